From an optimization exercise on the open Yosys and OpenROAD flow, aimed at small area, a short achievable clock period and few clock cycles per item; shortcuts taken in it are not production practice. At most, simulation tests tie the RTL to the original design; equivalence was not proved. Runs are listed by start time; runs that overlapped did not see each other's results, and the first one shown may already differ from the original design. Some runs may be left out. An edit can pass the tests and still lose a function that they never use. Function not checked in run 3: the RTL went through the layout flow alone.

**design/flow/config.mk**
```make
export PLATFORM = sky130hd
export DESIGN_NAME = pedometer_step_detector
export DESIGN_NICKNAME = pedometer_step_detector
export VERILOG_FILES = /design/flow/design.v
export SDC_FILE = /design/flow/constraint.sdc
export NUM_CORES = 4
export LEC_CHECK = 0
export CAP_MARGIN = 20
export CORE_MARGIN = 2
export CORE_UTILIZATION = 40
export SLEW_MARGIN = 20
```
**design/flow/constraint.sdc**
```tcl
create_clock -name core_clock -period 10.0 [get_ports {clk}]
set_input_delay 2.0000 -clock core_clock [delete_from_list [all_inputs] [get_ports {clk}]]
set_output_delay 2.0000 -clock core_clock [all_outputs]
set_load 0.01 [all_outputs]
```
**design/flow/design.v**
```verilog
`timescale 1ns / 1ps
`default_nettype none
package psd_pkg;
    localparam int CFG_IDX_W  = 3;
    localparam int CFG_DATA_W = 16;
    typedef logic [CFG_IDX_W-1:0] cfg_idx_t;
    localparam cfg_idx_t REG_THRESHOLD    = 3'd0;
    localparam cfg_idx_t REG_MIN_INTERVAL = 3'd1;
    localparam cfg_idx_t REG_MAX_HIGH     = 3'd2;
    localparam cfg_idx_t REG_MIN_SWING    = 3'd3;
    localparam cfg_idx_t REG_SMOOTHING    = 3'd4;
    localparam logic [15:0] THRESHOLD_RESET    = 16'd1150;
    localparam logic [15:0] MIN_INTERVAL_RESET = 16'd500;
    localparam logic [15:0] MAX_HIGH_RESET     = 16'd2000;
    localparam logic [15:0] MIN_SWING_RESET    = 16'd150;
    localparam logic [8:0]  SMOOTHING_RESET    = 9'd51;
    typedef struct packed {
        logic [15:0] threshold_mg;
        logic [15:0] min_interval_ms;
        logic [15:0] max_high_ms;
        logic [15:0] min_swing_mg;
        logic [8:0]  smoothing_q8;
    } cfg_regs_t;
    localparam logic [23:0] LEVEL_RESET  = 24'd256000;
    localparam logic [23:0] TROUGH_RESET = 24'd512000;
    localparam logic [18:0] STRIDE_NUM   = 19'd375000;
    localparam logic [10:0] STRIDE_MIN   = 11'd400;
    localparam logic [10:0] STRIDE_MAX   = 11'd1200;
    localparam logic [8:0]  WEIGHT_FULL  = 9'd256;
    localparam logic [32:0] ROUND_HALF   = 33'd128;
    localparam logic [4:0] SQRT_LAST = 5'd15;
    localparam logic [4:0] DIV_LAST  = 5'd18;
    typedef logic [4:0] step_t;
    localparam step_t ST_IDLE      = 5'd0;
    localparam step_t ST_SQ_X      = 5'd1;
    localparam step_t ST_SQ_Y      = 5'd2;
    localparam step_t ST_SQ_Z      = 5'd3;
    localparam step_t ST_SUM       = 5'd4;
    localparam step_t ST_SQRT_INIT = 5'd5;
    localparam step_t ST_SQRT_LOOP = 5'd6;
    localparam step_t ST_FLT_A     = 5'd7;
    localparam step_t ST_FLT_B     = 5'd8;
    localparam step_t ST_FLT_C     = 5'd9;
    localparam step_t ST_LEVEL     = 5'd10;
    localparam step_t ST_EXTREMES  = 5'd11;
    localparam step_t ST_TIMEOUT   = 5'd12;
    localparam step_t ST_EDGE      = 5'd13;
    localparam step_t ST_FALL      = 5'd14;
    localparam step_t ST_DIV_INIT  = 5'd15;
    localparam step_t ST_DIV_LOOP  = 5'd16;
    localparam step_t ST_CLAMP     = 5'd17;
    localparam step_t ST_DIST      = 5'd18;
    localparam step_t ST_FINISH    = 5'd19;
    typedef logic [3:0] dp_op_t;
    localparam dp_op_t OP_NONE      = 4'd0;
    localparam dp_op_t OP_LOAD      = 4'd1;
    localparam dp_op_t OP_SQRT_INIT = 4'd2;
    localparam dp_op_t OP_SQRT_ITER = 4'd3;
    localparam dp_op_t OP_LEVEL     = 4'd4;
    localparam dp_op_t OP_EXTREMES  = 4'd5;
    localparam dp_op_t OP_TIMEOUT   = 4'd6;
    localparam dp_op_t OP_EDGE      = 4'd7;
    localparam dp_op_t OP_FALL      = 4'd8;
    localparam dp_op_t OP_DIV_INIT  = 4'd9;
    localparam dp_op_t OP_DIV_ITER  = 4'd10;
    localparam dp_op_t OP_CLAMP     = 4'd11;
    localparam dp_op_t OP_DIST      = 4'd12;
    localparam dp_op_t OP_EMIT      = 4'd13;
    typedef logic [2:0] mul_sel_t;
    localparam mul_sel_t MUL_NONE = 3'd0;
    localparam mul_sel_t MUL_SQX  = 3'd1;
    localparam mul_sel_t MUL_SQY  = 3'd2;
    localparam mul_sel_t MUL_SQZ  = 3'd3;
    localparam mul_sel_t MUL_FNEW = 3'd4;
    localparam mul_sel_t MUL_FOLD = 3'd5;
    typedef logic [1:0] acc_op_t;
    localparam acc_op_t ACC_HOLD     = 2'd0;
    localparam acc_op_t ACC_LOAD     = 2'd1;
    localparam acc_op_t ACC_ADD      = 2'd2;
    localparam acc_op_t ACC_LOAD_RND = 2'd3;
    typedef logic [2:0] cond_t;
    localparam cond_t COND_NEVER    = 3'd0;
    localparam cond_t COND_FIRE     = 3'd1;
    localparam cond_t COND_LOOP     = 3'd2;
    localparam cond_t COND_NO_FALL  = 3'd3;
    localparam cond_t COND_NO_STEP  = 3'd4;
    localparam cond_t COND_OUT_FREE = 3'd5;
    typedef struct packed {
        dp_op_t   op;
        mul_sel_t mul;
        acc_op_t  acc;
        cond_t    cond;
        logic     stay;
        step_t    target;
    } ucode_t;
    typedef struct packed {
        logic fire;
        logic loop;
        logic fall;
        logic step_ok;
        logic out_free;
    } status_t;
    function automatic ucode_t ucode(input step_t step);
        ucode_t w;
        w.op     = OP_NONE;
        w.mul    = MUL_NONE;
        w.acc    = ACC_HOLD;
        w.cond   = COND_NEVER;
        w.stay   = 1'b0;
        w.target = ST_IDLE;
        case (step)
            ST_IDLE:
            begin
                w.op     = OP_LOAD;
                w.cond   = COND_FIRE;
                w.stay   = 1'b1;
                w.target = ST_SQ_X;
            end
            ST_SQ_X:
            begin
                w.mul = MUL_SQX;
            end
            ST_SQ_Y:
            begin
                w.mul = MUL_SQY;
                w.acc = ACC_LOAD;
            end
            ST_SQ_Z:
            begin
                w.mul = MUL_SQZ;
                w.acc = ACC_ADD;
            end
            ST_SUM:
            begin
                w.acc = ACC_ADD;
            end
            ST_SQRT_INIT:
            begin
                w.op = OP_SQRT_INIT;
            end
            ST_SQRT_LOOP:
            begin
                w.op     = OP_SQRT_ITER;
                w.cond   = COND_LOOP;
                w.target = ST_SQRT_LOOP;
            end
            ST_FLT_A:
            begin
                w.mul = MUL_FNEW;
            end
            ST_FLT_B:
            begin
                w.mul = MUL_FOLD;
                w.acc = ACC_LOAD_RND;
            end
            ST_FLT_C:
            begin
                w.acc = ACC_ADD;
            end
            ST_LEVEL:
            begin
                w.op = OP_LEVEL;
            end
            ST_EXTREMES:
            begin
                w.op = OP_EXTREMES;
            end
            ST_TIMEOUT:
            begin
                w.op = OP_TIMEOUT;
            end
            ST_EDGE:
            begin
                w.op     = OP_EDGE;
                w.cond   = COND_NO_FALL;
                w.target = ST_FINISH;
            end
            ST_FALL:
            begin
                w.op = OP_FALL;
            end
            ST_DIV_INIT:
            begin
                w.op     = OP_DIV_INIT;
                w.cond   = COND_NO_STEP;
                w.target = ST_FINISH;
            end
            ST_DIV_LOOP:
            begin
                w.op     = OP_DIV_ITER;
                w.cond   = COND_LOOP;
                w.target = ST_DIV_LOOP;
            end
            ST_CLAMP:
            begin
                w.op = OP_CLAMP;
            end
            ST_DIST:
            begin
                w.op = OP_DIST;
            end
            ST_FINISH:
            begin
                w.op     = OP_EMIT;
                w.cond   = COND_OUT_FREE;
                w.stay   = 1'b1;
                w.target = ST_IDLE;
            end
            default:
            begin
                w.cond   = COND_FIRE;
                w.target = ST_IDLE;
            end
        endcase
        ucode = w;
    endfunction
endpackage
`default_nettype wire
`timescale 1ns / 1ps
`default_nettype none
module psd_sequencer
(
    input  wire logic             clk,
    input  wire logic             rst_n,
    input  wire psd_pkg::status_t status,
    output psd_pkg::ucode_t       ctrl
);
    psd_pkg::step_t pc_reg;
    psd_pkg::step_t pc_next;
    logic           take;
    always_comb
    begin
        ctrl = psd_pkg::ucode(pc_reg);
    end
    always_comb
    begin
        case (ctrl.cond)
            psd_pkg::COND_NEVER:    take = 1'b0;
            psd_pkg::COND_FIRE:     take = status.fire;
            psd_pkg::COND_LOOP:     take = status.loop;
            psd_pkg::COND_NO_FALL:  take = !status.fall;
            psd_pkg::COND_NO_STEP:  take = !status.step_ok;
            psd_pkg::COND_OUT_FREE: take = status.out_free;
            default:                take = 1'b0;
        endcase
    end
    always_comb
    begin
        if (take)
        begin
            pc_next = ctrl.target;
        end
        else if (ctrl.stay)
        begin
            pc_next = pc_reg;
        end
        else
        begin
            pc_next = pc_reg + 5'd1;
        end
    end
    always_ff @(posedge clk or negedge rst_n)
    begin
        if (!rst_n)
        begin
            pc_reg <= psd_pkg::ST_IDLE;
        end
        else
        begin
            pc_reg <= pc_next;
        end
    end
endmodule
`default_nettype wire
`timescale 1ns / 1ps
`default_nettype none
module psd_datapath
(
    input  wire logic               clk,
    input  wire logic               rst_n,
    input  wire psd_pkg::cfg_regs_t cfg_regs,
    input  wire psd_pkg::ucode_t    ctrl,
    output psd_pkg::status_t        status,
    input  wire logic               sample_valid,
    output logic                    sample_ready,
    input  wire logic signed [15:0] sample_accel_x,
    input  wire logic signed [15:0] sample_accel_y,
    input  wire logic signed [15:0] sample_accel_z,
    input  wire logic [31:0]        sample_time_ms,
    output logic                    result_valid,
    input  wire logic               result_ready,
    output logic                    result_step_event,
    output logic [10:0]             result_step_length_mm,
    output logic [31:0]             result_steps_total,
    output logic [31:0]             result_distance_mm,
    output logic [23:0]             result_smoothed_magnitude
);
    logic signed [15:0] ax_reg;
    logic signed [15:0] ay_reg;
    logic signed [15:0] az_reg;
    logic [31:0]        now_reg;
    logic [23:0] mul_a;
    logic [15:0] mul_b;
    logic [39:0] prod_reg;
    logic [32:0] acc_reg;
    logic [32:0] acc_next;
    logic [31:0] rad_reg;
    logic [17:0] rem_reg;
    logic [15:0] root_reg;
    logic [4:0]  cnt_reg;
    logic [18:0] num_reg;
    logic [18:0] drem_reg;
    logic [23:0] filt_reg;
    logic [23:0] peak_reg;
    logic [23:0] trough_reg;
    logic        armed_reg;
    logic [31:0] rise_reg;
    logic [31:0] last_reg;
    logic        tmo_reg;
    logic [31:0] elap_reg;
    logic        ok_reg;
    logic        event_reg;
    logic [10:0] stride_reg;
    logic [31:0] tally_reg;
    logic [31:0] dist_reg;
    logic        out_valid_reg;
    logic        out_event_reg;
    logic [10:0] out_stride_reg;
    logic [31:0] out_tally_reg;
    logic [31:0] out_dist_reg;
    logic [23:0] out_level_reg;
    logic        fire;
    logic        out_free;
    logic        emit;
    logic [15:0] abs_x;
    logic [15:0] abs_y;
    logic [15:0] abs_z;
    logic [8:0]  w_new;
    logic [8:0]  w_old;
    logic [23:0] thr_q;
    logic [19:0] sq_trial;
    logic [19:0] sq_sub;
    logic        sq_ge;
    logic [19:0] sq_diff;
    logic [19:0] dv_trial;
    logic        dv_ge;
    logic [19:0] dv_diff;
    logic [31:0] rise_delta;
    logic        swing_ok;
    logic [10:0] stride_clamp;
    logic [32:0] dist_sum;
    assign sample_ready = (ctrl.op == psd_pkg::OP_LOAD);
    assign fire          = sample_valid && sample_ready;
    assign out_free      = !out_valid_reg || result_ready;
    assign emit          = (ctrl.op == psd_pkg::OP_EMIT) && out_free;
    assign status.fire     = fire;
    assign status.loop     = (cnt_reg != 5'd0);
    assign status.fall     = armed_reg && (filt_reg < thr_q);
    assign status.step_ok  = ok_reg;
    assign status.out_free = out_free;
    assign abs_x = ax_reg[15] ? 16'(-ax_reg) : ax_reg;
    assign abs_y = ay_reg[15] ? 16'(-ay_reg) : ay_reg;
    assign abs_z = az_reg[15] ? 16'(-az_reg) : az_reg;
    assign w_new = (cfg_regs.smoothing_q8 > psd_pkg::WEIGHT_FULL) ?
                   psd_pkg::WEIGHT_FULL : cfg_regs.smoothing_q8;
    assign w_old = psd_pkg::WEIGHT_FULL - w_new;
    assign thr_q = {cfg_regs.threshold_mg, 8'd0};
    always_comb
    begin
        case (ctrl.mul)
            psd_pkg::MUL_SQX:
            begin
                mul_a = {8'd0, abs_x};
                mul_b = abs_x;
            end
            psd_pkg::MUL_SQY:
            begin
                mul_a = {8'd0, abs_y};
                mul_b = abs_y;
            end
            psd_pkg::MUL_SQZ:
            begin
                mul_a = {8'd0, abs_z};
                mul_b = abs_z;
            end
            psd_pkg::MUL_FNEW:
            begin
                mul_a = {root_reg, 8'd0};
                mul_b = {7'd0, w_new};
            end
            psd_pkg::MUL_FOLD:
            begin
                mul_a = filt_reg;
                mul_b = {7'd0, w_old};
            end
            default:
            begin
                mul_a = 24'd0;
                mul_b = 16'd0;
            end
        endcase
    end
    always_comb
    begin
        case (ctrl.acc)
            psd_pkg::ACC_LOAD:     acc_next = prod_reg[32:0];
            psd_pkg::ACC_ADD:      acc_next = acc_reg + prod_reg[32:0];
            psd_pkg::ACC_LOAD_RND: acc_next = prod_reg[32:0] + psd_pkg::ROUND_HALF;
            default:               acc_next = acc_reg;
        endcase
    end
    assign sq_trial = {rem_reg, rad_reg[31:30]};
    assign sq_sub   = {2'd0, root_reg, 2'b01};
    assign sq_ge    = (sq_trial >= sq_sub);
    assign sq_diff  = sq_trial - sq_sub;
    assign dv_trial = {drem_reg, num_reg[18]};
    assign dv_ge    = ({12'd0, dv_trial} >= elap_reg);
    assign dv_diff  = dv_trial - elap_reg[19:0];
    assign rise_delta = now_reg - rise_reg;
    assign swing_ok   = (peak_reg > trough_reg) &&
                        ((peak_reg - trough_reg) > {cfg_regs.min_swing_mg, 8'd0});
    always_comb
    begin
        if (num_reg < {8'd0, psd_pkg::STRIDE_MIN})
        begin
            stride_clamp = psd_pkg::STRIDE_MIN;
        end
        else if (num_reg > {8'd0, psd_pkg::STRIDE_MAX})
        begin
            stride_clamp = psd_pkg::STRIDE_MAX;
        end
        else
        begin
            stride_clamp = num_reg[10:0];
        end
    end
    assign dist_sum = {1'b0, dist_reg} + {22'd0, stride_reg};
    always_ff @(posedge clk or negedge rst_n)
    begin
        if (!rst_n)
        begin
            filt_reg      <= psd_pkg::LEVEL_RESET;
            peak_reg      <= 24'd0;
            trough_reg    <= psd_pkg::TROUGH_RESET;
            armed_reg     <= 1'b0;
            rise_reg      <= 32'd0;
            last_reg      <= 32'd0;
            tally_reg     <= 32'd0;
            dist_reg      <= 32'd0;
            cnt_reg       <= 5'd0;
            out_valid_reg <= 1'b0;
        end
        else
        begin
            case (ctrl.op)
                psd_pkg::OP_SQRT_INIT:
                begin
                    cnt_reg <= psd_pkg::SQRT_LAST;
                end
                psd_pkg::OP_SQRT_ITER, psd_pkg::OP_DIV_ITER:
                begin
                    cnt_reg <= cnt_reg - 5'd1;
                end
                psd_pkg::OP_DIV_INIT:
                begin
                    cnt_reg <= psd_pkg::DIV_LAST;
                end
                psd_pkg::OP_LEVEL:
                begin
                    filt_reg <= acc_reg[31:8];
                end
                psd_pkg::OP_EXTREMES:
                begin
                    if (filt_reg > peak_reg)
                    begin
                        peak_reg <= filt_reg;
                    end
                    if (filt_reg < trough_reg)
                    begin
                        trough_reg <= filt_reg;
                    end
                end
                psd_pkg::OP_TIMEOUT:
                begin
                    if (tmo_reg)
                    begin
                        armed_reg  <= 1'b0;
                        peak_reg   <= 24'd0;
                        trough_reg <= psd_pkg::TROUGH_RESET;
                    end
                end
                psd_pkg::OP_EDGE:
                begin
                    if (!armed_reg && (filt_reg > thr_q))
                    begin
                        armed_reg <= 1'b1;
                        rise_reg  <= now_reg;
                    end
                end
                psd_pkg::OP_FALL:
                begin
                    armed_reg  <= 1'b0;
                    peak_reg   <= 24'd0;
                    trough_reg <= psd_pkg::TROUGH_RESET;
                end
                psd_pkg::OP_CLAMP:
                begin
                    last_reg <= now_reg;
                    if (tally_reg != 32'hFFFF_FFFF)
                    begin
                        tally_reg <= tally_reg + 32'd1;
                    end
                end
                psd_pkg::OP_DIST:
                begin
                    dist_reg <= dist_sum[32] ? 32'hFFFF_FFFF : dist_sum[31:0];
                end
                default:
                begin
                end
            endcase
            if (emit)
            begin
                out_valid_reg <= 1'b1;
            end
            else if (result_ready)
            begin
                out_valid_reg <= 1'b0;
            end
        end
    end
    always_ff @(posedge clk)
    begin
        if (ctrl.mul != psd_pkg::MUL_NONE)
        begin
            prod_reg <= 40'(mul_a) * 40'(mul_b);
        end
        acc_reg <= acc_next;
        case (ctrl.op)
            psd_pkg::OP_LOAD:
            begin
                if (fire)
                begin
                    ax_reg     <= sample_accel_x;
                    ay_reg     <= sample_accel_y;
                    az_reg     <= sample_accel_z;
                    now_reg    <= sample_time_ms;
                    event_reg  <= 1'b0;
                    stride_reg <= 11'd0;
                end
            end
            psd_pkg::OP_SQRT_INIT:
            begin
                rad_reg  <= acc_reg[31:0];
                rem_reg  <= 18'd0;
                root_reg <= 16'd0;
            end
            psd_pkg::OP_SQRT_ITER:
            begin
                rem_reg  <= sq_ge ? sq_diff[17:0] : sq_trial[17:0];
                root_reg <= {root_reg[14:0], sq_ge};
                rad_reg  <= {rad_reg[29:0], 2'b00};
            end
            psd_pkg::OP_EXTREMES:
            begin
                tmo_reg <= armed_reg && (rise_delta > {16'd0, cfg_regs.max_high_ms});
            end
            psd_pkg::OP_TIMEOUT:
            begin
                elap_reg <= now_reg - last_reg;
            end
            psd_pkg::OP_FALL:
            begin
                ok_reg <= (elap_reg > {16'd0, cfg_regs.min_interval_ms}) && swing_ok;
            end
            psd_pkg::OP_DIV_INIT:
            begin
                num_reg  <= psd_pkg::STRIDE_NUM;
                drem_reg <= 19'd0;
            end
            psd_pkg::OP_DIV_ITER:
            begin
                drem_reg <= dv_ge ? dv_diff[18:0] : dv_trial[18:0];
                num_reg  <= {num_reg[17:0], dv_ge};
            end
            psd_pkg::OP_CLAMP:
            begin
                event_reg  <= 1'b1;
                stride_reg <= stride_clamp;
            end
            default:
            begin
            end
        endcase
        if (emit)
        begin
            out_event_reg  <= event_reg;
            out_stride_reg <= stride_reg;
            out_tally_reg  <= tally_reg;
            out_dist_reg   <= dist_reg;
            out_level_reg  <= filt_reg;
        end
    end
    assign result_valid              = out_valid_reg;
    assign result_step_event         = out_event_reg;
    assign result_step_length_mm     = out_stride_reg;
    assign result_steps_total        = out_tally_reg;
    assign result_distance_mm        = out_dist_reg;
    assign result_smoothed_magnitude = out_level_reg;
endmodule
`default_nettype wire
`timescale 1ns / 1ps
`default_nettype none
module pedometer_step_detector
(
    input  wire logic               clk,
    input  wire logic               rst_n,
    input  wire logic               cfg_valid,
    output logic                    cfg_ready,
    input  wire logic [2:0]         cfg_index,
    input  wire logic [15:0]        cfg_data,
    input  wire logic               sample_valid,
    output logic                    sample_ready,
    input  wire logic signed [15:0] sample_accel_x,
    input  wire logic signed [15:0] sample_accel_y,
    input  wire logic signed [15:0] sample_accel_z,
    input  wire logic [31:0]        sample_time_ms,
    output logic                    result_valid,
    input  wire logic               result_ready,
    output logic                    result_step_event,
    output logic [10:0]             result_step_length_mm,
    output logic [31:0]             result_steps_total,
    output logic [31:0]             result_distance_mm,
    output logic [23:0]             result_smoothed_magnitude
);
    psd_pkg::cfg_regs_t cfg_regs_reg;
    psd_pkg::ucode_t    ctrl;
    psd_pkg::status_t   status;
    assign cfg_ready = 1'b1;
    always_ff @(posedge clk or negedge rst_n)
    begin
        if (!rst_n)
        begin
            cfg_regs_reg.threshold_mg    <= psd_pkg::THRESHOLD_RESET;
            cfg_regs_reg.min_interval_ms <= psd_pkg::MIN_INTERVAL_RESET;
            cfg_regs_reg.max_high_ms     <= psd_pkg::MAX_HIGH_RESET;
            cfg_regs_reg.min_swing_mg    <= psd_pkg::MIN_SWING_RESET;
            cfg_regs_reg.smoothing_q8    <= psd_pkg::SMOOTHING_RESET;
        end
        else if (cfg_valid)
        begin
            case (cfg_index)
                psd_pkg::REG_THRESHOLD:    cfg_regs_reg.threshold_mg    <= cfg_data;
                psd_pkg::REG_MIN_INTERVAL: cfg_regs_reg.min_interval_ms <= cfg_data;
                psd_pkg::REG_MAX_HIGH:     cfg_regs_reg.max_high_ms     <= cfg_data;
                psd_pkg::REG_MIN_SWING:    cfg_regs_reg.min_swing_mg    <= cfg_data;
                psd_pkg::REG_SMOOTHING:    cfg_regs_reg.smoothing_q8    <= cfg_data[8:0];
                default:
                begin
                end
            endcase
        end
    end
    psd_sequencer u_sequencer
    (
        .clk    (clk),
        .rst_n  (rst_n),
        .status (status),
        .ctrl   (ctrl)
    );
    psd_datapath u_datapath
    (
        .clk      (clk),
        .rst_n    (rst_n),
        .cfg_regs (cfg_regs_reg),
        .ctrl     (ctrl),
        .status   (status),
        .sample_valid              (sample_valid),
        .sample_ready              (sample_ready),
        .sample_accel_x            (sample_accel_x),
        .sample_accel_y            (sample_accel_y),
        .sample_accel_z            (sample_accel_z),
        .sample_time_ms            (sample_time_ms),
        .result_valid              (result_valid),
        .result_ready              (result_ready),
        .result_step_event         (result_step_event),
        .result_step_length_mm     (result_step_length_mm),
        .result_steps_total        (result_steps_total),
        .result_distance_mm        (result_distance_mm),
        .result_smoothed_magnitude (result_smoothed_magnitude)
    );
endmodule
`default_nettype wire
```
**design/flow/run.sh**
```bash
#!/bin/bash
# synth_recipe.tcl (not shown) runs the flow's synth.tcl, then flattens the netlist and writes it again
# the make line also repeats each setting of config.mk as NAME=value (left out here)
make -C /OpenROAD-flow-scripts/flow DESIGN_CONFIG=/design/flow/config.mk WORK_HOME=/design/flow/orfs CLKGATE_MAP_FILE= SYNTH_SCRIPT=/design/flow/synth_recipe.tcl finish
```
==> impl_metrics.yaml, run 1 <==
final_layout:
  area_growth_pct: 14.4
  final_common_cell: "inv_1"
  final_layout_size_suffix_gt1_share_pct: 7.51
  largest_register_ffs: 73
  most-common-layout-cells: "635 x inv_1, 634 x nand2_1, 394 x edfxtp_1"
  num-nets-final: 5954
clock_network:
  cts_tree: "done"
  cts_hold_repair.buffers: 0
  clockRootBuffer: "clkbuf_16"
  max-clock-path-buffers: 3
  clock-sinks: 679
  worst_skew_pair.late_latency_ns: 0.68
  htreeDepth: 3
  tritoncts.num_buffers: 81
  clkSlewWorstSetupHoldPaths_ns: 0.06
synth:
  synth-edff-count: 394
  dominantRegCellSynth: "edfxtp_1"
  gate_count_of_the_mapped_netlist: 4946
  synth.yosys.seq_area_share_pct: 38.9
  asyncSetResetFlopFracSynth_pct: 42.0
  synth.yosys.warnings: 3
  netlist_top_cells_area: "edfxtp_1 24%, dfrtp_1 13%, fa_1 12%"
  yosys.cell_types.count: 87
  synth.top_cell.area_share_pct: 24.2
  synth_top_cell_by_area: "edfxtp_1"
  postSynthRegisterBits: 679
  syn-mean-instance-area_um2: 9.88
  syn_area_um2: 48900
sta:
  finalCriticalPeriod_ns: 9.24
  fin_skew_ns: 0.0472
  final.setup.tns_ns: 0
  timing.final.max_slew_violations: 0
  clock.fmax_ghz: 0.108
  finalCritPeriodShare_pct: 92.4
  setup_viol_count_final: 0
  rsz0062_at_grt: "no"
  relSlewSlack_pct: 31.3
  max_slew.worst_pin.slew_ns: 1.02
  final_hold_viol_count: 0
die:
  floorplan.core_area_um2: 122000
  design.die.area_um2: 125000
  die_h_um: 353
  std_cell_rows: 128
  fp.dieW_um: 353
  pin_count: 207
  initial_utilization_pct: 40.2
min_path:
  holdCritStartpoint: "u_datapath.event_reg$_DFFE_PP_"
  hold_path_class: "reg -> reg"
setup_path:
  regToRegStartpoint: "u_sequencer.pc_reg[0]$_DFFE_PN0P_"
  timing.critical_path.slowest_stage_cell: "fa_1"
  startpoint_type: "flip-flop"
  path_class: "reg -> reg"
  slowest_delay_ns: 0.59
  critPathRequiredTime_ns: 10.41
  worstSetupEndpointType: "flip-flop"
  timing.critical_path.mode_cell: "fa_1"
  setup.worst_path.start: "u_sequencer.pc_reg[0]$_DFFE_PN0P_"
  critPathArrivalTime_ns: 9.65
  critical_path.max_fanout: 29
global_routing:
  grt_antenna_before_repair: 7
  first_global_vias: 36100
  global_route.usage.total_pct: 21.7
  grt_first_pass_wirelength_mm: 212
  aggregate_global_routing_overflow: 0
  pin_count_of_the_biggest_net_entering_global_routing: 142
routing:
  route.detailed.drc: 0
  average_wire_per_standard_cell_um: 19.6
  drt.antenna.violating_nets: 0
  wirelength_mm: 135
  post_drt_via_cell_ratio: 5.31
  drt_iter0_drc: 2945
  drt_pass1_iterations: 5
  detailroute.via_count: 36600
placement:
  dpl.hpwl_mm: 104
  buffer_ports.inserted: 205
  global_placer_s_final_weighted_congestion: 0.942
outcome:
  status: "no timing/DRC/antenna violations"
job:
  drv_cap: 0
## synth_stat cells (13+ instances only)
| master | count |
|---|---|
| xor2_1 | 84 |
| mux2i_1 | 40 |
| o21ai_0 | 230 |
| o31ai_1 | 25 |
| a22o_1 | 24 |
| or2_2 | 20 |
| fa_1 | 286 |
| dfstp_2 | 39 |
| a211oi_1 | 25 |
| clkbuf_1 | 117 |
| edfxtp_1 | 394 |
| a21o_1 | 103 |
| o211ai_1 | 20 |
| o21a_1 | 50 |
| a22oi_1 | 22 |
| a31oi_1 | 22 |
| mux2_2 | 94 |
| xnor2_1 | 169 |
| nand3_1 | 87 |
| ha_1 | 372 |
| o22ai_1 | 19 |
| inv_1 | 637 |
| o21bai_1 | 25 |
| nand4_1 | 56 |
| buf_2 | 13 |
| nor4_1 | 19 |
| nor3_1 | 61 |
| and2_1 | 36 |
| nand2_1 | 637 |
| and3_1 | 43 |
| or3_1 | 33 |
| a21oi_1 | 247 |
| dfrtp_1 | 246 |
| nor2_1 | 364 |
| nor2b_1 | 52 |
| nand2b_1 | 40 |
## area by class of cell
class	count	area, um^2
Timing Repair Buffer	278	2620
Multi-Input combinational cell	3513	27000
Sequential cell	679	19000
Clock buffer	101	2180
Tap cell	1625	2030
Inverter	639	2400
Clock inverter	51	612
Fill cell	11400	65600
Antenna cell	3	7.51
## worst paths after layout
kind | cells after the start | slack (ns) | endpoint
max | 29 | 0.76 | u_datapath.prod_reg[31]$_DFFE_PP_
min | 0 | 0.43 | u_datapath.out_event_reg$_DFFE_PP_
max reg2reg | 29 | 0.76 | u_datapath.prod_reg[31]$_DFFE_PP_
min reg2reg | 0 | 0.43 | u_datapath.out_event_reg$_DFFE_PP_
max in group asynchronous | 2 | 7.25 | u_datapath.filt_reg[20]$_DFFE_PN0N_
min in group asynchronous | 1 | 1.36 | u_datapath.rise_reg[24]$_DFFE_PN0P_
## routing by layer
| metal | vias to the layer above | share of wire (%) | track usage [%] |
|---|---|---|---|
| li1 | 17400 | - | - |
| met1 | 17900 | 47 | 31.8 |
| met2 | 1070 | 44 | 33.2 |
| met3 | 190 | 6.4 | 3.46 |
| met4 | 4 | 2.7 | 6.31 |
| met5 | - | 0.015 | 0 |
## kinds of logic (layout without fill, tap and decap cells)
kind of cell | count (synthesis) | count (layout) | synth area share, %
xor gates and xnor gates | 253 | 253 | 4.54
DFF | 679 | 679 | 38.9
muxes | 134 | 134 | 2.99
adders and majority gates | 658 | 658 | 21.2
other | 2 | 35 | 0.0154
and+or+nand+nor | 1500 | 1500 | 13.9
AOI/OAI and AO/OA | 936 | 936 | 12.3
buffers and inverters | 784 | 1069 | 6.08
## repair_timing
item / 4_1_cts / 5_1_grt
setup endpoints to repair: 0 / 3
setup buffers: 0 / 0
resized for setup: 0 / 4
## worst max-delay path, delay by kind of cell, from the launching register on
kind | cells | cell delay [ns]
fa+ha+maj | 8 | 3.74
compound gates | 11 | 3.07
simple gates | 4 | 0.86
buf+inv | 5 | 0.66
flops | 1 | 0.52
xor+xnor | 1 | 0.09
## through the flow
stage | cell area, um^2 | util (%) | hold slack [ns] | cells | setup slack, ns
after floorplan | 49000 | - | 0.400 | 4976 | 1.40
after global placement | 53100 | 43.7 | 0.412 | 6734 | 0.934
after detailed placement | 53100 | 43.7 | 0.419 | 6734 | 0.719
after CTS | 55900 | 46.0 | 0.427 | 6886 | 0.652
after global routing | 55900 | 46.0 | 0.449 | 6887 | 0.108
final | 55900 | 46.0 | 0.429 | 6889 | 0.756
Testbench counts, summed over its fixed seeds: cycles 146,349, items 4,800.
Power of run 1 is not shown: the default activity estimate is doubtful for this run.
==> run 2: changes to the inputs <==
==> design/flow/design.v (replaced) <==
`timescale 1ns / 1ps
`default_nettype none
package psd_pkg;
    localparam logic [2:0] REG_THRESHOLD    = 3'd0;
    localparam logic [2:0] REG_MIN_INTERVAL = 3'd1;
    localparam logic [2:0] REG_MAX_HIGH     = 3'd2;
    localparam logic [2:0] REG_MIN_SWING    = 3'd3;
    localparam logic [2:0] REG_SMOOTHING    = 3'd4;
    localparam logic [15:0] THRESHOLD_RESET    = 16'd1150;
    localparam logic [15:0] MIN_INTERVAL_RESET = 16'd500;
    localparam logic [15:0] MAX_HIGH_RESET     = 16'd2000;
    localparam logic [15:0] MIN_SWING_RESET    = 16'd150;
    localparam logic [8:0]  WEIGHT_RESET       = 9'd51;    
    localparam logic [23:0] LEVEL_RESET  = 24'd256000;
    localparam logic [23:0] TROUGH_RESET = 24'd512000;
    localparam logic [18:0] STRIDE_NUM   = 19'd375000;
    localparam logic [10:0] STRIDE_MIN   = 11'd400;
    localparam logic [10:0] STRIDE_MAX   = 11'd1200;
    localparam logic [31:0] DIV_LO_E     = 32'd313;
    localparam logic [31:0] DIV_HI_E     = 32'd937;
    localparam int DT_W = 10;
endpackage
`default_nettype wire
`timescale 1ns / 1ps
`default_nettype none
`default_nettype wire
`timescale 1ns / 1ps
`default_nettype none
module psd_sqrt_seg #(
    parameter int FIRST = 0,
    parameter int LAST  = 16
)
(
    input  wire logic [31:0] rad,
    input  wire logic [17:0] rem_i,
    input  wire logic [15:0] root_i,
    output logic      [17:0] rem_o,
    output logic      [15:0] root_o
);
    logic [LAST:FIRST][17:0] rem_b;
    logic [LAST:FIRST][15:0] root_b;
    assign rem_b[FIRST]  = rem_i;
    assign root_b[FIRST] = root_i;
    for (genvar i = FIRST; i < LAST; i++)
    begin : g_row
        logic [17:0] sub_full;
        logic [i+2:0] trial;
        logic [i+2:0] sub;
        logic [i+3:0] diff;
        logic         ge;
        logic [i+1:0] rem_n;
        assign sub_full = {root_b[i], 2'b01};
        assign trial    = {rem_b[i][i:0], rad[31-2*i -: 2]};
        assign sub      = sub_full[i+2:0];
        assign diff     = {1'b0, trial} - {1'b0, sub};
        assign ge       = !diff[i+3];
        assign rem_n    = ge ? diff[i+1:0] : trial[i+1:0];
        assign rem_b[i+1]  = 18'(rem_n);
        assign root_b[i+1] = 16'({root_b[i][i:0], ge});
    end
    assign rem_o  = rem_b[LAST];
    assign root_o = root_b[LAST];
endmodule
module psd_div_seg #(
    parameter int FIRST = 0,
    parameter int LAST  = 11
)
(
    input  wire logic [9:0]  e,
    input  wire logic [9:0]  rem_i,
    input  wire logic [10:0] q_i,
    output logic      [9:0]  rem_o,
    output logic      [10:0] q_o
);
    localparam logic [18:0] NUM = 19'd375000;
    logic [LAST:FIRST][9:0]  rem_b;
    logic [LAST:FIRST][10:0] q_b;
    assign rem_b[FIRST] = rem_i;
    assign q_b[FIRST]   = q_i;
    for (genvar j = FIRST; j < LAST; j++)
    begin : g_row
        logic [10:0] trial;
        logic [11:0] diff;
        logic        ge;
        assign trial = {rem_b[j], NUM[10-j]};
        assign diff  = {1'b0, trial} - {2'b00, e};
        assign ge    = !diff[11];
        assign rem_b[j+1] = ge ? diff[9:0] : trial[9:0];
        assign q_b[j+1]   = {q_b[j][9:0], ge};
    end
    assign rem_o = rem_b[LAST];
    assign q_o   = q_b[LAST];
endmodule
`default_nettype wire
`timescale 1ns / 1ps
`default_nettype none
module pedometer_step_detector
(
    input  wire logic               clk,
    input  wire logic               rst_n,
    input  wire logic               cfg_valid,
    output logic                    cfg_ready,
    input  wire logic [2:0]         cfg_index,
    input  wire logic [15:0]        cfg_data,
    input  wire logic               sample_valid,
    output logic                    sample_ready,
    input  wire logic signed [15:0] sample_accel_x,
    input  wire logic signed [15:0] sample_accel_y,
    input  wire logic signed [15:0] sample_accel_z,
    input  wire logic [31:0]        sample_time_ms,
    output logic                    result_valid,
    input  wire logic               result_ready,
    output logic                    result_step_event,
    output logic [10:0]             result_step_length_mm,
    output logic [31:0]             result_steps_total,
    output logic [31:0]             result_distance_mm,
    output logic [23:0]             result_smoothed_magnitude
);
    localparam int SQ_CUT1  = 7;     
    localparam int SQ_CUT2  = 12;    
    localparam int DV_CUT1  = 2;     
    localparam int DV_CUT2  = 7;     
    logic [15:0] cfg_thr;
    logic [15:0] cfg_gap;
    logic [15:0] cfg_high;
    logic [15:0] cfg_swing;
    logic [8:0]  cfg_w;         
    logic [8:0]  cfg_v;         
    assign cfg_ready = 1'b1;
    always_ff @(posedge clk or negedge rst_n)
    begin
        if (!rst_n)
        begin
            cfg_thr   <= psd_pkg::THRESHOLD_RESET;
            cfg_gap   <= psd_pkg::MIN_INTERVAL_RESET;
            cfg_high  <= psd_pkg::MAX_HIGH_RESET;
            cfg_swing <= psd_pkg::MIN_SWING_RESET;
            cfg_w     <= psd_pkg::WEIGHT_RESET;
            cfg_v     <= 9'd256 - psd_pkg::WEIGHT_RESET;
        end
        else if (cfg_valid)
        begin
            case (cfg_index)
                psd_pkg::REG_THRESHOLD:    cfg_thr   <= cfg_data;
                psd_pkg::REG_MIN_INTERVAL: cfg_gap   <= cfg_data;
                psd_pkg::REG_MAX_HIGH:     cfg_high  <= cfg_data;
                psd_pkg::REG_MIN_SWING:    cfg_swing <= cfg_data;
                psd_pkg::REG_SMOOTHING:
                begin
                    if (cfg_data[8] && (cfg_data[7:0] != 8'd0))
                    begin
                        cfg_w <= 9'd256;
                        cfg_v <= 9'd0;
                    end
                    else
                    begin
                        cfg_w <= cfg_data[8:0];
                        cfg_v <= 9'd256 - cfg_data[8:0];
                    end
                end
                default:
                begin
                end
            endcase
        end
    end
    logic en;           
    logic k_v;          
    logic a_v, b_v, c_v, d_v, e_v, f_v, g_v, i_v;
    logic a_big;
    logic drained;
    logic hold_a;
    logic fire;
    assign en           = !k_v;
    assign drained      = !(b_v || c_v || d_v || e_v || f_v || g_v);
    assign hold_a       = a_v && a_big && !drained;
    assign sample_ready = en && !hold_a;
    assign fire         = sample_valid && sample_ready;
    always_ff @(posedge clk or negedge rst_n)
    begin
        if (!rst_n)
        begin
            a_v <= 1'b0;
            b_v <= 1'b0;
            c_v <= 1'b0;
            d_v <= 1'b0;
            e_v <= 1'b0;
            f_v <= 1'b0;
            g_v <= 1'b0;
            i_v <= 1'b0;
        end
        else if (en)
        begin
            if (!hold_a)
            begin
                a_v <= sample_valid;
            end
            b_v <= a_v && !hold_a;
            c_v <= b_v;
            d_v <= c_v;
            e_v <= d_v;
            f_v <= e_v;
            g_v <= f_v;
            i_v <= g_v;
        end
    end
    logic [15:0]     a_x, a_y, a_z;
    logic [31:0]     a_t;
    logic [psd_pkg::DT_W-1:0] a_d;
    logic            t_seen;
    logic [15:0]     abs_x, abs_y, abs_z;
    logic [31:0]     dt_in;
    assign abs_x = sample_accel_x[15] ? 16'(-sample_accel_x) : sample_accel_x;
    assign abs_y = sample_accel_y[15] ? 16'(-sample_accel_y) : sample_accel_y;
    assign abs_z = sample_accel_z[15] ? 16'(-sample_accel_z) : sample_accel_z;
    assign dt_in = sample_time_ms - a_t;
    always_ff @(posedge clk or negedge rst_n)
    begin
        if (!rst_n)
        begin
            t_seen <= 1'b0;
        end
        else if (fire)
        begin
            t_seen <= 1'b1;
        end
    end
    always_ff @(posedge clk)
    begin
        if (fire)
        begin
            a_x   <= abs_x;
            a_y   <= abs_y;
            a_z   <= abs_z;
            a_t   <= sample_time_ms;
            a_d   <= dt_in[psd_pkg::DT_W-1:0];
            a_big <= !t_seen || (dt_in[31:psd_pkg::DT_W] != '0);
        end
    end
    logic [31:0]     b_e;
    logic [psd_pkg::DT_W-1:0] b_d;
    always_ff @(posedge clk)
    begin
        if (en)
        begin
            b_e <= 32'(a_x * a_x) + 32'(a_y * a_y) + 32'(a_z * a_z);
            b_d <= a_big ? '0 : a_d;
        end
    end
    logic [17:0]     c_rem_n, d_rem_n, e_rem_n;
    logic [15:0]     c_root_n, d_root_n, e_root_n;
    logic [31:0]     c_rad, d_rad;
    logic [17:0]     c_rem, d_rem;
    logic [15:0]     c_root, d_root;
    logic [15:0]     e_root;
    logic [psd_pkg::DT_W-1:0] c_d, d_d, e_d;
    psd_sqrt_seg #(.FIRST(0), .LAST(SQ_CUT1)) u_sq_c
    (
        .rad    (b_e),
        .rem_i  (18'd0),
        .root_i (16'd0),
        .rem_o  (c_rem_n),
        .root_o (c_root_n)
    );
    psd_sqrt_seg #(.FIRST(SQ_CUT1), .LAST(SQ_CUT2)) u_sq_d
    (
        .rad    (c_rad),
        .rem_i  (c_rem),
        .root_i (c_root),
        .rem_o  (d_rem_n),
        .root_o (d_root_n)
    );
    psd_sqrt_seg #(.FIRST(SQ_CUT2), .LAST(16)) u_sq_e
    (
        .rad    (d_rad),
        .rem_i  (d_rem),
        .root_i (d_root),
        .rem_o  (e_rem_n),
        .root_o (e_root_n)
    );
    always_ff @(posedge clk)
    begin
        if (en)
        begin
            c_rad  <= {b_e[31-2*SQ_CUT1:0], {(2*SQ_CUT1){1'b0}}} >> (2*SQ_CUT1);
            c_rem  <= c_rem_n;
            c_root <= c_root_n;
            c_d    <= b_d;
            d_rad  <= {c_rad[31-2*SQ_CUT2:0], {(2*SQ_CUT2){1'b0}}} >> (2*SQ_CUT2);
            d_rem  <= d_rem_n;
            d_root <= d_root_n;
            d_d    <= c_d;
            e_root <= e_root_n;
            e_d    <= d_d;
        end
    end
    logic [23:0]     f_p;
    logic [psd_pkg::DT_W-1:0] f_d;
    always_ff @(posedge clk)
    begin
        if (en)
        begin
            f_p <= 24'(cfg_w[7:0] * e_root) + (cfg_w[8] ? {e_root, 8'd0} : 24'd0);
            f_d <= e_d;
        end
    end
    logic [23:0] level;
    logic [31:0] g_t;
    logic [31:0] mix;
    logic [23:0] level_n;
    logic [31:0] now_g;
    logic [31:0] el_g;
    logic [31:0] rd_g;
    logic        g_gt, g_tmoa, g_tmob, g_elo, g_ehi;
    logic [9:0]  g_e10;
    logic [9:0]  g_rem;
    logic [10:0] g_q;
    logic [9:0]  g_rem_n;
    logic [10:0] g_q_n;
    logic        sync;
    logic [23:0] peak, trough;
    logic        armed;
    logic [31:0] rise, last;
    logic        h_rflag;       
    assign mix     = {f_p, 8'd128} + 32'(cfg_v[7:0] * level);
    assign level_n = (cfg_w == 9'd0) ? level : mix[31:8];
    assign now_g   = g_t + 32'(f_d);
    assign el_g    = now_g - last;
    assign rd_g    = now_g - rise;
    assign sync    = en && a_v && a_big && drained;
    psd_div_seg #(.FIRST(0), .LAST(DV_CUT1)) u_dv_g
    (
        .e     (el_g[9:0]),
        .rem_i (10'(psd_pkg::STRIDE_NUM >> 11)),
        .q_i   (11'd0),
        .rem_o (g_rem_n),
        .q_o   (g_q_n)
    );
    always_ff @(posedge clk or negedge rst_n)
    begin
        if (!rst_n)
        begin
            level <= psd_pkg::LEVEL_RESET;
        end
        else if (en && f_v)
        begin
            level <= level_n;
        end
    end
    always_ff @(posedge clk)
    begin
        if (sync)
        begin
            g_t <= a_t;
        end
        else if (en && f_v)
        begin
            g_t <= now_g;
        end
        if (en)
        begin
            g_gt   <= el_g > {16'd0, cfg_gap};
            g_tmoa <= rd_g > {16'd0, cfg_high};
            g_tmob <= {{(32-psd_pkg::DT_W){1'b0}}, f_d} > {16'd0, cfg_high};
            g_elo  <= el_g < psd_pkg::DIV_LO_E;
            g_ehi  <= el_g > psd_pkg::DIV_HI_E;
            g_e10  <= el_g[9:0];
            g_rem  <= g_rem_n;
            g_q    <= g_q_n;
        end
    end
    logic        tmo, a1, rise_ev, fall, swing_ok, step;
    logic [24:0] trough_s, level_s;
    logic        clear;
    logic [23:0] pk, tr;
    logic [23:0] thr_q;
    logic [24:0] swing_q;
    logic [23:0] i_level;
    logic        i_step;
    logic        i_elo, i_ehi;
    logic [9:0]  i_e10;
    logic [9:0]  i_rem;
    logic [10:0] i_q;
    logic [9:0]  h_rem_n;
    logic [10:0] h_q_n;
    assign thr_q    = {cfg_thr, 8'd0};
    assign swing_q  = {1'b0, cfg_swing, 8'd0};
    assign tmo      = armed && (h_rflag ? g_tmob : g_tmoa);
    assign a1       = armed && !tmo;
    assign rise_ev  = !a1 && (level > thr_q);
    assign fall     = a1 && (level < thr_q);
    assign pk       = (level > peak) ? level : peak;
    assign tr       = (level < trough) ? level : trough;
    assign trough_s = {1'b0, trough} + swing_q;
    assign level_s  = {1'b0, level} + swing_q;
    assign swing_ok = ({1'b0, peak} > trough_s) || ({1'b0, peak} > level_s) ||
                      ({1'b0, level} > trough_s);
    assign step     = fall && g_gt && swing_ok;
    assign clear    = tmo || fall;
    psd_div_seg #(.FIRST(DV_CUT1), .LAST(DV_CUT2)) u_dv_h
    (
        .e     (g_e10),
        .rem_i (g_rem),
        .q_i   (g_q),
        .rem_o (h_rem_n),
        .q_o   (h_q_n)
    );
    always_ff @(posedge clk or negedge rst_n)
    begin
        if (!rst_n)
        begin
            peak   <= 24'd0;
            trough <= psd_pkg::TROUGH_RESET;
            armed  <= 1'b0;
            rise   <= 32'd0;
            last   <= 32'd0;
        end
        else if (en && g_v)
        begin
            peak   <= clear ? 24'd0 : pk;
            trough <= clear ? psd_pkg::TROUGH_RESET : tr;
            armed  <= rise_ev || (a1 && !fall);
            if (rise_ev)
            begin
                rise <= g_t;
            end
            if (step)
            begin
                last <= g_t;
            end
        end
    end
    always_ff @(posedge clk)
    begin
        if (en)
        begin
            h_rflag <= g_v && rise_ev;
            i_level <= level;
            i_step  <= step;
            i_elo   <= g_elo;
            i_ehi   <= g_ehi;
            i_e10   <= g_e10;
            i_rem   <= h_rem_n;
            i_q     <= h_q_n;
        end
    end
    logic [9:0]  i_rem_n;
    logic [10:0] i_q_n;
    logic [10:0] i_stride;
    psd_div_seg #(.FIRST(DV_CUT2), .LAST(11)) u_dv_i
    (
        .e     (i_e10),
        .rem_i (i_rem),
        .q_i   (i_q),
        .rem_o (i_rem_n),
        .q_o   (i_q_n)
    );
    assign i_stride = !i_step ? 11'd0 :
                      i_elo   ? psd_pkg::STRIDE_MAX :
                      i_ehi   ? psd_pkg::STRIDE_MIN : i_q_n;
    logic        o_v;
    logic        o_event;
    logic [10:0] o_stride;
    logic [23:0] o_level;
    logic [31:0] o_steps;
    logic [31:0] o_dist;
    logic        k_event;
    logic [10:0] k_stride;
    logic [23:0] k_level;
    logic        o_free;
    logic        load_o;
    logic        s_event;
    logic [10:0] s_stride;
    logic [23:0] s_level;
    logic [32:0] dist_sum;
    assign o_free   = !o_v || result_ready;
    assign load_o   = o_free && (k_v || i_v);
    assign s_event  = k_v ? k_event  : i_step;
    assign s_stride = k_v ? k_stride : i_stride;
    assign s_level  = k_v ? k_level  : i_level;
    assign dist_sum = {1'b0, o_dist} + {22'd0, s_stride};
    always_ff @(posedge clk or negedge rst_n)
    begin
        if (!rst_n)
        begin
            o_v     <= 1'b0;
            k_v     <= 1'b0;
            o_steps <= 32'd0;
            o_dist  <= 32'd0;
        end
        else
        begin
            if (load_o)
            begin
                o_v <= 1'b1;
                if (s_event)
                begin
                    if (o_steps != 32'hFFFF_FFFF)
                    begin
                        o_steps <= o_steps + 32'd1;
                    end
                    o_dist <= dist_sum[32] ? 32'hFFFF_FFFF : dist_sum[31:0];
                end
            end
            else if (result_ready)
            begin
                o_v <= 1'b0;
            end
            if (k_v)
            begin
                k_v <= !o_free;
            end
            else
            begin
                k_v <= i_v && !o_free;
            end
        end
    end
    always_ff @(posedge clk)
    begin
        if (load_o)
        begin
            o_event  <= s_event;
            o_stride <= s_stride;
            o_level  <= s_level;
        end
        if (!k_v && !o_free)
        begin
            k_event  <= i_step;
            k_stride <= i_stride;
            k_level  <= i_level;
        end
    end
    assign result_valid              = o_v;
    assign result_step_event         = o_event;
    assign result_step_length_mm     = o_stride;
    assign result_steps_total        = o_steps;
    assign result_distance_mm        = o_dist;
    assign result_smoothed_magnitude = o_level;
endmodule
`default_nettype wire
==> run 2 against run 1 <==
Now fails the layout checks on setup timing. Global-route usage decreased by 1.9 points. Area after synthesis is 66% higher. Via count is 60% higher. Critical path depth rose by 40. Worst hold slack got worse by 0.015 ns. Worst setup slack worse by 1.9 ns. Register-to-register slack lost 1.9 ns. Final area increased by 68%. Core utilization increased by 0.43 points. Critical path type unchanged. Highest routed layer unchanged.
==> impl_metrics.yaml, run 2 <==
routing:
  drt_pass1_iterations: 5
  drt_iter0_drc: 3041
  post_drt_via_cell_ratio: 5.09
  wirelength_mm: 203
  average_wire_per_standard_cell_um: 17.6
  drt.antenna.violating_nets: 0
  detailroute.via_count: 58700
  route.detailed.drc: 0
synth:
  synth.yosys.warnings: 1
  netlist_top_cells_area: "fa_1 22%, edfxtp_1 17%, ha_1 14%"
  syn-mean-instance-area_um2: 9.88
  synth.most_common_cell: "inv_1"
  syn_area_um2: 81300
  yosys.cell_types.count: 102
  synth.yosys.seq_area_share_pct: 26.2
  dominantRegCellSynth: "edfxtp_1"
  gate_count_of_the_mapped_netlist: 8228
  synth.top_cell.area_share_pct: 21.5
  synth_top_cell_by_area: "fa_1"
  postSynthRegisterBits: 757
  synth-edff-count: 465
  post_synth_most_frequent_cells: "1460 x inv_1, 902 x ha_1, 875 x fa_1, 728 x nand2_1, 465 x edfxtp_1"
  asyncSetResetFlopFracSynth_pct: 38.6
final_layout:
  most-common-layout-cells: "1450 x inv_1, 884 x ha_1, 870 x fa_1"
  area_growth_pct: 15.4
  num-nets-final: 10600
  final_common_cell: "inv_1"
  layoutNonFillerInstCount: 11500
  final_layout_size_suffix_gt1_share_pct: 12.1
sta:
  clock.fmax_ghz: 0.0897
  timing.final.max_slew_violations: 0
  fin_skew_ns: 0.0709
  finalCritPeriodShare_pct: 112
  finalCriticalPeriod_ns: 11.15
  relSlewSlack_pct: 25.8
  max_slew.worst_pin.slew_ns: 1.11
  least_setup_slack_across_all_paths_after_layout_ns: -1.15
  setup_viol_count_final: 43
  final_hold_viol_count: 0
  rsz0062_at_grt: "yes"
setup_path:
  reg2reg_to: "i_rem[4]$_DFFE_PN_"
  path_class: "reg -> reg"
  reg2reg_depth: 69
  worst-r2r-setup-slack_ns: -1.15
  worstSetupEndpointType: "flip-flop"
  slowest_delay_ns: 0.39
  critical_path.max_fanout: 8
  critical_path.endpoint: "i_rem[4]$_DFFE_PN_"
  critPathRequiredTime_ns: 10.50
  setup.worst_path.start: "g_e10[1]$_DFFE_PN_"
  startpoint_type: "flip-flop"
  timing.critical_path.mode_cell: "buf_4"
  regToRegStartpoint: "g_e10[1]$_DFFE_PN_"
  timing.critical_path.slowest_stage_cell: "edfxtp_1"
  critPathArrivalTime_ns: 11.65
placement:
  buffer_ports.inserted: 205
  post-place-cells: 11200
  dpl.hpwl_mm: 162
  global_placer_s_final_weighted_congestion: 0.913
min_path:
  hold_path_class: "reg -> reg"
  worstHoldPathCells: 0
die:
  fp.dieW_um: 455
  die_h_um: 455
  std_cell_rows: 165
  floorplan.core_area_um2: 202000
  initial_utilization_pct: 40.2
  design.die.area_um2: 207000
  pin_count: 207
global_routing:
  grt_antenna_before_repair: 10
  first_global_vias: 61700
  grt_first_pass_wirelength_mm: 330
  global_route.usage.total_pct: 19.9
  pin_count_of_the_biggest_net_entering_global_routing: 166
  aggregate_global_routing_overflow: 0
clock_network:
  clockRootBuffer: "clkbuf_16"
  worst_skew_pair.late_latency_ns: 0.75
  tritoncts.num_buffers: 93
  clkSlewWorstSetupHoldPaths_ns: 0.06
  clock-sinks: 757
  cts_hold_repair.buffers: 0
  cts_tree: "done"
  max-clock-path-buffers: 3
  htreeDepth: 3
job:
  drv_cap: 0
outcome:
  failed_checks: "setup timing"
  status: "complete, but fails checks"
-- run 2: cell types whose count changed in the layout (fill, tap and decap cells not counted), sizes merged, moves of 71 or more --
cell,delta
a21oi,+113
and2,+357
buf,+374
edfxtp,+71
fa,+589
ha,+530
inv,+833
mux2,+82
nand2,+94
o21ai,+100
xnor2,+149
-- run 2: kinds of logic after synthesis --
| family | after synthesis | synth area share (%) |
|---|---|---|
| compound gates | 1297 | 10.2 |
| xor+xnor | 455 | 4.90 |
| fa+ha+maj | 1777 | 35.4 |
| buf+inv | 1676 | 7.78 |
| flops | 757 | 26.2 |
| mux | 216 | 2.96 |
| other cells | 2 | 0.00924 |
| simple gates | 2048 | 12.5 |
-- run 2: critical path, delay by kind of cell (launching register included) --
family | cells | cell delay (ns)
multiplexers | 2 | 0.57
flip-flops | 1 | 0.39
XOR/XNOR | 1 | 0.22
adder cells (fa/ha/maj) | 6 | 1.44
AO/OA/AOI/OAI | 32 | 5.11
buffers and inverters | 17 | 2.03
AND/OR/NAND/NOR | 11 | 1.13
-- run 2: repair_timing --
| item | in CTS | in global routing |
|---|---|---|
| pin swaps | 89 | 60 |
| setup buffers | 106 | 23 |
| gates resized for setup | 71 | 104 |
| setup endpoints to repair | 43 | 67 |
| cloned | 3 | 0 |
-- run 2: final cells by class --
| class | count | area [um^2] |
|---|---|---|
| Inverter | 1463 | 5510 |
| Multi-Input combinational cell | 5796 | 54700 |
| Clock inverter | 69 | 921 |
| Fill cell | 18700 | 108000 |
| Tap cell | 2672 | 3340 |
| Clock buffer | 107 | 2480 |
| Sequential cell | 757 | 21300 |
| Timing Repair Buffer | 652 | 5550 |
| Antenna cell | 4 | 10.0 |
-- run 2: per-layer routing --
| metal | share of wire, % | track usage [%] | up-vias | wire length [um] |
|---|---|---|---|---|
| li1 | - | - | 28200 | - |
| met1 | 44 | 25.9 | 29200 | 90100 |
| met2 | 49 | 34.6 | 1018 | 99700 |
| met3 | 3.3 | 2.14 | 292 | 6770 |
| met4 | 3.1 | 5.88 | 2 | 6280 |
| met5 | 0.0064 | 0 | - | 13 |
-- run 2: worst min path at each step --
stage / from / to / slack, ns
after global placement: e_d[4]$_DFFE_PN_ / f_d[4]$_DFFE_PN_ / 0.40
after detailed placement: b_d[6]$_SDFFCE_PP0N_ / c_d[6]$_DFFE_PN_ / 0.40
after floorplan: b_d[0]$_SDFFCE_PP0N_ / c_d[0]$_DFFE_PN_ / 0.40
after global routing: c_rad[3]$_DFFE_PN_ / d_rad[3]$_DFFE_PN_ / 0.42
after CTS: d_d[6]$_DFFE_PN_ / e_d[6]$_DFFE_PN_ / 0.41
final: d_d[6]$_DFFE_PN_ / e_d[6]$_DFFE_PN_ / 0.41
-- run 2: through the flow --
step           setup slack, ns  TNS [ns]  cell area (um^2)  hold WS, ns  utilization [%]
2_1_floorplan            -1.39    -19.21             81700        0.400                -
3_3_place_gp             -1.60    -36.78             88700        0.400             43.9
3_5_place_dp             -1.57    -45.88             88700        0.405             43.9
4_1_cts                  -1.26    -22.88             93200        0.413             46.1
5_1_grt                  -1.68    -41.61             93800        0.422             46.4
6_report                 -1.15    -18.93             93800        0.414             46.4
Testbench counts for the RTL of run 2, summed over its fixed seeds: cycles 4,872, items 4,800.
Power of run 2 is not shown: default switching activity piles up to over one toggle a cycle in this logic, so the estimate is an artifact.
--- run 3: outline of the changes from run 2 ---
design/flow/design.v: 541 -> 1852 lines; modules unchanged: 2
  psd_sumsq: new, 696 lines, shown in part
  psd_wmul: new, 236 lines
  psd_lvl: new, 360 lines, not shown
  pedometer_step_detector: edited, 444 -> 463 lines
==> module psd_sumsq as of run 3, first 28 of 696 lines <==
module psd_sumsq
(
    input  wire logic [15:0] x,
    input  wire logic [15:0] y,
    input  wire logic [15:0] z,
    output logic      [31:0] sum
);
    logic t0, t1, t2, t3, t4, t5, t6, t7, t8, t9, t10, t11;
    logic t12, t13, t14, t15, t16, t17, t18, t19, t20, t21, t22, t23;
    logic t24, t25, t26, t27, t28, t29, t30, t31, t32, t33, t34, t35;
    logic t36, t37, t38, t39, t40, t41, t42, t43, t44, t45, t46, t47;
    logic t48, t49, t50, t51, t52, t53, t54, t55, t56, t57, t58, t59;
    logic t60, t61, t62, t63, t64, t65, t66, t67, t68, t69, t70, t71;
    logic t72, t73, t74, t75, t76, t77, t78, t79, t80, t81, t82, t83;
    logic t84, t85, t86, t87, t88, t89, t90, t91, t92, t93, t94, t95;
    logic t96, t97, t98, t99, t100, t101, t102, t103, t104, t105, t106, t107;
    logic t108, t109, t110, t111, t112, t113, t114, t115, t116, t117, t118, t119;
    logic t120, t121, t122, t123, t124, t125, t126, t127, t128, t129, t130, t131;
    logic t132, t133, t134, t135, t136, t137, t138, t139, t140, t141, t142, t143;
    logic t144, t145, t146, t147, t148, t149, t150, t151, t152, t153, t154, t155;
    logic t156, t157, t158, t159, t160, t161, t162, t163, t164, t165, t166, t167;
    logic t168, t169, t170, t171, t172, t173, t174, t175, t176, t177, t178, t179;
    logic t180, t181, t182, t183, t184, t185, t186, t187, t188, t189, t190, t191;
    logic t192, t193, t194, t195, t196, t197, t198, t199, t200, t201, t202, t203;
    logic t204, t205, t206, t207, t208, t209, t210, t211, t212, t213, t214, t215;
    logic t216, t217, t218, t219, t220, t221, t222, t223, t224, t225, t226, t227;
    logic t228, t229, t230, t231, t232, t233, t234, t235, t236, t237, t238, t239;
    logic t240, t241, t242, t243, t244, t245, t246, t247, t248, t249, t250, t251;
==> module psd_wmul as of run 3 <==
module psd_wmul
(
    input  wire logic [8:0]  w,
    input  wire logic [15:0] r,
    output logic      [23:0] p
);
    logic t0, t1, t2, t3, t4, t5, t6, t7, t8, t9, t10, t11;
    logic t12, t13, t14, t15, t16, t17, t18, t19, t20, t21, t22, t23;
    logic t24, t25, t26, t27, t28, t29, t30, t31, t32, t33, t34, t35;
    logic t36, t37, t38, t39, t40, t41, t42, t43, t44, t45, t46, t47;
    logic t48, t49, t50, t51, t52, t53, t54, t55, t56, t57, t58, t59;
    logic t60, t61, t62, t63, t64, t65, t66, t67, t68, t69, t70, t71;
    logic t72, t73, t74, t75, t76, t77, t78, t79, t80, t81, t82, t83;
    logic t84, t85, t86, t87, t88, t89, t90, t91, t92, t93, t94, t95;
    logic t96, t97, t98, t99, t100, t101, t102, t103, t104, t105, t106, t107;
    logic t108, t109, t110, t111, t112, t113, t114, t115, t116, t117, t118, t119;
    logic t120, t121, t122, t123, t124, t125, t126, t127, t128, t129, t130, t131;
    logic t132, t133, t134, t135, t136, t137, t138, t139, t140, t141, t142, t143;
    logic t144, t145, t146, t147, t148, t149, t150, t151, t152, t153, t154, t155;
    logic t156, t157, t158, t159, t160, t161, t162, t163, t164, t165, t166, t167;
    logic t168, t169, t170, t171, t172, t173, t174, t175, t176, t177, t178, t179;
    logic t180, t181, t182, t183, t184, t185, t186, t187, t188, t189, t190, t191;
    logic t192, t193, t194, t195, t196, t197, t198, t199, t200, t201, t202, t203;
    logic t204, t205, t206, t207, t208, t209;
    assign t0 = (w[0] & r[6]) ^ (w[1] & r[5]);
    assign t1 = (w[0] & r[6]) & (w[1] & r[5]);
    assign t2 = (w[0] & r[7]) ^ (w[1] & r[6]) ^ (w[2] & r[5]);
    assign t3 = ((w[0] & r[7]) & (w[1] & r[6])) | ((w[0] & r[7]) & (w[2] & r[5])) | ((w[1] & r[6]) & (w[2] & r[5]));
    assign t4 = (w[3] & r[4]) ^ (w[4] & r[3]);
    assign t5 = (w[3] & r[4]) & (w[4] & r[3]);
    assign t6 = (w[0] & r[8]) ^ (w[1] & r[7]) ^ (w[2] & r[6]);
    assign t7 = ((w[0] & r[8]) & (w[1] & r[7])) | ((w[0] & r[8]) & (w[2] & r[6])) | ((w[1] & r[7]) & (w[2] & r[6]));
    assign t8 = (w[3] & r[5]) ^ (w[4] & r[4]) ^ (w[5] & r[3]);
    assign t9 = ((w[3] & r[5]) & (w[4] & r[4])) | ((w[3] & r[5]) & (w[5] & r[3])) | ((w[4] & r[4]) & (w[5] & r[3]));
    assign t10 = (w[6] & r[2]) ^ (w[7] & r[1]);
    assign t11 = (w[6] & r[2]) & (w[7] & r[1]);
    assign t12 = (w[0] & r[9]) ^ (w[1] & r[8]) ^ (w[2] & r[7]);
    assign t13 = ((w[0] & r[9]) & (w[1] & r[8])) | ((w[0] & r[9]) & (w[2] & r[7])) | ((w[1] & r[8]) & (w[2] & r[7]));
    assign t14 = (w[3] & r[6]) ^ (w[4] & r[5]) ^ (w[5] & r[4]);
    assign t15 = ((w[3] & r[6]) & (w[4] & r[5])) | ((w[3] & r[6]) & (w[5] & r[4])) | ((w[4] & r[5]) & (w[5] & r[4]));
    assign t16 = (w[6] & r[3]) ^ (w[7] & r[2]) ^ (w[8] & r[1]);
    assign t17 = ((w[6] & r[3]) & (w[7] & r[2])) | ((w[6] & r[3]) & (w[8] & r[1])) | ((w[7] & r[2]) & (w[8] & r[1]));
    assign t18 = (w[0] & r[10]) ^ (w[1] & r[9]) ^ (w[2] & r[8]);
    assign t19 = ((w[0] & r[10]) & (w[1] & r[9])) | ((w[0] & r[10]) & (w[2] & r[8])) | ((w[1] & r[9]) & (w[2] & r[8]));
    assign t20 = (w[3] & r[7]) ^ (w[4] & r[6]) ^ (w[5] & r[5]);
    assign t21 = ((w[3] & r[7]) & (w[4] & r[6])) | ((w[3] & r[7]) & (w[5] & r[5])) | ((w[4] & r[6]) & (w[5] & r[5]));
    assign t22 = (w[6] & r[4]) ^ (w[7] & r[3]) ^ (w[8] & r[2]);
    assign t23 = ((w[6] & r[4]) & (w[7] & r[3])) | ((w[6] & r[4]) & (w[8] & r[2])) | ((w[7] & r[3]) & (w[8] & r[2]));
    assign t24 = (w[0] & r[11]) ^ (w[1] & r[10]) ^ (w[2] & r[9]);
    assign t25 = ((w[0] & r[11]) & (w[1] & r[10])) | ((w[0] & r[11]) & (w[2] & r[9])) | ((w[1] & r[10]) & (w[2] & r[9]));
    assign t26 = (w[3] & r[8]) ^ (w[4] & r[7]) ^ (w[5] & r[6]);
    assign t27 = ((w[3] & r[8]) & (w[4] & r[7])) | ((w[3] & r[8]) & (w[5] & r[6])) | ((w[4] & r[7]) & (w[5] & r[6]));
    assign t28 = (w[6] & r[5]) ^ (w[7] & r[4]) ^ (w[8] & r[3]);
    assign t29 = ((w[6] & r[5]) & (w[7] & r[4])) | ((w[6] & r[5]) & (w[8] & r[3])) | ((w[7] & r[4]) & (w[8] & r[3]));
    assign t30 = (w[0] & r[12]) ^ (w[1] & r[11]) ^ (w[2] & r[10]);
    assign t31 = ((w[0] & r[12]) & (w[1] & r[11])) | ((w[0] & r[12]) & (w[2] & r[10])) | ((w[1] & r[11]) & (w[2] & r[10]));
    assign t32 = (w[3] & r[9]) ^ (w[4] & r[8]) ^ (w[5] & r[7]);
    assign t33 = ((w[3] & r[9]) & (w[4] & r[8])) | ((w[3] & r[9]) & (w[5] & r[7])) | ((w[4] & r[8]) & (w[5] & r[7]));
    assign t34 = (w[6] & r[6]) ^ (w[7] & r[5]) ^ (w[8] & r[4]);
    assign t35 = ((w[6] & r[6]) & (w[7] & r[5])) | ((w[6] & r[6]) & (w[8] & r[4])) | ((w[7] & r[5]) & (w[8] & r[4]));
    assign t36 = (w[0] & r[13]) ^ (w[1] & r[12]) ^ (w[2] & r[11]);
    assign t37 = ((w[0] & r[13]) & (w[1] & r[12])) | ((w[0] & r[13]) & (w[2] & r[11])) | ((w[1] & r[12]) & (w[2] & r[11]));
    assign t38 = (w[3] & r[10]) ^ (w[4] & r[9]) ^ (w[5] & r[8]);
    assign t39 = ((w[3] & r[10]) & (w[4] & r[9])) | ((w[3] & r[10]) & (w[5] & r[8])) | ((w[4] & r[9]) & (w[5] & r[8]));
    assign t40 = (w[6] & r[7]) ^ (w[7] & r[6]) ^ (w[8] & r[5]);
    assign t41 = ((w[6] & r[7]) & (w[7] & r[6])) | ((w[6] & r[7]) & (w[8] & r[5])) | ((w[7] & r[6]) & (w[8] & r[5]));
    assign t42 = (w[0] & r[14]) ^ (w[1] & r[13]) ^ (w[2] & r[12]);
    assign t43 = ((w[0] & r[14]) & (w[1] & r[13])) | ((w[0] & r[14]) & (w[2] & r[12])) | ((w[1] & r[13]) & (w[2] & r[12]));
    assign t44 = (w[3] & r[11]) ^ (w[4] & r[10]) ^ (w[5] & r[9]);
    assign t45 = ((w[3] & r[11]) & (w[4] & r[10])) | ((w[3] & r[11]) & (w[5] & r[9])) | ((w[4] & r[10]) & (w[5] & r[9]));
    assign t46 = (w[6] & r[8]) ^ (w[7] & r[7]) ^ (w[8] & r[6]);
    assign t47 = ((w[6] & r[8]) & (w[7] & r[7])) | ((w[6] & r[8]) & (w[8] & r[6])) | ((w[7] & r[7]) & (w[8] & r[6]));
    assign t48 = (w[0] & r[15]) ^ (w[1] & r[14]) ^ (w[2] & r[13]);
    assign t49 = ((w[0] & r[15]) & (w[1] & r[14])) | ((w[0] & r[15]) & (w[2] & r[13])) | ((w[1] & r[14]) & (w[2] & r[13]));
    assign t50 = (w[3] & r[12]) ^ (w[4] & r[11]) ^ (w[5] & r[10]);
    assign t51 = ((w[3] & r[12]) & (w[4] & r[11])) | ((w[3] & r[12]) & (w[5] & r[10])) | ((w[4] & r[11]) & (w[5] & r[10]));
    assign t52 = (w[6] & r[9]) ^ (w[7] & r[8]) ^ (w[8] & r[7]);
    assign t53 = ((w[6] & r[9]) & (w[7] & r[8])) | ((w[6] & r[9]) & (w[8] & r[7])) | ((w[7] & r[8]) & (w[8] & r[7]));
    assign t54 = (w[1] & r[15]) ^ (w[2] & r[14]) ^ (w[3] & r[13]);
    assign t55 = ((w[1] & r[15]) & (w[2] & r[14])) | ((w[1] & r[15]) & (w[3] & r[13])) | ((w[2] & r[14]) & (w[3] & r[13]));
    assign t56 = (w[4] & r[12]) ^ (w[5] & r[11]) ^ (w[6] & r[10]);
    assign t57 = ((w[4] & r[12]) & (w[5] & r[11])) | ((w[4] & r[12]) & (w[6] & r[10])) | ((w[5] & r[11]) & (w[6] & r[10]));
    assign t58 = (w[7] & r[9]) ^ (w[8] & r[8]);
    assign t59 = (w[7] & r[9]) & (w[8] & r[8]);
    assign t60 = (w[2] & r[15]) ^ (w[3] & r[14]) ^ (w[4] & r[13]);
    assign t61 = ((w[2] & r[15]) & (w[3] & r[14])) | ((w[2] & r[15]) & (w[4] & r[13])) | ((w[3] & r[14]) & (w[4] & r[13]));
    assign t62 = (w[5] & r[12]) ^ (w[6] & r[11]) ^ (w[7] & r[10]);
    assign t63 = ((w[5] & r[12]) & (w[6] & r[11])) | ((w[5] & r[12]) & (w[7] & r[10])) | ((w[6] & r[11]) & (w[7] & r[10]));
    assign t64 = (w[3] & r[15]) ^ (w[4] & r[14]) ^ (w[5] & r[13]);
    assign t65 = ((w[3] & r[15]) & (w[4] & r[14])) | ((w[3] & r[15]) & (w[5] & r[13])) | ((w[4] & r[14]) & (w[5] & r[13]));
    assign t66 = (w[0] & r[4]) ^ (w[1] & r[3]);
    assign t67 = (w[0] & r[4]) & (w[1] & r[3]);
    assign t68 = (w[0] & r[5]) ^ (w[1] & r[4]) ^ (w[2] & r[3]);
    assign t69 = ((w[0] & r[5]) & (w[1] & r[4])) | ((w[0] & r[5]) & (w[2] & r[3])) | ((w[1] & r[4]) & (w[2] & r[3]));
    assign t70 = (w[3] & r[2]) ^ (w[4] & r[1]);
    assign t71 = (w[3] & r[2]) & (w[4] & r[1]);
    assign t72 = t0 ^ (w[2] & r[4]) ^ (w[3] & r[3]);
    assign t73 = (t0 & (w[2] & r[4])) | (t0 & (w[3] & r[3])) | ((w[2] & r[4]) & (w[3] & r[3]));
    assign t74 = (w[4] & r[2]) ^ (w[5] & r[1]) ^ (w[6] & r[0]);
    assign t75 = ((w[4] & r[2]) & (w[5] & r[1])) | ((w[4] & r[2]) & (w[6] & r[0])) | ((w[5] & r[1]) & (w[6] & r[0]));
    assign t76 = t2 ^ t4 ^ (w[5] & r[2]);
    assign t77 = (t2 & t4) | (t2 & (w[5] & r[2])) | (t4 & (w[5] & r[2]));
    assign t78 = (w[6] & r[1]) ^ (w[7] & r[0]) ^ t1;
    assign t79 = ((w[6] & r[1]) & (w[7] & r[0])) | ((w[6] & r[1]) & t1) | ((w[7] & r[0]) & t1);
    assign t80 = t6 ^ t8 ^ t10;
    assign t81 = (t6 & t8) | (t6 & t10) | (t8 & t10);
    assign t82 = (w[8] & r[0]) ^ t3 ^ t5;
    assign t83 = ((w[8] & r[0]) & t3) | ((w[8] & r[0]) & t5) | (t3 & t5);
    assign t84 = t12 ^ t14 ^ t16;
    assign t85 = (t12 & t14) | (t12 & t16) | (t14 & t16);
    assign t86 = t7 ^ t9 ^ t11;
    assign t87 = (t7 & t9) | (t7 & t11) | (t9 & t11);
    assign t88 = t18 ^ t20 ^ t22;
    assign t89 = (t18 & t20) | (t18 & t22) | (t20 & t22);
    assign t90 = t13 ^ t15 ^ t17;
    assign t91 = (t13 & t15) | (t13 & t17) | (t15 & t17);
    assign t92 = t24 ^ t26 ^ t28;
    assign t93 = (t24 & t26) | (t24 & t28) | (t26 & t28);
    assign t94 = t19 ^ t21 ^ t23;
    assign t95 = (t19 & t21) | (t19 & t23) | (t21 & t23);
    assign t96 = t30 ^ t32 ^ t34;
    assign t97 = (t30 & t32) | (t30 & t34) | (t32 & t34);
    assign t98 = t25 ^ t27 ^ t29;
    assign t99 = (t25 & t27) | (t25 & t29) | (t27 & t29);
    assign t100 = t36 ^ t38 ^ t40;
    assign t101 = (t36 & t38) | (t36 & t40) | (t38 & t40);
    assign t102 = t31 ^ t33 ^ t35;
    assign t103 = (t31 & t33) | (t31 & t35) | (t33 & t35);
    assign t104 = t42 ^ t44 ^ t46;
    assign t105 = (t42 & t44) | (t42 & t46) | (t44 & t46);
    assign t106 = t37 ^ t39 ^ t41;
    assign t107 = (t37 & t39) | (t37 & t41) | (t39 & t41);
    assign t108 = t48 ^ t50 ^ t52;
    assign t109 = (t48 & t50) | (t48 & t52) | (t50 & t52);
    assign t110 = t43 ^ t45 ^ t47;
    assign t111 = (t43 & t45) | (t43 & t47) | (t45 & t47);
    assign t112 = t54 ^ t56 ^ t58;
    assign t113 = (t54 & t56) | (t54 & t58) | (t56 & t58);
    assign t114 = t49 ^ t51 ^ t53;
    assign t115 = (t49 & t51) | (t49 & t53) | (t51 & t53);
    assign t116 = t60 ^ t62 ^ (w[8] & r[9]);
    assign t117 = (t60 & t62) | (t60 & (w[8] & r[9])) | (t62 & (w[8] & r[9]));
    assign t118 = t55 ^ t57 ^ t59;
    assign t119 = (t55 & t57) | (t55 & t59) | (t57 & t59);
    assign t120 = t64 ^ (w[6] & r[12]) ^ (w[7] & r[11]);
    assign t121 = (t64 & (w[6] & r[12])) | (t64 & (w[7] & r[11])) | ((w[6] & r[12]) & (w[7] & r[11]));
    assign t122 = (w[8] & r[10]) ^ t61 ^ t63;
    assign t123 = ((w[8] & r[10]) & t61) | ((w[8] & r[10]) & t63) | (t61 & t63);
    assign t124 = (w[4] & r[15]) ^ (w[5] & r[14]) ^ (w[6] & r[13]);
    assign t125 = ((w[4] & r[15]) & (w[5] & r[14])) | ((w[4] & r[15]) & (w[6] & r[13])) | ((w[5] & r[14]) & (w[6] & r[13]));
    assign t126 = (w[7] & r[12]) ^ (w[8] & r[11]) ^ t65;
    assign t127 = ((w[7] & r[12]) & (w[8] & r[11])) | ((w[7] & r[12]) & t65) | ((w[8] & r[11]) & t65);
    assign t128 = (w[5] & r[15]) ^ (w[6] & r[14]) ^ (w[7] & r[13]);
    assign t129 = ((w[5] & r[15]) & (w[6] & r[14])) | ((w[5] & r[15]) & (w[7] & r[13])) | ((w[6] & r[14]) & (w[7] & r[13]));
    assign t130 = (w[0] & r[3]) ^ (w[1] & r[2]);
    assign t131 = (w[0] & r[3]) & (w[1] & r[2]);
    assign t132 = t66 ^ (w[2] & r[2]) ^ (w[3] & r[1]);
    assign t133 = (t66 & (w[2] & r[2])) | (t66 & (w[3] & r[1])) | ((w[2] & r[2]) & (w[3] & r[1]));
    assign t134 = t68 ^ t70 ^ (w[5] & r[0]);
    assign t135 = (t68 & t70) | (t68 & (w[5] & r[0])) | (t70 & (w[5] & r[0]));
    assign t136 = t72 ^ t74 ^ t69;
    assign t137 = (t72 & t74) | (t72 & t69) | (t74 & t69);
    assign t138 = t76 ^ t78 ^ t73;
    assign t139 = (t76 & t78) | (t76 & t73) | (t78 & t73);
    assign t140 = t80 ^ t82 ^ t77;
    assign t141 = (t80 & t82) | (t80 & t77) | (t82 & t77);
    assign t142 = t84 ^ t86 ^ t81;
    assign t143 = (t84 & t86) | (t84 & t81) | (t86 & t81);
    assign t144 = t88 ^ t90 ^ t85;
    assign t145 = (t88 & t90) | (t88 & t85) | (t90 & t85);
    assign t146 = t92 ^ t94 ^ t89;
    assign t147 = (t92 & t94) | (t92 & t89) | (t94 & t89);
    assign t148 = t96 ^ t98 ^ t93;
    assign t149 = (t96 & t98) | (t96 & t93) | (t98 & t93);
    assign t150 = t100 ^ t102 ^ t97;
    assign t151 = (t100 & t102) | (t100 & t97) | (t102 & t97);
    assign t152 = t104 ^ t106 ^ t101;
    assign t153 = (t104 & t106) | (t104 & t101) | (t106 & t101);
    assign t154 = t108 ^ t110 ^ t105;
    assign t155 = (t108 & t110) | (t108 & t105) | (t110 & t105);
    assign t156 = t112 ^ t114 ^ t109;
    assign t157 = (t112 & t114) | (t112 & t109) | (t114 & t109);
    assign t158 = t116 ^ t118 ^ t113;
    assign t159 = (t116 & t118) | (t116 & t113) | (t118 & t113);
    assign t160 = t120 ^ t122 ^ t117;
    assign t161 = (t120 & t122) | (t120 & t117) | (t122 & t117);
    assign t162 = t124 ^ t126 ^ t121;
    assign t163 = (t124 & t126) | (t124 & t121) | (t126 & t121);
    assign t164 = t128 ^ (w[8] & r[12]) ^ t125;
    assign t165 = (t128 & (w[8] & r[12])) | (t128 & t125) | ((w[8] & r[12]) & t125);
    assign t166 = (w[6] & r[15]) ^ (w[7] & r[14]) ^ (w[8] & r[13]);
    assign t167 = ((w[6] & r[15]) & (w[7] & r[14])) | ((w[6] & r[15]) & (w[8] & r[13])) | ((w[7] & r[14]) & (w[8] & r[13]));
    assign t168 = (w[0] & r[2]) ^ (w[1] & r[1]);
    assign t169 = (w[0] & r[2]) & (w[1] & r[1]);
    assign t170 = t130 ^ (w[2] & r[1]) ^ (w[3] & r[0]);
    assign t171 = (t130 & (w[2] & r[1])) | (t130 & (w[3] & r[0])) | ((w[2] & r[1]) & (w[3] & r[0]));
    assign t172 = t132 ^ (w[4] & r[0]) ^ t131;
    assign t173 = (t132 & (w[4] & r[0])) | (t132 & t131) | ((w[4] & r[0]) & t131);
    assign t174 = t134 ^ t67 ^ t133;
    assign t175 = (t134 & t67) | (t134 & t133) | (t67 & t133);
    assign t176 = t136 ^ t71 ^ t135;
    assign t177 = (t136 & t71) | (t136 & t135) | (t71 & t135);
    assign t178 = t138 ^ t75 ^ t137;
    assign t179 = (t138 & t75) | (t138 & t137) | (t75 & t137);
    assign t180 = t140 ^ t79 ^ t139;
    assign t181 = (t140 & t79) | (t140 & t139) | (t79 & t139);
    assign t182 = t142 ^ t83 ^ t141;
    assign t183 = (t142 & t83) | (t142 & t141) | (t83 & t141);
    assign t184 = t144 ^ t87 ^ t143;
    assign t185 = (t144 & t87) | (t144 & t143) | (t87 & t143);
    assign t186 = t146 ^ t91 ^ t145;
    assign t187 = (t146 & t91) | (t146 & t145) | (t91 & t145);
    assign t188 = t148 ^ t95 ^ t147;
    assign t189 = (t148 & t95) | (t148 & t147) | (t95 & t147);
    assign t190 = t150 ^ t99 ^ t149;
    assign t191 = (t150 & t99) | (t150 & t149) | (t99 & t149);
    assign t192 = t152 ^ t103 ^ t151;
    assign t193 = (t152 & t103) | (t152 & t151) | (t103 & t151);
    assign t194 = t154 ^ t107 ^ t153;
    assign t195 = (t154 & t107) | (t154 & t153) | (t107 & t153);
    assign t196 = t156 ^ t111 ^ t155;
    assign t197 = (t156 & t111) | (t156 & t155) | (t111 & t155);
    assign t198 = t158 ^ t115 ^ t157;
    assign t199 = (t158 & t115) | (t158 & t157) | (t115 & t157);
    assign t200 = t160 ^ t119 ^ t159;
    assign t201 = (t160 & t119) | (t160 & t159) | (t119 & t159);
    assign t202 = t162 ^ t123 ^ t161;
    assign t203 = (t162 & t123) | (t162 & t161) | (t123 & t161);
    assign t204 = t164 ^ t127 ^ t163;
    assign t205 = (t164 & t127) | (t164 & t163) | (t127 & t163);
    assign t206 = t166 ^ t129 ^ t165;
    assign t207 = (t166 & t129) | (t166 & t165) | (t129 & t165);
    assign t208 = (w[7] & r[15]) ^ (w[8] & r[14]) ^ t167;
    assign t209 = ((w[7] & r[15]) & (w[8] & r[14])) | ((w[7] & r[15]) & t167) | ((w[8] & r[14]) & t167);
    assign p = {(w[8] & r[15]), t208, t206, t204, t202, t200, t198, t196, t194, t192, t190, t188, t186, t184, t182, t180, t178, t176, t174, t172, t170, t168, (w[0] & r[1]), (w[0] & r[0])} + {t209, t207, t205, t203, t201, t199, t197, t195, t193, t191, t189, t187, t185, t183, t181, t179, t177, t175, t173, t171, t169, (w[2] & r[0]), (w[1] & r[0]), 1'b0};
endmodule
==> module pedometer_step_detector, changes in run 3 <==
@@ -143,10 +143,18 @@
     end
     logic [31:0]     b_e;
+    logic [31:0]     b_e_n;
     logic [psd_pkg::DT_W-1:0] b_d;
+    psd_sumsq u_sumsq
+    (
+        .x   (a_x),
+        .y   (a_y),
+        .z   (a_z),
+        .sum (b_e_n)
+    );
     always_ff @(posedge clk)
     begin
         if (en)
         begin
-            b_e <= 32'(a_x * a_x) + 32'(a_y * a_y) + 32'(a_z * a_z);
+            b_e <= b_e_n;
             b_d <= a_big ? '0 : a_d;
         end
@@ -200,10 +208,17 @@
     end
     logic [23:0]     f_p;
+    logic [23:0]     f_p_n;
     logic [psd_pkg::DT_W-1:0] f_d;
+    psd_wmul u_wmul
+    (
+        .w (cfg_w),
+        .r (e_root),
+        .p (f_p_n)
+    );
     always_ff @(posedge clk)
     begin
         if (en)
         begin
-            f_p <= 24'(cfg_w[7:0] * e_root) + (cfg_w[8] ? {e_root, 8'd0} : 24'd0);
+            f_p <= f_p_n;
             f_d <= e_d;
         end
@@ -211,5 +226,4 @@
     logic [23:0] level;
     logic [31:0] g_t;
-    logic [31:0] mix;
     logic [23:0] level_n;
     logic [31:0] now_g;
@@ -227,6 +241,11 @@
     logic [31:0] rise, last;
     logic        h_rflag;       
-    assign mix     = {f_p, 8'd128} + 32'(cfg_v[7:0] * level);
-    assign level_n = (cfg_w == 9'd0) ? level : mix[31:8];
+    psd_lvl u_lvl
+    (
+        .v (cfg_v[7:0]),
+        .l (level),
+        .p (f_p),
+        .n (level_n)
+    );
     assign now_g   = g_t + 32'(f_d);
     assign el_g    = now_g - last;
@@ -247,5 +266,5 @@
             level <= psd_pkg::LEVEL_RESET;
         end
-        else if (en && f_v)
+        else if (en && f_v && (cfg_w != 9'd0))
         begin
             level <= level_n;
--- a/design/flow/config.mk
+++ b/design/flow/config.mk
@@ -6,6 +6,8 @@
 export NUM_CORES = 4
 export LEC_CHECK = 0
+export ABC_CLOCK_PERIOD_IN_PS = 4000
 export CAP_MARGIN = 20
 export CORE_MARGIN = 2
 export CORE_UTILIZATION = 40
+export SETUP_SLACK_MARGIN = 5
 export SLEW_MARGIN = 20
==> run 3 against run 2 <==
Still fails the layout checks on setup timing. Flip-flop and latch count unchanged. Area after synthesis is 14% lower. Worst setup slack better by 0.49 ns. Maximum frequency rose by 4.6%. Worst hold slack got worse by 0.0078 ns. Cell count shrank 10%.
==> impl_metrics.yaml, run 3 <==
outcome:
  status: "complete, but fails checks"
  failed_checks: "setup timing"
clock_network:
  cts_tree: "done"
  htreeDepth: 3
  tritoncts.num_buffers: 93
  clockRootBuffer: "clkbuf_16"
  max-clock-path-buffers: 3
  clock-sinks: 757
  cts_hold_repair.buffers: 0
  worst_skew_pair.late_latency_ns: 0.73
  clkSlewWorstSetupHoldPaths_ns: 0.06
synth:
  postSynthRegisterBits: 757
  asyncSetResetFlopFracSynth_pct: 38.6
  post_synth_most_frequent_cells: "896 x inv_1, 670 x ha_1, 626 x nand2_1, 539 x fa_1, 465 x edfxtp_1"
  synth_top_cell_by_area: "edfxtp_1"
  syn-mean-instance-area_um2: 9.80
  dominantRegCellSynth: "edfxtp_1"
  netlist_top_cells_area: "edfxtp_1 20%, fa_1 15%, ha_1 12%"
  yosys.cell_types.count: 110
  synth.yosys.seq_area_share_pct: 30.5
  synth.most_common_cell: "inv_1"
  synth.top_cell.area_share_pct: 20.0
  synth-edff-count: 465
  synth.yosys.warnings: 1
  gate_count_of_the_mapped_netlist: 7142
  syn_area_um2: 70000
global_routing:
  pin_count_of_the_biggest_net_entering_global_routing: 148
  first_global_vias: 54300
  grt_first_pass_wirelength_mm: 296
  grt_antenna_before_repair: 1
  aggregate_global_routing_overflow: 0
  global_route.usage.total_pct: 20.6
sta:
  finalCritPeriodShare_pct: 107
  least_setup_slack_across_all_paths_after_layout_ns: -0.665
  rsz0062_at_grt: "yes"
  max_slew.worst_pin.slew_ns: 1.33
  fin_skew_ns: 0.0404
  timing.final.max_slew_violations: 0
  finalCriticalPeriod_ns: 10.66
  clock.fmax_ghz: 0.0938
  setup_viol_count_final: 43
  relSlewSlack_pct: 11.0
  final_hold_slack_ns: 0.406
  final_hold_viol_count: 0
placement:
  post-place-cells: 9783
  place_ws_ns: -1.30
  buffer_ports.inserted: 205
  dpl.hpwl_mm: 135
  global_placer_s_final_weighted_congestion: 0.874
die:
  die_h_um: 422
  pin_count: 207
  floorplan.core_area_um2: 174000
  initial_utilization_pct: 40.3
  std_cell_rows: 153
  fp.dieW_um: 422
  design.die.area_um2: 178000
setup_path:
  startpoint_type: "flip-flop"
  reg2reg_depth: 64
  path_class: "reg -> reg"
  cp_num_cells: 64
  worst-r2r-setup-slack_ns: -0.66
  slowest_delay_ns: 0.44
  cp_top_family: "compound AO/OA/AOI/OAI gates"
  critPathRequiredTime_ns: 10.45
  timing.critical_path.slowest_stage_cell: "edfxtp_1"
  critPathArrivalTime_ns: 11.11
  timing.critical_path.mode_cell: "a21oi_2"
  critical_path.endpoint: "i_rem[7]$_DFFE_PN_"
  worstSetupEndpointType: "flip-flop"
  worstPathBufferInverterCount: 5
  reg2reg_to: "i_rem[7]$_DFFE_PN_"
  setup.worst_path.start: "g_rem[0]$_SDFFCE_PP0N_"
  critical_path.max_fanout: 6
  regToRegStartpoint: "g_rem[0]$_SDFFCE_PP0N_"
final_layout:
  most-common-layout-cells: "866 x inv_1, 589 x nand2_1, 589 x buf_4"
  num-nets-final: 9235
  area_growth_pct: 24.2
  final_common_cell: "inv_1"
  layoutNonFillerInstCount: 10300
  antenna_cells: 0
  final_layout_size_suffix_gt1_share_pct: 20.9
  postLayoutCoreUtil_pct: 50.0
routing:
  route.detailed.drc: 0
  average_wire_per_standard_cell_um: 18.4
  wirelength_mm: 190
  drt.antenna.violating_nets: 0
  detailroute.via_count: 54200
  drt_iter0_drc: 3224
  drt_pass1_iterations: 6
  post_drt_via_cell_ratio: 5.25
job:
  drv_cap: 0
min_path:
  hold_path_class: "reg -> reg"
run 3: layout make-up:
cell class                 instances  area, um^2
sequential                       757       21300
clock buffer                     118        2570
timing repair buffer             878        7570
multi-input combinational       5290       48400
fill                           15800       86900
clock inverter                    55         656
tap                             2325        2910
inverter                         902        3470
run 3: stage by stage:
step,cell area (um^2),TNS (ns)
global placement,77400,-40.01
finish,86900,-20.06
global route,86900,-48.88
CTS,82900,-28.25
detailed placement,77400,-50.00
floorplan,71200,-11.27
run 3: per-layer routing:
| layer | vias up | GRT usage [%] | wire (um) |
|---|---|---|---|
| li1 | 25800 | - | - |
| met1 | 26900 | 26.9 | 83000 |
| met2 | 1179 | 35.7 | 93800 |
| met3 | 346 | 2.50 | 7230 |
| met4 | 0 | 5.95 | 5880 |
| met5 | - | 0 | 0 |
run 3: what timing repair did:
| action | in CTS | in global routing |
|---|---|---|
| resized for setup | 252 | 454 |
| setup endpoints to repair | 183 | 194 |
| hold endpoints to repair | 0 | 0 |
| cloned | 2 | 6 |
| pin swaps | 178 | 282 |
| setup buffers | 131 | 230 |
run 3: worst min path at each step:
| stage | slack, ns | end | cells past startpoint | start |
|---|---|---|---|---|
| 6_report | 0.41 | e_d[5]$_DFFE_PN_ | 0 | d_d[5]$_DFFE_PN_ |
| 3_3_place_gp | 0.40 | d_rad[6]$_DFFE_PN_ | 0 | c_rad[6]$_DFFE_PN_ |
| 3_5_place_dp | 0.40 | d_d[6]$_DFFE_PN_ | 0 | c_d[6]$_DFFE_PN_ |
| 5_1_grt | 0.42 | e_d[5]$_DFFE_PN_ | 0 | d_d[5]$_DFFE_PN_ |
| 4_1_cts | 0.41 | e_d[5]$_DFFE_PN_ | 0 | d_d[5]$_DFFE_PN_ |
| 2_1_floorplan | 0.40 | c_d[0]$_DFFE_PN_ | 0 | b_d[0]$_SDFFCE_PP0N_ |
run 3: kinds of logic (layout without fill, tap and decap cells):
| logic type | count (synthesis) | count (layout) | synth area share, % |
|---|---|---|---|
| buffers and inverters | 1100 | 1953 | 5.98 |
| other | 1 | 1 | 0.00536 |
| multiplexers | 219 | 219 | 3.45 |
| flip-flops | 757 | 757 | 30.5 |
| adder cells (fa/ha/maj) | 1209 | 1209 | 27.4 |
| AO/OA/AOI/OAI | 1341 | 1344 | 12.3 |
| AND/OR/NAND/NOR | 2077 | 2079 | 14.9 |
| XOR/XNOR | 438 | 438 | 5.48 |
Power of run 3 is left out for the same reason.
==> run 4: changes to the inputs <==
--- a/design/flow/design.v
+++ b/design/flow/design.v
@@ -1409,8 +1409,10 @@
     output logic [23:0]             result_smoothed_magnitude
 );
-    localparam int SQ_CUT1  = 7;     
-    localparam int SQ_CUT2  = 12;    
-    localparam int DV_CUT1  = 2;     
-    localparam int DV_CUT2  = 7;     
+    localparam int SQ_CUT1  = 6;     
+    localparam int SQ_CUT2  = 10;    
+    localparam int SQ_CUT3  = 13;    
+    localparam int DV_CUT1  = 3;     
+    localparam int DV_CUT2  = 6;     
+    localparam int DV_CUT3  = 9;     
     logic [15:0] cfg_thr;
     logic [15:0] cfg_gap;
@@ -1457,13 +1459,13 @@
         end
     end
-    logic en;           
-    logic k_v;          
-    logic a_v, b_v, c_v, d_v, e_v, f_v, g_v, i_v;
+    logic en;
+    logic a_v, b_v, c_v, d_v, e_v, r_v, f_v, g_v, i_v, j_v;
     logic a_big;
     logic drained;
     logic hold_a;
     logic fire;
-    assign en           = !k_v;
-    assign drained      = !(b_v || c_v || d_v || e_v || f_v || g_v);
+    logic o_v;
+    assign en           = !o_v || result_ready;
+    assign drained      = !(b_v || c_v || d_v || e_v || r_v || f_v || g_v);
     assign hold_a       = a_v && a_big && !drained;
     assign sample_ready = en && !hold_a;
@@ -1478,7 +1480,10 @@
             d_v <= 1'b0;
             e_v <= 1'b0;
+            r_v <= 1'b0;
             f_v <= 1'b0;
             g_v <= 1'b0;
             i_v <= 1'b0;
+            j_v <= 1'b0;
+            o_v <= 1'b0;
         end
         else if (en)
@@ -1492,15 +1497,18 @@
             d_v <= c_v;
             e_v <= d_v;
-            f_v <= e_v;
+            r_v <= e_v;
+            f_v <= r_v;
             g_v <= f_v;
             i_v <= g_v;
+            j_v <= i_v;
+            o_v <= j_v;
         end
     end
-    logic [15:0]     a_x, a_y, a_z;
-    logic [31:0]     a_t;
+    logic [15:0] a_x, a_y, a_z;
+    logic [31:0] a_t;
     logic [psd_pkg::DT_W-1:0] a_d;
-    logic            t_seen;
-    logic [15:0]     abs_x, abs_y, abs_z;
-    logic [31:0]     dt_in;
+    logic        t_seen;
+    logic [15:0] abs_x, abs_y, abs_z;
+    logic [31:0] dt_in;
     assign abs_x = sample_accel_x[15] ? 16'(-sample_accel_x) : sample_accel_x;
     assign abs_y = sample_accel_y[15] ? 16'(-sample_accel_y) : sample_accel_y;
@@ -1530,6 +1538,6 @@
         end
     end
-    logic [31:0]     b_e;
-    logic [31:0]     b_e_n;
+    logic [31:0] b_e;
+    logic [31:0] b_e_n;
     logic [psd_pkg::DT_W-1:0] b_d;
     psd_sumsq u_sumsq
@@ -1548,11 +1556,11 @@
         end
     end
-    logic [17:0]     c_rem_n, d_rem_n, e_rem_n;
-    logic [15:0]     c_root_n, d_root_n, e_root_n;
-    logic [31:0]     c_rad, d_rad;
-    logic [17:0]     c_rem, d_rem;
-    logic [15:0]     c_root, d_root;
-    logic [15:0]     e_root;
-    logic [psd_pkg::DT_W-1:0] c_d, d_d, e_d;
+    logic [17:0] c_rem_n, d_rem_n, e_rem_n, r_rem_n;
+    logic [15:0] c_root_n, d_root_n, e_root_n, r_root_n;
+    logic [31:0] c_rad, d_rad, e_rad;
+    logic [17:0] c_rem, d_rem, e_rem;
+    logic [15:0] c_root, d_root, e_root;
+    logic [15:0] r_root;
+    logic [psd_pkg::DT_W-1:0] c_d, d_d, e_d, r_d;
     psd_sqrt_seg #(.FIRST(0), .LAST(SQ_CUT1)) u_sq_c
     (
@@ -1571,5 +1579,5 @@
         .root_o (d_root_n)
     );
-    psd_sqrt_seg #(.FIRST(SQ_CUT2), .LAST(16)) u_sq_e
+    psd_sqrt_seg #(.FIRST(SQ_CUT2), .LAST(SQ_CUT3)) u_sq_e
     (
         .rad    (d_rad),
@@ -1579,27 +1587,39 @@
         .root_o (e_root_n)
     );
+    psd_sqrt_seg #(.FIRST(SQ_CUT3), .LAST(16)) u_sq_r
+    (
+        .rad    (e_rad),
+        .rem_i  (e_rem),
+        .root_i (e_root),
+        .rem_o  (r_rem_n),
+        .root_o (r_root_n)
+    );
     always_ff @(posedge clk)
     begin
         if (en)
         begin
-            c_rad  <= {b_e[31-2*SQ_CUT1:0], {(2*SQ_CUT1){1'b0}}} >> (2*SQ_CUT1);
+            c_rad  <= b_e & ((32'd1 << (32 - 2*SQ_CUT1)) - 32'd1);
             c_rem  <= c_rem_n;
             c_root <= c_root_n;
             c_d    <= b_d;
-            d_rad  <= {c_rad[31-2*SQ_CUT2:0], {(2*SQ_CUT2){1'b0}}} >> (2*SQ_CUT2);
+            d_rad  <= c_rad & ((32'd1 << (32 - 2*SQ_CUT2)) - 32'd1);
             d_rem  <= d_rem_n;
             d_root <= d_root_n;
             d_d    <= c_d;
+            e_rad  <= d_rad & ((32'd1 << (32 - 2*SQ_CUT3)) - 32'd1);
+            e_rem  <= e_rem_n;
             e_root <= e_root_n;
             e_d    <= d_d;
+            r_root <= r_root_n;
+            r_d    <= e_d;
         end
     end
-    logic [23:0]     f_p;
-    logic [23:0]     f_p_n;
+    logic [23:0] f_p;
+    logic [23:0] f_p_n;
     logic [psd_pkg::DT_W-1:0] f_d;
     psd_wmul u_wmul
     (
         .w (cfg_w),
-        .r (e_root),
+        .r (r_root),
         .p (f_p_n)
     );
@@ -1609,13 +1629,14 @@
         begin
             f_p <= f_p_n;
-            f_d <= e_d;
+            f_d <= r_d;
         end
     end
     logic [23:0] level;
-    logic [31:0] g_t;
     logic [23:0] level_n;
+    logic [31:0] g_t;
     logic [31:0] now_g;
     logic [31:0] el_g;
     logic [31:0] rd_g;
+    logic [9:0]  e10_g;
     logic        g_gt, g_tmoa, g_tmob, g_elo, g_ehi;
     logic [9:0]  g_e10;
@@ -1636,11 +1657,12 @@
         .n (level_n)
     );
-    assign now_g   = g_t + 32'(f_d);
-    assign el_g    = now_g - last;
-    assign rd_g    = now_g - rise;
-    assign sync    = en && a_v && a_big && drained;
+    assign now_g = g_t + 32'(f_d);
+    assign el_g  = now_g - last;
+    assign rd_g  = now_g - rise;
+    assign e10_g = g_t[9:0] + 10'(f_d) - last[9:0];
+    assign sync  = en && a_v && a_big && drained;
     psd_div_seg #(.FIRST(0), .LAST(DV_CUT1)) u_dv_g
     (
-        .e     (el_g[9:0]),
+        .e     (e10_g),
         .rem_i (10'(psd_pkg::STRIDE_NUM >> 11)),
         .q_i   (11'd0),
@@ -1676,5 +1698,5 @@
             g_elo  <= el_g < psd_pkg::DIV_LO_E;
             g_ehi  <= el_g > psd_pkg::DIV_HI_E;
-            g_e10  <= el_g[9:0];
+            g_e10  <= e10_g;
             g_rem  <= g_rem_n;
             g_q    <= g_q_n;
@@ -1756,8 +1778,13 @@
         end
     end
+    logic [23:0] j_level;
+    logic        j_step;
+    logic        j_elo, j_ehi;
+    logic [9:0]  j_e10;
+    logic [9:0]  j_rem;
+    logic [10:0] j_q;
     logic [9:0]  i_rem_n;
     logic [10:0] i_q_n;
-    logic [10:0] i_stride;
-    psd_div_seg #(.FIRST(DV_CUT2), .LAST(11)) u_dv_i
+    psd_div_seg #(.FIRST(DV_CUT2), .LAST(DV_CUT3)) u_dv_i
     (
         .e     (i_e10),
@@ -1767,8 +1794,20 @@
         .q_o   (i_q_n)
     );
-    assign i_stride = !i_step ? 11'd0 :
-                      i_elo   ? psd_pkg::STRIDE_MAX :
-                      i_ehi   ? psd_pkg::STRIDE_MIN : i_q_n;
-    logic        o_v;
+    always_ff @(posedge clk)
+    begin
+        if (en)
+        begin
+            j_level <= i_level;
+            j_step  <= i_step;
+            j_elo   <= i_elo;
+            j_ehi   <= i_ehi;
+            j_e10   <= i_e10;
+            j_rem   <= i_rem_n;
+            j_q     <= i_q_n;
+        end
+    end
+    logic [9:0]  j_rem_n;
+    logic [10:0] j_q_n;
+    logic [10:0] j_stride;
     logic        o_event;
     logic [10:0] o_stride;
@@ -1776,53 +1815,42 @@
     logic [31:0] o_steps;
     logic [31:0] o_dist;
-    logic        k_event;
-    logic [10:0] k_stride;
-    logic [23:0] k_level;
-    logic        o_free;
+    logic [11:0] dist_lo;
+    logic [20:0] dist_hi1;
+    logic        dist_sat;
     logic        load_o;
-    logic        s_event;
-    logic [10:0] s_stride;
-    logic [23:0] s_level;
-    logic [32:0] dist_sum;
-    assign o_free   = !o_v || result_ready;
-    assign load_o   = o_free && (k_v || i_v);
-    assign s_event  = k_v ? k_event  : i_step;
-    assign s_stride = k_v ? k_stride : i_stride;
-    assign s_level  = k_v ? k_level  : i_level;
-    assign dist_sum = {1'b0, o_dist} + {22'd0, s_stride};
+    psd_div_seg #(.FIRST(DV_CUT3), .LAST(11)) u_dv_j
+    (
+        .e     (j_e10),
+        .rem_i (j_rem),
+        .q_i   (j_q),
+        .rem_o (j_rem_n),
+        .q_o   (j_q_n)
+    );
+    assign j_stride = j_elo ? psd_pkg::STRIDE_MAX :
+                      j_ehi ? psd_pkg::STRIDE_MIN : j_q_n;
+    assign dist_lo  = {1'b0, o_dist[10:0]} + {1'b0, j_stride};
+    assign dist_hi1 = o_dist[31:11] + 21'd1;
+    assign dist_sat = dist_lo[11] && (o_dist[31:11] == 21'h1F_FFFF);
+    assign load_o   = en && j_v;
     always_ff @(posedge clk or negedge rst_n)
     begin
         if (!rst_n)
         begin
-            o_v     <= 1'b0;
-            k_v     <= 1'b0;
             o_steps <= 32'd0;
             o_dist  <= 32'd0;
         end
-        else
+        else if (load_o && j_step)
         begin
-            if (load_o)
-            begin
-                o_v <= 1'b1;
-                if (s_event)
-                begin
-                    if (o_steps != 32'hFFFF_FFFF)
-                    begin
-                        o_steps <= o_steps + 32'd1;
-                    end
-                    o_dist <= dist_sum[32] ? 32'hFFFF_FFFF : dist_sum[31:0];
-                end
-            end
-            else if (result_ready)
+            if (o_steps != 32'hFFFF_FFFF)
             begin
-                o_v <= 1'b0;
+                o_steps <= o_steps + 32'd1;
             end
-            if (k_v)
+            if (dist_sat)
             begin
-                k_v <= !o_free;
+                o_dist <= 32'hFFFF_FFFF;
             end
             else
             begin
-                k_v <= i_v && !o_free;
+                o_dist <= {dist_lo[11] ? dist_hi1 : o_dist[31:11], dist_lo[10:0]};
             end
         end
@@ -1832,13 +1860,7 @@
         if (load_o)
         begin
-            o_event  <= s_event;
-            o_stride <= s_stride;
-            o_level  <= s_level;
-        end
-        if (!k_v && !o_free)
-        begin
-            k_event  <= i_step;
-            k_stride <= i_stride;
-            k_level  <= i_level;
+            o_event  <= j_step;
+            o_stride <= j_step ? j_stride : 11'd0;
+            o_level  <= j_level;
         end
     end
--- a/design/flow/config.mk
+++ b/design/flow/config.mk
@@ -6,8 +6,7 @@
 export NUM_CORES = 4
 export LEC_CHECK = 0
-export ABC_CLOCK_PERIOD_IN_PS = 4000
 export CAP_MARGIN = 20
 export CORE_MARGIN = 2
 export CORE_UTILIZATION = 40
-export SETUP_SLACK_MARGIN = 5
+export SETUP_SLACK_MARGIN = 3
 export SLEW_MARGIN = 20
==> run 4 against run 3 <==
The run now finishes clean. Synthesized cell count is 2.1% higher. Die area is 3.4% higher. Via count is 0.68% lower. Core utilization is 3.1 points lower. Final area is 2.7% lower. Non-clock buffer count is 357 lower. Clock-buffer cell count is 7 higher. Clock skew is 0.016 ns lower. Register-to-register slack better by 3.5 ns. Maximum frequency is 48% higher. Critical endpoint is now b_e[31]$_DFFE_PN_. Highest routed layer is now met5.
==> impl_metrics.yaml, run 4 <==
setup_path:
  timing.critical_path.mode_cell: "fa_1"
  slowest_delay_ns: 0.54
  startpoint_type: "flip-flop"
  setup.worst_path.start: "a_x[1]$_DFFE_PP_"
  regToRegStartpoint: "a_x[1]$_DFFE_PP_"
  worstPathBufferInverterCount: 7
  critical_path.max_fanout: 4
  worstSetupEndpointType: "flip-flop"
  critPathRequiredTime_ns: 10.46
  timing.critical_path.slowest_stage_cell: "fa_1"
  cp_top_family: "adder cells"
  path_class: "reg -> reg"
  critPathArrivalTime_ns: 7.67
routing:
  route.detailed.drc: 0
  drt.antenna.violating_nets: 0
  detailroute.via_count: 53900
  drt_iter0_drc: 3065
  wirelength_mm: 190
  average_wire_per_standard_cell_um: 18.6
  post_drt_via_cell_ratio: 5.30
  drt_pass1_iterations: 5
clock_network:
  clkSlewWorstSetupHoldPaths_ns: 0.06
  tritoncts.num_buffers: 97
  clockRootBuffer: "clkbuf_16"
  htreeDepth: 3
  cts_hold_repair.buffers: 0
  clock-sinks: 821
  cts_tree: "done"
  worst_skew_pair.late_latency_ns: 0.72
  max-clock-path-buffers: 3
sta:
  finalCritPeriodShare_pct: 72.1
  setup_viol_count_final: 0
  final.setup.tns_ns: 0
  fin_skew_ns: 0.0245
  finalCriticalPeriod_ns: 7.21
  relSlewSlack_pct: 26.9
  final_hold_viol_count: 0
  clock.fmax_ghz: 0.139
  rsz0062_at_grt: "yes"
  timing.final.max_slew_violations: 0
  max_slew.worst_pin.slew_ns: 1.09
placement:
  dpl.hpwl_mm: 138
  global_placer_s_final_weighted_congestion: 0.866
  place_area_um2: 77300
  buffer_ports.inserted: 205
die:
  die_h_um: 429
  pin_count: 207
  floorplan.core_area_um2: 180000
  fp.dieW_um: 429
  std_cell_rows: 156
  initial_utilization_pct: 40.1
  design.die.area_um2: 184000
synth:
  netlist_top_cells_area: "edfxtp_1 22%, fa_1 15%, ha_1 12%"
  synth.top_cell.area_share_pct: 21.9
  dominantRegCellSynth: "edfxtp_1"
  syn-mean-instance-area_um2: 9.92
  synth_top_cell_by_area: "edfxtp_1"
  asyncSetResetFlopFracSynth_pct: 35.7
  post_synth_most_frequent_cells: "935 x inv_1, 680 x ha_1, 607 x nand2_1, 548 x fa_1, 528 x edfxtp_1"
  synth.yosys.seq_area_share_pct: 32.1
  synth-edff-count: 528
  synth.most_common_cell: "inv_1"
  yosys.cell_types.count: 98
  gate_count_of_the_mapped_netlist: 7294
  synth.yosys.warnings: 1
  syn_area_um2: 72400
  postSynthRegisterBits: 821
final_layout:
  fin_area_um2: 84600
  most-common-layout-cells: "905 x inv_1, 632 x ha_1, 595 x nand2_1"
  final_layout_size_suffix_gt1_share_pct: 13.1
  num-nets-final: 9045
  final_common_cell: "inv_1"
  area_growth_pct: 16.9
global_routing:
  first_global_vias: 54700
  pin_count_of_the_biggest_net_entering_global_routing: 152
  grt_antenna_before_repair: 17
  aggregate_global_routing_overflow: 0
  global_route.usage.total_pct: 20.3
  grt_first_pass_wirelength_mm: 300
min_path:
  holdCritStartpoint: "d_d[1]$_DFFE_PN_"
  hold_path_class: "reg -> reg"
job:
  drv_cap: 0
outcome:
  status: "no timing/DRC/antenna violations"
-- run 4: metrics by stage --
| stage | util (%) | setup slack (ns) | instances | hold WS, ns |
|---|---|---|---|---|
| after floorplan | - | 3.00 | 7294 | 0.400 |
| after CTS | 45.6 | 2.79 | 10000 | 0.403 |
| final | 46.9 | 2.79 | 10200 | 0.403 |
| after global routing | 46.9 | 2.61 | 10200 | 0.407 |
| after detailed placement | 42.8 | 1.31 | 9721 | 0.405 |
| after global placement | 42.8 | 1.33 | 9721 | 0.400 |
-- run 4: cell families (layout without fill, tap and decap cells) --
logic type,after synthesis,count (layout),share of synthesized area [%]
DFF,821,821,32.1
buffers and inverters,1143,1641,5.99
other,1,10,0.00518
and+or+nand+nor,2088,2090,14.5
muxes,163,163,2.48
xor gates and xnor gates,469,469,5.69
adders and majority gates,1228,1228,26.9
AOI/OAI and AO/OA,1381,1381,12.3
-- run 4: final cells by class --
| type | count | area (um^2) |
|---|---|---|
| Antenna cell | 9 | 22.5 |
| Clock buffer | 125 | 2640 |
| Clock inverter | 55 | 591 |
| Fill cell | 16900 | 95800 |
| Inverter | 939 | 3560 |
| Multi-Input combinational cell | 5332 | 46900 |
| Sequential cell | 821 | 23200 |
| Tap cell | 2370 | 2970 |
| Timing Repair Buffer | 521 | 4700 |
| Timing Repair inverter | 1 | 7.51 |
-- run 4: path summary, 6_finish.rpt --
kind	to	slack, ns	depth (start not counted)
setup / recovery	b_e[31]$_DFFE_PN_	2.79	29
hold / removal	e_d[1]$_DFFE_PN_	0.40	0
setup reg to reg	b_e[31]$_DFFE_PN_	2.79	29
hold reg to reg	e_d[1]$_DFFE_PN_	0.40	0
max in group asynchronous	last[26]$_DFFE_PN0P_	7.38	2
min in group asynchronous	level[6]$_DFFE_PN0P_	1.27	1
-- run 4: routing by layer --
metal	global-route usage, %	part of all wire, %
met4	6.06	2.9
met2	34.8	49
met3	2.54	4.1
met5	0	0.0069
met1	26.8	44
-- run 4: worst reg2reg max path: cells and delay by family, from the launching register on --
| kind | cells | cell delay (ns) |
|---|---|---|
| adders and majority gates | 8 | 3.73 |
| AOI/OAI and AO/OA | 10 | 1.58 |
| DFF | 1 | 0.52 |
| buffers and inverters | 7 | 0.65 |
| xor gates and xnor gates | 1 | 0.10 |
| and+or+nand+nor | 3 | 0.38 |
-- run 4: repair_timing --
action                     4_1_cts  5_1_grt
pin swaps                      102      211
setup endpoints to repair      114      111
setup buffers                  133      121
gates cloned                     6        2
resized for setup              169      302
Testbench counts for the RTL of run 4, summed over its fixed seeds: cycles 4,888, items 4,800.
Power of run 4 is left out for the same reason.
==> run 5: changes to the inputs <==
--- a/design/flow/design.v
+++ b/design/flow/design.v
@@ -14,9 +14,6 @@
     localparam logic [23:0] LEVEL_RESET  = 24'd256000;
     localparam logic [23:0] TROUGH_RESET = 24'd512000;
-    localparam logic [18:0] STRIDE_NUM   = 19'd375000;
     localparam logic [10:0] STRIDE_MIN   = 11'd400;
     localparam logic [10:0] STRIDE_MAX   = 11'd1200;
-    localparam logic [31:0] DIV_LO_E     = 32'd313;
-    localparam logic [31:0] DIV_HI_E     = 32'd937;
     localparam int DT_W = 10;
 endpackage
@@ -1316,4 +1313,12 @@
     assign n = s[31:8];
 endmodule
+module psd_stride_rom
+(
+    input  wire logic [9:0]  e,
+    output logic      [10:0] q
+);
+    localparam logic [11263:0] TAB = 11264'h320640c8190320640c8190320640c8190320640c8190320640c8190320640c8190320640c8190320640c8190320640c8190320640c8190320640c8190320640c8190320640c8190320640c8190320640c8190320640c8190320640c8190320640c8190320640c8190320640c8190320640c8190320640c8190322644c899232464cc9994328650ca99532c658cb997330660cc199332668cd19b336670ce19c33a674cf19e33e67cd01a0342684d11a234468cd19a4348694d29a634c69cd39a83506a4d49aa3546acd59ac3586b4d69ae35c6bcd79b03606c4d89b23646ccd99b43686d4da9b636c6dcdb9b83706e4dc9ba3746ecdd9bc3786f4de9be37c6fce01c0382704e11c238670ce21c438a714e31c738e720e41c9392728e51cb398730e69cd39c738e79d03a0744e89d23a474cea1d43aa754eb1d73ae760ec1d93b4768ed9db3b8774ee9de3bc77cf01e03c2788f11e33c6790f29e53cc79cf39e83d07a4f51ea3d67b0f61ed3dc7b8f79f03e07c4f91f23e67d0fa1f53ec7d8fb9f83f07e4fd1fa3f67f0fe1fd3fc7f8ffa004008050120340681102a0540c81d0420841282905a0b41883506a0e41e8410821142484d09a1442a8590b2174308650d21a4368710ea1d43c87d1022144288911a2444a895132274508a514a2a4568b116a2e45c8bd182314648cd19a3446a8d91ba384728e51d23b4788f51f23f48090120a4248691122a4648e92124a4949492d2624d49c93d282514a494d2a2554ac95d2c2584b29692da5c4ba9792fa604c298931a644ca99933a684d29a935a6c4da9b937a714e49cd3a2754ec9dd3c2794f49ed3e27d4fc9fd40a82506a1142a8650ea2144a8b518a354728f520a4549a9452aa594ba98534a6d4e29d53ca8150aa2546a91532a7550aa555aac55aab9582b1564acd5aab656eae55d2bb578af95fac0584b0d622c658eb21652cb59ab3967ad15a4b4d6aad65b0b656d2dc5bab7d702e25c6b95732e85d2bad762ee5debc5792f45eabdd7c2fa5f6bf57f300604c0d82b06610c2985b0d61cc418931362ac5d8c31a638c758fb21644c9193328652cad96b2f660cc99a336670ce59db3d67ed05a1b4568cd21a534c69cd41a93546acd61ad35c6bcd81b13646ccda1b536c6dcdc1b93746ecde1bd37c6fce05c1b8570ee25c5b8e720e49ca397732e6dceba0744e91d3ba9756eb9d83b276aedddd3bc77ef05e23c6790f2de73d07a6f55ec3da7baf81f13e57d0fa9f6bf07e4fd5fc3fb7fb00201c0681302e0741182905e0d41d84108e134298590be194358710ee1f44288b12225c4e8a51562c45c8bf18a334698d91c239c778f51fa40c859112324849392f26e4f4a294d2aa574b09612c2584b09612c2584b09612c2584b09612c2584b09612c2584b09612c2584b09612c2584b09612c2584b09612c2584b09612c2584b09612c2584b09612c2584b09612c2584b09612c2584b09612c2584b09612c2584b09612c2584b09612c2584b09612c2584b09612c2584b09612c2584b09612c2584b09612c2584b09612c2584b09612c2584b09612c2584b09612c2584b09612c2584b09612c2584b09612c2584b09612c2584b09612c2584b09612c2584b09612c2584b09612c2584b09612c2584b09612c2584b09612c2584b09612c2584b09612c2584b09612c2584b09612c2584b09612c2584b09612c2584b09612c2584b09612c2584b09612c2584b09612c2584b09612c2584b09612c2584b09612c2584b09612c2584b09612c2584b09612c2584b09612c2584b09612c2584b09612c2584b09612c2584b09612c2584b09612c2584b09612c2584b09612c2584b09612c2584b09612c2584b09612c2584b09612c2584b09612c2584b09612c2584b09612c2584b09612c2584b09612c2584b09612c2584b09612c2584b09612c2584b09612c2584b09612c2584b09612c2584b09612c2584b0;
+    assign q = TAB[e * 11 +: 11];
+endmodule
 `default_nettype wire
 `timescale 1ns / 1ps
@@ -1354,34 +1359,4 @@
     assign root_o = root_b[LAST];
 endmodule
-module psd_div_seg #(
-    parameter int FIRST = 0,
-    parameter int LAST  = 11
-)
-(
-    input  wire logic [9:0]  e,
-    input  wire logic [9:0]  rem_i,
-    input  wire logic [10:0] q_i,
-    output logic      [9:0]  rem_o,
-    output logic      [10:0] q_o
-);
-    localparam logic [18:0] NUM = 19'd375000;
-    logic [LAST:FIRST][9:0]  rem_b;
-    logic [LAST:FIRST][10:0] q_b;
-    assign rem_b[FIRST] = rem_i;
-    assign q_b[FIRST]   = q_i;
-    for (genvar j = FIRST; j < LAST; j++)
-    begin : g_row
-        logic [10:0] trial;
-        logic [11:0] diff;
-        logic        ge;
-        assign trial = {rem_b[j], NUM[10-j]};
-        assign diff  = {1'b0, trial} - {2'b00, e};
-        assign ge    = !diff[11];
-        assign rem_b[j+1] = ge ? diff[9:0] : trial[9:0];
-        assign q_b[j+1]   = {q_b[j][9:0], ge};
-    end
-    assign rem_o = rem_b[LAST];
-    assign q_o   = q_b[LAST];
-endmodule
 `default_nettype wire
 `timescale 1ns / 1ps
@@ -1412,7 +1387,4 @@
     localparam int SQ_CUT2  = 10;    
     localparam int SQ_CUT3  = 13;    
-    localparam int DV_CUT1  = 3;     
-    localparam int DV_CUT2  = 6;     
-    localparam int DV_CUT3  = 9;     
     logic [15:0] cfg_thr;
     logic [15:0] cfg_gap;
@@ -1460,5 +1432,5 @@
     end
     logic en;
-    logic a_v, b_v, c_v, d_v, e_v, r_v, f_v, g_v, i_v, j_v;
+    logic a_v, b_v, c_v, d_v, e_v, r_v, f_v, g_v;
     logic a_big;
     logic drained;
@@ -1483,6 +1455,4 @@
             f_v <= 1'b0;
             g_v <= 1'b0;
-            i_v <= 1'b0;
-            j_v <= 1'b0;
             o_v <= 1'b0;
         end
@@ -1500,7 +1470,5 @@
             f_v <= r_v;
             g_v <= f_v;
-            i_v <= g_v;
-            j_v <= i_v;
-            o_v <= j_v;
+            o_v <= g_v;
         end
     end
@@ -1639,10 +1607,7 @@
     logic [31:0] rd_g;
     logic [9:0]  e10_g;
-    logic        g_gt, g_tmoa, g_tmob, g_elo, g_ehi;
-    logic [9:0]  g_e10;
-    logic [9:0]  g_rem;
-    logic [10:0] g_q;
-    logic [9:0]  g_rem_n;
-    logic [10:0] g_q_n;
+    logic [10:0] rom_g;
+    logic        g_gt, g_tmoa, g_tmob;
+    logic [10:0] g_stride;
     logic        sync;
     logic [23:0] peak, trough;
@@ -1662,11 +1627,8 @@
     assign e10_g = g_t[9:0] + 10'(f_d) - last[9:0];
     assign sync  = en && a_v && a_big && drained;
-    psd_div_seg #(.FIRST(0), .LAST(DV_CUT1)) u_dv_g
+    psd_stride_rom u_rom
     (
-        .e     (e10_g),
-        .rem_i (10'(psd_pkg::STRIDE_NUM >> 11)),
-        .q_i   (11'd0),
-        .rem_o (g_rem_n),
-        .q_o   (g_q_n)
+        .e (e10_g),
+        .q (rom_g)
     );
     always_ff @(posedge clk or negedge rst_n)
@@ -1696,9 +1658,5 @@
             g_tmoa <= rd_g > {16'd0, cfg_high};
             g_tmob <= {{(32-psd_pkg::DT_W){1'b0}}, f_d} > {16'd0, cfg_high};
-            g_elo  <= el_g < psd_pkg::DIV_LO_E;
-            g_ehi  <= el_g > psd_pkg::DIV_HI_E;
-            g_e10  <= e10_g;
-            g_rem  <= g_rem_n;
-            g_q    <= g_q_n;
+            g_stride <= (el_g[31:10] != '0) ? psd_pkg::STRIDE_MIN : rom_g;
         end
     end
@@ -1709,12 +1667,4 @@
     logic [23:0] thr_q;
     logic [24:0] swing_q;
-    logic [23:0] i_level;
-    logic        i_step;
-    logic        i_elo, i_ehi;
-    logic [9:0]  i_e10;
-    logic [9:0]  i_rem;
-    logic [10:0] i_q;
-    logic [9:0]  h_rem_n;
-    logic [10:0] h_q_n;
     assign thr_q    = {cfg_thr, 8'd0};
     assign swing_q  = {1'b0, cfg_swing, 8'd0};
@@ -1731,12 +1681,4 @@
     assign step     = fall && g_gt && swing_ok;
     assign clear    = tmo || fall;
-    psd_div_seg #(.FIRST(DV_CUT1), .LAST(DV_CUT2)) u_dv_h
-    (
-        .e     (g_e10),
-        .rem_i (g_rem),
-        .q_i   (g_q),
-        .rem_o (h_rem_n),
-        .q_o   (h_q_n)
-    );
     always_ff @(posedge clk or negedge rst_n)
     begin
@@ -1769,45 +1711,6 @@
         begin
             h_rflag <= g_v && rise_ev;
-            i_level <= level;
-            i_step  <= step;
-            i_elo   <= g_elo;
-            i_ehi   <= g_ehi;
-            i_e10   <= g_e10;
-            i_rem   <= h_rem_n;
-            i_q     <= h_q_n;
-        end
-    end
-    logic [23:0] j_level;
-    logic        j_step;
-    logic        j_elo, j_ehi;
-    logic [9:0]  j_e10;
-    logic [9:0]  j_rem;
-    logic [10:0] j_q;
-    logic [9:0]  i_rem_n;
-    logic [10:0] i_q_n;
-    psd_div_seg #(.FIRST(DV_CUT2), .LAST(DV_CUT3)) u_dv_i
-    (
-        .e     (i_e10),
-        .rem_i (i_rem),
-        .q_i   (i_q),
-        .rem_o (i_rem_n),
-        .q_o   (i_q_n)
-    );
-    always_ff @(posedge clk)
-    begin
-        if (en)
-        begin
-            j_level <= i_level;
-            j_step  <= i_step;
-            j_elo   <= i_elo;
-            j_ehi   <= i_ehi;
-            j_e10   <= i_e10;
-            j_rem   <= i_rem_n;
-            j_q     <= i_q_n;
         end
     end
-    logic [9:0]  j_rem_n;
-    logic [10:0] j_q_n;
-    logic [10:0] j_stride;
     logic        o_event;
     logic [10:0] o_stride;
@@ -1819,18 +1722,8 @@
     logic        dist_sat;
     logic        load_o;
-    psd_div_seg #(.FIRST(DV_CUT3), .LAST(11)) u_dv_j
-    (
-        .e     (j_e10),
-        .rem_i (j_rem),
-        .q_i   (j_q),
-        .rem_o (j_rem_n),
-        .q_o   (j_q_n)
-    );
-    assign j_stride = j_elo ? psd_pkg::STRIDE_MAX :
-                      j_ehi ? psd_pkg::STRIDE_MIN : j_q_n;
-    assign dist_lo  = {1'b0, o_dist[10:0]} + {1'b0, j_stride};
+    assign dist_lo  = {1'b0, o_dist[10:0]} + {1'b0, g_stride};
     assign dist_hi1 = o_dist[31:11] + 21'd1;
     assign dist_sat = dist_lo[11] && (o_dist[31:11] == 21'h1F_FFFF);
-    assign load_o   = en && j_v;
+    assign load_o   = en && g_v;
     always_ff @(posedge clk or negedge rst_n)
     begin
@@ -1840,5 +1733,5 @@
             o_dist  <= 32'd0;
         end
-        else if (load_o && j_step)
+        else if (load_o && step)
         begin
             if (o_steps != 32'hFFFF_FFFF)
@@ -1860,7 +1753,7 @@
         if (load_o)
         begin
-            o_event  <= j_step;
-            o_stride <= j_step ? j_stride : 11'd0;
-            o_level  <= j_level;
+            o_event  <= step;
+            o_stride <= step ? g_stride : 11'd0;
+            o_level  <= level;
         end
     end
==> run 5 against run 4 <==
Largest cell class unchanged. Die area is 5.5% lower. Non-clock buffer count is 122 lower. Worst hold slack gained 0.0091 ns. Global-route usage is 1.4 points higher. Clock-buffer cell count shrank 19. Cell count is 3.3% lower. Highest routed layer is now met4. Area after synthesis decreased by 5.6%. Clock skew shrank 0.0034 ns. Maximum frequency up 2.9%. Synthesized cell count rose by 0.49%.
==> impl_metrics.yaml, run 5 <==
setup_path:
  regToRegStartpoint: "c_root[4]$_DFFE_PN_"
  setup.worst_path.start: "c_root[4]$_DFFE_PN_"
  startpoint_type: "flip-flop"
  timing.critical_path.slowest_stage_cell: "edfxtp_1"
  reg2reg_depth: 35
  worst-r2r-setup-slack_ns: 2.99
  worstSetupEndpointType: "flip-flop"
  slowest_delay_ns: 0.41
  reg2reg_to: "d_rem[10]$_DFFE_PN_"
  critical_path.endpoint: "d_rem[10]$_DFFE_PN_"
  critPathRequiredTime_ns: 10.46
  path_class: "reg -> reg"
  critPathArrivalTime_ns: 7.47
  critical_path.max_fanout: 6
synth:
  synth-edff-count: 405
  post_synth_most_frequent_cells: "891 x inv_1, 660 x nand2_1, 602 x ha_1, 544 x fa_1, 472 x and2_1"
  synth.yosys.seq_area_share_pct: 28.5
  synth.most_common_cell: "inv_1"
  gate_count_of_the_mapped_netlist: 7330
  synth.top_cell.area_share_pct: 17.8
  synth.yosys.warnings: 1
  synth_top_cell_by_area: "edfxtp_1"
  yosys.cell_types.count: 102
  asyncSetResetFlopFracSynth_pct: 41.8
  netlist_top_cells_area: "edfxtp_1 18%, fa_1 16%, ha_1 11%"
  syn_area_um2: 68300
  syn-mean-instance-area_um2: 9.32
  postSynthRegisterBits: 696
  dominantRegCellSynth: "edfxtp_1"
global_routing:
  pin_count_of_the_biggest_net_entering_global_routing: 150
  aggregate_global_routing_overflow: 0
  grt_first_pass_wirelength_mm: 302
  first_global_vias: 54400
  global_route.usage.total_pct: 21.7
  grt_antenna_before_repair: 14
sta:
  timing.final.max_slew_violations: 0
  finalCriticalPeriod_ns: 7.01
  final.setup.tns_ns: 0
  setup_viol_count_final: 0
  fin_skew_ns: 0.0211
  final_hold_viol_count: 0
  rsz0062_at_grt: "yes"
  max_slew.worst_pin.slew_ns: 0.966
  clock.fmax_ghz: 0.143
  finalCritPeriodShare_pct: 70.1
  relSlewSlack_pct: 35.4
clock_network:
  cts_tree: "done"
  max-clock-path-buffers: 3
  clkSlewWorstSetupHoldPaths_ns: 0.06
  cts_hold_repair.buffers: 0
  clockRootBuffer: "clkbuf_16"
  tritoncts.num_buffers: 82
  clock-sinks: 696
  htreeDepth: 3
  worst_skew_pair.late_latency_ns: 0.72
die:
  die_h_um: 417
  initial_utilization_pct: 40.3
  fp.dieW_um: 417
  floorplan.core_area_um2: 169000
  pin_count: 207
  design.die.area_um2: 174000
  std_cell_rows: 151
routing:
  detailroute.via_count: 53800
  average_wire_per_standard_cell_um: 19.3
  post_drt_via_cell_ratio: 5.47
  route.detailed.drc: 0
  drt.antenna.violating_nets: 0
  drt_pass1_iterations: 6
  wirelength_mm: 190
  drt_iter0_drc: 4307
final_layout:
  fillerInstances: 16000
  num-nets-final: 8789
  most-common-layout-cells: "873 x inv_1, 652 x nand2_1, 567 x ha_1"
  final_common_cell: "inv_1"
  final_layout_size_suffix_gt1_share_pct: 9.14
  area_growth_pct: 13.9
  sequential_cell_area_um2: 19500
  multi_input_area_um2: 45800
placement:
  buffer_ports.inserted: 205
  dpl.hpwl_mm: 138
  global_placer_s_final_weighted_congestion: 0.908
min_path:
  hold_path_class: "reg -> reg"
outcome:
  status: "no timing/DRC/antenna violations"
job:
  drv_cap: 0
run 5: changes by cell type in the layout (fill, tap and decap cells not counted), sizes merged, moves of 52 or more:
| cell | previous run | this run |
|---|---|---|
| ha | 680 | 602 |
| edfxtp | 528 | 405 |
| nand2 | 608 | 661 |
| inv | 944 | 892 |
| a21oi | 348 | 441 |
| buf | 316 | 195 |
run 5: timing repair:
action | in CTS | in global routing
endpoints found under the setup margin | 56 | 100
setup buffers | 88 | 43
cloned | 5 | 1
gates resized for setup | 101 | 135
pin swaps | 45 | 89
run 5: metrics by stage:
stage | std cells | setup WS, ns | util [%] | hold slack, ns | instance area (um^2)
after floorplan | 7330 | 3.00 | - | 0.400 | 68400
after global placement | 9535 | 1.03 | 42.9 | 0.401 | 72800
after detailed placement | 9535 | 1.03 | 42.9 | 0.405 | 72800
after CTS | 9780 | 2.89 | 45.3 | 0.417 | 76800
after global routing | 9830 | 2.69 | 45.9 | 0.420 | 77800
final | 9836 | 2.99 | 45.9 | 0.412 | 77800
run 5: layer usage:
layer  part of all wire [%]  GRT usage, %
met1                     44          29.1
met2                     47          36.2
met3                    4.8          2.80
met4                    3.3          7.10
met5                      0             0
run 5: worst min-delay path by stage:
stage / startpoint / endpoint / slack [ns] / depth (start not counted)
after CTS: e_d[4]$_DFFE_PN_ / r_d[4]$_DFFE_PN_ / 0.42 / 0
after global placement: r_d[6]$_DFFE_PN_ / f_d[6]$_DFFE_PN_ / 0.40 / 0
after detailed placement: b_e[18]$_DFFE_PN_ / c_rad[18]$_DFFE_PN_ / 0.40 / 0
final: r_d[8]$_DFFE_PN_ / f_d[8]$_DFFE_PN_ / 0.41 / 0
after global routing: e_d[3]$_DFFE_PN_ / r_d[3]$_DFFE_PN_ / 0.42 / 0
after floorplan: b_d[0]$_SDFFCE_PP0N_ / c_d[0]$_DFFE_PN_ / 0.40 / 0
run 5: area by class of cell:
type | count | share of cell area, %
multi-input combinational | 5466 | 58.8
sequential | 696 | 25.1
timing repair buffer | 399 | 4.65
inverter | 893 | 4.35
tap | 2218 | 3.57
clock buffer | 106 | 2.86
clock inverter | 46 | 0.677
antenna | 11 | 0.0354
timing repair inverter | 1 | 0.00643
run 5: logic make-up after synthesis:
logic type | after synthesis | synth area share (%)
xor gates and xnor gates | 406 | 5.21
muxes | 117 | 1.89
adders and majority gates | 1146 | 27.0
DFF | 696 | 28.5
other | 1 | 0.00549
buffers and inverters | 1173 | 6.50
AOI/OAI and AO/OA | 1571 | 14.6
and+or+nand+nor | 2220 | 16.3
run 5: worst max-delay path, delay by kind of cell, from the launching register on:
kind / cells / cell delay, ns
flops: 1 / 0.41
compound gates: 15 / 2.61
xor+xnor: 2 / 0.27
buf+inv: 4 / 0.49
mux: 1 / 0.25
fa+ha+maj: 4 / 1.10
simple gates: 9 / 1.60
Testbench counts for the RTL of run 5, summed over its fixed seeds: cycles 4,872, items 4,800.
Power of run 5 is left out for the same reason.
==> run 6: changes to the inputs <==
--- a/design/flow/config.mk
+++ b/design/flow/config.mk
@@ -9,4 +9,4 @@
 export CORE_MARGIN = 2
 export CORE_UTILIZATION = 40
-export SETUP_SLACK_MARGIN = 3
+export SETUP_SLACK_MARGIN = 4
 export SLEW_MARGIN = 20
==> run 6 against run 5 <==
Highest routed layer unchanged. Wire length increased by 4.1%. Sequential share of layout area decreased by 1.2 points. Cell count increased by 2.6%.
==> impl_metrics.yaml, run 6 <==
clock_network:
  htreeDepth: 3
  clkSlewWorstSetupHoldPaths_ns: 0.06
  worst_skew_pair.late_latency_ns: 0.72
  clockRootBuffer: "clkbuf_16"
  cts_tree: "done"
  max-clock-path-buffers: 3
  tritoncts.num_buffers: 86
  clock-sinks: 696
sta:
  fin_skew_ns: 0.0439
  relSlewSlack_pct: 24.5
  final.setup.tns_ns: 0
  timing.final.max_slew_violations: 0
  setup_viol_count_final: 0
  finalCritPeriodShare_pct: 69.8
  clock.fmax_ghz: 0.143
  rsz0062_at_grt: "yes"
  finalCriticalPeriod_ns: 6.98
  max_slew.worst_pin.slew_ns: 1.13
  final_hold_viol_count: 0
routing:
  post_drt_via_cell_ratio: 5.45
  drt.antenna.violating_nets: 0
  drt_iter0_drc: 3945
  average_wire_per_standard_cell_um: 19.6
  wirelength_mm: 198
  drt_pass1_iterations: 5
  route.detailed.drc: 0
  detailroute.via_count: 55000
global_routing:
  aggregate_global_routing_overflow: 0
  grt.met3_usage_pct: 2.80
  gr-usage-met2_pct: 37.2
  top_usage_layer: "met2"
  grt_first_pass_wirelength_mm: 310
  first_global_vias: 55800
  grt_antenna_before_repair: 8
  pin_count_of_the_biggest_net_entering_global_routing: 168
  gr-usage-met1_pct: 30.0
  global_route.usage.total_pct: 22.2
synth:
  gate_count_of_the_mapped_netlist: 7330
  synth.most_common_cell: "inv_1"
  syn_area_um2: 68300
  asyncSetResetFlopFracSynth_pct: 41.8
  syn-mean-instance-area_um2: 9.32
  netlist_top_cells_area: "edfxtp_1 18%, fa_1 16%, ha_1 11%"
  synth_top_cell_by_area: "edfxtp_1"
  synth.top_cell.area_share_pct: 17.8
  dominantRegCellSynth: "edfxtp_1"
  synth.yosys.warnings: 1
  yosys.cell_types.count: 102
  synth.yosys.seq_area_share_pct: 28.5
  postSynthRegisterBits: 696
  post_synth_most_frequent_cells: "891 x inv_1, 660 x nand2_1, 602 x ha_1, 544 x fa_1, 472 x and2_1"
  synth-edff-count: 405
job:
  drv_cap: 0
final_layout:
  final_common_cell: "inv_1"
  num-nets-final: 9045
  sequential_cell_area_um2: 19600
  most-common-layout-cells: "851 x inv_1, 639 x nand2_1, 535 x fa_1"
  multi_input_area_um2: 47300
  postLayoutCoreUtil_pct: 48.3
  area_growth_pct: 19.7
  fin_area_um2: 81800
  final_layout_size_suffix_gt1_share_pct: 15.4
  fillerInstances: 15500
setup_path:
  slowest_delay_ns: 0.43
  reg2reg_to: "d_rem[10]$_DFFE_PN_"
  timing.critical_path.slowest_stage_cell: "edfxtp_1"
  startpoint_type: "flip-flop"
  timing.critical_path.mode_cell: "ha_4"
  path_class: "reg -> reg"
  worstSetupEndpointType: "flip-flop"
  reg2reg_depth: 33
  critPathRequiredTime_ns: 10.47
  worst-r2r-setup-slack_ns: 3.02
  regToRegStartpoint: "c_root[3]$_DFFE_PN_"
  critical_path.max_fanout: 7
  critPathArrivalTime_ns: 7.45
placement:
  dpl.hpwl_mm: 138
  global_placer_s_final_weighted_congestion: 0.895
  place_area_um2: 73200
  buffer_ports.inserted: 205
die:
  fp.dieW_um: 417
  initial_utilization_pct: 40.3
  die_h_um: 417
  design.die.area_um2: 174000
  floorplan.core_area_um2: 169000
  pin_count: 207
  std_cell_rows: 151
min_path:
  holdCritStartpoint: "b_e[8]$_DFFE_PN_"
  hold_path_class: "reg -> reg"
  hold_end: "c_rad[8]$_DFFE_PN_"
  worstHoldPathCells: 0
outcome:
  status: "no timing/DRC/antenna violations"
## run 6: cell types whose count changed in the layout (fill, tap and decap cells not counted), moves of 16 or more
cell,before,now
buf_4,174,372
a21oi_1,412,370
a21oi_2,18,54
buf_6,16,51
ha_1,567,532
ha_4,31,56
inv_1,873,851
inv_2,11,31
and2_4,5,22
and2_1,466,450
nor2_1,352,336
## run 6: how the worst max path moves through the flow
stage / from / end
after floorplan: c_rem[1]$_DFFE_PN_ / d_rem[10]$_DFFE_PN_
after global placement: c_root[4]$_DFFE_PN_ / d_rem[4]$_DFFE_PN_
after detailed placement: c_root[4]$_DFFE_PN_ / d_rem[4]$_DFFE_PN_
after CTS: c_root[3]$_DFFE_PN_ / d_rem[10]$_DFFE_PN_
after global routing: c_root[1]$_DFFE_PN_ / d_rem[10]$_DFFE_PN_
final: c_root[3]$_DFFE_PN_ / d_rem[10]$_DFFE_PN_
## run 6: layout make-up
class / count / area share [%]
repair inverters: 4 / 0.0413
clock inverters: 47 / 0.699
diodes: 5 / 0.0153
flip-flops and latches: 696 / 23.9
multi-input cells: 5468 / 57.8
clock buffers: 114 / 2.92
inverters: 893 / 4.16
well taps: 2218 / 3.39
repair buffers: 646 / 7.09
## run 6: worst max-delay path, delay by kind of cell, from the launching register on
kind | cells | cell delay (ns)
XOR/XNOR | 2 | 0.27
flip-flops | 1 | 0.43
AND/OR/NAND/NOR | 10 | 1.63
AO/OA/AOI/OAI | 11 | 2.23
buffers and inverters | 4 | 0.53
adder cells (fa/ha/maj) | 4 | 1.08
multiplexers | 2 | 0.56
## run 6: what timing repair did
| action | CTS | global route |
|---|---|---|
| gates resized for setup | 307 | 245 |
| hold buffers | 0 | 0 |
| gates cloned | 15 | 4 |
| setup buffers | 243 | 132 |
| endpoints found under the setup margin | 164 | 150 |
| pin swaps | 140 | 185 |
## run 6: stage by stage
stage                     setup WS (ns)  hold slack [ns]  instances
after floorplan                    3.25            0.400       7330
after global placement             1.53            0.400       9531
after detailed placement           1.47            0.405       9531
after CTS                          3.09            0.410       9950
after global routing               2.76            0.418      10100
final                              3.02            0.413      10100
## run 6: cell families (layout without fill, tap and decap cells)
family	count (synthesis)	in the layout	synth area share, %
other	1	6	0.00549
flip-flops	696	696	28.5
AO/OA/AOI/OAI	1571	1576	14.6
buffers and inverters	1173	1704	6.50
AND/OR/NAND/NOR	2220	2222	16.3
multiplexers	117	117	1.89
adder cells (fa/ha/maj)	1146	1146	27.0
XOR/XNOR	406	406	5.21
## run 6: layer usage
layer	share of wire, %	vias to the layer above
li1	-	26000
met1	45	27300
met2	48	1469
met3	4.6	316
met4	2.9	0
met5	0	-
Power of run 6 is left out for the same reason.
==> run 7: changes to the inputs <==
--- a/design/flow/design.v
+++ b/design/flow/design.v
@@ -26,5 +26,6 @@
     input  wire logic [15:0] y,
     input  wire logic [15:0] z,
-    output logic      [31:0] sum
+    output logic      [31:0] ra,
+    output logic      [31:0] rb
 );
     logic t0, t1, t2, t3, t4, t5, t6, t7, t8, t9, t10, t11;
@@ -715,5 +716,6 @@
     assign t632 = x[15] ^ y[15] ^ z[15];
     assign t633 = (x[15] & y[15]) | (x[15] & z[15]) | (y[15] & z[15]);
-    assign sum = {t633, t632, t630, t628, t626, t624, t622, t620, t618, t616, t614, t612, t610, t608, t606, t604, t602, t600, t598, t596, t594, t592, t590, t588, t586, t584, t582, t580, t578, t576, t575, t574} + {1'b0, t631, t629, t627, t625, t623, t621, t619, t617, t615, t613, t611, t609, t607, t605, t603, t601, t599, t597, t595, t593, t591, t589, t587, t585, t583, t581, t579, t577, z[1], 1'b0, z[0]};
+    assign ra = {t633, t632, t630, t628, t626, t624, t622, t620, t618, t616, t614, t612, t610, t608, t606, t604, t602, t600, t598, t596, t594, t592, t590, t588, t586, t584, t582, t580, t578, t576, t575, t574};
+    assign rb = {1'b0, t631, t629, t627, t625, t623, t621, t619, t617, t615, t613, t611, t609, t607, t605, t603, t601, t599, t597, t595, t593, t591, t589, t587, t585, t583, t581, t579, t577, z[1], 1'b0, z[0]};
 endmodule
 module psd_wmul
@@ -1384,7 +1386,9 @@
     output logic [23:0]             result_smoothed_magnitude
 );
-    localparam int SQ_CUT1  = 6;     
-    localparam int SQ_CUT2  = 10;    
-    localparam int SQ_CUT3  = 13;    
+    localparam int SQ_C  = 4;
+    localparam int SQ_D  = 7;
+    localparam int SQ_E  = 10;
+    localparam int SQ_R1 = 12;
+    localparam int SQ_R2 = 14;
     logic [15:0] cfg_thr;
     logic [15:0] cfg_gap;
@@ -1432,28 +1436,32 @@
     end
     logic en;
-    logic a_v, b_v, c_v, d_v, e_v, r_v, f_v, g_v;
+    logic a_v, b_v, c_v, d_v, e_v, r1_v, r2_v, r3_v, f_v, g_v;
     logic a_big;
     logic drained;
     logic hold_a;
     logic fire;
+    logic sync;
     logic o_v;
     assign en           = !o_v || result_ready;
-    assign drained      = !(b_v || c_v || d_v || e_v || r_v || f_v || g_v);
+    assign drained      = !(b_v || c_v || d_v || e_v || r1_v || r2_v || r3_v || f_v || g_v);
     assign hold_a       = a_v && a_big && !drained;
     assign sample_ready = en && !hold_a;
     assign fire         = sample_valid && sample_ready;
+    assign sync         = en && a_v && a_big && drained;
     always_ff @(posedge clk or negedge rst_n)
     begin
         if (!rst_n)
         begin
-            a_v <= 1'b0;
-            b_v <= 1'b0;
-            c_v <= 1'b0;
-            d_v <= 1'b0;
-            e_v <= 1'b0;
-            r_v <= 1'b0;
-            f_v <= 1'b0;
-            g_v <= 1'b0;
-            o_v <= 1'b0;
+            a_v  <= 1'b0;
+            b_v  <= 1'b0;
+            c_v  <= 1'b0;
+            d_v  <= 1'b0;
+            e_v  <= 1'b0;
+            r1_v <= 1'b0;
+            r2_v <= 1'b0;
+            r3_v <= 1'b0;
+            f_v  <= 1'b0;
+            g_v  <= 1'b0;
+            o_v  <= 1'b0;
         end
         else if (en)
@@ -1463,18 +1471,19 @@
                 a_v <= sample_valid;
             end
-            b_v <= a_v && !hold_a;
-            c_v <= b_v;
-            d_v <= c_v;
-            e_v <= d_v;
-            r_v <= e_v;
-            f_v <= r_v;
-            g_v <= f_v;
-            o_v <= g_v;
+            b_v  <= a_v && !hold_a;
+            c_v  <= b_v;
+            d_v  <= c_v;
+            e_v  <= d_v;
+            r1_v <= e_v;
+            r2_v <= r1_v;
+            r3_v <= r2_v;
+            f_v  <= r3_v;
+            g_v  <= f_v;
+            o_v  <= g_v;
         end
     end
     logic [15:0] a_x, a_y, a_z;
     logic [31:0] a_t;
-    logic [psd_pkg::DT_W-1:0] a_d;
-    logic        t_seen;
+    logic [31:0] a_d;
     logic [15:0] abs_x, abs_y, abs_z;
     logic [31:0] dt_in;
@@ -1487,9 +1496,9 @@
         if (!rst_n)
         begin
-            t_seen <= 1'b0;
+            a_t <= 32'd0;
         end
         else if (fire)
         begin
-            t_seen <= 1'b1;
+            a_t <= sample_time_ms;
         end
     end
@@ -1501,35 +1510,43 @@
             a_y   <= abs_y;
             a_z   <= abs_z;
-            a_t   <= sample_time_ms;
-            a_d   <= dt_in[psd_pkg::DT_W-1:0];
-            a_big <= !t_seen || (dt_in[31:psd_pkg::DT_W] != '0);
+            a_d   <= dt_in;
+            a_big <= dt_in[31:psd_pkg::DT_W] != '0;
         end
     end
-    logic [31:0] b_e;
-    logic [31:0] b_e_n;
+    logic [31:0] sq_ra, sq_rb;
+    logic [16:0] lo_sum;
+    logic [15:0] b_lo, b_ha, b_hb;
+    logic        b_c;
     logic [psd_pkg::DT_W-1:0] b_d;
     psd_sumsq u_sumsq
     (
-        .x   (a_x),
-        .y   (a_y),
-        .z   (a_z),
-        .sum (b_e_n)
+        .x  (a_x),
+        .y  (a_y),
+        .z  (a_z),
+        .ra (sq_ra),
+        .rb (sq_rb)
     );
+    assign lo_sum = {1'b0, sq_ra[15:0]} + {1'b0, sq_rb[15:0]};
     always_ff @(posedge clk)
     begin
         if (en)
         begin
-            b_e <= b_e_n;
-            b_d <= a_big ? '0 : a_d;
+            b_lo <= lo_sum[15:0];
+            b_c  <= lo_sum[16];
+            b_ha <= sq_ra[31:16];
+            b_hb <= sq_rb[31:16];
+            b_d  <= a_big ? '0 : a_d[psd_pkg::DT_W-1:0];
         end
     end
-    logic [17:0] c_rem_n, d_rem_n, e_rem_n, r_rem_n;
-    logic [15:0] c_root_n, d_root_n, e_root_n, r_root_n;
-    logic [31:0] c_rad, d_rad, e_rad;
-    logic [17:0] c_rem, d_rem, e_rem;
-    logic [15:0] c_root, d_root, e_root;
-    logic [15:0] r_root;
-    logic [psd_pkg::DT_W-1:0] c_d, d_d, e_d, r_d;
-    psd_sqrt_seg #(.FIRST(0), .LAST(SQ_CUT1)) u_sq_c
+    logic [31:0] b_e;
+    logic [17:0] c_rem_n, d_rem_n, e_rem_n, r1_rem_n, r2_rem_n, r3_rem_n;
+    logic [15:0] c_root_n, d_root_n, e_root_n, r1_root_n, r2_root_n, r3_root_n;
+    logic [31:0] c_rad, d_rad, e_rad, r1_rad, r2_rad;
+    logic [17:0] c_rem, d_rem, e_rem, r1_rem, r2_rem;
+    logic [15:0] c_root, d_root, e_root, r1_root, r2_root;
+    logic [15:0] r3_root;
+    logic [psd_pkg::DT_W-1:0] c_d, d_d, e_d, r1_d, r2_d, r3_d;
+    assign b_e = {b_ha + b_hb + {15'd0, b_c}, b_lo};
+    psd_sqrt_seg #(.FIRST(0), .LAST(SQ_C)) u_sq_c
     (
         .rad    (b_e),
@@ -1539,5 +1556,5 @@
         .root_o (c_root_n)
     );
-    psd_sqrt_seg #(.FIRST(SQ_CUT1), .LAST(SQ_CUT2)) u_sq_d
+    psd_sqrt_seg #(.FIRST(SQ_C), .LAST(SQ_D)) u_sq_d
     (
         .rad    (c_rad),
@@ -1547,5 +1564,5 @@
         .root_o (d_root_n)
     );
-    psd_sqrt_seg #(.FIRST(SQ_CUT2), .LAST(SQ_CUT3)) u_sq_e
+    psd_sqrt_seg #(.FIRST(SQ_D), .LAST(SQ_E)) u_sq_e
     (
         .rad    (d_rad),
@@ -1555,11 +1572,27 @@
         .root_o (e_root_n)
     );
-    psd_sqrt_seg #(.FIRST(SQ_CUT3), .LAST(16)) u_sq_r
+    psd_sqrt_seg #(.FIRST(SQ_E), .LAST(SQ_R1)) u_sq_r1
     (
         .rad    (e_rad),
         .rem_i  (e_rem),
         .root_i (e_root),
-        .rem_o  (r_rem_n),
-        .root_o (r_root_n)
+        .rem_o  (r1_rem_n),
+        .root_o (r1_root_n)
+    );
+    psd_sqrt_seg #(.FIRST(SQ_R1), .LAST(SQ_R2)) u_sq_r2
+    (
+        .rad    (r1_rad),
+        .rem_i  (r1_rem),
+        .root_i (r1_root),
+        .rem_o  (r2_rem_n),
+        .root_o (r2_root_n)
+    );
+    psd_sqrt_seg #(.FIRST(SQ_R2), .LAST(16)) u_sq_r3
+    (
+        .rad    (r2_rad),
+        .rem_i  (r2_rem),
+        .root_i (r2_root),
+        .rem_o  (r3_rem_n),
+        .root_o (r3_root_n)
     );
     always_ff @(posedge clk)
@@ -1567,18 +1600,26 @@
         if (en)
         begin
-            c_rad  <= b_e & ((32'd1 << (32 - 2*SQ_CUT1)) - 32'd1);
-            c_rem  <= c_rem_n;
-            c_root <= c_root_n;
-            c_d    <= b_d;
-            d_rad  <= c_rad & ((32'd1 << (32 - 2*SQ_CUT2)) - 32'd1);
-            d_rem  <= d_rem_n;
-            d_root <= d_root_n;
-            d_d    <= c_d;
-            e_rad  <= d_rad & ((32'd1 << (32 - 2*SQ_CUT3)) - 32'd1);
-            e_rem  <= e_rem_n;
-            e_root <= e_root_n;
-            e_d    <= d_d;
-            r_root <= r_root_n;
-            r_d    <= e_d;
+            c_rad   <= b_e & ((32'd1 << (32 - 2*SQ_C)) - 32'd1);
+            c_rem   <= c_rem_n;
+            c_root  <= c_root_n;
+            c_d     <= b_d;
+            d_rad   <= c_rad & ((32'd1 << (32 - 2*SQ_D)) - 32'd1);
+            d_rem   <= d_rem_n;
+            d_root  <= d_root_n;
+            d_d     <= c_d;
+            e_rad   <= d_rad & ((32'd1 << (32 - 2*SQ_E)) - 32'd1);
+            e_rem   <= e_rem_n;
+            e_root  <= e_root_n;
+            e_d     <= d_d;
+            r1_rad  <= e_rad & ((32'd1 << (32 - 2*SQ_R1)) - 32'd1);
+            r1_rem  <= r1_rem_n;
+            r1_root <= r1_root_n;
+            r1_d    <= e_d;
+            r2_rad  <= r1_rad & ((32'd1 << (32 - 2*SQ_R2)) - 32'd1);
+            r2_rem  <= r2_rem_n;
+            r2_root <= r2_root_n;
+            r2_d    <= r1_d;
+            r3_root <= r3_root_n;
+            r3_d    <= r2_d;
         end
     end
@@ -1589,5 +1630,5 @@
     (
         .w (cfg_w),
-        .r (r_root),
+        .r (r3_root),
         .p (f_p_n)
     );
@@ -1597,21 +1638,19 @@
         begin
             f_p <= f_p_n;
-            f_d <= r_d;
+            f_d <= r3_d;
         end
     end
     logic [23:0] level;
     logic [23:0] level_n;
-    logic [31:0] g_t;
-    logic [31:0] now_g;
+    logic [psd_pkg::DT_W-1:0] g_d;
+    logic [psd_pkg::DT_W:0]   s_g;
     logic [31:0] el_g;
     logic [31:0] rd_g;
-    logic [9:0]  e10_g;
     logic [10:0] rom_g;
-    logic        g_gt, g_tmoa, g_tmob;
-    logic [10:0] g_stride;
-    logic        sync;
+    logic        g_gt, g_tmoa, g_tmob, g_ebig;
+    logic [10:0] g_rom;
     logic [23:0] peak, trough;
     logic        armed;
-    logic [31:0] rise, last;
+    logic [31:0] ar, al;
     logic        h_rflag;       
     psd_lvl u_lvl
@@ -1622,12 +1661,10 @@
         .n (level_n)
     );
-    assign now_g = g_t + 32'(f_d);
-    assign el_g  = now_g - last;
-    assign rd_g  = now_g - rise;
-    assign e10_g = g_t[9:0] + 10'(f_d) - last[9:0];
-    assign sync  = en && a_v && a_big && drained;
+    assign s_g  = {1'b0, g_v ? g_d : '0} + {1'b0, f_d};
+    assign el_g = al + 32'(s_g);
+    assign rd_g = ar + 32'(s_g);
     psd_stride_rom u_rom
     (
-        .e (e10_g),
+        .e (el_g[9:0]),
         .q (rom_g)
     );
@@ -1645,26 +1682,23 @@
     always_ff @(posedge clk)
     begin
-        if (sync)
-        begin
-            g_t <= a_t;
-        end
-        else if (en && f_v)
-        begin
-            g_t <= now_g;
-        end
         if (en)
         begin
+            g_d    <= f_d;
             g_gt   <= el_g > {16'd0, cfg_gap};
             g_tmoa <= rd_g > {16'd0, cfg_high};
             g_tmob <= {{(32-psd_pkg::DT_W){1'b0}}, f_d} > {16'd0, cfg_high};
-            g_stride <= (el_g[31:10] != '0) ? psd_pkg::STRIDE_MIN : rom_g;
+            g_ebig <= el_g[31:10] != '0;
+            g_rom  <= rom_g;
         end
     end
     logic        tmo, a1, rise_ev, fall, swing_ok, step;
-    logic [24:0] trough_s, level_s;
     logic        clear;
     logic [23:0] pk, tr;
     logic [23:0] thr_q;
     logic [24:0] swing_q;
+    logic [26:0] sw1, sw2, sw3;
+    logic [31:0] h_add;
+    logic [31:0] x_r, x_l;
+    logic [10:0] h_stride;
     assign thr_q    = {cfg_thr, 8'd0};
     assign swing_q  = {1'b0, cfg_swing, 8'd0};
@@ -1675,10 +1709,14 @@
     assign pk       = (level > peak) ? level : peak;
     assign tr       = (level < trough) ? level : trough;
-    assign trough_s = {1'b0, trough} + swing_q;
-    assign level_s  = {1'b0, level} + swing_q;
-    assign swing_ok = ({1'b0, peak} > trough_s) || ({1'b0, peak} > level_s) ||
-                      ({1'b0, level} > trough_s);
+    assign sw1      = {3'd0, peak}  + {3'b111, ~trough} + {2'b11, ~swing_q} + 27'd1;
+    assign sw2      = {3'd0, peak}  + {3'b111, ~level}  + {2'b11, ~swing_q} + 27'd1;
+    assign sw3      = {3'd0, level} + {3'b111, ~trough} + {2'b11, ~swing_q} + 27'd1;
+    assign swing_ok = !sw1[26] || !sw2[26] || !sw3[26];
     assign step     = fall && g_gt && swing_ok;
     assign clear    = tmo || fall;
+    assign h_stride = g_ebig ? psd_pkg::STRIDE_MIN : g_rom;
+    assign h_add = g_v ? {{(32-psd_pkg::DT_W){1'b0}}, g_d} : a_d;
+    assign x_r   = ar + h_add;
+    assign x_l   = al + h_add;
     always_ff @(posedge clk or negedge rst_n)
     begin
@@ -1688,6 +1726,6 @@
             trough <= psd_pkg::TROUGH_RESET;
             armed  <= 1'b0;
-            rise   <= 32'd0;
-            last   <= 32'd0;
+            ar     <= 32'd0;
+            al     <= 32'd0;
         end
         else if (en && g_v)
@@ -1696,12 +1734,11 @@
             trough <= clear ? psd_pkg::TROUGH_RESET : tr;
             armed  <= rise_ev || (a1 && !fall);
-            if (rise_ev)
-            begin
-                rise <= g_t;
-            end
-            if (step)
-            begin
-                last <= g_t;
-            end
+            ar     <= rise_ev ? 32'd0 : x_r;
+            al     <= step ? 32'd0 : x_l;
+        end
+        else if (sync)
+        begin
+            ar <= x_r;
+            al <= x_l;
         end
     end
@@ -1722,5 +1759,5 @@
     logic        dist_sat;
     logic        load_o;
-    assign dist_lo  = {1'b0, o_dist[10:0]} + {1'b0, g_stride};
+    assign dist_lo  = {1'b0, o_dist[10:0]} + {1'b0, h_stride};
     assign dist_hi1 = o_dist[31:11] + 21'd1;
     assign dist_sat = dist_lo[11] && (o_dist[31:11] == 21'h1F_FFFF);
@@ -1754,5 +1791,5 @@
         begin
             o_event  <= step;
-            o_stride <= step ? g_stride : 11'd0;
+            o_stride <= step ? h_stride : 11'd0;
             o_level  <= level;
         end
==> run 7 against run 6 <==
Global-route usage shrank 0.85 points. Register-to-register slack gained 0.98 ns. Clock skew shrank 0.017 ns. First-iteration DRC count shrank 1.9%. Critical endpoint is now g_rom[1]$_DFFE_PN_. Still clean on timing, DRC and antenna. Die area grew 6.3%. Worst setup slack gained 0.98 ns. Core utilization shrank 2.8 points. Largest cell class unchanged. Cell count grew 0.46%.
==> impl_metrics.yaml, run 7 <==
setup_path:
  crit_path_cell_trace: "and2_1, ha_1, inv_1, fa_1, inv_1, ha_1, a21o_1, a21oi_1, xnor2_2, buf_4, inv_2, buf_4, nor2_2, o211ai_1, o211ai_1, o21ai_0, a211oi_1, a311oi_1, o32ai_1"
  timing.critical_path.slowest_stage_cell: "nor2_2"
  cp_top_family: "compound AO/OA/AOI/OAI gates"
  critPathRequiredTime_ns: 10.44
  critPathArrivalTime_ns: 6.44
  slowest_delay_ns: 0.56
  startpoint_type: "flip-flop"
  worstSetupEndpointType: "flip-flop"
  worstPathBufferInverterCount: 5
  critical_path.max_fanout: 49
  path_class: "reg -> reg"
clock_network:
  worst_skew_pair.late_latency_ns: 0.73
  clock-sinks: 800
  cts_hold_repair.buffers: 0
  htreeDepth: 3
  clkSlewWorstSetupHoldPaths_ns: 0.06
  tritoncts.num_buffers: 97
  cts_tree: "done"
  clockRootBuffer: "clkbuf_16"
  max-clock-path-buffers: 3
synth:
  synth.top_cell.area_share_pct: 19.7
  post_synth_mux_area_share_pct: 1.08
  asyncSetResetFlopFracSynth_pct: 40.5
  gate_count_of_the_mapped_netlist: 7498
  post_synth_most_frequent_cells: "899 x inv_1, 720 x nand2_1, 660 x ha_1, 588 x fa_1, 493 x and2_1"
  yosys.cell_types.count: 106
  synth_top_cell_by_area: "edfxtp_1"
  synth-edff-count: 476
  postSynthRegisterBits: 800
  netlist_top_cells_area: "edfxtp_1 20%, fa_1 16%, ha_1 11%"
  synthXorXnorAreaFrac_pct: 5.00
  synth-compound-area-share_pct: 14.2
  syn-mean-instance-area_um2: 9.70
  synth.yosys.warnings: 1
  synth.yosys.seq_area_share_pct: 30.9
  synth.most_common_cell: "inv_1"
  dominantRegCellSynth: "edfxtp_1"
  combinational_family_with_the_most_area_after_synthesis: "adder cells"
  synth_fa_ha_area_share_pct: 27.5
  synth_simple_gate_area_share_pct: 15.1
  syn_area_um2: 72700
final_layout:
  most-common-layout-cells: "897 x inv_1, 716 x nand2_1, 652 x ha_1"
  num-nets-final: 9037
  area_growth_pct: 13.0
  final_layout_size_suffix_gt1_share_pct: 7.44
  final_common_cell: "inv_1"
  antenna_cells: 0
  layoutNonFillerInstCount: 10100
die:
  initial_utilization_pct: 40.2
  std_cell_rows: 156
  floorplan.core_area_um2: 181000
  pin_count: 207
  fp.dieW_um: 430
  die_h_um: 430
  design.die.area_um2: 185000
routing:
  post_drt_via_cell_ratio: 5.45
  wirelength_mm: 200
  drt_iter0_drc: 3872
  detailroute.via_count: 55200
  drt.antenna.violating_nets: 0
  route.detailed.drc: 0
  average_wire_per_standard_cell_um: 19.7
  drt_pass1_iterations: 6
global_routing:
  grt_antenna_before_repair: 5
  pin_count_of_the_biggest_net_entering_global_routing: 143
  first_global_vias: 55700
  grt_first_pass_wirelength_mm: 314
  global_route.usage.total_pct: 21.4
  aggregate_global_routing_overflow: 0
sta:
  final_hold_viol_count: 0
  setup_viol_count_final: 0
  relSlewSlack_pct: 23.6
  max_slew.worst_pin.slew_ns: 1.14
  fin_skew_ns: 0.0268
  final.setup.tns_ns: 0
  timing.final.max_slew_violations: 0
  finalCriticalPeriod_ns: 6.00
  finalCritPeriodShare_pct: 60.0
  rsz0062_at_grt: "yes"
  clock.fmax_ghz: 0.167
outcome:
  status: "no timing/DRC/antenna violations"
placement:
  global_placer_s_final_weighted_congestion: 0.896
  buffer_ports.inserted: 205
  dpl.hpwl_mm: 146
  post-place-cells: 9869
job:
  drv_cap: 0
min_path:
  hold_path_class: "reg -> reg"
## run 7: cells by family after synthesis
logic type	Yosys count
compound gates	1593
xor+xnor	415
fa+ha+maj	1248
buf+inv	1195
flops	800
mux	70
other cells	1
simple gates	2176
## run 7: worst register-to-register path, delay by kind of cell (launching register included)
family,cells,cell delay [ns]
compound gates,8,1.96
buf+inv,5,1.52
fa+ha+maj,3,0.95
simple gates,2,0.71
flops,1,0.43
xor+xnor,1,0.15
## run 7: repair_timing
action / in CTS / in global routing
endpoints found under the hold margin: 0 / 0
setup buffers: 46 / 39
gates cloned: 0 / 1
endpoints found under the setup margin: 37 / 67
resized for setup: 38 / 87
pin swaps: 6 / 26
## run 7: final cells by class
type | instances | area, um^2
repair inverters | 1 | 11.3
well taps | 2370 | 2970
repair buffers | 372 | 3450
multi-input cells | 5503 | 46300
clock buffers | 118 | 2600
inverters | 910 | 3450
flip-flops and latches | 800 | 22500
fillers | 17000 | 98600
clock inverters | 63 | 887
## run 7: path summary, 6_finish.rpt
check / from / endpoint / slack (ns) / cells past startpoint
hold / removal: d_rad[9]$_DFFE_PN_ / e_rad[9]$_DFFE_PN_ / 0.40 / 0
hold reg to reg: d_rad[9]$_DFFE_PN_ / e_rad[9]$_DFFE_PN_ / 0.40 / 0
min in group asynchronous: rst_n / trough[10]$_DFFE_PN0P_ / 1.21 / 1
setup / recovery: g_v$_DFFE_PN0N_ / g_rom[1]$_DFFE_PN_ / 4.00 / 19
setup reg to reg: g_v$_DFFE_PN0N_ / g_rom[1]$_DFFE_PN_ / 4.00 / 19
max in group asynchronous: rst_n / o_dist[18]$_DFFE_PN0P_ / 7.46 / 2
## run 7: per-stage QoR
stage	instance area [um^2]	utilization [%]	setup WS [ns]	hold WS, ns
after floorplan	72700	-	4.05	0.400
after detailed placement	77400	42.8	2.78	0.405
final	82100	45.4	4.00	0.403
after global placement	77400	42.8	2.95	0.400
after CTS	81400	45.0	4.00	0.404
after global routing	82100	45.4	3.89	0.407
## run 7: per-layer routing
layer	up-vias	GRT usage, %	routed length, um
li1	26100	-	-
met1	27300	26.4	82300
met2	1510	37.6	99500
met3	384	2.63	9150
met4	0	8.94	9160
met5	-	0	0
Testbench counts for the RTL of run 7, summed over its fixed seeds: cycles 4,888, items 4,800.
Power of run 7 is left out for the same reason.
==> run 8: changes to the inputs <==
--- a/design/flow/config.mk
+++ b/design/flow/config.mk
@@ -9,4 +9,4 @@
 export CORE_MARGIN = 2
 export CORE_UTILIZATION = 40
-export SETUP_SLACK_MARGIN = 4
+export SETUP_SLACK_MARGIN = 3
 export SLEW_MARGIN = 20
==> run 8 against run 7 <==
Die area is the same. First-iteration DRC count up 4.1%. Clock skew fell by 0.0087 ns. Final area down 1.8%. Wire length fell by 1.9%. Flip-flop and latch count unchanged. Non-clock buffer count fell by 93. Highest routed layer unchanged.
==> impl_metrics.yaml, run 8 <==
sta:
  clock.fmax_ghz: 0.154
  max_slew.worst_pin.slew_ns: 1.13
  rsz0062_at_grt: "no"
  setup_viol_count_final: 0
  fin_skew_ns: 0.0181
  final_hold_viol_count: 0
  finalCritPeriodShare_pct: 64.9
  final.setup.tns_ns: 0
  finalCriticalPeriod_ns: 6.49
  timing.final.max_slew_violations: 0
  relSlewSlack_pct: 24.5
die:
  fp.dieW_um: 430
  pin_count: 207
  floorplan.core_area_um2: 181000
  std_cell_rows: 156
  die_h_um: 430
  design.die.area_um2: 185000
  initial_utilization_pct: 40.2
synth:
  synth-compound-area-share_pct: 14.2
  synth.top_cell.area_share_pct: 19.7
  synth_fa_ha_area_share_pct: 27.5
  syn_area_um2: 72700
  combinational_family_with_the_most_area_after_synthesis: "adder cells"
  synth-edff-count: 476
  synth.yosys.warnings: 1
  asyncSetResetFlopFracSynth_pct: 40.5
  synth_top_cell_by_area: "edfxtp_1"
  synth_simple_gate_area_share_pct: 15.1
  synth.most_common_cell: "inv_1"
  netlist_top_cells_area: "edfxtp_1 20%, fa_1 16%, ha_1 11%"
  synthXorXnorAreaFrac_pct: 5.00
  postSynthRegisterBits: 800
  dominantRegCellSynth: "edfxtp_1"
  synth.yosys.seq_area_share_pct: 30.9
  post_synth_most_frequent_cells: "899 x inv_1, 720 x nand2_1, 660 x ha_1, 588 x fa_1, 493 x and2_1"
  post_synth_mux_area_share_pct: 1.08
  gate_count_of_the_mapped_netlist: 7498
  yosys.cell_types.count: 106
  syn-mean-instance-area_um2: 9.70
placement:
  buffer_ports.inserted: 205
  dpl.hpwl_mm: 147
  global_placer_s_final_weighted_congestion: 0.915
outcome:
  status: "no timing/DRC/antenna violations"
final_layout:
  most-common-layout-cells: "898 x inv_1, 720 x nand2_1, 659 x ha_1"
  final_layout_size_suffix_gt1_share_pct: 5.31
  area_growth_pct: 11.0
  multi_input_area_um2: 45900
  fillerInstances: 17300
  num-nets-final: 8941
  sequential_cell_area_um2: 22500
  final_common_cell: "inv_1"
clock_network:
  htreeDepth: 3
  worst_skew_pair.late_latency_ns: 0.72
  clock-sinks: 800
  max-clock-path-buffers: 3
  clockRootBuffer: "clkbuf_16"
  clkSlewWorstSetupHoldPaths_ns: 0.06
  cts_tree: "done"
  tritoncts.num_buffers: 95
setup_path:
  worstSetupEndpointType: "flip-flop"
  critPathRequiredTime_ns: 10.60
  worst-r2r-setup-slack_ns: 3.51
  critPathArrivalTime_ns: 7.09
  path_class: "reg -> reg"
  critical_path.max_fanout: 31
  startpoint_type: "flip-flop"
routing:
  drt_pass1_iterations: 6
  route.detailed.drc: 0
  drt_iter0_drc: 4031
  post_drt_via_cell_ratio: 5.45
  wirelength_mm: 196
  detailroute.via_count: 54800
  drt.antenna.violating_nets: 0
  average_wire_per_standard_cell_um: 19.6
global_routing:
  first_global_vias: 55900
  grt_first_pass_wirelength_mm: 312
  grt_antenna_before_repair: 6
  aggregate_global_routing_overflow: 0
  pin_count_of_the_biggest_net_entering_global_routing: 176
  global_route.usage.total_pct: 21.2
job:
  drv_cap: 0
min_path:
  hold_path_class: "reg -> reg"
run 8: cell counts after synthesis:
Identical to the previous run, type by type.
run 8: through the flow:
stage / hold WS (ns) / instance area (um^2) / setup WS (ns) / std cells / utilization [%]
6_report: 0.410 / 80700 / 3.51 / 10000 / 44.6
5_1_grt: 0.411 / 80700 / 3.01 / 10000 / 44.6
4_1_cts: 0.417 / 80600 / 3.15 / 10000 / 44.6
3_5_place_dp: 0.405 / 77300 / 3.18 / 9860 / 42.8
3_3_place_gp: 0.400 / 77300 / 3.23 / 9860 / 42.8
2_1_floorplan: 0.400 / 72700 / 3.93 / 7498 / -
run 8: final timing paths:
path	end	startpoint	depth (start not counted)
worst min-delay path	d_rad[0]$_DFFE_PN_	c_rad[0]$_DFFE_PN_	0
worst max register to register	level[23]$_DFFE_PN0P_	cfg_w[0]$_DFFE_PN1P_	20
worst max-delay path	level[23]$_DFFE_PN0P_	cfg_w[0]$_DFFE_PN1P_	20
min in group asynchronous	o_dist[26]$_DFFE_PN0P_	rst_n	1
worst min register to register	d_rad[0]$_DFFE_PN_	c_rad[0]$_DFFE_PN_	0
max in group asynchronous	g_v$_DFFE_PN0N_	rst_n	2
run 8: final cells by class:
cell class                 count  area share, %
sequential                   800           27.8
antenna                        2        0.00620
multi-input combinational   5503           56.9
clock buffer                 131           3.33
clock inverter                48          0.766
timing repair buffer         279           3.27
tap                         2370           3.68
inverter                     910           4.25
run 8: critical path, stage by stage (launching register included):
cell       delay (ns)
dfstp_2          0.65
buf_4            0.39
nand2_1          0.14
fa_1             0.55
inv_1            0.06
fa_1             0.54
inv_1            0.06
fa_1             0.50
fa_1             0.54
inv_1            0.04
ha_1             0.32
and2_1           0.17
a221o_1          0.34
a22o_1           0.34
o2111ai_1        0.45
o31ai_1          0.21
a21oi_1          0.27
o21bai_1         0.13
a21oi_1          0.29
nor3_1           0.09
a211o_1          0.28
run 8: repair_timing:
action	4_1_cts	5_1_grt
gates resized for setup	0	4
hold buffers	0	0
setup buffers	0	2
endpoints found under the hold margin	0	0
setup endpoints to repair	0	14
run 8: layer usage:
| metal | GRT usage (%) | vias up | wire [um] |
|---|---|---|---|
| met5 | 0 | - | 0 |
| met4 | 9.42 | 0 | 9700 |
| met3 | 2.51 | 424 | 8430 |
| met2 | 37.2 | 1462 | 97400 |
| met1 | 26.1 | 27000 | 80900 |
| li1 | - | 25900 | - |
run 8: cells by family (layout without fill, tap and decap cells):
kind of cell               count (synthesis)  count (layout)
other                                      1               3
xor gates and xnor gates                 415             415
buffers and inverters                   1195            1368
AOI/OAI and AO/OA                       1593            1593
DFF                                      800             800
muxes                                     70              70
adders and majority gates               1248            1248
and+or+nand+nor                         2176            2176
Power of run 8 is left out for the same reason.
==> run 9: changes to the inputs <==
--- a/design/flow/design.v
+++ b/design/flow/design.v
@@ -16,5 +16,5 @@
     localparam logic [10:0] STRIDE_MIN   = 11'd400;
     localparam logic [10:0] STRIDE_MAX   = 11'd1200;
-    localparam int DT_W = 10;
+    localparam int DT_W = 8;
 endpackage
 `default_nettype wire
--- a/design/flow/config.mk
+++ b/design/flow/config.mk
@@ -9,4 +9,4 @@
 export CORE_MARGIN = 2
 export CORE_UTILIZATION = 40
-export SETUP_SLACK_MARGIN = 3
+export SETUP_SLACK_MARGIN = 4.5
 export SLEW_MARGIN = 20
==> run 9 against run 8 <==
Critical path depth is 1 lower. Via count rose by 2.6%. Register-to-register slack improved by 0.91 ns. Synthesized cell count rose by 0.33%. Worst setup slack improved by 0.91 ns. Cell count is 1.9% higher. Sequential share of layout area is 1.4 points lower.
==> impl_metrics.yaml, run 9 <==
placement:
  global_placer_s_final_weighted_congestion: 0.906
  dpl.hpwl_mm: 142
  buffer_ports.inserted: 205
global_routing:
  top_usage_layer: "met2"
  grt_antenna_before_repair: 12
  grt.met3_usage_pct: 2.85
  first_global_vias: 57300
  pin_count_of_the_biggest_net_entering_global_routing: 101
  global_route.usage.total_pct: 21.4
  gr-usage-met2_pct: 36.7
  gr-usage-met1_pct: 27.5
  grt_first_pass_wirelength_mm: 316
  aggregate_global_routing_overflow: 0
clock_network:
  htreeDepth: 3
  cts_tree: "done"
  clockRootBuffer: "clkbuf_16"
  max-clock-path-buffers: 3
  clock-sinks: 782
  clkSlewWorstSetupHoldPaths_ns: 0.06
  worst_skew_pair.late_latency_ns: 0.75
  tritoncts.num_buffers: 95
  cts_hold_repair.buffers: 0
die:
  floorplan.core_area_um2: 180000
  design.die.area_um2: 184000
  pin_count: 207
  die_h_um: 429
  fp.dieW_um: 429
  std_cell_rows: 156
  initial_utilization_pct: 40.1
sta:
  finalCritPeriodShare_pct: 55.8
  clock.fmax_ghz: 0.179
  finalCriticalPeriod_ns: 5.58
  final.setup.tns_ns: 0
  setup_viol_count_final: 0
  rsz0062_at_grt: "yes"
  relSlewSlack_pct: 27.8
  fin_skew_ns: 0.0612
  max_slew.worst_pin.slew_ns: 1.08
  timing.final.max_slew_violations: 0
  final_hold_viol_count: 0
synth:
  synth.top_cell.area_share_pct: 19.0
  postSynthRegisterBits: 782
  syn_area_um2: 72400
  asyncSetResetFlopFracSynth_pct: 41.4
  synth.yosys.warnings: 1
  yosys.cell_types.count: 104
  dominantRegCellSynth: "edfxtp_1"
  synth_top_cell_by_area: "edfxtp_1"
  synth.most_common_cell: "inv_1"
  netlist_top_cells_area: "edfxtp_1 19%, fa_1 16%, ha_1 11%"
  gate_count_of_the_mapped_netlist: 7523
  syn-mean-instance-area_um2: 9.62
  synth.yosys.seq_area_share_pct: 30.3
  post_synth_most_frequent_cells: "920 x inv_1, 683 x nand2_1, 651 x ha_1, 588 x fa_1, 485 x and2_1"
  synth-edff-count: 458
final_layout:
  area_growth_pct: 14.9
  num-nets-final: 9116
  final_common_cell: "inv_1"
  final_layout_size_suffix_gt1_share_pct: 9.83
  most-common-layout-cells: "895 x inv_1, 675 x nand2_1, 603 x ha_1"
  fillerInstances: 17000
routing:
  drt.antenna.violating_nets: 0
  drt_iter0_drc: 4112
  detailroute.via_count: 56200
  route.detailed.drc: 0
  post_drt_via_cell_ratio: 5.49
  average_wire_per_standard_cell_um: 19.5
  wirelength_mm: 200
  drt_pass1_iterations: 5
setup_path:
  startpoint_type: "flip-flop"
  critPathArrivalTime_ns: 6.05
  critPathRequiredTime_ns: 10.47
  worstSetupEndpointType: "flip-flop"
  path_class: "reg -> reg"
  critical_path.max_fanout: 4
job:
  drv_cap: 0
min_path:
  hold_path_class: "reg -> reg"
outcome:
  status: "no timing/DRC/antenna violations"
==> run 9: final timing paths <==
check	to	slack, ns	startpoint	depth (start not counted)
max in group asynchronous	g_v$_DFFE_PN0N_	7.02	rst_n	2
setup reg to reg	b_lo[15]$_DFFE_PN_	4.42	a_x[9]$_DFFE_PP_	19
hold / removal	r2_d[7]$_DFFE_PN_	0.41	r1_d[7]$_DFFE_PN_	0
setup / recovery	b_lo[15]$_DFFE_PN_	4.42	a_x[9]$_DFFE_PP_	19
min in group asynchronous	trough[4]$_DFFE_PN0P_	1.30	rst_n	1
hold reg to reg	r2_d[7]$_DFFE_PN_	0.41	r1_d[7]$_DFFE_PN_	0
==> run 9: metrics by stage <==
step	instances	worst slack (ns)	hold WS [ns]	instance area [um^2]	utilization [%]
after floorplan	7523	4.43	0.400	72500	-
after global placement	9867	3.18	0.400	77000	42.7
after detailed placement	9867	3.14	0.405	77000	42.7
after CTS	10100	4.40	0.402	81600	45.3
after global routing	10200	4.22	0.416	83200	46.1
final	10200	4.42	0.409	83200	46.1
==> run 9: logic make-up (layout without fill, tap and decap cells) <==
| group | count (synthesis) | count (layout) | synth area share (%) |
|---|---|---|---|
| AND/OR/NAND/NOR | 2210 | 2210 | 15.4 |
| other | 1 | 9 | 0.00518 |
| AO/OA/AOI/OAI | 1585 | 1586 | 14.5 |
| XOR/XNOR | 398 | 398 | 4.82 |
| flip-flops | 782 | 782 | 30.3 |
| buffers and inverters | 1231 | 1560 | 6.41 |
| adder cells (fa/ha/maj) | 1243 | 1243 | 27.6 |
| multiplexers | 73 | 73 | 1.10 |
==> run 9: cell type report <==
| cell class | count | area, um^2 | area share, % |
|---|---|---|---|
| multi-input combinational | 5511 | 47200 | 56.7 |
| sequential | 782 | 22000 | 26.4 |
| timing repair buffer | 453 | 4250 | 5.11 |
| inverter | 929 | 3520 | 4.23 |
| tap | 2370 | 2970 | 3.56 |
| clock buffer | 124 | 2650 | 3.18 |
| clock inverter | 53 | 626 | 0.752 |
| antenna | 8 | 20.0 | 0.0241 |
| timing repair inverter | 1 | 5.00 | 0.00601 |
==> run 9: what timing repair did <==
item,4_1_cts,5_1_grt
setup endpoints to repair,127,183
gates resized for setup,126,216
setup buffers,97,75
pin swaps,39,122
cloned,4,3
==> run 9: worst max-delay path, cell delays in order, from the launching register on <==
cell and delay (ns):
edfxtp_1 0.48, and2_4 0.21, fa_1 0.56, inv_2 0.05, fa_1 0.49, fa_1 0.52, inv_2 0.05, fa_1 0.50
inv_1 0.05, fa_1 0.49, inv_1 0.05, fa_1 0.50, inv_2 0.04, fa_1 0.51, inv_2 0.05, ha_4 0.16
or3_4 0.33, o21ai_2 0.07, a21oi_2 0.05, xor2_1 0.15
==> run 9: per-layer routing <==
layer  share of wire, %  up-vias
met3                5.5      390
met5             0.0065        -
met2                 49     1616
met4                3.5        2
li1                   -    26300
met1                 42    27900
Testbench counts for the RTL of run 9, summed over its fixed seeds: cycles 4,888, items 4,800.
Power of run 9 is left out for the same reason.
==> run 10: changes to the inputs <==
--- a/design/flow/config.mk
+++ b/design/flow/config.mk
@@ -9,4 +9,4 @@
 export CORE_MARGIN = 2
 export CORE_UTILIZATION = 40
-export SETUP_SLACK_MARGIN = 4.5
+export SETUP_SLACK_MARGIN = 5
 export SLEW_MARGIN = 20
==> run 10 against run 9 <==
Final area rose by 3.6%. Sequential share of layout area down 0.91 points. Wire length increased by 3.9%. First-iteration DRC count increased by 3.7%. Clock-buffer cell count fell by 1. Global-route usage grew 0.75 points. Critical path depth increased by 1. Non-clock buffer count increased by 175. Maximum frequency increased by 0.14%. Core utilization grew 1.7 points. Cell count increased by 1.7%. Highest routed layer unchanged.
==> impl_metrics.yaml, run 10 <==
outcome:
  status: "no timing/DRC/antenna violations"
setup_path:
  startpoint_type: "flip-flop"
  critical_path.max_fanout: 12
  timing.critical_path.mode_cell: "fa_1"
  crit_path_cell_trace: "buf_12, and2_4, fa_1, inv_1, fa_1, fa_1, inv_2, fa_1, inv_1, fa_1, inv_1, fa_1, inv_1, fa_1, inv_2, ha_4, or3_1, o21ai_1, a21oi_1, xor2_1"
  slowest_delay_ns: 0.52
  timing.critical_path.slowest_stage_cell: "fa_1"
  path_class: "reg -> reg"
  critPathArrivalTime_ns: 6.06
  critPathRequiredTime_ns: 10.48
  worstSetupEndpointType: "flip-flop"
sta:
  finalCritPeriodShare_pct: 55.7
  fin_skew_ns: 0.0336
  setup_viol_count_final: 0
  rsz0062_at_grt: "yes"
  relSlewSlack_pct: 25.3
  final.setup.tns_ns: 0
  timing.final.max_slew_violations: 0
  finalCriticalPeriod_ns: 5.57
  max_slew.worst_pin.slew_ns: 1.12
  final_hold_viol_count: 0
  clock.fmax_ghz: 0.179
clock_network:
  htreeDepth: 3
  clkSlewWorstSetupHoldPaths_ns: 0.06
  tritoncts.num_buffers: 95
  worst_skew_pair.late_latency_ns: 0.73
  max-clock-path-buffers: 3
  clockRootBuffer: "clkbuf_16"
  clock-sinks: 782
  cts_tree: "done"
final_layout:
  final_layout_size_suffix_gt1_share_pct: 14.4
  area_growth_pct: 19.1
  most-common-layout-cells: "878 x inv_1, 658 x nand2_1, 577 x ha_1"
  num-nets-final: 9291
  layoutNonFillerInstCount: 10400
  postLayoutCoreUtil_pct: 47.8
  final_common_cell: "inv_1"
  fin_area_um2: 86200
  fillerInstances: 16700
routing:
  detailroute.wirelength.met2_mm: 101
  average_wire_per_standard_cell_um: 20.0
  m1WireLength_mm: 88.2
  detailroute.via_count: 57200
  drt.antenna.violating_nets: 0
  post_drt_via_cell_ratio: 5.50
  met3RoutedLength_mm: 10.7
  drt_pass1_iterations: 10
  wirelength_mm: 208
  topRoutingLayerUsed: "met5"
  route.detailed.drc: 0
  drt_iter0_drc: 4266
synth:
  asyncSetResetFlopFracSynth_pct: 41.4
  syn-mean-instance-area_um2: 9.62
  yosys.cell_types.count: 104
  syn_area_um2: 72400
  gate_count_of_the_mapped_netlist: 7523
  synth.yosys.seq_area_share_pct: 30.3
  synth-edff-count: 458
  postSynthRegisterBits: 782
  dominantRegCellSynth: "edfxtp_1"
  synth_top_cell_by_area: "edfxtp_1"
  synth.most_common_cell: "inv_1"
  post_synth_most_frequent_cells: "920 x inv_1, 683 x nand2_1, 651 x ha_1, 588 x fa_1, 485 x and2_1"
  synth.top_cell.area_share_pct: 19.0
  netlist_top_cells_area: "edfxtp_1 19%, fa_1 16%, ha_1 11%"
  synth.yosys.warnings: 1
die:
  initial_utilization_pct: 40.1
  pin_count: 207
  die_h_um: 429
  floorplan.core_area_um2: 180000
  std_cell_rows: 156
  fp.dieW_um: 429
  design.die.area_um2: 184000
global_routing:
  grt_antenna_before_repair: 9
  first_global_vias: 58100
  pin_count_of_the_biggest_net_entering_global_routing: 176
  global_route.usage.total_pct: 22.1
  grt_first_pass_wirelength_mm: 325
  aggregate_global_routing_overflow: 0
min_path:
  hold_path_class: "reg -> reg"
job:
  drv_cap: 0
placement:
  buffer_ports.inserted: 205
  place_area_um2: 77300
  global_placer_s_final_weighted_congestion: 0.932
  post-place-cells: 9868
  dpl.hpwl_mm: 143
## run 10: cell counts after synthesis
No cell type changed its count.
## run 10: timing repair
action / in CTS / in global routing
setup buffers: 214 / 126
hold buffers: 0 / 0
pin swaps: 216 / 151
gates cloned: 8 / 5
setup endpoints to repair: 232 / 127
resized for setup: 447 / 222
## run 10: worst paths after layout
check | from | to | slack [ns] | cells past startpoint
max in group asynchronous | rst_n | g_v$_DFFE_PN0N_ | 6.47 | 3
max reg2reg | a_x[8]$_DFFE_PP_ | b_lo[15]$_DFFE_PN_ | 4.43 | 20
min | r2_d[4]$_DFFE_PN_ | r3_d[4]$_DFFE_PN_ | 0.41 | 0
max | a_x[8]$_DFFE_PP_ | b_lo[15]$_DFFE_PN_ | 4.43 | 20
min reg2reg | r2_d[4]$_DFFE_PN_ | r3_d[4]$_DFFE_PN_ | 0.41 | 0
min in group asynchronous | rst_n | trough[5]$_DFFE_PN0P_ | 1.37 | 1
## run 10: cell families (layout without fill, tap and decap cells)
kind of cell    count (synthesis)  count (layout)  synth area share [%]
other cells                     1               5               0.00518
simple gates                 2210            2210                  15.4
xor+xnor                      398             398                  4.82
fa+ha+maj                    1243            1243                  27.6
buf+inv                      1231            1733                  6.41
mux                            73              73                  1.10
flops                         782             782                  30.3
compound gates               1585            1586                  14.5
## run 10: layout make-up
type,count,area [um^2],share of cell area [%]
Multi-Input combinational cell,5511,48500,56.3
Sequential cell,782,22000,25.5
Timing Repair Buffer,628,5980,6.94
Inverter,929,3570,4.14
Tap cell,2370,2970,3.44
Clock buffer,123,2580,3.00
Clock inverter,52,591,0.685
Antenna cell,4,10.0,0.0116
Timing Repair inverter,1,5.00,0.00580
## run 10: worst max-delay path, delay by kind of cell, from the launching register on
kind	cells	cell delay (ns)
buffers and inverters	7	0.48
adders and majority gates	8	3.67
DFF	1	0.42
and+or+nand+nor	2	0.44
xor gates and xnor gates	1	0.14
AOI/OAI and AO/OA	2	0.14
## run 10: through the flow
step | hold WS [ns] | worst slack (ns)
final | 0.413 | 4.43
after global routing | 0.415 | 4.21
after CTS | 0.402 | 4.40
after detailed placement | 0.405 | 3.31
after global placement | 0.400 | 3.42
after floorplan | 0.400 | 4.43
## run 10: routing by layer
layer  vias to the layer above  track usage [%]
li1                      26600                -
met1                     28500             28.5
met2                      1624             37.9
met3                       474             2.91
met4                         4             8.09
met5                         -                0
Power of run 10 is left out for the same reason.
==> run 11: changes to the inputs <==
--- a/design/flow/design.v
+++ b/design/flow/design.v
@@ -1388,7 +1388,8 @@
     localparam int SQ_C  = 4;
     localparam int SQ_D  = 7;
-    localparam int SQ_E  = 10;
-    localparam int SQ_R1 = 12;
-    localparam int SQ_R2 = 14;
+    localparam int SQ_E  = 9;
+    localparam int SQ_R1 = 11;
+    localparam int SQ_R2 = 13;
+    localparam int SQ_R3 = 15;
     logic [15:0] cfg_thr;
     logic [15:0] cfg_gap;
@@ -1436,5 +1437,5 @@
     end
     logic en;
-    logic a_v, b_v, c_v, d_v, e_v, r1_v, r2_v, r3_v, f_v, g_v;
+    logic a_v, b_v, c_v, d_v, e_v, r1_v, r2_v, r3_v, r4_v, f_v, g_v;
     logic a_big;
     logic drained;
@@ -1444,5 +1445,6 @@
     logic o_v;
     assign en           = !o_v || result_ready;
-    assign drained      = !(b_v || c_v || d_v || e_v || r1_v || r2_v || r3_v || f_v || g_v);
+    assign drained      = !(b_v || c_v || d_v || e_v || r1_v || r2_v || r3_v || r4_v || f_v ||
+                            g_v);
     assign hold_a       = a_v && a_big && !drained;
     assign sample_ready = en && !hold_a;
@@ -1461,4 +1463,5 @@
             r2_v <= 1'b0;
             r3_v <= 1'b0;
+            r4_v <= 1'b0;
             f_v  <= 1'b0;
             g_v  <= 1'b0;
@@ -1478,5 +1481,6 @@
             r2_v <= r1_v;
             r3_v <= r2_v;
-            f_v  <= r3_v;
+            r4_v <= r3_v;
+            f_v  <= r4_v;
             g_v  <= f_v;
             o_v  <= g_v;
@@ -1484,12 +1488,15 @@
     end
     logic [15:0] a_x, a_y, a_z;
-    logic [31:0] a_t;
-    logic [31:0] a_d;
+    logic [31:0] a_t, a_p;
     logic [15:0] abs_x, abs_y, abs_z;
-    logic [31:0] dt_in;
-    assign abs_x = sample_accel_x[15] ? 16'(-sample_accel_x) : sample_accel_x;
-    assign abs_y = sample_accel_y[15] ? 16'(-sample_accel_y) : sample_accel_y;
-    assign abs_z = sample_accel_z[15] ? 16'(-sample_accel_z) : sample_accel_z;
-    assign dt_in = sample_time_ms - a_t;
+    logic [31-psd_pkg::DT_W:0] t_hi1;
+    logic        same_hi, next_hi, lo_ge;
+    assign abs_x   = sample_accel_x[15] ? 16'(-sample_accel_x) : sample_accel_x;
+    assign abs_y   = sample_accel_y[15] ? 16'(-sample_accel_y) : sample_accel_y;
+    assign abs_z   = sample_accel_z[15] ? 16'(-sample_accel_z) : sample_accel_z;
+    assign t_hi1   = a_t[31:psd_pkg::DT_W] + 1'b1;
+    assign same_hi = sample_time_ms[31:psd_pkg::DT_W] == a_t[31:psd_pkg::DT_W];
+    assign next_hi = sample_time_ms[31:psd_pkg::DT_W] == t_hi1;
+    assign lo_ge   = sample_time_ms[psd_pkg::DT_W-1:0] >= a_t[psd_pkg::DT_W-1:0];
     always_ff @(posedge clk or negedge rst_n)
     begin
@@ -1497,8 +1504,10 @@
         begin
             a_t <= 32'd0;
+            a_p <= 32'd0;
         end
         else if (fire)
         begin
             a_t <= sample_time_ms;
+            a_p <= a_t;
         end
     end
@@ -1510,6 +1519,5 @@
             a_y   <= abs_y;
             a_z   <= abs_z;
-            a_d   <= dt_in;
-            a_big <= dt_in[31:psd_pkg::DT_W] != '0;
+            a_big <= !((same_hi && lo_ge) || (next_hi && !lo_ge));
         end
     end
@@ -1536,15 +1544,15 @@
             b_ha <= sq_ra[31:16];
             b_hb <= sq_rb[31:16];
-            b_d  <= a_big ? '0 : a_d[psd_pkg::DT_W-1:0];
+            b_d  <= a_big ? '0 : a_t[psd_pkg::DT_W-1:0] - a_p[psd_pkg::DT_W-1:0];
         end
     end
     logic [31:0] b_e;
-    logic [17:0] c_rem_n, d_rem_n, e_rem_n, r1_rem_n, r2_rem_n, r3_rem_n;
-    logic [15:0] c_root_n, d_root_n, e_root_n, r1_root_n, r2_root_n, r3_root_n;
-    logic [31:0] c_rad, d_rad, e_rad, r1_rad, r2_rad;
-    logic [17:0] c_rem, d_rem, e_rem, r1_rem, r2_rem;
-    logic [15:0] c_root, d_root, e_root, r1_root, r2_root;
-    logic [15:0] r3_root;
-    logic [psd_pkg::DT_W-1:0] c_d, d_d, e_d, r1_d, r2_d, r3_d;
+    logic [17:0] c_rem_n, d_rem_n, e_rem_n, r1_rem_n, r2_rem_n, r3_rem_n, r4_rem_n;
+    logic [15:0] c_root_n, d_root_n, e_root_n, r1_root_n, r2_root_n, r3_root_n, r4_root_n;
+    logic [31:0] c_rad, d_rad, e_rad, r1_rad, r2_rad, r3_rad;
+    logic [17:0] c_rem, d_rem, e_rem, r1_rem, r2_rem, r3_rem;
+    logic [15:0] c_root, d_root, e_root, r1_root, r2_root, r3_root;
+    logic [15:0] r4_root;
+    logic [psd_pkg::DT_W-1:0] c_d, d_d, e_d, r1_d, r2_d, r3_d, r4_d;
     assign b_e = {b_ha + b_hb + {15'd0, b_c}, b_lo};
     psd_sqrt_seg #(.FIRST(0), .LAST(SQ_C)) u_sq_c
@@ -1588,5 +1596,5 @@
         .root_o (r2_root_n)
     );
-    psd_sqrt_seg #(.FIRST(SQ_R2), .LAST(16)) u_sq_r3
+    psd_sqrt_seg #(.FIRST(SQ_R2), .LAST(SQ_R3)) u_sq_r3
     (
         .rad    (r2_rad),
@@ -1596,4 +1604,12 @@
         .root_o (r3_root_n)
     );
+    psd_sqrt_seg #(.FIRST(SQ_R3), .LAST(16)) u_sq_r4
+    (
+        .rad    (r3_rad),
+        .rem_i  (r3_rem),
+        .root_i (r3_root),
+        .rem_o  (r4_rem_n),
+        .root_o (r4_root_n)
+    );
     always_ff @(posedge clk)
     begin
@@ -1620,6 +1636,10 @@
             r2_root <= r2_root_n;
             r2_d    <= r1_d;
+            r3_rad  <= r2_rad & ((32'd1 << (32 - 2*SQ_R3)) - 32'd1);
+            r3_rem  <= r3_rem_n;
             r3_root <= r3_root_n;
             r3_d    <= r2_d;
+            r4_root <= r4_root_n;
+            r4_d    <= r3_d;
         end
     end
@@ -1630,5 +1650,5 @@
     (
         .w (cfg_w),
-        .r (r3_root),
+        .r (r4_root),
         .p (f_p_n)
     );
@@ -1638,5 +1658,5 @@
         begin
             f_p <= f_p_n;
-            f_d <= r3_d;
+            f_d <= r4_d;
         end
     end
@@ -1645,6 +1665,6 @@
     logic [psd_pkg::DT_W-1:0] g_d;
     logic [psd_pkg::DT_W:0]   s_g;
-    logic [31:0] el_g;
-    logic [31:0] rd_g;
+    logic [16:0] el_lo, rd_lo;
+    logic        el_hi0, rd_hi0;
     logic [10:0] rom_g;
     logic        g_gt, g_tmoa, g_tmob, g_ebig;
@@ -1662,9 +1682,11 @@
     );
     assign s_g  = {1'b0, g_v ? g_d : '0} + {1'b0, f_d};
-    assign el_g = al + 32'(s_g);
-    assign rd_g = ar + 32'(s_g);
+    assign el_lo  = {1'b0, al[15:0]} + 17'(s_g);
+    assign rd_lo  = {1'b0, ar[15:0]} + 17'(s_g);
+    assign el_hi0 = el_lo[16] ? (al[31:16] == 16'hFFFF) : (al[31:16] == 16'd0);
+    assign rd_hi0 = rd_lo[16] ? (ar[31:16] == 16'hFFFF) : (ar[31:16] == 16'd0);
     psd_stride_rom u_rom
     (
-        .e (el_g[9:0]),
+        .e (el_lo[9:0]),
         .q (rom_g)
     );
@@ -1685,8 +1707,8 @@
         begin
             g_d    <= f_d;
-            g_gt   <= el_g > {16'd0, cfg_gap};
-            g_tmoa <= rd_g > {16'd0, cfg_high};
+            g_gt   <= !el_hi0 || (el_lo[15:0] > cfg_gap);
+            g_tmoa <= !rd_hi0 || (rd_lo[15:0] > cfg_high);
             g_tmob <= {{(32-psd_pkg::DT_W){1'b0}}, f_d} > {16'd0, cfg_high};
-            g_ebig <= el_g[31:10] != '0;
+            g_ebig <= !el_hi0 || (el_lo[15:10] != '0);
             g_rom  <= rom_g;
         end
@@ -1698,5 +1720,5 @@
     logic [24:0] swing_q;
     logic [26:0] sw1, sw2, sw3;
-    logic [31:0] h_add;
+    logic [31:0] h_add, h_sub;
     logic [31:0] x_r, x_l;
     logic [10:0] h_stride;
@@ -1716,7 +1738,8 @@
     assign clear    = tmo || fall;
     assign h_stride = g_ebig ? psd_pkg::STRIDE_MIN : g_rom;
-    assign h_add = g_v ? {{(32-psd_pkg::DT_W){1'b0}}, g_d} : a_d;
-    assign x_r   = ar + h_add;
-    assign x_l   = al + h_add;
+    assign h_add = g_v ? {{(32-psd_pkg::DT_W){1'b0}}, g_d} : a_t;
+    assign h_sub = g_v ? 32'd0 : a_p;
+    assign x_r   = ar + h_add - h_sub;
+    assign x_l   = al + h_add - h_sub;
     always_ff @(posedge clk or negedge rst_n)
     begin
--- a/design/flow/config.mk
+++ b/design/flow/config.mk
@@ -9,4 +9,4 @@
 export CORE_MARGIN = 2
 export CORE_UTILIZATION = 40
-export SETUP_SLACK_MARGIN = 5
+export SETUP_SLACK_MARGIN = 4.5
 export SLEW_MARGIN = 20
==> run 11 against run 10 <==
Worst hold slack worse by 0.0014 ns. Global-route usage down 1.1 points. Register-to-register slack worse by 0.18 ns. Still clean. Largest cell class unchanged.
==> impl_metrics.yaml, run 11 <==
outcome:
  status: "no timing/DRC/antenna violations"
min_path:
  worstHoldPathCells: 0
  holdCritStartpoint: "b_lo[15]$_DFFE_PN_"
  hold_end: "c_rad[15]$_DFFE_PN_"
  hold_path_class: "reg -> reg"
synth:
  postSynthRegisterBits: 824
  yosys.cell_types.count: 119
  dominantRegCellSynth: "edfxtp_1"
  synth_top_cell_by_area: "edfxtp_1"
  gate_count_of_the_mapped_netlist: 7761
  synth.top_cell.area_share_pct: 18.7
  syn_area_um2: 75100
  synth-edff-count: 467
  syn-mean-instance-area_um2: 9.68
  netlist_top_cells_area: "edfxtp_1 19%, fa_1 17%, ha_1 11%"
  post_synth_most_frequent_cells: "1135 x inv_1, 711 x nand2_1, 648 x fa_1, 641 x ha_1, 494 x and2_1"
  synth.yosys.warnings: 1
  synth.most_common_cell: "inv_1"
  asyncSetResetFlopFracSynth_pct: 43.3
  synth.yosys.seq_area_share_pct: 30.6
global_routing:
  first_global_vias: 58300
  pin_count_of_the_biggest_net_entering_global_routing: 155
  global_route.usage.total_pct: 21.0
  grt_first_pass_wirelength_mm: 322
  grt_antenna_before_repair: 2
  aggregate_global_routing_overflow: 0
setup_path:
  path_class: "reg -> reg"
  startpoint_type: "flip-flop"
  slowest_delay_ns: 0.57
  regToRegStartpoint: "cfg_w[0]$_DFFE_PN1P_"
  worst-r2r-setup-slack_ns: 4.25
  critPathRequiredTime_ns: 10.61
  timing.critical_path.slowest_stage_cell: "dfstp_2"
  timing.critical_path.mode_cell: "fa_1"
  worstSetupEndpointType: "flip-flop"
  reg2reg_to: "level[23]$_DFFE_PN0P_"
  critPathArrivalTime_ns: 6.36
  crit_path_cell_trace: "buf_6, buf_12, buf_16, buf_6, nand2_4, fa_1, inv_2, fa_1, inv_2, fa_1, inv_1, fa_1, ha_4, a21o_1, a21oi_4, nor2_2, a21oi_2, a31oi_4, a2111oi_4, o31ai_2, o41ai_2, buf_4, nor3_1, a211o_1"
  reg2reg_depth: 24
  critical_path.max_fanout: 4
sta:
  rsz0062_at_grt: "yes"
  finalCritPeriodShare_pct: 57.5
  setup_viol_count_final: 0
  final.setup.tns_ns: 0
  relSlewSlack_pct: 26.9
  max_slew.worst_pin.slew_ns: 1.09
  fin_skew_ns: 0.0316
  finalCriticalPeriod_ns: 5.75
  final_hold_slack_ns: 0.411
  final_hold_viol_count: 0
  clock.fmax_ghz: 0.174
  timing.final.max_slew_violations: 0
routing:
  route.detailed.drc: 0
  drt_pass1_iterations: 8
  drt.antenna.violating_nets: 0
  post_drt_via_cell_ratio: 5.37
  average_wire_per_standard_cell_um: 19.1
  wirelength_mm: 202
  detailroute.via_count: 56800
  drt_iter0_drc: 3626
clock_network:
  worst_skew_pair.late_latency_ns: 0.74
  clock-sinks: 824
  clkSlewWorstSetupHoldPaths_ns: 0.06
  cts_tree: "done"
  max-clock-path-buffers: 3
  cts_hold_repair.buffers: 0
  htreeDepth: 3
  tritoncts.num_buffers: 98
  clockRootBuffer: "clkbuf_16"
die:
  die_h_um: 437
  floorplan.core_area_um2: 187000
  design.die.area_um2: 191000
  fp.dieW_um: 437
  std_cell_rows: 159
  initial_utilization_pct: 40.1
  pin_count: 207
placement:
  buffer_ports.inserted: 205
  post-place-cells: 10200
  dpl.hpwl_mm: 145
  place_area_um2: 79800
  global_placer_s_final_weighted_congestion: 0.898
job:
  drv_cap: 0
final_layout:
  layoutNonFillerInstCount: 10600
  area_growth_pct: 14.1
  multi_input_area_um2: 47700
  sequential_cell_area_um2: 23100
  final_common_cell: "inv_1"
  num-nets-final: 9387
  most-common-layout-cells: "1105 x inv_1, 693 x nand2_1, 641 x fa_1"
  final_layout_size_suffix_gt1_share_pct: 10.1
  fin_area_um2: 85700
  fillerInstances: 17500
-- run 11: what timing repair did --
action,in CTS,in global routing
pin swaps,71,85
gates resized for setup,134,143
setup endpoints to repair,96,113
cloned,3,1
hold endpoints to repair,0,0
setup buffers,124,35
-- run 11: logic make-up after synthesis --
family / synth area share [%]
buffers and inverters: 7.30
multiplexers: 1.81
other: 0.00499
flip-flops: 30.6
AO/OA/AOI/OAI: 13.3
XOR/XNOR: 4.43
adder cells (fa/ha/maj): 28.0
AND/OR/NAND/NOR: 14.6
-- run 11: stage by stage --
stage          worst slack (ns)  util [%]
2_1_floorplan              4.50         -
3_5_place_dp               3.38      42.6
4_1_cts                    4.41      45.3
6_report                   4.25      45.8
5_1_grt                    4.07      45.8
3_3_place_gp               3.50      42.6
-- run 11: worst max-delay path by stage --
stage	start	to	slack, ns	cells past startpoint
after global placement	c_root[0]$_DFFE_PN_	d_rem[3]$_DFFE_PN_	3.50	20
after CTS	a_x[0]$_DFFE_PP_	b_lo[14]$_DFFE_PN_	4.41	20
final	cfg_w[0]$_DFFE_PN1P_	level[23]$_DFFE_PN0P_	4.25	24
after floorplan	b_ha[0]$_DFFE_PN_	c_rem[3]$_DFFE_PN_	4.50	23
after detailed placement	c_root[0]$_DFFE_PN_	d_rem[3]$_DFFE_PN_	3.38	20
after global routing	cfg_w[0]$_DFFE_PN1P_	level[23]$_DFFE_PN0P_	4.07	24
-- run 11: worst max-delay path: cells and delay by family (launching register included) --
kind	cells	cell delay, ns
DFF	1	0.57
AOI/OAI and AO/OA	8	1.93
buffers and inverters	8	0.74
adders and majority gates	5	2.23
and+or+nand+nor	3	0.14
-- run 11: final cells by class --
class	instances	share of cell area, %
clock buffer	116	3.07
tap	2495	3.64
timing repair buffer	434	4.80
clock inverter	69	0.853
sequential	824	26.9
multi-input combinational	5494	55.7
antenna	4	0.0117
inverter	1142	5.03
-- run 11: routing by layer --
layer | vias up | routed length, um | track usage (%)
met5 | - | 0 | 0
met4 | 0 | 5580 | 5.76
met3 | 338 | 9300 | 2.52
met2 | 1471 | 97100 | 35.4
met1 | 28300 | 90000 | 28.5
li1 | 26700 | - | -
Testbench counts for the RTL of run 11, summed over its fixed seeds: cycles 4,896, items 4,800.
Power of run 11 is left out for the same reason.
==> run 12: changes to the inputs <==
==> design/flow/design.v: back to that of run 9 <==
--- a/design/flow/config.mk
+++ b/design/flow/config.mk
@@ -8,5 +8,5 @@
 export CAP_MARGIN = 20
 export CORE_MARGIN = 2
-export CORE_UTILIZATION = 40
+export CORE_UTILIZATION = 55
 export SETUP_SLACK_MARGIN = 4.5
 export SLEW_MARGIN = 20
==> run 12 against run 11 <==
Still clean. Global-route usage is 8.1 points higher. Die area is 30% lower. Critical path depth shrank 10. Wire length fell by 2.4%. First-iteration DRC count is 9.2% higher. Final area down 3.9%. Via count fell by 1.5%. Worst setup slack better by 0.11 ns. Flip-flop and latch count is 42 lower. Register-to-register slack better by 0.11 ns. Maximum frequency increased by 1.9%. Clock skew is 0.0043 ns lower.
==> impl_metrics.yaml, run 12 <==
outcome:
  status: "no timing/DRC/antenna violations"
synth:
  synth.yosys.warnings: 1
  syn_area_um2: 72400
  netlist_top_cells_area: "edfxtp_1 19%, fa_1 16%, ha_1 11%"
  asyncSetResetFlopFracSynth_pct: 41.4
  gate_count_of_the_mapped_netlist: 7523
  postSynthRegisterBits: 782
  dominantRegCellSynth: "edfxtp_1"
  synth.most_common_cell: "inv_1"
  synth.yosys.seq_area_share_pct: 30.3
  synth-edff-count: 458
  yosys.cell_types.count: 104
  syn-mean-instance-area_um2: 9.62
  post_synth_most_frequent_cells: "920 x inv_1, 683 x nand2_1, 651 x ha_1, 588 x fa_1, 485 x and2_1"
  synth.top_cell.area_share_pct: 19.0
  synth_top_cell_by_area: "edfxtp_1"
min_path:
  hold_path_class: "reg -> reg"
setup_path:
  worstSetupEndpointType: "flip-flop"
  critical_path.max_fanout: 17
  timing.critical_path.slowest_stage_cell: "edfxtp_1"
  crit_path_cell_trace: "and2_1, fa_1, fa_1, inv_1, fa_1, fa_1, inv_1, fa_1, fa_2, ha_4, or3_4, o21ai_2, a21oi_2, xor2_1"
  timing.critical_path.mode_cell: "fa_1"
  critPathArrivalTime_ns: 6.08
  critPathRequiredTime_ns: 10.44
  slowest_delay_ns: 0.98
  startpoint_type: "flip-flop"
  path_class: "reg -> reg"
clock_network:
  tritoncts.num_buffers: 93
  cts_tree: "done"
  clockRootBuffer: "clkbuf_16"
  clkSlewWorstSetupHoldPaths_ns: 0.06
  max-clock-path-buffers: 3
  clock-sinks: 782
  htreeDepth: 3
  worst_skew_pair.late_latency_ns: 0.71
routing:
  wirelength_mm: 197
  post_drt_via_cell_ratio: 5.83
  drt.antenna.violating_nets: 0
  detailroute.via_count: 55900
  average_wire_per_standard_cell_um: 20.5
  drt_pass1_iterations: 6
  route.detailed.drc: 0
  drt_iter0_drc: 3961
global_routing:
  pin_count_of_the_biggest_net_entering_global_routing: 85
  grt_first_pass_wirelength_mm: 313
  aggregate_global_routing_overflow: 0
  grt_antenna_before_repair: 2
  first_global_vias: 56300
  global_route.usage.total_pct: 29.1
sta:
  finalCritPeriodShare_pct: 56.5
  fin_skew_ns: 0.0273
  finalCriticalPeriod_ns: 5.65
  setup_viol_count_final: 0
  timing.final.max_slew_violations: 0
  rsz0062_at_grt: "yes"
  least_setup_slack_across_all_paths_after_layout_ns: 4.35
  final.setup.tns_ns: 0
  relSlewSlack_pct: 25.4
  max_slew.worst_pin.slew_ns: 1.12
  final_hold_viol_count: 0
  clock.fmax_ghz: 0.177
final_layout:
  area_growth_pct: 13.7
  num-nets-final: 9105
  postLayoutCoreUtil_pct: 62.8
  antenna_cells: 0
  most-common-layout-cells: "894 x inv_1, 671 x nand2_1, 602 x ha_1"
  final_common_cell: "inv_1"
  final_layout_size_suffix_gt1_share_pct: 9.87
  layoutNonFillerInstCount: 9596
placement:
  global_placer_s_final_weighted_congestion: 0.914
  post-place-cells: 9256
  place_ws_ns: 3.11
  buffer_ports.inserted: 205
  dpl.hpwl_mm: 140
die:
  floorplan.core_area_um2: 131000
  die_h_um: 367
  fp.dieW_um: 367
  std_cell_rows: 133
  design.die.area_um2: 135000
  initial_utilization_pct: 55.2
  pin_count: 207
job:
  drv_cap: 0
==> run 12: cell count changes after synthesis, moves of 16 or more <==
cell,change
nand2_1,-28
a22o_1,+30
inv_1,-215
dfrtp_1,-33
nand2b_1,+16
nor2_1,+29
mux2_2,-55
o21ai_0,-35
nor3_1,+25
fa_1,-60
and3_1,+33
==> run 12: worst paths after layout <==
check / startpoint / to / slack, ns / depth (start not counted)
min in group asynchronous: rst_n / trough[2]$_DFFE_PN0P_ / 1.26 / 1
min: e_d[4]$_DFFE_PN_ / r1_d[4]$_DFFE_PN_ / 0.41 / 0
max in group asynchronous: rst_n / a_t[28]$_DFFE_PN0P_ / 6.43 / 3
max reg2reg: a_y[7]$_DFFE_PP_ / b_lo[15]$_DFFE_PN_ / 4.35 / 14
max: a_y[7]$_DFFE_PP_ / b_lo[15]$_DFFE_PN_ / 4.35 / 14
min reg2reg: e_d[4]$_DFFE_PN_ / r1_d[4]$_DFFE_PN_ / 0.41 / 0
==> run 12: kinds of logic after synthesis <==
kind of cell             after synthesis  share of synthesized area [%]
other                                  1                        0.00518
flip-flops                           782                           30.3
adder cells (fa/ha/maj)             1243                           27.6
AND/OR/NAND/NOR                     2210                           15.4
XOR/XNOR                             398                           4.82
buffers and inverters               1231                           6.41
multiplexers                          73                           1.10
AO/OA/AOI/OAI                       1585                           14.5
==> run 12: per-layer routing <==
metal / wire [um] / vias up / share of wire (%) / GRT usage (%)
met5: 0 / - / 0 / 0
li1: - / 26300 / - / -
met2: 92500 / 1594 / 47 / 47.8
met3: 11500 / 288 / 5.8 / 3.72
met4: 4240 / 0 / 2.2 / 6.94
met1: 88900 / 27800 / 45 / 41.2
==> run 12: per-stage QoR <==
| stage | instance area, um^2 | hold slack (ns) |
|---|---|---|
| after floorplan | 72500 | 0.400 |
| after global placement | 76200 | 0.400 |
| after detailed placement | 76200 | 0.405 |
| after CTS | 80600 | 0.399 |
| after global routing | 82300 | 0.420 |
| final | 82300 | 0.408 |
==> run 12: timing repair <==
item | in CTS | in global routing
setup endpoints to repair | 82 | 120
endpoints found under the hold margin | 0 | 0
hold buffers | 0 | 0
setup buffers | 80 | 80
gates resized for setup | 159 | 225
gates cloned | 2 | 3
pin swaps | 59 | 146
==> run 12: final cells by class <==
type / count / area [um^2]
Clock buffer: 123 / 2550
Multi-Input combinational cell: 5510 / 47300
Clock inverter: 51 / 563
Tap cell: 1755 / 2200
Sequential cell: 782 / 22000
Inverter: 929 / 3540
Timing Repair Buffer: 446 / 4170
Fill cell: 11100 / 48800
==> run 12: critical path, delay by kind of cell, from the launching register on <==
family / cells / cell delay (ns)
xor+xnor: 1 / 0.15
fa+ha+maj: 7 / 3.41
buf+inv: 2 / 0.11
flops: 1 / 0.98
compound gates: 2 / 0.13
simple gates: 2 / 0.63
Testbench counts for the RTL of run 12, summed over its fixed seeds: cycles 4,888, items 4,800.
Power of run 12 is left out for the same reason.
==> run 13: changes to the inputs <==
--- a/design/flow/config.mk
+++ b/design/flow/config.mk
@@ -8,5 +8,5 @@
 export CAP_MARGIN = 20
 export CORE_MARGIN = 2
-export CORE_UTILIZATION = 55
+export CORE_UTILIZATION = 65
 export SETUP_SLACK_MARGIN = 4.5
 export SLEW_MARGIN = 20
==> run 13 against run 12 <==
Global-route usage rose by 4.8 points. Critical path depth rose by 9. Final area fell by 0.94%. Critical endpoint is now e_rem[6]$_DFFE_PN_. Largest cell class unchanged.
==> impl_metrics.yaml, run 13 <==
outcome:
  status: "no timing/DRC/antenna violations"
final_layout:
  multi_input_area_um2: 47200
  area_growth_pct: 12.7
  final_layout_size_suffix_gt1_share_pct: 9.38
  sequential_cell_area_um2: 22000
  fillerInstances: 8066
  final_common_cell: "inv_1"
  layoutNonFillerInstCount: 9305
  num-nets-final: 9084
  most-common-layout-cells: "894 x inv_1, 679 x nand2_1, 604 x ha_1"
  fin_area_um2: 81600
synth:
  netlist_top_cells_area: "edfxtp_1 19%, fa_1 16%, ha_1 11%"
  dominantRegCellSynth: "edfxtp_1"
  synth.most_common_cell: "inv_1"
  synth_top_cell_by_area: "edfxtp_1"
  yosys.cell_types.count: 104
  synth.yosys.warnings: 1
  postSynthRegisterBits: 782
  synth-edff-count: 458
  syn-mean-instance-area_um2: 9.62
  syn_area_um2: 72400
  post_synth_most_frequent_cells: "920 x inv_1, 683 x nand2_1, 651 x ha_1, 588 x fa_1, 485 x and2_1"
  synth.top_cell.area_share_pct: 19.0
  gate_count_of_the_mapped_netlist: 7523
  asyncSetResetFlopFracSynth_pct: 41.4
  synth.yosys.seq_area_share_pct: 30.3
setup_path:
  worstPathBufferInverterCount: 1
  slowest_delay_ns: 0.45
  timing.critical_path.slowest_stage_cell: "o41a_1"
  reg2reg_depth: 23
  startpoint_type: "flip-flop"
  worst-r2r-setup-slack_ns: 4.40
  timing.critical_path.mode_cell: "ha_4"
  critPathRequiredTime_ns: 10.44
  regToRegStartpoint: "d_rem[4]$_DFFE_PN_"
  reg2reg_to: "e_rem[6]$_DFFE_PN_"
  critPathArrivalTime_ns: 6.04
  path_class: "reg -> reg"
  critical_path.max_fanout: 7
  crit_path_cell_trace: "ha_4, or3_4, o22ai_4, a211oi_2, nand2b_4, nor2_4, a21oi_4, ha_4, nand2_1, or4_4, o211ai_1, a31oi_1, o31ai_1, nand3b_1, inv_2, nor3_4, xnor2_2, ha_1, and2_4, a21o_1, o41a_1, a21boi_4, mux2_4"
  cp_top_family: "simple AND/OR/NAND/NOR gates"
  worstSetupEndpointType: "flip-flop"
min_path:
  holdCritStartpoint: "d_d[2]$_DFFE_PN_"
  hold_end: "e_d[2]$_DFFE_PN_"
  worstHoldPathCells: 0
  hold_path_class: "reg -> reg"
sta:
  setup_viol_count_final: 0
  finalCriticalPeriod_ns: 5.60
  finalCritPeriodShare_pct: 56.0
  fin_skew_ns: 0.0354
  rsz0062_at_grt: "yes"
  clock.fmax_ghz: 0.179
  relSlewSlack_pct: 32.7
  final.setup.tns_ns: 0
  final_hold_viol_count: 0
  timing.final.max_slew_violations: 0
  max_slew.worst_pin.slew_ns: 1.01
die:
  initial_utilization_pct: 65.5
  fp.dieW_um: 338
  design.die.area_um2: 114000
  floorplan.core_area_um2: 111000
  pin_count: 207
  die_h_um: 338
  std_cell_rows: 122
routing:
  drt.antenna.violating_nets: 0
  route.detailed.drc: 0
  wirelength_mm: 194
  post_drt_via_cell_ratio: 6.10
  drt_iter0_drc: 4737
  average_wire_per_standard_cell_um: 20.8
  detailroute.via_count: 56800
  drt_pass1_iterations: 6
placement:
  dpl.hpwl_mm: 136
  post-place-cells: 8977
  buffer_ports.inserted: 205
  place_area_um2: 75800
  global_placer_s_final_weighted_congestion: 0.981
global_routing:
  first_global_vias: 56500
  aggregate_global_routing_overflow: 0
  global_route.usage.total_pct: 34.0
  pin_count_of_the_biggest_net_entering_global_routing: 195
  grt_first_pass_wirelength_mm: 305
  grt_antenna_before_repair: 4
clock_network:
  cts_hold_repair.buffers: 0
  tritoncts.num_buffers: 90
  clockRootBuffer: "clkbuf_16"
  clkSlewWorstSetupHoldPaths_ns: 0.07
  cts_tree: "done"
  max-clock-path-buffers: 3
  htreeDepth: 3
  worst_skew_pair.late_latency_ns: 0.70
  clock-sinks: 782
job:
  drv_cap: 0
## run 13: cell types whose count changed in the layout (fill, tap and decap cells not counted), sizes merged, moves of 2 or more
cell and delta:
clkinvlp +4, clkdlybuf4s15 -2, diode +4, dlygate4sd2 -2, clkbuf -15, buf -15, clkdlybuf4s50 +2
## run 13: per-stage QoR
| stage | hold slack, ns | worst slack (ns) | utilization [%] |
|---|---|---|---|
| after floorplan | 0.400 | 4.43 | - |
| after global placement | 0.401 | 3.38 | 68.6 |
| after detailed placement | 0.405 | 3.15 | 68.6 |
| after CTS | 0.404 | 4.43 | 72.6 |
| after global routing | 0.411 | 4.21 | 73.8 |
| final | 0.407 | 4.40 | 73.8 |
## run 13: what timing repair did
action,4_1_cts,5_1_grt
resized for setup,132,199
pin swaps,56,94
hold endpoints to repair,0,0
setup buffers,98,57
endpoints found under the setup margin,84,107
cloned,2,2
## run 13: worst reg2reg max path, stage by stage, from the launching register on
cell	delay [ns]
edfxtp_1	0.44
ha_4	0.21
or3_4	0.41
o22ai_4	0.20
a211oi_2	0.07
nand2b_4	0.23
nor2_4	0.16
a21oi_4	0.05
ha_4	0.28
nand2_1	0.07
or4_4	0.43
o211ai_1	0.27
a31oi_1	0.13
o31ai_1	0.08
nand3b_1	0.22
inv_2	0.09
nor3_4	0.19
xnor2_2	0.17
ha_1	0.28
and2_4	0.17
a21o_1	0.19
o41a_1	0.45
a21boi_4	0.27
mux2_4	0.32
## run 13: how the worst max path moves through the flow
stage | endpoint | depth (start not counted) | from
2_1_floorplan | a_big$_DFFE_PP_ | 14 | sample_time_ms[0]
3_3_place_gp | e_rem[6]$_DFFE_PN_ | 23 | d_root[0]$_DFFE_PN_
3_5_place_dp | e_rem[6]$_DFFE_PN_ | 23 | d_rad[16]$_DFFE_PN_
4_1_cts | e_rem[6]$_DFFE_PN_ | 23 | d_root[4]$_DFFE_PN_
5_1_grt | e_rem[6]$_DFFE_PN_ | 23 | d_rem[5]$_DFFE_PN_
6_report | e_rem[6]$_DFFE_PN_ | 23 | d_rem[4]$_DFFE_PN_
## run 13: logic make-up (layout without fill, tap and decap cells)
group | count (synthesis) | in the layout | synth area share (%)
simple gates | 2210 | 2211 | 15.4
xor+xnor | 398 | 398 | 4.82
buf+inv | 1231 | 1520 | 6.41
compound gates | 1585 | 1585 | 14.5
mux | 73 | 73 | 1.10
flops | 782 | 782 | 30.3
other cells | 1 | 5 | 0.00518
fa+ha+maj | 1243 | 1243 | 27.6
## run 13: per-layer routing
layer | vias to the layer above | GRT usage (%) | wire length (um)
met4 | 2 | 11.7 | 6960
li1 | 26200 | - | -
met1 | 27700 | 46.8 | 81100
met3 | 454 | 5.71 | 15500
met2 | 2330 | 54.6 | 90300
met5 | - | 0 | 17
## run 13: final cells by class
cell class / instances / share of cell area (%)
Antenna cell: 4 / 0.0123
Clock buffer: 111 / 2.97
Clock inverter: 53 / 0.709
Inverter: 929 / 4.32
Multi-Input combinational cell: 5511 / 57.9
Sequential cell: 782 / 27.0
Tap cell: 1488 / 2.28
Timing Repair Buffer: 426 / 4.86
Timing Repair inverter: 1 / 0.00614
Power of run 13 is left out for the same reason.

[afterwards: timing with drivers on the ports]
The flow's constraints put no driver on any port. The routed layouts listed below were extracted and timed again, unchanged, in two steps.
Step 1 sets driving cells, clkbuf_16 on the clock port and buf_2 on the other inputs (assumed; they add their load-dependent delay and slew).
Step 2 adds t to the input delays and takes it off the output delays; t is the mean of the earliest and latest rising clock arrival at the registers after step 1. Input paths then give back, and output paths get back, about the clock's delay inside the block.
Three values: ideal, step 1, step 2; two values: the first two.
run | t (ns) | setup slack, ns | worst setup path after step 2 | worst slew at a driven data input, ns
run 1 | 0.726 | 0.756 / 0.756 / 0.756 | register to register | 0.12
run 2 | 0.806 | -1.151 / -1.151 / -1.151 | register to register | 0.20
run 3 | 0.784 | -0.665 / -0.665 / -0.665 | register to register | 0.10
run 4 | 0.796 | 2.789 / 2.789 / 2.789 | register to register | 0.22
run 5 | 0.792 | 2.994 / 2.994 / 2.994 | register to register | 0.17
run 6 | 0.790 | 3.018 / 3.018 / 3.018 | register to register | 0.15
run 7 | 0.799 | 4.000 / 4.000 / 3.767 | input to register | 0.18
run 8 | 0.798 | 3.509 / 3.509 / 3.426 | input to register | 0.18
run 9 | 0.809 | 4.420 / 4.420 / 3.748 | input to register | 0.14
run 10 | 0.810 | 4.428 / 4.428 / 3.957 | input to register | 0.16
run 11 | 0.799 | 4.249 / 4.249 / 4.087 | input to register | 0.09
run 12 | 0.784 | 4.355 / 4.355 / 3.954 | input to register | 0.08
run 13 | 0.766 | 4.400 / 4.400 / 3.849 | input to register | 0.09
The setup slack of run 9, which loses most, moves by 0.000 ns with the drivers and by -0.672 ns with both steps.
